From an optimization exercise on the open Yosys and OpenROAD flow, aimed at small area and a short achievable clock period; shortcuts taken in it are not production practice. RTL that was checked went through simulation tests only; none was proved equivalent to the original. The runs stand in the order in which they began. Some may have run side by side, so a run need not build on the results above it, and the first need not be the original design. The series may have gaps, and a smaller design here may also do less where the tests do not look. For runs 1 to 7, 10 and 12, only the layout was checked, not whether the RTL still works. The flow treats the clock pin as an ideal source, which a real chip does not have. Power figures rest on the tool's default switching activity, not on a simulated workload.

--- flow/design.v ---
module fs_wbit (
  input  logic q,
  input  logic we,
  input  logic nwe,
  input  logic wd,
  output logic d
);
  assign d = (q & nwe) | (wd & we);
endmodule
module fs_rpair (
  input  logic sn0,
  input  logic d0,
  input  logic sn1,
  input  logic d1,
  output logic y
);
  assign y = !((sn0 | d0) & (sn1 | d1));
endmodule
module fs_rbit #(
  parameter int N = 256
) (
  input  logic [N-1:0] sn,
  input  logic [N-1:0] d,
  output logic         q
);
  logic [N/2-1:0] y;
  for (genvar i = 0; i < N / 2; i++) begin : g_pair
    fs_rpair u_pair (
      .sn0(sn[2*i]), .d0(d[2*i]), .sn1(sn[2*i+1]), .d1(d[2*i+1]), .y(y[i])
    );
  end
  assign q = ~|y;
endmodule
module fetch_stage #(
  parameter int PC_W = 8,
  parameter int INSTR_W = 16,
  parameter logic [INSTR_W-1:0] HALT_INSTR = 16'hFFFF
) (
  input  logic               clk,
  input  logic               rst,
  input  logic [PC_W-1:0]    pc_cur,
  output logic [PC_W-1:0]    pc_next,
  input  logic               redirect_valid,
  input  logic [PC_W-1:0]    redirect_target,
  output logic               id_valid,
  input  logic               id_ready,
  output logic [INSTR_W-1:0] id_instr,
  output logic [PC_W-1:0]    id_pc,
  input  logic               imem_we,
  input  logic [PC_W-1:0]    imem_waddr,
  input  logic [INSTR_W-1:0] imem_wdata,
  output logic               halted
);
  localparam int DEPTH = 1 << PC_W;
  logic [DEPTH-1:0]   wsel;
  logic [DEPTH-1:0]   rsel_n;
  logic [INSTR_W-1:0] mem   [DEPTH];
  logic [INSTR_W-1:0] mem_d [DEPTH];
  logic [DEPTH-1:0]   col   [INSTR_W];
  logic [INSTR_W-1:0] rdata;
  for (genvar r = 0; r < DEPTH; r++) begin : g_row
    assign wsel[r]   = imem_we & (imem_waddr == PC_W'(r));
    assign rsel_n[r] = (pc_cur != PC_W'(r));
    always_ff @(posedge clk)
      mem[r] <= mem_d[r];
    for (genvar c = 0; c < INSTR_W; c++) begin : g_col
      assign col[c][r] = mem[r][c];
      fs_wbit u_wbit (
        .q(mem[r][c]), .we(wsel[r]), .nwe(~wsel[r]), .wd(imem_wdata[c]),
        .d(mem_d[r][c])
      );
    end
  end
  for (genvar c = 0; c < INSTR_W; c++) begin : g_rbit
    fs_rbit #(.N(DEPTH)) u_rbit (.sn(rsel_n), .d(col[c]), .q(rdata[c]));
  end
  logic halt_hit;
  logic inc;
  logic load;
  assign halt_hit = !halted & id_valid & id_ready & (id_instr == HALT_INSTR);
  assign inc      = !halted & (!id_valid | (id_ready & (id_instr != HALT_INSTR)));
  assign load     = !id_valid | id_ready;
  assign pc_next = redirect_valid ? redirect_target : pc_cur + PC_W'(inc);
  always_ff @(posedge clk or negedge rst) begin
    if (!rst) begin
      halted   <= 1'b0;
      id_valid <= 1'b0;
    end else if (redirect_valid) begin
      halted   <= 1'b0;
      id_valid <= 1'b0;
    end else if (halt_hit) begin
      halted   <= 1'b1;
      id_valid <= 1'b0;
    end else if (!halted & (!id_valid | id_ready)) begin
      id_valid <= 1'b1;
    end
  end
  always_ff @(posedge clk) begin
    if (load) begin
      id_instr <= rdata;
      id_pc    <= pc_cur;
    end
  end
endmodule
--- flow/run.sh ---
#!/bin/bash
# synth_recipe.tcl (not shown) runs the flow's synth.tcl, then flattens the netlist and writes it again
# the make line also repeats each setting of config.mk as NAME=value (left out here)
make -C /OpenROAD-flow-scripts/flow DESIGN_CONFIG=/design/flow/config.mk WORK_HOME=/design/flow/orfs CLKGATE_MAP_FILE= SYNTH_SCRIPT=/design/flow/synth_recipe.tcl finish
--- flow/config.mk ---
export PLATFORM = sky130hd
export DESIGN_NAME = fetch_stage
export DESIGN_NICKNAME = fetch_stage
export VERILOG_FILES = /design/flow/design.v
export SDC_FILE = /design/flow/constraint.sdc
export NUM_CORES = 4
export LEC_CHECK = 0
export CAP_MARGIN = 20
export CORE_MARGIN = 2
export CORE_UTILIZATION = 30
export PLACE_DENSITY = 0.45
export SLEW_MARGIN = 20
export SYNTH_HIERARCHICAL = 1
--- flow/constraint.sdc ---
create_clock -name core_clock -period 5.0 [get_ports {clk}]
set_input_delay 1.0000 -clock core_clock [delete_from_list [all_inputs] [get_ports {clk}]]
set_output_delay 1.0000 -clock core_clock [all_outputs]
set_load 0.01 [all_outputs]
==> impl_metrics.env, run 1 <==
export IMPL_io_pins=79
export IMPL_synth_seq_cells=4122
export IMPL_fmax_mhz=196
export IMPL_synth_area_leaders="dfxtp_1, a22o_1, o22ai_1, nor4_1, nand2_1"
export IMPL_slew_viol_final=0
export IMPL_vias=127000
export IMPL_avgSynthCellArea_um2=11.7
export IMPL_endpoint_kind="output port"
export IMPL_grt_overflow_total=0
export IMPL_syn_inst=12000
export IMPL_drc=0
export IMPL_critPathLaunchType="flop"
export IMPL_viasPerCell=6.26
export IMPL_peakVddDrop_v=0.000353
export IMPL_hold_ws_ps=107
export IMPL_wire_per_inst_um=33.4
export IMPL_cts_buffers=444
export IMPL_dpl_instance_area_um2=161000
export IMPL_core_um2=467000
export IMPL_die_area_um2=474000
export IMPL_setup_viol=4
export IMPL_hold_path_class="primary input to async pin"
export IMPL_syn2layout_area_growth_pct=26.2
export IMPL_rsz0062_at_grt="true"
export IMPL_synth_top_area_cell="dfxtp_1"
export IMPL_netlist_area_leader_share_pct=58.4
export IMPL_cts_max_level=5
export IMPL_ys_flop_type="dfxtp_1"
export IMPL_min_period_over_period_pct=102
export IMPL_port_buffers=78
export IMPL_hold_viol_final=0
export IMPL_static_leakage_power_nw=69.0
export IMPL_ys_async_sr_fraction_pct=0.0485
export IMPL_drt_iter0_drc=14700
export IMPL_synth_cell_types=38
export IMPL_violations="negative setup slack"
export IMPL_required_ps=4000
export IMPL_max_cap_viol_count=0
export IMPL_grt_pass1_wl_mm=947
export IMPL_clockBufferDepth=4
export IMPL_cts_tree="done"
export IMPL_rows=251
export IMPL_fin_ws_ps=-101
export IMPL_synth_warnings=12
export IMPL_die_y_um=688
export IMPL_antenna_found_initial=61
export IMPL_dp_hpwl_mm=443
export IMPL_synth_seq_area_share_pct=58.9
export IMPL_first_global_vias=121000
export IMPL_crit_arrival_ps=4100
export IMPL_ant_nets=0
export IMPL_grt_max_degree=88
export IMPL_post_place_ws_ps=-760
export IMPL_utilization_pct=38.0
export IMPL_cts_num_sinks=4122
export IMPL_power_density_nw_per_um2=422
export IMPL_skew_ps=96.3
export IMPL_wl_mm=679
export IMPL_clk_pin_slew_ps=60
export IMPL_worstMarginPinSlew_ps=1370
export IMPL_dr_pass1_iters=6
export IMPL_critical_path_class="flop to output port"
export IMPL_synth_common_cells="a22o_1, dfxtp_1, o22ai_1"
export IMPL_status="finished with violations"
export IMPL_relSlewSlack_pct=8.09
export IMPL_layout_drive_gt1_share_pct=15.8
export IMPL_die_x_um=688
export IMPL_fin_area_um2=177000
export IMPL_grt_use_total_pct=27.4
export IMPL_layout_min_cycle_time_ps=5100
export IMPL_clkLatencyLatePin_ps=1090
export IMPL_gp_congestion=0.933
export IMPL_critPathMaxFanout=2
export IMPL_nFillCells=45100
export IMPL_cts_root_buffer="clkbuf_16"
export IMPL_fin_nets=13700
export IMPL_synth_edff_count=24
export IMPL_start_util_pct=30.1
export IMPL_finalSetupTns_ps=-172
export IMPL_syn_area_um2=140000
==> modules after synthesis (local to each module, per instance), a selection <==
module,flip-flops and latches,times used
fetch_stage,4122,1
fs_rpair,0,2048
fs_wbit,0,4096
==> layout by cell type (no fill, tap or decap), types with 90 or more instances in the layout <==
cell type / netlist / routed
clkinv_2: 0 / 90
nand4_1: 133 / 133
a22o_1: 4096 / 4096
clkbuf_1: 49 / 93
nand2_1: 535 / 530
buf_12: 0 / 258
dfxtp_1: 4096 / 4096
o22ai_1: 2048 / 2048
clkbuf_16: 0 / 450
nor2_2: 6 / 121
buf_4: 0 / 985
nor4_1: 496 / 485
clkbuf_8: 0 / 120
nor2_1: 316 / 176
==> area by class of cell <==
cell class	count	area, um2	area share [%]
antenna	30	75.1	0.0423
tap	6198	7750	4.37
clock buffer	662	13200	7.47
multi-input combinational	7802	57900	32.7
timing repair buffer	1328	13500	7.63
sequential	4122	82800	46.7
inverter	3	11.3	0.00635
clock inverter	162	1990	1.12
==> kinds of logic (layout without fill, tap and decap cells) <==
| kind of cell | count (synthesis) | count (layout) | synth area share, % |
|---|---|---|---|
| AND/OR/NAND/NOR | 1640 | 1640 | 5.91 |
| flip-flops | 4122 | 4122 | 58.9 |
| other | 0 | 30 | 0 |
| AO/OA/AOI/OAI | 6155 | 6155 | 34.7 |
| multiplexers | 2 | 2 | 0.0160 |
| adder cells (fa/ha/maj) | 2 | 2 | 0.0178 |
| buffers and inverters | 123 | 2155 | 0.392 |
| XOR/XNOR | 3 | 3 | 0.0187 |
==> stage by stage <==
stage / power, W / instances
4_1_cts: 0.0752 / 20300
6_report: 0.0749 / 20300
2_1_floorplan: 0.0379 / 12000
5_1_grt: 0.0769 / 20300
3_5_place_dp: 0.0408 / 19400
3_3_place_gp: 0.0407 / 19400
==> path summary, 6_finish.rpt <==
| kind | startpoint | endpoint | slack [ps] | cells after the start |
|---|---|---|---|---|
| max reg2reg | mem[104][1] | id_instr[1] | 1790 | 7 |
| max | id_instr[7] | pc_next[7] | -100 | 11 |
| min in group core_clock | imem_wdata[9] | mem[226][9] | 440 | 2 |
| max in group asynchronous | rst | halted | 4770 | 1 |
| min reg2reg | mem[187][13] | mem[187][13] | 480 | 1 |
| min | rst | id_valid | 110 | 1 |
==> state kept, by name (all words and copies together) (netlist names) <==
signal and cells:
id_valid 1, mem 4096, id_instr 16, id_pc 8, halted 1
==> per-layer routing <==
metal / part of all wire, % / vias up / GRT usage [%]
met5: 0.018 / - / 0.224
met4: 4.6 / 16 / 11.8
met3: 8.9 / 1153 / 5.97
met2: 43 / 6425 / 40.6
met1: 44 / 65500 / 38.1
li1: - / 54000 / -
==> worst max-delay path, cell delays in order, from the launching register on <==
cell and delay, ps:
edfxtp_1 410, buf_12 170, nand4_1 150, nor3_4 70
a221oi_2 310, clkbuf_16 240, ha_4 160, nand4_1 380
buf_4 330, or4_1 490, nand3_2 100, buf_6 110
==> power by group <==
part	leakage [nW]	internal [W]	switching [W]
combinational	28.0	0.00218	0.00272
clock	7.54	0.0199	0.0145
sequential	33.5	0.0346	0.000932
==> repair_timing <==
item | CTS | global route
setup buffers | 16 | 2
endpoints found under the setup margin | 8 | 5
pin swaps | 2 | 7
hold buffers | 0 | 0
gates resized for setup | 22 | 13
==> run 2: changes to the inputs <==
--- a/flow/design.v
+++ b/flow/design.v
@@ -31,4 +31,15 @@
   end
   assign q = ~|y;
+endmodule
+module fs_pcbit (
+  input  logic s_inc,
+  input  logic s_rdy,
+  input  logic s_hold,
+  input  logic u,
+  input  logic v,
+  input  logic w,
+  output logic y
+);
+  assign y = (s_inc & u) | (s_rdy & v) | (s_hold & w);
 endmodule
 module fetch_stage #(
@@ -75,27 +86,51 @@
     fs_rbit #(.N(DEPTH)) u_rbit (.sn(rsel_n), .d(col[c]), .q(rdata[c]));
   end
+  logic s_inc, s_rdy, s_hold;
   logic halt_hit;
-  logic inc;
-  logic load;
-  assign halt_hit = !halted & id_valid & id_ready & (id_instr == HALT_INSTR);
-  assign inc      = !halted & (!id_valid | (id_ready & (id_instr != HALT_INSTR)));
-  assign load     = !id_valid | id_ready;
-  assign pc_next = redirect_valid ? redirect_target : pc_cur + PC_W'(inc);
+  logic advance;
+  logic rd_halt;
+  logic [PC_W-1:0] pc_inc;
+  logic [PC_W-1:0] cand_inc, cand_rdy, cand_hold;
+  assign halt_hit = s_hold & id_valid & id_ready;
+  assign advance  = !halted & (!id_valid | id_ready);
+  assign rd_halt  = (rdata == HALT_INSTR);
+  assign pc_inc    = pc_cur + 1'b1;
+  assign cand_inc  = redirect_valid ? redirect_target : pc_inc;
+  assign cand_hold = redirect_valid ? redirect_target : pc_cur;
+  assign cand_rdy  = id_ready ? cand_inc : cand_hold;
+  for (genvar i = 0; i < PC_W; i++) begin : g_pc
+    fs_pcbit u_pcbit (
+      .s_inc(s_inc), .s_rdy(s_rdy), .s_hold(s_hold),
+      .u(cand_inc[i]), .v(cand_rdy[i]), .w(cand_hold[i]), .y(pc_next[i])
+    );
+  end
   always_ff @(posedge clk or negedge rst) begin
     if (!rst) begin
       halted   <= 1'b0;
       id_valid <= 1'b0;
+      s_inc    <= 1'b1;
+      s_rdy    <= 1'b0;
+      s_hold   <= 1'b0;
     end else if (redirect_valid) begin
       halted   <= 1'b0;
       id_valid <= 1'b0;
+      s_inc    <= 1'b1;
+      s_rdy    <= 1'b0;
+      s_hold   <= 1'b0;
     end else if (halt_hit) begin
       halted   <= 1'b1;
       id_valid <= 1'b0;
-    end else if (!halted & (!id_valid | id_ready)) begin
+      s_inc    <= 1'b0;
+      s_rdy    <= 1'b0;
+      s_hold   <= 1'b1;
+    end else if (advance) begin
       id_valid <= 1'b1;
+      s_inc    <= 1'b0;
+      s_rdy    <= !rd_halt;
+      s_hold   <= rd_halt;
     end
   end
   always_ff @(posedge clk) begin
-    if (load) begin
+    if (!id_valid | id_ready) begin
       id_instr <= rdata;
       id_pc    <= pc_cur;
--- a/flow/config.mk
+++ b/flow/config.mk
@@ -10,4 +10,5 @@
 export CORE_UTILIZATION = 30
 export PLACE_DENSITY = 0.45
+export SETUP_SLACK_MARGIN = 2.2
 export SLEW_MARGIN = 20
 export SYNTH_HIERARCHICAL = 1
==> run 2 against run 1 <==
The run now finishes clean; cell area up 5.9%; sequential power is essentially flat; synthesized area up 0.40%; non-clock buffer count is 436 higher; clock power is essentially flat; clock-buffer cell count decreased by 13.
==> impl_metrics.env, run 2 <==
export IMPL_nFillCells=44300
export IMPL_clkPwrFrac_pct=45.9
export IMPL_clk_pin_slew_ps=60
export IMPL_port_buffers=78
export IMPL_rsz0062_at_grt="true"
export IMPL_grt_use_total_pct=26.3
export IMPL_cp_top_family="simple AND/OR/NAND/NOR gates"
export IMPL_ant_nets=0
export IMPL_grt_overflow_total=0
export IMPL_drc=0
export IMPL_synth_edff_count=24
export IMPL_fin_ws_ps=757
export IMPL_power_frac_comb_pct=7.1
export IMPL_min_period_over_period_pct=84.9
export IMPL_switching_share_pct=23.9
export IMPL_static_leakage_power_nw=74.8
export IMPL_cts_num_sinks=4125
export IMPL_ys_flop_type="dfxtp_1"
export IMPL_slew_viol_final=0
export IMPL_finalSetupTns_ps=0
export IMPL_p_int_w=0.0575
export IMPL_rows=251
export IMPL_synth_common_cells="a22o_1, dfxtp_1, o22ai_1"
export IMPL_crit_arrival_ps=5160
export IMPL_synth_cell_types=43
export IMPL_clockBufferDepth=4
export IMPL_largest_register="mem"
export IMPL_die_area_um2=476000
export IMPL_io_pins=79
export IMPL_layout_drive_gt1_share_pct=23.3
export IMPL_cts_max_level=5
export IMPL_peakVddDrop_v=0.000315
export IMPL_clkLatencyLatePin_ps=1060
export IMPL_path_common_cell="buf_6"
export IMPL_skew_ps=65.5
export IMPL_syn_area_um2=141000
export IMPL_cts_root_buffer="clkbuf_16"
export IMPL_netlist_area_leader_share_pct=58.1
export IMPL_wire_per_inst_um=31.5
export IMPL_start_util_pct=30.2
export IMPL_holdBufCountCts=0
export IMPL_grt_pass1_wl_mm=925
export IMPL_antenna_found_initial=40
export IMPL_max_cap_viol_count=0
export IMPL_synth_top_area_cell="dfxtp_1"
export IMPL_cts_tree="done"
export IMPL_ys_async_sr_fraction_pct=0.121
export IMPL_critPathBufInv=9
export IMPL_fmax_mhz=236
export IMPL_endpoint_kind="flop"
export IMPL_hold_viol_final=0
export IMPL_stdcell_count=20800
export IMPL_seqPwrFrac_pct=47.1
export IMPL_path_cells="buf_6, buf_12, buf_8, ha_4, buf_6, and2_4, buf_16, buf_16, nand2_8, o22ai_1, nor4_2, buf_4, nand4_1, or4_4, nor2_4, nand4_1, nor2_4, buf_6, nand3_4, buf_6, nor4b_4"
export IMPL_slowest_delay_ps=730
export IMPL_dp_hpwl_mm=438
export IMPL_syn_inst=12100
export IMPL_drt_iter0_drc=12900
export IMPL_dpl_cell_count=19700
export IMPL_synth_warnings=12
export IMPL_synth_seq_cells=4125
export IMPL_dr_pass1_iters=6
export IMPL_core_um2=468000
export IMPL_hold_path_class="primary input to async pin"
export IMPL_synth_area_leaders="dfxtp_1, a22o_1, o22ai_1, nor4_1, nand2_1"
export IMPL_required_ps=5910
export IMPL_viasPerCell=6.12
export IMPL_grt_max_degree=91
export IMPL_largest_register_ffs=4096
export IMPL_synth_seq_area_share_pct=58.8
export IMPL_slowest_stage="or4_4"
export IMPL_layout_common_cells="a22o_1, dfxtp_1, o22ai_1"
export IMPL_critical_path_class="primary input to flop"
export IMPL_wl_mm=657
export IMPL_relSlewSlack_pct=18.2
export IMPL_avgSynthCellArea_um2=11.7
export IMPL_net_switching_power_w=0.0181
export IMPL_first_global_vias=123000
export IMPL_hold_ws_ps=205
export IMPL_power_density_nw_per_um2=402
export IMPL_vias=127000
export IMPL_cts_buffers=444
export IMPL_critPathMaxFanout=16
export IMPL_gp_congestion=0.946
export IMPL_status="timing/DRC/antenna clean"
export IMPL_syn2layout_area_growth_pct=33.2
export IMPL_setup_viol=0
export IMPL_critPathLaunchType="primary input"
export IMPL_layout_min_cycle_time_ps=4240
export IMPL_die_x_um=690
export IMPL_die_y_um=690
export IMPL_worstMarginPinSlew_ps=1230
export IMPL_post_place_ws_ps=-1800
export IMPL_fin_nets=14200
export IMPL_largestRegisters="mem x4096, id_instr x16, id_pc x8"
run 2: worst register-to-register path: stages (launching register included):
cell and delay (ps):
dfxtp_1 340, o22ai_1 100, nor4_1 700, nand4_1 180, buf_4 200, or4_1 510, buf_4 160, nor2_4 90
nand4_1 170, nor2_4 200, buf_6 140, nand3_4 120, buf_6 200, nor4b_4 120
run 2: power by group through the flow:
stage,registers (W),clock network (W),logic (W)
global placement,0.0362,0,0.00473
detailed placement,0.0362,0,0.00481
global route,0.0357,0.0365,0.00547
CTS,0.0355,0.0352,0.00514
finish,0.0356,0.0347,0.00533
floorplan,0.0360,0,0.00211
run 2: final timing paths:
kind                              startpoint  cells after the start  slack, ps           end
worst max-delay path               pc_cur[1]                     21        760         s_rdy
worst min-delay path                     rst                      1        210      id_valid
worst max register to register  mem[160][13]                     13       1650         s_rdy
worst min register to register  mem[113][11]                      1        480  mem[113][11]
max in group asynchronous                rst                      1       4520         s_inc
min in group core_clock            pc_cur[1]                      2        300      id_pc[1]
run 2: metrics by stage:
stage	power [W]	util (%)	instance area, um2
final	0.0756	40.2	188000
after global routing	0.0777	40.2	188000
after CTS	0.0759	39.6	185000
after detailed placement	0.0410	35.3	165000
after global placement	0.0409	35.3	165000
after floorplan	0.0381	-	143000
run 2: per-layer routing:
| layer | vias to the layer above | routed length (um) | track usage [%] |
|---|---|---|---|
| met5 | - | 184 | 0 |
| met4 | 12 | 33700 | 12.0 |
| met3 | 1125 | 52700 | 5.09 |
| met2 | 5803 | 286000 | 40.1 |
| met1 | 65300 | 284000 | 35.8 |
| li1 | 55200 | - | - |
run 2: cell type report:
class                   instances  area (um2)  share of cell area [%]
diodes                         66         165                  0.0879
clock buffers                 649       13200                    7.00
clock inverters               167        2190                    1.17
inverters                      68         359                   0.191
multi-input cells            7789       63600                    33.9
flip-flops and latches       4125       82800                    44.1
well taps                    6198        7750                    4.13
repair buffers               1764       17700                    9.45
run 2: repair_timing:
action / in CTS / in global routing
setup endpoints to repair: 2849 / 3669
pin swaps: 181 / 135
setup buffers: 140 / 65
gates resized for setup: 608 / 427
hold endpoints to repair: 0 / 0
gates cloned: 14 / 6
run 2: modules after synthesis, one instance, submodules excluded, excerpt:
module / copies in the design / area (um2)
fs_wbit: 4096 / 8.76
fetch_stage: 1 / 87800
fs_pcbit: 8 / 13.8
fs_rpair: 2048 / 6.26
run 2: kinds of logic (layout without fill, tap and decap cells):
group | after synthesis | after routing | synth area share (%)
xor+xnor | 11 | 11 | 0.0683
buf+inv | 197 | 2648 | 0.629
other cells | 0 | 66 | 0
flops | 4125 | 4125 | 58.8
simple gates | 1584 | 1594 | 5.75
mux | 18 | 18 | 0.144
compound gates | 6161 | 6161 | 34.6
fa+ha+maj | 5 | 5 | 0.0444
==> run 3: changes to the inputs <==
==> flow/design.v (replaced) <==
module fs_wbit (
  input  logic q,
  input  logic we,
  input  logic nwe,
  input  logic wd,
  output logic d
);
  assign d = (q & nwe) | (wd & we);
endmodule
module fs_rpair (
  input  logic sn0,
  input  logic d0,
  input  logic sn1,
  input  logic d1,
  output logic y
);
  assign y = !((sn0 | d0) & (sn1 | d1));
endmodule
module fs_nor2 (
  input  logic a,
  input  logic b,
  output logic y
);
  assign y = !(a | b);
endmodule
module fs_nand2 (
  input  logic a,
  input  logic b,
  output logic y
);
  assign y = !(a & b);
endmodule
module fs_nand4 (
  input  logic [3:0] a,
  output logic       y
);
  assign y = !(&a);
endmodule
module fs_rbit (
  input  logic [255:0] sn,
  input  logic [255:0] d,
  output logic         q
);
  logic [127:0] y1;
  logic [63:0]  y2;
  logic [15:0]  y3;
  logic [7:0]   y4;
  logic [1:0]   y5;
  for (genvar i = 0; i < 128; i++) begin : g_l1
    fs_rpair u (.sn0(sn[2*i]), .d0(d[2*i]), .sn1(sn[2*i+1]), .d1(d[2*i+1]), .y(y1[i]));
  end
  for (genvar i = 0; i < 64; i++) begin : g_l2
    fs_nor2 u (.a(y1[2*i]), .b(y1[2*i+1]), .y(y2[i]));
  end
  for (genvar i = 0; i < 16; i++) begin : g_l3
    fs_nand4 u (.a(y2[4*i+3:4*i]), .y(y3[i]));
  end
  for (genvar i = 0; i < 8; i++) begin : g_l4
    fs_nor2 u (.a(y3[2*i]), .b(y3[2*i+1]), .y(y4[i]));
  end
  for (genvar i = 0; i < 2; i++) begin : g_l5
    fs_nand4 u (.a(y4[4*i+3:4*i]), .y(y5[i]));
  end
  fs_nor2 u_l6 (.a(y5[0]), .b(y5[1]), .y(q));
endmodule
module fs_dec4 (
  input  logic [3:0]  a,
  output logic [15:0] y
);
  for (genvar k = 0; k < 16; k++) begin : g_k
    assign y[k] = (a == 4'(k));
  end
endmodule
module fs_andn #(
  parameter int N = 2
) (
  input  logic [N-1:0] a,
  output logic         y
);
  assign y = &a;
endmodule
module fs_mux2 (
  input  logic s,
  input  logic a0,
  input  logic a1,
  output logic y
);
  assign y = s ? a1 : a0;
endmodule
module fs_pcbit (
  input  logic s_inc,
  input  logic s_rdy,
  input  logic x,
  input  logic y,
  input  logic a,
  output logic q
);
  assign q = a ^ ((s_inc & x) | (s_rdy & y));
endmodule
module fs_snext_rdy (
  input  logic ld,
  input  logic keep,
  input  logic halt,
  input  logic s,
  output logic d
);
  assign d = (ld & !halt) | (keep & s);
endmodule
module fs_snext_hold (
  input  logic ld,
  input  logic keep,
  input  logic halt,
  input  logic s,
  output logic d
);
  assign d = (ld & halt) | (keep & s);
endmodule
module fetch_stage #(
  parameter int PC_W = 8,
  parameter int INSTR_W = 16,
  parameter logic [INSTR_W-1:0] HALT_INSTR = 16'hFFFF
) (
  input  logic               clk,
  input  logic               rst,
  input  logic [PC_W-1:0]    pc_cur,
  output logic [PC_W-1:0]    pc_next,
  input  logic               redirect_valid,
  input  logic [PC_W-1:0]    redirect_target,
  output logic               id_valid,
  input  logic               id_ready,
  output logic [INSTR_W-1:0] id_instr,
  output logic [PC_W-1:0]    id_pc,
  input  logic               imem_we,
  input  logic [PC_W-1:0]    imem_waddr,
  input  logic [INSTR_W-1:0] imem_wdata,
  output logic               halted
);
  localparam int DEPTH = 1 << PC_W;
  logic [15:0]        wlo, whi;
  logic [15:0]        rlo, rhi;
  logic [DEPTH-1:0]   wsel;
  logic [DEPTH-1:0]   rsel_n;
  logic [INSTR_W-1:0] mem   [DEPTH];
  logic [INSTR_W-1:0] mem_d [DEPTH];
  logic [DEPTH-1:0]   col   [INSTR_W];
  logic [INSTR_W-1:0] rdata;
  fs_dec4 u_wdec_lo (.a(imem_waddr[3:0]), .y(wlo));
  fs_dec4 u_wdec_hi (.a(imem_waddr[7:4]), .y(whi));
  fs_dec4 u_rdec_lo (.a(pc_cur[3:0]), .y(rlo));
  fs_dec4 u_rdec_hi (.a(pc_cur[7:4]), .y(rhi));
  for (genvar r = 0; r < DEPTH; r++) begin : g_row
    assign wsel[r] = imem_we & whi[r/16] & wlo[r%16];
    fs_nand2 u_rsel (.a(rhi[r/16]), .b(rlo[r%16]), .y(rsel_n[r]));
    always_ff @(posedge clk)
      mem[r] <= mem_d[r];
    for (genvar c = 0; c < INSTR_W; c++) begin : g_col
      assign col[c][r] = mem[r][c];
      fs_wbit u_wbit (
        .q(mem[r][c]), .we(wsel[r]), .nwe(~wsel[r]), .wd(imem_wdata[c]),
        .d(mem_d[r][c])
      );
    end
  end
  for (genvar c = 0; c < INSTR_W; c++) begin : g_rbit
    fs_rbit u_rbit (.sn(rsel_n), .d(col[c]), .q(rdata[c]));
  end
  logic s_inc, s_rdy, s_hold;
  logic halt_hit;
  logic advance;
  logic rd_halt;
  logic ld, keep;
  logic s_rdy_d, s_hold_d;
  assign halt_hit = s_hold & id_valid & id_ready;
  assign advance  = !halted & (!id_valid | id_ready);
  fs_andn #(.N(INSTR_W)) u_rd_halt (.a(rdata), .y(rd_halt));
  for (genvar i = 0; i < PC_W; i++) begin : g_pc
    logic a, x, y;
    fs_mux2 u_a (.s(redirect_valid), .a0(pc_cur[i]), .a1(redirect_target[i]), .y(a));
    if (i == 0) begin : g_b0
      assign x = !redirect_valid;
      fs_andn #(.N(2)) u_y (.a({!redirect_valid, id_ready}), .y(y));
    end else begin : g_bn
      fs_andn #(.N(i + 1)) u_x (.a({!redirect_valid, pc_cur[i-1:0]}), .y(x));
      fs_andn #(.N(i + 2)) u_y (.a({!redirect_valid, id_ready, pc_cur[i-1:0]}), .y(y));
    end
    fs_pcbit u_pcbit (.s_inc(s_inc), .s_rdy(s_rdy), .x(x), .y(y), .a(a), .q(pc_next[i]));
  end
  assign ld   = !redirect_valid & !halt_hit & advance;
  assign keep = !redirect_valid & !halt_hit & !advance;
  fs_snext_rdy  u_rdy_d  (.ld(ld), .keep(keep), .halt(rd_halt), .s(s_rdy), .d(s_rdy_d));
  fs_snext_hold u_hold_d (.ld(ld), .keep(keep | halt_hit), .halt(rd_halt), .s(s_hold), .d(s_hold_d));
  always_ff @(posedge clk or negedge rst) begin
    if (!rst) begin
      halted   <= 1'b0;
      id_valid <= 1'b0;
      s_inc    <= 1'b1;
      s_rdy    <= 1'b0;
      s_hold   <= 1'b0;
    end else begin
      s_rdy  <= s_rdy_d;
      s_hold <= s_hold_d;
      if (redirect_valid) begin
        halted   <= 1'b0;
        id_valid <= 1'b0;
        s_inc    <= 1'b1;
      end else if (halt_hit) begin
        halted   <= 1'b1;
        id_valid <= 1'b0;
        s_inc    <= 1'b0;
      end else if (advance) begin
        id_valid <= 1'b1;
        s_inc    <= 1'b0;
      end
    end
  end
  always_ff @(posedge clk) begin
    if (!id_valid | id_ready) begin
      id_instr <= rdata;
      id_pc    <= pc_cur;
    end
  end
endmodule
--- a/flow/config.mk
+++ b/flow/config.mk
@@ -8,7 +8,6 @@
 export CAP_MARGIN = 20
 export CORE_MARGIN = 2
-export CORE_UTILIZATION = 30
-export PLACE_DENSITY = 0.45
-export SETUP_SLACK_MARGIN = 2.2
+export CORE_UTILIZATION = 55
+export PLACE_DENSITY = 0.65
 export SLEW_MARGIN = 20
 export SYNTH_HIERARCHICAL = 1
==> run 3 against run 2 <==
Now fails the layout checks on negative setup slack; synthesized area is 1.5% higher; core utilization is 25 points higher; combinational power is 18% lower; register-to-register slack worse by 350 ps; final cell count is 15% lower; clock power is 6.6% lower; fmax is 17% lower; die area is 44% lower; synthesized cell count is 5.2% higher; sequential cell count stayed put; largest cell class unchanged.
==> impl_metrics.env, run 3 <==
export IMPL_peakVddDrop_v=0.000375
export IMPL_rows=187
export IMPL_die_y_um=514
export IMPL_synth_edff_count=24
export IMPL_fin_area_um2=170000
export IMPL_synthMuxAreaShare_pct=0.0840
export IMPL_synth_cell_types=41
export IMPL_drc=0
export IMPL_largest_register="mem"
export IMPL_hold_path_class="primary input to async pin"
export IMPL_path_cells="clkdlybuf4s50_1, buf_12, and4b_2, buf_4, nand2_1, buf_4, o22ai_1, nor2_1, nand4_1, nor2_1, nand4_1, nor2_1, nand4_1, nor4_4, buf_4, a22o_1"
export IMPL_nFillCells=20200
export IMPL_setup_viol=2
export IMPL_synth_common_cells="a22o_1, dfxtp_1, o22ai_1"
export IMPL_post_place_ws_ps=-940
export IMPL_grt_max_degree=88
export IMPL_dp_hpwl_mm=353
export IMPL_power_density_nw_per_um2=426
export IMPL_syn2layout_area_growth_pct=18.8
export IMPL_antenna_found_initial=35
export IMPL_gp_congestion=1.01
export IMPL_cts_tree="done"
export IMPL_first_global_vias=119000
export IMPL_synth_seq_area_share_pct=57.9
export IMPL_stdcell_count=17800
export IMPL_dpl_instance_area_um2=156000
export IMPL_wire_per_inst_um=31.5
export IMPL_cts_num_sinks=4125
export IMPL_critical_path_class="primary input to flop"
export IMPL_synth_compound_area_share_pct=34.1
export IMPL_cp_top_family="simple AND/OR/NAND/NOR gates"
export IMPL_static_leakage_power_nw=69.6
export IMPL_clkLatencyLatePin_ps=950
export IMPL_violations="negative setup slack"
export IMPL_ys_flop_type="dfxtp_1"
export IMPL_slowest_stage="nor2_1"
export IMPL_status="finished with violations"
export IMPL_layout_common_cells="a22o_1, dfxtp_1, o22ai_1"
export IMPL_synth_seq_cells=4125
export IMPL_relSlewSlack_pct=20.2
export IMPL_clk_pin_slew_ps=60
export IMPL_r2r_start="mem[22][3]"
export IMPL_crit_arrival_ps=5960
export IMPL_synth_area_leaders="dfxtp_1, a22o_1, o22ai_1, nor2_1, nand4_1"
export IMPL_worstRegToRegCells=11
export IMPL_endpoint_kind="flop"
export IMPL_grt_pass1_wl_mm=808
export IMPL_synth_comb_area_leader="compound AO/OA/AOI/OAI gates"
export IMPL_fin_nets=14100
export IMPL_required_ps=5860
export IMPL_core_um2=259000
export IMPL_drt_iter0_drc=17200
export IMPL_largestRegisters="mem x4096, id_instr x16, id_pc x8"
export IMPL_die_x_um=514
export IMPL_utilization_pct=65.6
export IMPL_post_synth_and_or_nand_nor_area_fraction_pct=6.71
export IMPL_max_cap_viol_count=0
export IMPL_post_cts_buffers=0
export IMPL_start_util_pct=55.2
export IMPL_cts_root_buffer="clkbuf_16"
export IMPL_die_area_um2=264000
export IMPL_vias=127000
export IMPL_synth_xor_area_share_pct=0.0490
export IMPL_yosys_cell_count_top_type="a22o_1"
export IMPL_finalPower_w=0.0724
export IMPL_dr_pass1_iters=8
export IMPL_synth_top_area_cell="dfxtp_1"
export IMPL_fin_ws_ps=-104
export IMPL_skew_ps=30.4
export IMPL_clockBufferDepth=4
export IMPL_reg2reg_to="s_hold"
export IMPL_dpl_cell_count=17000
export IMPL_viasPerCell=7.13
export IMPL_syn_inst=12700
export IMPL_slew_viol_final=0
export IMPL_port_buffers=78
export IMPL_io_pins=79
export IMPL_r2r_slack_ps=1300
export IMPL_slowest_delay_ps=700
export IMPL_critPathLaunchType="primary input"
export IMPL_layout_drive_gt1_share_pct=11.7
export IMPL_netlist_area_leader_share_pct=57.3
export IMPL_cts_max_level=5
export IMPL_ys_async_sr_fraction_pct=0.121
export IMPL_synthAdderAreaFrac_pct=0
export IMPL_worstMarginPinSlew_ps=1200
export IMPL_rsz0062_at_grt="false"
export IMPL_syn_area_um2=143000
export IMPL_min_period_over_period_pct=102
export IMPL_mostFrequentLayoutCell="a22o_1"
export IMPL_fmax_mhz=196
export IMPL_cts_buffers=411
export IMPL_critPathMaxFanout=17
export IMPL_critPathBufInv=5
export IMPL_grt_overflow_total=0
export IMPL_wl_mm=559
export IMPL_avgSynthCellArea_um2=11.2
export IMPL_layout_min_cycle_time_ps=5100
export IMPL_grt_use_total_pct=40.3
export IMPL_largest_register_ffs=4096
export IMPL_ant_nets=0
export IMPL_synth_warnings=12
export IMPL_hold_viol_final=0
[run 3: repair_timing]
action	4_1_cts	5_1_grt
gates resized for setup	0	3
hold buffers	0	0
endpoints found under the setup margin	0	2
[run 3: metal layers]
| metal | up-vias | routed length [um] | GRT usage (%) |
|---|---|---|---|
| met3 | 1393 | 64700 | 9.67 |
| met1 | 62900 | 227000 | 56.0 |
| li1 | 54400 | - | - |
| met4 | 10 | 30600 | 19.6 |
| met2 | 7850 | 237000 | 58.6 |
| met5 | - | 62 | 0 |
[run 3: worst max path at each step]
stage / depth (start not counted) / end / start / slack, ps
after floorplan: 12 / s_hold / pc_cur[1] / 1590
after global placement: 16 / s_hold / pc_cur[0] / -1020
after detailed placement: 17 / s_hold / pc_cur[3] / -940
after CTS: 17 / s_hold / pc_cur[3] / 20
after global routing: 17 / s_hold / pc_cur[3] / 60
final: 16 / s_hold / pc_cur[0] / -100
[run 3: Yosys stat by module (local to each module, per instance), a selection]
module         cells inside  flip-flops and latches  times used
fs_snext_rdy              3                       0           1
fs_nand2                  1                       0         256
fs_dec4                  20                       0           4
fs_rpair                  1                       0        2048
fs_nand4                  1                       0         288
fs_pcbit                  2                       0           8
fs_wbit                   1                       0        4096
fetch_stage            4731                    4125           1
fs_mux2                   1                       0           8
fs_nor2                   1                       0        1168
fs_snext_hold             1                       0           1
[run 3: metrics by stage]
step	setup TNS, ps	hold slack (ps)
after floorplan	0	456
after global placement	-2510	466
after detailed placement	-2610	470
after CTS	0	268
after global routing	0	310
final	-183	310
[run 3: logic make-up after synthesis]
family / after synthesis
AO/OA/AOI/OAI: 6160
flip-flops: 4125
AND/OR/NAND/NOR: 2095
buffers and inverters: 338
XOR/XNOR: 8
multiplexers: 8
[run 3: worst register-to-register path: stages (launching register included)]
cell and delay (ps):
dfxtp_1 340, o22ai_1 90, nor2_1 370, nand4_1 320, nor2_1 570, nand4_1 340
buf_4 240, nor2_1 140, nand4_1 220, nor4_4 650, buf_4 240, a22o_1 130
[run 3: cell type report]
type                    instances  area [um2]  area share (%)
clock buffers                 592       12100            7.14
diodes                         20        50.0          0.0294
multi-input cells            8271       58700            34.5
clock inverters               160        2080            1.22
well taps                    3402        4260            2.50
repair buffers                935        9000            5.30
flip-flops and latches       4125       82800            48.7
inverters                     261         980           0.576
[run 3: where the power goes]
part	internal, W	switching, W	leakage [nW]
sequential	0.0346	0.000962	33.6
clock	0.0190	0.0134	7.05
combinational	0.00196	0.00243	29.0
total	0.0556	0.0168	69.6
==> run 4: changes to the inputs <==
--- a/flow/config.mk
+++ b/flow/config.mk
@@ -8,6 +8,6 @@
 export CAP_MARGIN = 20
 export CORE_MARGIN = 2
-export CORE_UTILIZATION = 55
-export PLACE_DENSITY = 0.65
+export CORE_UTILIZATION = 30
+export PLACE_DENSITY = 0.45
 export SLEW_MARGIN = 20
 export SYNTH_HIERARCHICAL = 1
==> run 4 against run 3 <==
The layout still fails its checks (negative setup slack); clock-buffer cell count grew 58; critical path depth grew 2; sequential power is essentially flat; clock power grew 8.0%; setup slack lost 8.9 ps; via count shrank 3.8%; worst hold slack lost 62 ps; cell area grew 3.5%; synthesized area is the same; clock skew grew 38 ps; combinational power grew 4%; die area grew 83%; critical endpoint unchanged; largest power group unchanged.
==> impl_metrics.env, run 4 <==
export IMPL_post_place_ws_ps=-1410
export IMPL_seqPwrFrac_pct=47.3
export IMPL_relSlewSlack_pct=23.9
export IMPL_worstRegToRegCells=11
export IMPL_setup_viol=2
export IMPL_cts_tree="done"
export IMPL_first_global_vias=115000
export IMPL_cts_buffers=443
export IMPL_p_int_w=0.0572
export IMPL_nFillCells=46900
export IMPL_clockBufferDepth=4
export IMPL_slew_viol_final=0
export IMPL_io_pins=79
export IMPL_finalPower_w=0.0751
export IMPL_syn_area_um2=143000
export IMPL_power_density_nw_per_um2=426
export IMPL_synth_cell_types=41
export IMPL_port_buffers=78
export IMPL_syn_inst=12700
export IMPL_switching_share_pct=23.8
export IMPL_netlist_area_leader_share_pct=57.3
export IMPL_worstMarginPinSlew_ps=1140
export IMPL_slowest_delay_ps=590
export IMPL_reg2reg_to="s_hold"
export IMPL_largestRegisters="mem x4096, id_instr x16, id_pc x8"
export IMPL_die_y_um=695
export IMPL_peakVddDrop_v=0.000308
export IMPL_fin_ws_ps=-113
export IMPL_rows=253
export IMPL_mostFrequentLayoutCell="a22o_1"
export IMPL_cp_top_family="simple AND/OR/NAND/NOR gates"
export IMPL_rsz0062_at_grt="false"
export IMPL_wire_per_inst_um=29.9
export IMPL_syn2layout_area_growth_pct=23.0
export IMPL_stdcell_count=20800
export IMPL_gp_congestion=0.875
export IMPL_hold_viol_final=0
export IMPL_layout_common_cells="a22o_1, dfxtp_1, o22ai_1"
export IMPL_synth_common_cells="a22o_1, dfxtp_1, o22ai_1"
export IMPL_r2r_slack_ps=1230
export IMPL_start_util_pct=30.1
export IMPL_endpoint_kind="flop"
export IMPL_grt_overflow_total=0
export IMPL_crit_arrival_ps=6070
export IMPL_layout_drive_gt1_share_pct=13.1
export IMPL_dp_hpwl_mm=398
export IMPL_grt_pass1_wl_mm=880
export IMPL_fin_nets=14200
export IMPL_grt_use_total_pct=24.5
export IMPL_violations="negative setup slack"
export IMPL_die_x_um=695
export IMPL_synth_top_area_cell="dfxtp_1"
export IMPL_synth_area_leaders="dfxtp_1, a22o_1, o22ai_1, nor2_1, nand4_1"
export IMPL_largest_register="mem"
export IMPL_clkPwrFrac_pct=46.6
export IMPL_min_period_over_period_pct=102
export IMPL_status="finished with violations"
export IMPL_critical_path_class="primary input to flop"
export IMPL_ys_async_sr_fraction_pct=0.121
export IMPL_hold_ws_ps=248
export IMPL_ys_flop_type="dfxtp_1"
export IMPL_clkLatencyLatePin_ps=1030
export IMPL_synth_seq_area_share_pct=57.9
export IMPL_grt_max_degree=78
export IMPL_synth_seq_cells=4125
export IMPL_slowest_stage="nor4_4"
export IMPL_post_cts_buffers=0
export IMPL_yosys_cell_count_top_type="a22o_1"
export IMPL_skew_ps=68.0
export IMPL_hold_path_class="primary input to async pin"
export IMPL_die_area_um2=482000
export IMPL_largest_register_ffs=4096
export IMPL_synth_warnings=12
export IMPL_core_um2=475000
export IMPL_synth_edff_count=24
export IMPL_net_switching_power_w=0.0179
export IMPL_layout_min_cycle_time_ps=5110
export IMPL_clk_pin_slew_ps=60
export IMPL_r2r_start="mem[54][9]"
export IMPL_power_frac_comb_pct=6.1
export IMPL_wl_mm=623
export IMPL_viasPerCell=5.85
export IMPL_antenna_found_initial=46
export IMPL_ant_nets=0
export IMPL_cts_num_sinks=4125
export IMPL_max_cap_viol_count=0
export IMPL_cts_root_buffer="clkbuf_16"
export IMPL_dpl_cell_count=20000
export IMPL_static_leakage_power_nw=70.9
export IMPL_path_cells="clkdlybuf4s50_1, buf_4, buf_4, and4b_4, nand2_1, buf_4, buf_4, o22ai_1, nor2_1, nand4_1, nor2_2, nand4_1, buf_4, nor2_1, nand4_1, nor4_4, buf_4, a22o_1"
export IMPL_critPathMaxFanout=9
export IMPL_critPathBufInv=7
export IMPL_fmax_mhz=196
export IMPL_drt_iter0_drc=13000
export IMPL_critPathLaunchType="primary input"
export IMPL_drc=0
export IMPL_required_ps=5950
export IMPL_cts_max_level=5
export IMPL_avgSynthCellArea_um2=11.2
export IMPL_path_common_cell="buf_4"
export IMPL_dr_pass1_iters=6
export IMPL_vias=122000
==> run 4: cell counts after synthesis <==
No cell type changed its count.
==> run 4: worst max-delay path by stage <==
stage,from,end,cells past startpoint
5_1_grt,pc_cur[0],s_hold,19
2_1_floorplan,pc_cur[1],s_hold,12
4_1_cts,pc_cur[2],s_hold,18
6_report,pc_cur[2],s_hold,18
3_5_place_dp,pc_cur[2],s_hold,18
3_3_place_gp,pc_cur[2],s_hold,18
==> run 4: power by group through the flow <==
stage | Sequential (W) | Combinational (W) | Clock, W
after floorplan | 0.0360 | 0.00202 | 0
after global placement | 0.0362 | 0.00446 | 0
after detailed placement | 0.0362 | 0.00450 | 0
after CTS | 0.0355 | 0.00451 | 0.0355
after global routing | 0.0357 | 0.00471 | 0.0368
final | 0.0355 | 0.00455 | 0.0350
==> run 4: routing by layer <==
metal  up-vias  global-route usage (%)  wire [um]  share of wire [%]
li1      54900                       -          -                  -
met3       818                    3.45      38900                6.2
met2      4319                    37.2     272000                 44
met1     61800                    35.8     292000                 47
met4        26                    6.95      19300                3.1
met5         -                       0        172              0.028
==> run 4: cell families after synthesis <==
kind of cell	synth area share, %
AOI/OAI and AO/OA	34.1
DFF	57.9
and+or+nand+nor	6.71
buffers and inverters	1.12
xor gates and xnor gates	0.0490
muxes	0.0840
==> run 4: area by class of cell <==
class	instances	area, um2	area share (%)
flip-flops and latches	4125	82800	47.1
multi-input cells	8271	58700	33.4
clock buffers	650	13200	7.48
repair buffers	1085	10100	5.75
well taps	6247	7820	4.44
clock inverters	170	2290	1.30
inverters	261	980	0.557
diodes	23	57.6	0.0327
==> run 4: stage by stage <==
step	util, %	area (um2)	TNS [ps]
after floorplan	-	143000	0
after global placement	33.8	160000	-6320
after global routing	37.1	176000	0
after CTS	37.1	176000	0
final	37.1	176000	-196
after detailed placement	33.8	160000	-5400
==> run 4: what timing repair did <==
item / CTS / global route
resized for setup: 6 / 5
hold buffers: 0 / 0
pin swaps: 0 / 1
setup endpoints to repair: 2 / 2
==> run 4: per-module statistics from Yosys, one instance, submodules excluded, excerpt <==
module | copies in the design | cells
fs_nor2 | 1168 | 1
fs_snext_rdy | 1 | 3
fs_mux2 | 8 | 1
fs_nand4 | 288 | 1
fs_wbit | 4096 | 1
fs_snext_hold | 1 | 1
fs_rpair | 2048 | 1
fetch_stage | 1 | 4731
fs_nand2 | 256 | 1
fs_pcbit | 8 | 2
==> run 5: changes to the inputs <==
--- a/flow/config.mk
+++ b/flow/config.mk
@@ -8,6 +8,8 @@
 export CAP_MARGIN = 20
 export CORE_MARGIN = 2
-export CORE_UTILIZATION = 30
-export PLACE_DENSITY = 0.45
+export CORE_UTILIZATION = 70
+export PLACE_DENSITY = 0.8
+export SETUP_SLACK_MARGIN = 1.5
 export SLEW_MARGIN = 20
 export SYNTH_HIERARCHICAL = 1
+export TNS_END_PERCENT = 5
==> run 5 against run 4 <==
Now clean on timing, DRC and antenna; die area down 57%; sequential share of layout area is 1.7 points higher; global-route usage increased by 27 points; worst hold slack better by 50 ps; synthesized cell count stayed put; sequential power is essentially flat; critical path depth up 2; critical path type unchanged; highest routed layer unchanged.
==> impl_metrics.env, run 5 <==
export IMPL_status="timing/DRC/antenna clean"
export IMPL_cts_tree="done"
export IMPL_hold_ws_ps=298
export IMPL_hold_path_class="primary input to flop"
export IMPL_path_common_cell="buf_4"
export IMPL_avgSynthCellArea_um2=11.2
export IMPL_power_density_nw_per_um2=421
export IMPL_dp_hpwl_mm=338
export IMPL_ys_flop_type="dfxtp_1"
export IMPL_power_frac_comb_pct=6.4
export IMPL_slowest_stage="nor4_4"
export IMPL_slowest_delay_ps=480
export IMPL_clkLatencyLatePin_ps=990
export IMPL_reg2reg_to="s_hold"
export IMPL_worstMarginPinSlew_ps=1200
export IMPL_whs_endpoint="id_pc[4]"
export IMPL_synth_cell_types=41
export IMPL_dr_pass1_iters=11
export IMPL_finalPower_w=0.0715
export IMPL_drc=0
export IMPL_hold_viol_final=0
export IMPL_multi_input_comb_area_um2=59600
export IMPL_die_x_um=456
export IMPL_grt_overflow_total=0
export IMPL_critPathMaxFanout=16
export IMPL_synth_common_cells="a22o_1, dfxtp_1, o22ai_1"
export IMPL_ys_async_sr_fraction_pct=0.121
export IMPL_layout_min_cycle_time_ps=4010
export IMPL_gp_congestion=1.04
export IMPL_r2r_slack_ps=1680
export IMPL_synth_edff_count=24
export IMPL_die_area_um2=208000
export IMPL_synth_seq_cells=4125
export IMPL_min_period_over_period_pct=80.1
export IMPL_cts_root_buffer="clkbuf_16"
export IMPL_largest_register="mem"
export IMPL_fmax_mhz=250
export IMPL_core_um2=203000
export IMPL_antenna_found_initial=47
export IMPL_syn2layout_area_growth_pct=18.7
export IMPL_endpoint_kind="flop"
export IMPL_critPathLaunchType="primary input"
export IMPL_ant_nets=0
export IMPL_syn_area_um2=143000
export IMPL_critPathBufInv=9
export IMPL_clk_pin_slew_ps=80
export IMPL_port_buffers=78
export IMPL_drt_iter0_drc=22300
export IMPL_rows=165
export IMPL_register_area_um2=82800
export IMPL_crit_arrival_ps=4920
export IMPL_layout_drive_gt1_share_pct=13.3
export IMPL_cts_max_level=5
export IMPL_finalSetupTns_ps=0
export IMPL_largest_register_ffs=4096
export IMPL_relSlewSlack_pct=19.8
export IMPL_clockBufferDepth=4
export IMPL_seqPwrFrac_pct=49.9
export IMPL_critical_path_class="primary input to flop"
export IMPL_netlist_area_leader_share_pct=57.3
export IMPL_grt_pass1_wl_mm=817
export IMPL_required_ps=5910
export IMPL_fin_nets=14100
export IMPL_die_y_um=456
export IMPL_start_util_pct=70.6
export IMPL_layout_common_cells="a22o_1, dfxtp_1, o22ai_1"
export IMPL_first_global_vias=127000
export IMPL_holdBufCountCts=0
export IMPL_peakVddDrop_v=0.000436
export IMPL_cts_buffers=395
export IMPL_wire_per_inst_um=32.9
export IMPL_synth_top_area_cell="dfxtp_1"
export IMPL_io_pins=79
export IMPL_rsz0062_at_grt="true"
export IMPL_cp_top_family="simple AND/OR/NAND/NOR gates"
export IMPL_max_cap_viol_count=0
export IMPL_min_from="pc_cur[4]"
export IMPL_grt_use_total_pct=51.1
export IMPL_slew_viol_final=0
export IMPL_nFillCells=11100
export IMPL_hold_depth=1
export IMPL_yosys_cell_count_top_type="a22o_1"
export IMPL_synth_warnings=12
export IMPL_synth_area_leaders="dfxtp_1, a22o_1, o22ai_1, nor2_1, nand4_1"
export IMPL_largestRegisters="mem x4096, id_instr x16, id_pc x8"
export IMPL_vias=133000
export IMPL_net_switching_power_w=0.0165
export IMPL_cts_num_sinks=4125
export IMPL_viasPerCell=7.81
export IMPL_r2r_start="mem[104][4]"
export IMPL_synth_seq_area_share_pct=57.9
export IMPL_wl_mm=562
export IMPL_syn_inst=12700
export IMPL_static_leakage_power_nw=70.1
export IMPL_setup_viol=0
export IMPL_path_cells="buf_6, buf_6, nor4b_4, buf_12, nand2_8, bufbuf_16, buf_4, o22ai_1, nor2_1, buf_4, nand4_1, nor2_2, buf_4, nand4_1, buf_4, nor2_2, nand4_1, nor4_4, buf_4, a22o_1"
export IMPL_switching_share_pct=23.1
export IMPL_p_int_w=0.0550
export IMPL_skew_ps=38.3
export IMPL_mostFrequentLayoutCell="a22o_1"
export IMPL_worstRegToRegCells=12
export IMPL_grt_max_degree=96
export IMPL_clkPwrFrac_pct=43.7
[run 5: cell counts after synthesis]
Identical to the previous run, type by type.
[run 5: timing repair]
action | 4_1_cts | 5_1_grt
gates cloned | 18 | 1
endpoints found under the setup margin | 29 | 176
resized for setup | 368 | 72
setup buffers | 104 | 21
pin swaps | 78 | 70
[run 5: cell type report]
class,instances,area share [%]
Inverter,261,0.579
Clock inverter,131,1.05
Antenna cell,42,0.0619
Sequential cell,4125,48.8
Timing Repair Buffer,985,5.57
Timing Repair inverter,1,0.00442
Multi-Input combinational cell,8271,35.1
Clock buffer,566,6.87
Tap cell,2672,1.97
[run 5: worst max-delay path by stage]
stage | start | end | cells after the start
2_1_floorplan | pc_cur[1] | s_hold | 12
3_3_place_gp | pc_cur[3] | s_hold | 16
3_5_place_dp | pc_cur[3] | s_hold | 16
4_1_cts | pc_cur[6] | s_hold | 17
5_1_grt | pc_cur[6] | s_hold | 17
6_report | pc_cur[7] | s_hold | 20
[run 5: cell families after synthesis]
family                 after synthesis  share of synthesized area [%]
AND/OR/NAND/NOR                   2095                           6.71
buffers and inverters              338                           1.12
multiplexers                         8                         0.0840
XOR/XNOR                             8                         0.0490
AO/OA/AOI/OAI                     6160                           34.1
flip-flops                        4125                           57.9
[run 5: stage by stage]
stage / util (%) / setup WS, ps / cells / instance area (um2)
after global placement: 75.7 / -805 / 16200 / 153000
after CTS: 83.5 / 1280 / 17000 / 169000
after detailed placement: 75.7 / -826 / 16200 / 153000
after floorplan: - / 1590 / 12700 / 143000
after global routing: 83.7 / 1160 / 17000 / 170000
final: 83.8 / 993 / 17100 / 170000
[run 5: power by group through the flow]
stage | clock, W | sequential, W | combinational, W
floorplan | 0 | 0.0360 | 0.00202
global placement | 0 | 0.0362 | 0.00401
detailed placement | 0 | 0.0363 | 0.00414
CTS | 0.0310 | 0.0356 | 0.00430
global route | 0.0323 | 0.0358 | 0.00460
finish | 0.0312 | 0.0357 | 0.00461
[run 5: Yosys stat by module, one instance, submodules excluded, a selection]
| module | area, um2 | flops+latches | times used | cells |
|---|---|---|---|---|
| fs_snext_hold | 8.76 | 0 | 1 | 1 |
| fs_rpair | 6.26 | 0 | 2048 | 1 |
| fs_pcbit | 21.3 | 0 | 8 | 2 |
| fs_mux2 | 15.0 | 0 | 8 | 1 |
| fetch_stage | 85600 | 4125 | 1 | 4731 |
| fs_wbit | 8.76 | 0 | 4096 | 1 |
| fs_nand4 | 6.26 | 0 | 288 | 1 |
| fs_nor2 | 3.75 | 0 | 1168 | 1 |
| fs_nand2 | 3.75 | 0 | 256 | 1 |
| fs_dec4 | 277 | 0 | 4 | 20 |
| fs_snext_rdy | 16.3 | 0 | 1 | 3 |
[run 5: layer usage]
metal	global-route usage [%]	wire length [um]	up-vias
met5	0.987	552	-
met4	39.6	51600	50
met3	18.4	87500	3005
met2	71.1	227000	11800
met1	64.3	195000	64000
li1	-	-	54400
==> run 6: changes to the inputs <==
--- a/flow/config.mk
+++ b/flow/config.mk
@@ -8,6 +8,6 @@
 export CAP_MARGIN = 20
 export CORE_MARGIN = 2
-export CORE_UTILIZATION = 70
-export PLACE_DENSITY = 0.8
+export CORE_UTILIZATION = 55
+export PLACE_DENSITY = 0.65
 export SETUP_SLACK_MARGIN = 1.5
 export SLEW_MARGIN = 20
==> run 6 against run 5 <==
Clock skew down 7.0 ps; die area up 27%; clock power up 4%; sequential cell count did not move; register-to-register slack got worse by 90 ps; non-clock buffer count grew 82; worst hold slack gained 6.9 ps; synthesized cell count is the same; via count down 4.4%.
==> impl_metrics.env, run 6 <==
export IMPL_cts_num_sinks=4125
export IMPL_dr_pass1_iters=8
export IMPL_netlist_area_leader_share_pct=57.3
export IMPL_critical_path_class="primary input to flop"
export IMPL_grt_overflow_total=0
export IMPL_fin_nets=14200
export IMPL_fin_ws_ps=790
export IMPL_largest_register_ffs=4096
export IMPL_skew_ps=31.3
export IMPL_mostFrequentLayoutCell="a22o_1"
export IMPL_cts_tree="done"
export IMPL_gp_congestion=1.01
export IMPL_critPathLaunchType="primary input"
export IMPL_peakVddDrop_v=0.000375
export IMPL_start_util_pct=55.2
export IMPL_grt_use_total_pct=40.9
export IMPL_grt_max_degree=88
export IMPL_switching_share_pct=23.3
export IMPL_path_cells="buf_8, buf_6, and4b_4, buf_12, nand2_8, buf_6, buf_4, o22ai_2, nor2_2, nand4_1, nor2_2, buf_6, nand4_1, nor2_2, nand4_1, nor4_4, buf_4, a22o_1"
export IMPL_yosys_cell_count_top_type="a22o_1"
export IMPL_seqPwrFrac_pct=49.0
export IMPL_dp_hpwl_mm=353
export IMPL_p_int_w=0.0557
export IMPL_rows=187
export IMPL_setup_viol=0
export IMPL_syn2layout_area_growth_pct=21.0
export IMPL_core_um2=259000
export IMPL_critPathMaxFanout=8
export IMPL_cts_root_buffer="clkbuf_16"
export IMPL_cts_max_level=5
export IMPL_rsz0062_at_grt="true"
export IMPL_r2r_start="mem[202][8]"
export IMPL_wl_mm=567
export IMPL_worstMarginPinSlew_ps=1240
export IMPL_layout_min_cycle_time_ps=4210
export IMPL_clockBufferDepth=4
export IMPL_clkPwrFrac_pct=44.7
export IMPL_ant_nets=0
export IMPL_reg2reg_to="s_hold"
export IMPL_crit_arrival_ps=5070
export IMPL_synth_warnings=12
export IMPL_synth_top_area_cell="dfxtp_1"
export IMPL_nFillCells=19900
export IMPL_slowest_delay_ps=680
export IMPL_status="timing/DRC/antenna clean"
export IMPL_synth_seq_cells=4125
export IMPL_relSlewSlack_pct=17.1
export IMPL_die_x_um=514
export IMPL_synth_common_cells="a22o_1, dfxtp_1, o22ai_1"
export IMPL_synth_cell_types=41
export IMPL_hold_viol_final=0
export IMPL_power_frac_comb_pct=6.3
export IMPL_required_ps=5860
export IMPL_holdBufCountCts=0
export IMPL_clk_pin_slew_ps=60
export IMPL_hold_ws_ps=305
export IMPL_min_period_over_period_pct=84.2
export IMPL_largest_register="mem"
export IMPL_ys_async_sr_fraction_pct=0.121
export IMPL_ys_flop_type="dfxtp_1"
export IMPL_net_switching_power_w=0.0169
export IMPL_utilization_pct=66.8
export IMPL_syn_inst=12700
export IMPL_port_buffers=78
export IMPL_clkLatencyLatePin_ps=950
export IMPL_avgSynthCellArea_um2=11.2
export IMPL_power_density_nw_per_um2=419
export IMPL_antenna_found_initial=37
export IMPL_wire_per_inst_um=31.7
export IMPL_first_global_vias=120000
export IMPL_die_area_um2=264000
export IMPL_grt_pass1_wl_mm=818
export IMPL_layout_drive_gt1_share_pct=14.5
export IMPL_viasPerCell=7.12
export IMPL_vias=127000
export IMPL_r2r_slack_ps=1590
export IMPL_drc=0
export IMPL_endpoint_kind="flop"
export IMPL_largestRegisters="mem x4096, id_instr x16, id_pc x8"
export IMPL_synth_edff_count=24
export IMPL_max_cap_viol_count=0
export IMPL_layout_common_cells="a22o_1, dfxtp_1, o22ai_1"
export IMPL_worstRegToRegCells=11
export IMPL_fmax_mhz=238
export IMPL_synth_area_leaders="dfxtp_1, a22o_1, o22ai_1, nor2_1, nand4_1"
export IMPL_post_place_ws_ps=-940
export IMPL_drt_iter0_drc=17000
export IMPL_slowest_stage="nor4_4"
export IMPL_synth_seq_area_share_pct=57.9
export IMPL_hold_path_class="primary input to async pin"
export IMPL_syn_area_um2=143000
export IMPL_cts_buffers=411
export IMPL_io_pins=79
export IMPL_finalPower_w=0.0726
export IMPL_slew_viol_final=0
export IMPL_static_leakage_power_nw=71.4
export IMPL_die_y_um=514
[run 6: cell types whose count changed in the layout (fill, tap and decap cells not counted), sizes merged, moves of 2 or more]
cell and change:
dlygate4sd2 +3, inv +3, clkbuf +25, clkinvlp -5
clkdlybuf4s50 +3, diode -27, clkinv +33, dlymetal6s2s -2
buf +85, bufbuf -6
[run 6: layer usage]
metal,global-route usage [%],wire (um),up-vias
met5,0,301,-
met4,20.2,31400,37
met3,10.4,65900,1415
met2,59.7,241000,7753
met1,56.2,228000,63500
li1,-,-,54700
[run 6: per-module statistics from Yosys, one instance, submodules excluded, a selection]
| module | area, um2 | cells | times used | flip-flops and latches |
|---|---|---|---|---|
| fs_dec4 | 277 | 20 | 4 | 0 |
| fs_snext_rdy | 16.3 | 3 | 1 | 0 |
| fs_mux2 | 15.0 | 1 | 8 | 0 |
| fs_rpair | 6.26 | 1 | 2048 | 0 |
| fs_nand2 | 3.75 | 1 | 256 | 0 |
| fs_nor2 | 3.75 | 1 | 1168 | 0 |
| fetch_stage | 85600 | 4731 | 1 | 4125 |
| fs_wbit | 8.76 | 1 | 4096 | 0 |
| fs_snext_hold | 8.76 | 1 | 1 | 0 |
| fs_nand4 | 6.26 | 1 | 288 | 0 |
| fs_pcbit | 21.3 | 2 | 8 | 0 |
[run 6: cell type report]
cell class | count | area, um2 | share of cell area, %
timing repair buffer | 1067 | 10900 | 6.28
clock buffer | 592 | 12100 | 7.01
multi-input combinational | 8273 | 59900 | 34.6
inverter | 261 | 983 | 0.568
antenna | 15 | 37.5 | 0.0217
sequential | 4125 | 82800 | 47.8
timing repair inverter | 2 | 15.0 | 0.00867
clock inverter | 160 | 2080 | 1.20
tap | 3402 | 4260 | 2.46
[run 6: cell families (layout without fill, tap and decap cells)]
kind of cell | count (synthesis) | after routing | synth area share (%)
AND/OR/NAND/NOR | 2095 | 2097 | 6.71
other | 0 | 15 | 0
multiplexers | 8 | 8 | 0.0840
flip-flops | 4125 | 4125 | 57.9
XOR/XNOR | 8 | 8 | 0.0490
buffers and inverters | 338 | 2082 | 1.12
AO/OA/AOI/OAI | 6160 | 6160 | 34.1
[run 6: worst max path at each step]
stage	start	end	cells after the start
2_1_floorplan	pc_cur[1]	s_hold	12
3_3_place_gp	pc_cur[0]	s_hold	16
3_5_place_dp	pc_cur[3]	s_hold	17
4_1_cts	pc_cur[1]	s_hold	16
5_1_grt	pc_cur[3]	s_hold	18
6_report	pc_cur[4]	s_hold	18
[run 6: stage by stage]
stage	setup TNS, ps	area (um2)	instances
after global placement	-2510	156000	17000
final	0	173000	17900
after floorplan	0	143000	12700
after global routing	0	173000	17900
after CTS	0	173000	17900
after detailed placement	-2610	156000	17000
[run 6: worst max-delay path: cells and delay by family]
family	cells	cell delay, ps
and+or+nand+nor	9	2640
buffers and inverters	7	1130
AOI/OAI and AO/OA	2	200
[run 6: repair_timing]
item	in CTS	in global routing
resized for setup	468	77
cloned	19	1
pin swaps	110	86
endpoints found under the setup margin	26	78
setup buffers	95	22
[run 6: power by group through the flow]
stage | combinational [W] | clock (W) | sequential, W
global route | 0.00469 | 0.0338 | 0.0357
finish | 0.00460 | 0.0324 | 0.0356
detailed placement | 0.00423 | 0 | 0.0362
CTS | 0.00440 | 0.0325 | 0.0356
global placement | 0.00414 | 0 | 0.0362
floorplan | 0.00202 | 0 | 0.0360
==> run 7: changes to the inputs <==
--- a/flow/design.v
+++ b/flow/design.v
@@ -89,5 +89,5 @@
 endmodule
 module fs_pcbit (
-  input  logic s_inc,
+  input  logic s_inc_n,
   input  logic s_rdy,
   input  logic x,
@@ -96,23 +96,25 @@
   output logic q
 );
-  assign q = a ^ ((s_inc & x) | (s_rdy & y));
+  assign q = a ^ ((!s_inc_n & x) | (s_rdy & y));
 endmodule
 module fs_snext_rdy (
   input  logic ld,
   input  logic keep,
-  input  logic halt,
+  input  logic h0,
+  input  logic h1,
   input  logic s,
   output logic d
 );
-  assign d = (ld & !halt) | (keep & s);
+  assign d = (ld & !(h0 & h1)) | (keep & s);
 endmodule
 module fs_snext_hold (
   input  logic ld,
   input  logic keep,
-  input  logic halt,
+  input  logic h0,
+  input  logic h1,
   input  logic s,
   output logic d
 );
-  assign d = (ld & halt) | (keep & s);
+  assign d = (ld & h0 & h1) | (keep & s);
 endmodule
 module fetch_stage #(
@@ -165,13 +167,19 @@
     fs_rbit u_rbit (.sn(rsel_n), .d(col[c]), .q(rdata[c]));
   end
-  logic s_inc, s_rdy, s_hold;
+  logic s_inc_n, s_rdy, s_hold;
   logic halt_hit;
   logic advance;
-  logic rd_halt;
+  logic [3:0] rd_nib_n;
+  logic [1:0] rd_half;
   logic ld, keep;
   logic s_rdy_d, s_hold_d;
   assign halt_hit = s_hold & id_valid & id_ready;
   assign advance  = !halted & (!id_valid | id_ready);
-  fs_andn #(.N(INSTR_W)) u_rd_halt (.a(rdata), .y(rd_halt));
+  for (genvar k = 0; k < 4; k++) begin : g_hnib
+    fs_nand4 u (.a(rdata[4*k+3:4*k]), .y(rd_nib_n[k]));
+  end
+  for (genvar k = 0; k < 2; k++) begin : g_hhalf
+    fs_nor2 u (.a(rd_nib_n[2*k]), .b(rd_nib_n[2*k+1]), .y(rd_half[k]));
+  end
   for (genvar i = 0; i < PC_W; i++) begin : g_pc
     logic a, x, y;
@@ -184,15 +192,17 @@
       fs_andn #(.N(i + 2)) u_y (.a({!redirect_valid, id_ready, pc_cur[i-1:0]}), .y(y));
     end
-    fs_pcbit u_pcbit (.s_inc(s_inc), .s_rdy(s_rdy), .x(x), .y(y), .a(a), .q(pc_next[i]));
+    fs_pcbit u_pcbit (.s_inc_n(s_inc_n), .s_rdy(s_rdy), .x(x), .y(y), .a(a), .q(pc_next[i]));
   end
   assign ld   = !redirect_valid & !halt_hit & advance;
   assign keep = !redirect_valid & !halt_hit & !advance;
-  fs_snext_rdy  u_rdy_d  (.ld(ld), .keep(keep), .halt(rd_halt), .s(s_rdy), .d(s_rdy_d));
-  fs_snext_hold u_hold_d (.ld(ld), .keep(keep | halt_hit), .halt(rd_halt), .s(s_hold), .d(s_hold_d));
+  fs_snext_rdy  u_rdy_d  (.ld(ld), .keep(keep), .h0(rd_half[0]), .h1(rd_half[1]),
+                          .s(s_rdy), .d(s_rdy_d));
+  fs_snext_hold u_hold_d (.ld(ld), .keep(keep | halt_hit), .h0(rd_half[0]), .h1(rd_half[1]),
+                          .s(s_hold), .d(s_hold_d));
   always_ff @(posedge clk or negedge rst) begin
     if (!rst) begin
       halted   <= 1'b0;
       id_valid <= 1'b0;
-      s_inc    <= 1'b1;
+      s_inc_n  <= 1'b0;
       s_rdy    <= 1'b0;
       s_hold   <= 1'b0;
@@ -203,12 +213,12 @@
         halted   <= 1'b0;
         id_valid <= 1'b0;
-        s_inc    <= 1'b1;
+        s_inc_n  <= 1'b0;
       end else if (halt_hit) begin
         halted   <= 1'b1;
         id_valid <= 1'b0;
-        s_inc    <= 1'b0;
+        s_inc_n  <= 1'b1;
       end else if (advance) begin
         id_valid <= 1'b1;
-        s_inc    <= 1'b0;
+        s_inc_n  <= 1'b1;
       end
     end
--- a/flow/config.mk
+++ b/flow/config.mk
@@ -10,5 +10,5 @@
 export CORE_UTILIZATION = 55
 export PLACE_DENSITY = 0.65
-export SETUP_SLACK_MARGIN = 1.5
+export SETUP_SLACK_MARGIN = 2.2
 export SLEW_MARGIN = 20
 export SYNTH_HIERARCHICAL = 1
==> run 7 against run 6 <==
Still clean on timing, DRC and antenna; sequential power about the same; first-iteration DRC count is 4.7% lower; core utilization rose by 0.65 points; via count is essentially flat; clock skew is 12 ps higher; global-route usage fell by 0.72 points; sequential cell count unchanged; critical path depth unchanged; setup slack better by 460 ps; cell area is 0.89% higher; worst hold slack improved by 110 ps; largest power group unchanged.
==> impl_metrics.env, run 7 <==
export IMPL_dpl_instance_area_um2=157000
export IMPL_static_leakage_power_nw=71.8
export IMPL_grt_pass1_wl_mm=806
export IMPL_gr_usage_met2_pct=57.9
export IMPL_hold_ws_ps=410
export IMPL_r2r_slack_ps=1930
export IMPL_utilization_pct=67.4
export IMPL_slowest_stage="nand4_1"
export IMPL_die_x_um=514
export IMPL_wl_mm=558
export IMPL_nFillCells=19500
export IMPL_largest_register_ffs=4096
export IMPL_viasPerCell=7.06
export IMPL_critPathLaunchType="primary input"
export IMPL_fin_area_um2=175000
export IMPL_fmax_mhz=267
export IMPL_clk_pin_slew_ps=60
export IMPL_antenna_found_initial=32
export IMPL_slowest_delay_ps=420
export IMPL_start_util_pct=55.2
export IMPL_worstMarginPinSlew_ps=1260
export IMPL_layout_min_cycle_time_ps=3750
export IMPL_net_switching_power_w=0.0168
export IMPL_drc=0
export IMPL_synth_top_area_cell="dfxtp_1"
export IMPL_worstRegToRegCells=12
export IMPL_ys_flop_type="dfxtp_1"
export IMPL_cp_top_family="simple AND/OR/NAND/NOR gates"
export IMPL_hold_path_class="primary input to flop"
export IMPL_min_period_over_period_pct=75.0
export IMPL_mostFrequentLayoutCell="a22o_1"
export IMPL_port_buffers=78
export IMPL_skew_ps=42.9
export IMPL_critPathMaxFanout=8
export IMPL_min_from="pc_cur[3]"
export IMPL_avgSynthCellArea_um2=11.2
export IMPL_largestRegisters="mem x4096, id_instr x16, id_pc x8"
export IMPL_cts_buffers=409
export IMPL_rsz0062_at_grt="true"
export IMPL_synth_edff_count=24
export IMPL_grt_use_total_pct=40.2
export IMPL_clkLatencyLatePin_ps=960
export IMPL_syn_area_um2=143000
export IMPL_layout_common_cells="a22o_1, dfxtp_1, o22ai_1"
export IMPL_peakVddDrop_v=0.000387
export IMPL_hold_depth=2
export IMPL_die_area_um2=264000
export IMPL_largest_register="mem"
export IMPL_whs_endpoint="id_pc[3]"
export IMPL_dr_pass1_iters=8
export IMPL_ant_nets=0
export IMPL_synth_cell_types=39
export IMPL_seqPwrFrac_pct=49.1
export IMPL_ys_async_sr_fraction_pct=0.121
export IMPL_die_y_um=514
export IMPL_power_density_nw_per_um2=415
export IMPL_yosys_cell_count_top_type="a22o_1"
export IMPL_vias=127000
export IMPL_busiest_layer="met2"
export IMPL_grt_overflow_total=0
export IMPL_rows=187
export IMPL_slew_viol_final=0
export IMPL_met3_usage_pct=8.86
export IMPL_cts_root_buffer="clkbuf_16"
export IMPL_fin_nets=14300
export IMPL_core_um2=259000
export IMPL_switching_share_pct=23.2
export IMPL_path_common_cell="buf_6"
export IMPL_drt_iter0_drc=16200
export IMPL_synth_seq_cells=4125
export IMPL_cts_max_level=5
export IMPL_critPathBufInv=6
export IMPL_syn2layout_area_growth_pct=22.2
export IMPL_critical_path_class="primary input to flop"
export IMPL_status="timing/DRC/antenna clean"
export IMPL_max_cap_viol_count=0
export IMPL_dp_hpwl_mm=353
export IMPL_hold_viol_final=0
export IMPL_wire_per_inst_um=30.9
export IMPL_relSlewSlack_pct=16.0
export IMPL_synth_common_cells="a22o_1, dfxtp_1, o22ai_1"
export IMPL_reg2reg_to="s_rdy"
export IMPL_r2r_start="mem[197][7]"
export IMPL_synth_warnings=12
export IMPL_synth_area_leaders="dfxtp_1, a22o_1, o22ai_1, nor2_1, nand4_1"
export IMPL_p_int_w=0.0557
export IMPL_gp_congestion=0.981
export IMPL_clockBufferDepth=4
export IMPL_syn_inst=12700
export IMPL_setup_viol=0
export IMPL_grt_max_degree=104
export IMPL_synth_seq_area_share_pct=58.0
export IMPL_layout_drive_gt1_share_pct=15.2
export IMPL_finalPower_w=0.0725
export IMPL_clkPwrFrac_pct=44.3
export IMPL_cts_num_sinks=4125
export IMPL_required_ps=5850
export IMPL_met1_usage_pct=55.5
export IMPL_netlist_area_leader_share_pct=57.4
export IMPL_path_cells="buf_16, buf_8, and4bb_4, nand2_4, buf_6, buf_6, o22ai_2, nor2_2, nand4_1, nor2_4, buf_6, nand4_1, nor2_2, nand4_1, nor2_2, buf_6, nand2_2, a22o_1"
export IMPL_endpoint_kind="flop"
export IMPL_cts_tree="done"
export IMPL_power_frac_comb_pct=6.6
export IMPL_crit_arrival_ps=4600
export IMPL_io_pins=79
export IMPL_first_global_vias=120000
run 7: worst register-to-register path, cell delays in order, from the launching register on:
cell and delay (ps):
dfxtp_1 400, o22ai_4 100, nor2_4 130, nand4_1 390, nor2_4 400, buf_6 140
nand4_1 420, nor2_2 290, nand4_1 140, nor2_2 170, buf_6 140, nand2_2 50
a22o_1 210
run 7: repair_timing:
action,in CTS,in global routing
resized for setup,479,169
setup buffers,137,37
endpoints found under the setup margin,3788,3837
hold buffers,0,0
cloned,17,2
pin swaps,126,92
run 7: how the worst max path moves through the flow:
stage / start / endpoint / slack (ps) / cells after the start
2_1_floorplan: pc_cur[0] / s_hold / 1880 / 12
3_3_place_gp: pc_cur[1] / s_rdy / -830 / 19
3_5_place_dp: pc_cur[1] / s_rdy / -750 / 19
4_1_cts: pc_cur[0] / s_rdy / 1520 / 18
5_1_grt: pc_cur[6] / s_rdy / 1280 / 18
6_report: pc_cur[6] / s_rdy / 1250 / 18
run 7: cells by family (layout without fill, tap and decap cells):
kind of cell / count (synthesis) / in the layout / share of synthesized area (%)
flops: 4125 / 4125 / 58.0
buf+inv: 345 / 2221 / 1.12
xor+xnor: 8 / 8 / 0.0490
compound gates: 6160 / 6160 / 34.2
mux: 8 / 8 / 0.0840
simple gates: 2096 / 2097 / 6.62
other cells: 0 / 17 / 0
run 7: routing by layer:
| layer | vias to the layer above | part of all wire (%) | routed length, um |
|---|---|---|---|
| met5 | - | 0.019 | 106 |
| met3 | 1412 | 11 | 60900 |
| met2 | 7519 | 42 | 235000 |
| met1 | 63500 | 41 | 227000 |
| met4 | 18 | 6.3 | 35100 |
| li1 | 54900 | - | - |
run 7: cell type report:
type,instances,area [um2],share of cell area (%)
clock buffer,588,12100,6.95
inverter,267,1070,0.615
antenna,17,42.5,0.0244
tap,3402,4260,2.44
multi-input combinational,8273,59900,34.3
sequential,4125,82800,47.4
clock inverter,160,1890,1.08
timing repair buffer,1206,12600,7.20
run 7: Yosys stat by module (local to each module, per instance), excerpt:
module / cells inside / area, um2
fs_rpair: 1 / 6.26
fs_wbit: 1 / 8.76
fs_dec4: 20 / 277
fs_snext_rdy: 2 / 12.5
fs_nand4: 1 / 6.26
fs_snext_hold: 1 / 10.0
fs_mux2: 1 / 15.0
fs_pcbit: 3 / 25.0
fetch_stage: 4731 / 85500
fs_nor2: 1 / 3.75
fs_nand2: 1 / 3.75
run 7: per-stage QoR:
| stage | cells | TNS (ps) | setup slack [ps] |
|---|---|---|---|
| after floorplan | 12700 | 0 | 1880 |
| after global placement | 17100 | -2270 | -826 |
| after detailed placement | 17100 | -1970 | -753 |
| after CTS | 18000 | 0 | 1520 |
| after global routing | 18000 | 0 | 1280 |
| final | 18000 | 0 | 1250 |
run 7: power groups by stage:
stage	combinational (W)	sequential [W]	clock, W
global placement	0.00423	0.0362	0
finish	0.00479	0.0356	0.0321
detailed placement	0.00432	0.0362	0
global route	0.00488	0.0357	0.0336
CTS	0.00455	0.0356	0.0322
floorplan	0.00201	0.0360	0
==> run 8: changes to the inputs <==
--- a/flow/design.v
+++ b/flow/design.v
@@ -72,4 +72,15 @@
   end
 endmodule
+module fs_dec4e (
+  input  logic [3:0]  a,
+  input  logic        en,
+  output logic [15:0] y,
+  output logic [15:0] yn
+);
+  for (genvar k = 0; k < 16; k++) begin : g_k
+    assign y[k]  = en & (a == 4'(k));
+    assign yn[k] = !(en & (a == 4'(k)));
+  end
+endmodule
 module fs_andn #(
   parameter int N = 2
@@ -90,5 +101,6 @@
 module fs_pcbit (
   input  logic s_inc_n,
-  input  logic s_rdy,
+  input  logic vh0,
+  input  logic vh1,
   input  logic x,
   input  logic y,
@@ -96,25 +108,15 @@
   output logic q
 );
-  assign q = a ^ ((!s_inc_n & x) | (s_rdy & y));
-endmodule
-module fs_snext_rdy (
+  assign q = a ^ ((!s_inc_n & x) | (vh0 & y) | (vh1 & y));
+endmodule
+module fs_vhnext (
   input  logic ld,
   input  logic keep,
-  input  logic h0,
-  input  logic h1,
+  input  logic n0,
+  input  logic n1,
   input  logic s,
   output logic d
 );
-  assign d = (ld & !(h0 & h1)) | (keep & s);
-endmodule
-module fs_snext_hold (
-  input  logic ld,
-  input  logic keep,
-  input  logic h0,
-  input  logic h1,
-  input  logic s,
-  output logic d
-);
-  assign d = (ld & h0 & h1) | (keep & s);
+  assign d = (ld & (n0 | n1)) | (keep & s);
 endmodule
 module fetch_stage #(
@@ -139,7 +141,7 @@
 );
   localparam int DEPTH = 1 << PC_W;
-  logic [15:0]        wlo, whi;
+  logic [15:0]        wlo, whi, wlo_n, whi_n;
   logic [15:0]        rlo, rhi;
-  logic [DEPTH-1:0]   wsel;
+  logic [DEPTH-1:0]   wsel, wsel_n;
   logic [DEPTH-1:0]   rsel_n;
   logic [INSTR_W-1:0] mem   [DEPTH];
@@ -147,10 +149,11 @@
   logic [DEPTH-1:0]   col   [INSTR_W];
   logic [INSTR_W-1:0] rdata;
-  fs_dec4 u_wdec_lo (.a(imem_waddr[3:0]), .y(wlo));
-  fs_dec4 u_wdec_hi (.a(imem_waddr[7:4]), .y(whi));
+  fs_dec4e u_wdec_lo (.a(imem_waddr[3:0]), .en(1'b1), .y(wlo), .yn(wlo_n));
+  fs_dec4e u_wdec_hi (.a(imem_waddr[7:4]), .en(imem_we), .y(whi), .yn(whi_n));
   fs_dec4 u_rdec_lo (.a(pc_cur[3:0]), .y(rlo));
   fs_dec4 u_rdec_hi (.a(pc_cur[7:4]), .y(rhi));
   for (genvar r = 0; r < DEPTH; r++) begin : g_row
-    assign wsel[r] = imem_we & whi[r/16] & wlo[r%16];
+    fs_nor2  u_wsel   (.a(whi_n[r/16]), .b(wlo_n[r%16]), .y(wsel[r]));
+    fs_nand2 u_wsel_n (.a(whi[r/16]), .b(wlo[r%16]), .y(wsel_n[r]));
     fs_nand2 u_rsel (.a(rhi[r/16]), .b(rlo[r%16]), .y(rsel_n[r]));
     always_ff @(posedge clk)
@@ -159,5 +162,5 @@
       assign col[c][r] = mem[r][c];
       fs_wbit u_wbit (
-        .q(mem[r][c]), .we(wsel[r]), .nwe(~wsel[r]), .wd(imem_wdata[c]),
+        .q(mem[r][c]), .we(wsel[r]), .nwe(wsel_n[r]), .wd(imem_wdata[c]),
         .d(mem_d[r][c])
       );
@@ -167,18 +170,16 @@
     fs_rbit u_rbit (.sn(rsel_n), .d(col[c]), .q(rdata[c]));
   end
-  logic s_inc_n, s_rdy, s_hold;
+  logic s_inc_n, vh0, vh1;
+  logic slot_halt;
   logic halt_hit;
   logic advance;
   logic [3:0] rd_nib_n;
-  logic [1:0] rd_half;
   logic ld, keep;
-  logic s_rdy_d, s_hold_d;
-  assign halt_hit = s_hold & id_valid & id_ready;
-  assign advance  = !halted & (!id_valid | id_ready);
+  logic vh0_d, vh1_d;
+  assign slot_halt = id_valid & !vh0 & !vh1;
+  assign halt_hit  = slot_halt & id_ready;
+  assign advance   = !halted & (!id_valid | id_ready);
   for (genvar k = 0; k < 4; k++) begin : g_hnib
     fs_nand4 u (.a(rdata[4*k+3:4*k]), .y(rd_nib_n[k]));
-  end
-  for (genvar k = 0; k < 2; k++) begin : g_hhalf
-    fs_nor2 u (.a(rd_nib_n[2*k]), .b(rd_nib_n[2*k+1]), .y(rd_half[k]));
   end
   for (genvar i = 0; i < PC_W; i++) begin : g_pc
@@ -192,12 +193,12 @@
       fs_andn #(.N(i + 2)) u_y (.a({!redirect_valid, id_ready, pc_cur[i-1:0]}), .y(y));
     end
-    fs_pcbit u_pcbit (.s_inc_n(s_inc_n), .s_rdy(s_rdy), .x(x), .y(y), .a(a), .q(pc_next[i]));
+    fs_pcbit u_pcbit (
+      .s_inc_n(s_inc_n), .vh0(vh0), .vh1(vh1), .x(x), .y(y), .a(a), .q(pc_next[i])
+    );
   end
   assign ld   = !redirect_valid & !halt_hit & advance;
   assign keep = !redirect_valid & !halt_hit & !advance;
-  fs_snext_rdy  u_rdy_d  (.ld(ld), .keep(keep), .h0(rd_half[0]), .h1(rd_half[1]),
-                          .s(s_rdy), .d(s_rdy_d));
-  fs_snext_hold u_hold_d (.ld(ld), .keep(keep | halt_hit), .h0(rd_half[0]), .h1(rd_half[1]),
-                          .s(s_hold), .d(s_hold_d));
+  fs_vhnext u_vh0_d (.ld(ld), .keep(keep), .n0(rd_nib_n[0]), .n1(rd_nib_n[1]), .s(vh0), .d(vh0_d));
+  fs_vhnext u_vh1_d (.ld(ld), .keep(keep), .n0(rd_nib_n[2]), .n1(rd_nib_n[3]), .s(vh1), .d(vh1_d));
   always_ff @(posedge clk or negedge rst) begin
     if (!rst) begin
@@ -205,9 +206,9 @@
       id_valid <= 1'b0;
       s_inc_n  <= 1'b0;
-      s_rdy    <= 1'b0;
-      s_hold   <= 1'b0;
+      vh0      <= 1'b0;
+      vh1      <= 1'b0;
     end else begin
-      s_rdy  <= s_rdy_d;
-      s_hold <= s_hold_d;
+      vh0 <= vh0_d;
+      vh1 <= vh1_d;
       if (redirect_valid) begin
         halted   <= 1'b0;
==> flow/flow/run.sh (new file) <==
#!/bin/bash
# Layout flow: the standard ORFS flow (standard.sh, unchanged synthesis,
# floorplan, power grid, placement, CTS and routing), with two changes:
#  - the port buffers that buffer_ports inserts on every input and output
#    are plain sky130_fd_sc_hd__buf_4 cells instead of its default pick;
#  - after CTS, post_cts.tcl runs one more setup repair pass.
# Each tool's full output goes to the ORFS logs under orfs/logs and to
# standard.log here.
set -euo pipefail
here=$(cd "$(dirname "$0")" && pwd)
export BUFFER_PORTS_ARGS="-buffer_cell sky130_fd_sc_hd__buf_4"
export POST_CTS_TCL="$here/post_cts.tcl"
bash standard.sh > standard.log 2>&1
==> flow/flow/post_cts.tcl (new file) <==
# Extra setup repair after CTS (sourced by ORFS cts.tcl before it writes
# 4_1_cts.odb), then legalize the placement again.
repair_timing -setup -setup_margin 2.5 -repair_tns 10 -max_passes 100 -verbose
detailed_placement
check_placement -verbose
==> flow/standard.sh (new file) <==
#!/bin/bash
# synth_recipe.tcl (not shown) runs the flow's synth.tcl, then flattens the netlist and writes it again
# the make line also repeats each setting of config.mk as NAME=value (left out here)
make -C /OpenROAD-flow-scripts/flow DESIGN_CONFIG=/design/flow/config.mk WORK_HOME=/design/flow/orfs CLKGATE_MAP_FILE= SYNTH_SCRIPT=/design/flow/synth_recipe.tcl "${@:-finish}"
--- a/flow/config.mk
+++ b/flow/config.mk
@@ -8,6 +8,8 @@
 export CAP_MARGIN = 20
 export CORE_MARGIN = 2
-export CORE_UTILIZATION = 55
-export PLACE_DENSITY = 0.65
+export CORE_UTILIZATION = 65
+export CTS_CLUSTER_DIAMETER = 80
+export CTS_CLUSTER_SIZE = 28
+export PLACE_DENSITY = 0.75
 export SETUP_SLACK_MARGIN = 2.2
 export SLEW_MARGIN = 20
removed: flow/run.sh
==> run 8 against run 7 <==
Clock power fell by 47%; global-route usage rose by 9.6 points; sequential cell count did not move; register-to-register slack improved by 340 ps; critical path type unchanged.
==> impl_metrics.env, run 8 <==
export IMPL_die_area_um2=223000
export IMPL_largestRegisters="mem x4096, id_instr x16, id_pc x8"
export IMPL_netlist_area_leader_share_pct=57.6
export IMPL_core_um2=217000
export IMPL_power_density_nw_per_um2=339
export IMPL_grt_overflow_total=0
export IMPL_hold_path_class="primary input to flop"
export IMPL_viasPerCell=7.87
export IMPL_layout_drive_gt1_share_pct=12.6
export IMPL_synth_common_cells="a22o_1, dfxtp_1, o22ai_1"
export IMPL_largest_register_ffs=4096
export IMPL_slowest_stage="nand4_1"
export IMPL_reg2reg_to="vh1"
export IMPL_critPathLaunchType="primary input"
export IMPL_grt_use_total_pct=49.8
export IMPL_crit_end="vh1"
export IMPL_relSlewSlack_pct=19.5
export IMPL_register_area_um2=82800
export IMPL_rsz0062_at_grt="true"
export IMPL_r2r_slack_ps=2270
export IMPL_peakVddDrop_v=0.000394
export IMPL_rows=171
export IMPL_clk_pin_slew_ps=110
export IMPL_fmax_mhz=287
export IMPL_synth_edff_count=24
export IMPL_die_x_um=472
export IMPL_fin_nets=13900
export IMPL_min_period_over_period_pct=69.8
export IMPL_path_cells="buf_16, buf_8, and4bb_4, buf_12, nand2_4, buf_6, buf_6, o22ai_2, nor2_2, nand4_1, nor2_4, buf_6, nand4_1, buf_4, nor2_4, nand4_1, o21ai_1, nand2_1"
export IMPL_hold_viol_final=0
export IMPL_finalPower_w=0.0555
export IMPL_crit_cells=18
export IMPL_clkLatencyLatePin_ps=890
export IMPL_static_leakage_power_nw=64.8
export IMPL_cts_tree="done"
export IMPL_drc=0
export IMPL_dp_hpwl_mm=358
export IMPL_endpoint_kind="flop"
export IMPL_die_y_um=472
export IMPL_synth_area_leaders="dfxtp_1, a22o_1, o22ai_1, nor2_1, nand2_1"
export IMPL_port_buffers=78
export IMPL_syn_area_um2=142000
export IMPL_status="timing/DRC/antenna clean"
export IMPL_cts_num_sinks=4125
export IMPL_required_ps=5780
export IMPL_worstRegToRegCells=11
export IMPL_synth_seq_cells=4125
export IMPL_synth_cell_types=39
export IMPL_critPathMaxFanout=10
export IMPL_first_global_vias=123000
export IMPL_hold_ws_ps=370
export IMPL_synth_top_area_cell="dfxtp_1"
export IMPL_crit_arrival_ps=4270
export IMPL_start_util_pct=65.5
export IMPL_layout_common_cells="a22o_1, dfxtp_1, o22ai_1"
export IMPL_largest_register="mem"
export IMPL_wire_per_inst_um=34.6
export IMPL_nFillCells=14600
export IMPL_cp_top_family="simple AND/OR/NAND/NOR gates"
export IMPL_skew_ps=37.3
export IMPL_avgSynthCellArea_um2=11.2
export IMPL_met1_usage_pct=64.0
export IMPL_max_cap_viol_count=0
export IMPL_vias=133000
export IMPL_grt_max_degree=99
export IMPL_ys_flop_type="dfxtp_1"
export IMPL_drt_iter0_drc=21700
export IMPL_multi_input_comb_area_um2=62300
export IMPL_slew_viol_final=0
export IMPL_busiest_layer="met2"
export IMPL_ant_nets=0
export IMPL_worstMarginPinSlew_ps=1200
export IMPL_r2r_start="mem[90][12]"
export IMPL_gp_congestion=1.05
export IMPL_ys_async_sr_fraction_pct=0.121
export IMPL_layout_min_cycle_time_ps=3490
export IMPL_setup_viol=0
export IMPL_syn2layout_area_growth_pct=15.2
export IMPL_met3_usage_pct=16.0
export IMPL_critPathBufInv=7
export IMPL_dr_pass1_iters=9
export IMPL_critical_path_class="primary input to flop"
export IMPL_grt_pass1_wl_mm=835
export IMPL_antenna_found_initial=47
export IMPL_synth_warnings=12
export IMPL_synth_seq_area_share_pct=58.2
export IMPL_cp_startpoint="pc_cur[0]"
export IMPL_syn_inst=12700
export IMPL_wl_mm=584
export IMPL_slowest_delay_ps=580
export IMPL_gr_usage_met2_pct=68.5
export IMPL_io_pins=79
-- run 8: cell types whose count changed after synthesis, sizes merged, moves of 17 or more --
cell	before	now
and2	19	2
o21ai	1	20
nor2	1179	1458
inv	267	10
buf	62	12
nand2	516	547
-- run 8: worst min-delay path by stage --
stage / startpoint / endpoint / cells past startpoint
finish: pc_cur[2] / id_pc[2] / 1
global placement: mem[210][15] / mem[210][15] / 1
global route: pc_cur[2] / id_pc[2] / 1
floorplan: mem[0][0] / mem[0][0] / 1
detailed placement: mem[160][12] / mem[160][12] / 1
-- run 8: cell families after synthesis --
group	count (synthesis)	synth area share (%)
mux	8	0.0844
flops	4125	58.2
simple gates	2396	7.23
xor+xnor	8	0.0492
other cells	1	0.00264
buf+inv	22	0.104
compound gates	6168	34.3
-- run 8: layer usage --
layer,share of wire [%],wire (um)
met4,9.5,55700
met3,15,86200
met5,0.072,421
met1,35,207000
met2,40,235000
-- run 8: layout make-up --
| type | count | area share (%) |
|---|---|---|
| Clock inverter | 29 | 0.179 |
| Antenna cell | 88 | 0.134 |
| Timing Repair inverter | 2 | 0.00916 |
| Sequential cell | 4125 | 50.5 |
| Tap cell | 2854 | 2.18 |
| Timing Repair Buffer | 987 | 6.21 |
| Multi-Input combinational cell | 8593 | 38.0 |
| Inverter | 10 | 0.0252 |
| Clock buffer | 188 | 2.71 |
-- run 8: stage by stage --
| step | cells | setup WS, ps | cell area (um2) | utilization, % | TNS (ps) |
|---|---|---|---|---|---|
| global placement | 16300 | -306 | 152000 | 70.1 | -1340 |
| finish | 16900 | 1510 | 164000 | 75.4 | 0 |
| global route | 16800 | 1630 | 164000 | 75.3 | 0 |
| floorplan | 12700 | 2050 | 142000 | - | 0 |
| detailed placement | 16300 | -335 | 152000 | 70.1 | -691 |
-- run 8: power by group --
part / internal, W / leakage (nW) / switching [W] / total, W
registers: 0.0339 / 33.4 / 0.000724 / 0.0346
logic: 0.00157 / 29.0 / 0.00241 / 0.00398
clock network: 0.00656 / 2.32 / 0.0104 / 0.0170
total: 0.0420 / 64.8 / 0.0135 / 0.0555
-- run 8: per-module statistics from Yosys (local to each module, per instance), a selection --
module	cell area [um2]	copies in the design	flip-flops and latches
fetch_stage	82900	1	4125
fs_dec4	277	2	0
fs_dec4e	249	2	0
fs_mux2	15.0	8	0
fs_nand2	3.75	512	0
fs_nand4	6.26	292	0
fs_nor2	3.75	1424	0
fs_pcbit	22.5	8	0
fs_rpair	6.26	2048	0
fs_vhnext	12.5	2	0
fs_wbit	8.76	4096	0
==> run 9: changes to the inputs <==
==> flow/run.sh (new file) <==
#!/bin/bash
# synth_recipe.tcl (not shown) runs the flow's synth.tcl, then flattens the netlist and writes it again
# the make line also repeats each setting of config.mk as NAME=value (left out here)
make -C /OpenROAD-flow-scripts/flow DESIGN_CONFIG=/design/flow/config.mk WORK_HOME=/design/flow/orfs CLKGATE_MAP_FILE= SYNTH_SCRIPT=/design/flow/synth_recipe.tcl finish
removed: flow/flow/run.sh
removed: flow/flow/post_cts.tcl
removed: flow/standard.sh
==> run 9 against run 8 <==
Still clean; clock power barely moved; core utilization fell by 0.21 points; synthesized area did not move; sequential cell count did not move; combinational power fell by 4%; non-clock buffer count rose by 14; routed wire length fell by 2.0%; critical path type unchanged; highest routed layer unchanged.
==> impl_metrics.env, run 9 <==
export IMPL_status="timing/DRC/antenna clean"
export IMPL_io_pins=79
export IMPL_cts_tree="done"
export IMPL_hold_ws_ps=480
export IMPL_drt_iter0_drc=21100
export IMPL_wl_met2_mm=231
export IMPL_first_global_vias=121000
export IMPL_syn_inst=12700
export IMPL_dpl_cell_count=16300
export IMPL_synth_comb_area_leader="compound AO/OA/AOI/OAI gates"
export IMPL_gp_congestion=1.09
export IMPL_ys_async_sr_fraction_pct=0.121
export IMPL_skew_ps=38.0
export IMPL_nFillCells=14800
export IMPL_worstMarginPinSlew_ps=1180
export IMPL_crit_arrival_ps=4290
export IMPL_vias=131000
export IMPL_critPathMaxFanout=16
export IMPL_wl_met3_mm=85.0
export IMPL_required_ps=5770
export IMPL_cts_num_sinks=4125
export IMPL_ant_nets=0
export IMPL_dpl_instance_area_um2=153000
export IMPL_endpoint_kind="flop"
export IMPL_wl_mm=572
export IMPL_fmax_mhz=284
export IMPL_synth_warnings=12
export IMPL_hold_viol_final=0
export IMPL_wl_met1_mm=204
export IMPL_switching_share_pct=24.2
export IMPL_layout_drive_gt1_share_pct=12.7
export IMPL_synth_compound_area_share_pct=34.3
export IMPL_die_area_um2=223000
export IMPL_syn2layout_area_growth_pct=14.9
export IMPL_critical_path_class="primary input to flop"
export IMPL_netlist_area_leader_share_pct=57.6
export IMPL_cts_buffers=169
export IMPL_grt_use_total_pct=48.8
export IMPL_viasPerCell=7.78
export IMPL_hold_path_class="primary input to async pin"
export IMPL_cts_root_buffer="clkbuf_16"
export IMPL_grt_max_degree=97
export IMPL_setup_viol=0
export IMPL_peakVddDrop_v=0.000356
export IMPL_critPathLaunchType="primary input"
export IMPL_layout_min_cycle_time_ps=3520
export IMPL_synth_top_area_cell="dfxtp_1"
export IMPL_synth_area_leaders="dfxtp_1, a22o_1, o22ai_1, nor2_1, nand2_1"
export IMPL_dp_hpwl_mm=363
export IMPL_rows=171
export IMPL_power_density_nw_per_um2=338
export IMPL_slew_viol_final=0
export IMPL_rsz0062_at_grt="true"
export IMPL_synth_cell_types=39
export IMPL_seqPwrFrac_pct=62.6
export IMPL_die_x_um=472
export IMPL_power_frac_comb_pct=7.0
export IMPL_synth_common_cells="a22o_1, dfxtp_1, o22ai_1"
export IMPL_clk_pin_slew_ps=110
export IMPL_relSlewSlack_pct=20.9
export IMPL_dr_pass1_iters=10
export IMPL_ys_flop_type="dfxtp_1"
export IMPL_layout_common_cells="a22o_1, dfxtp_1, o22ai_1"
export IMPL_synth_xor_area_share_pct=0.0492
export IMPL_min_period_over_period_pct=70.4
export IMPL_grt_overflow_total=0
export IMPL_synthAdderAreaFrac_pct=0
export IMPL_post_synth_and_or_nand_nor_area_fraction_pct=7.23
export IMPL_largest_register="mem"
export IMPL_start_util_pct=65.5
export IMPL_largestRegisters="mem x4096, id_instr x16, id_pc x8"
export IMPL_antenna_found_initial=49
export IMPL_drc=0
export IMPL_static_leakage_power_nw=64.3
export IMPL_core_um2=217000
export IMPL_clockBufferDepth=3
export IMPL_worstRegToRegCells=10
export IMPL_synth_seq_area_share_pct=58.2
export IMPL_largest_register_ffs=4096
export IMPL_port_buffers=78
export IMPL_synth_edff_count=24
export IMPL_synthMuxAreaShare_pct=0.0844
export IMPL_finalSetupTns_ps=0
export IMPL_max_cap_viol_count=0
export IMPL_finalPower_w=0.0552
export IMPL_net_switching_power_w=0.0134
export IMPL_clkPwrFrac_pct=30.4
export IMPL_dr_max_layer_used="met5"
export IMPL_clkLatencyLatePin_ps=910
export IMPL_grt_pass1_wl_mm=821
export IMPL_synth_seq_cells=4125
export IMPL_syn_area_um2=142000
export IMPL_fin_area_um2=164000
export IMPL_die_y_um=472
export IMPL_stdcell_count=16900
export IMPL_cts_max_level=4
export IMPL_fin_nets=13900
export IMPL_avgSynthCellArea_um2=11.2
export IMPL_p_int_w=0.0418
export IMPL_wire_per_inst_um=34.0
[run 9: cell counts after synthesis]
No cell type changed its count.
[run 9: cells by family (layout without fill, tap and decap cells)]
logic type      after synthesis  count (layout)
other cells                   1              57
compound gates             6168            6168
buf+inv                      22            1229
simple gates               2396            2401
mux                           8               8
xor+xnor                      8               8
flops                      4125            4125
[run 9: path summary, 6_finish.rpt]
check	startpoint	end	slack [ps]
min	rst	vh0	480
max in group asynchronous	rst	vh1	4070
min in group core_clock	mem[161][11]	mem[161][11]	490
max reg2reg	mem[4][3]	vh0	2280
max	pc_cur[0]	vh1	1480
min reg2reg	mem[161][11]	mem[161][11]	490
[run 9: per-stage QoR]
step	utilization, %	worst slack [ps]
2_1_floorplan	-	2050
4_1_cts	74.3	1630
3_5_place_dp	70.3	-556
6_report	75.2	1480
3_3_place_gp	70.3	-519
5_1_grt	75.2	1580
[run 9: Yosys stat by module, one instance, submodules excluded, excerpt]
module,area [um2],cells inside,times used
fs_wbit,8.76,1,4096
fs_mux2,15.0,1,8
fs_dec4,277,20,2
fs_nor2,3.75,1,1424
fs_pcbit,22.5,4,8
fs_nand2,3.75,1,512
fs_rpair,6.26,1,2048
fs_nand4,6.26,1,292
fs_dec4e,249,48,2
fetch_stage,82900,4140,1
fs_vhnext,12.5,3,2
[run 9: layout make-up]
cell class | count | area [um2] | share of cell area [%]
Timing Repair Buffer | 1001 | 9890 | 6.05
Inverter | 10 | 41.3 | 0.0253
Tap cell | 2854 | 3570 | 2.18
Sequential cell | 4125 | 82800 | 50.7
Clock buffer | 188 | 4430 | 2.71
Timing Repair inverter | 2 | 15.0 | 0.00918
Antenna cell | 49 | 123 | 0.0750
Multi-Input combinational cell | 8593 | 62300 | 38.1
Clock inverter | 28 | 282 | 0.172
[run 9: worst max-delay path, cell delays in order]
cell and delay (ps):
buf_12 100, buf_12 110, buf_12 150, and4bb_4 270
buf_12 220, nand2_1 130, buf_6 200, o22ai_1 120
nor2_2 210, nand4_1 330, nor2_4 330, nand4_1 370
buf_4 280, nor2_4 110, nand4_1 110, o21ai_1 150
nand2_1 60
[run 9: repair_timing]
action	4_1_cts	5_1_grt
hold buffers	0	0
cloned	21	4
endpoints found under the hold margin	0	0
pin swaps	146	184
setup endpoints to repair	3746	3624
setup buffers	133	81
gates resized for setup	708	274
[run 9: power by group through the flow]
stage	combinational, W	clock (W)	sequential (W)
2_1_floorplan	0.00131	0	0.0350
3_3_place_gp	0.00318	0	0.0352
3_5_place_dp	0.00326	0	0.0352
4_1_cts	0.00351	0.0167	0.0345
5_1_grt	0.00382	0.0178	0.0346
6_report	0.00384	0.0168	0.0346
[run 9: routing by layer]
layer | vias up | GRT usage [%]
met5 | - | 0.151
met4 | 50 | 35.9
met3 | 2477 | 15.8
met2 | 10400 | 68.3
met1 | 63900 | 63.0
li1 | 54200 | -
==> run 10: changes to the inputs <==
--- a/flow/design.v
+++ b/flow/design.v
@@ -101,22 +101,39 @@
 module fs_pcbit (
   input  logic s_inc_n,
-  input  logic vh0,
-  input  logic vh1,
-  input  logic x,
-  input  logic y,
+  input  logic s_rdy,
+  input  logic s_hold,
+  input  logic pn,
+  input  logic qn,
+  input  logic an,
+  output logic q
+);
+  assign q = !((!s_inc_n & pn) | (s_rdy & qn) | (s_hold & an));
+endmodule
+module fs_xnor2 (
   input  logic a,
-  output logic q
-);
-  assign q = a ^ ((!s_inc_n & x) | (vh0 & y) | (vh1 & y));
-endmodule
-module fs_vhnext (
+  input  logic b,
+  output logic y
+);
+  assign y = !(a ^ b);
+endmodule
+module fs_snext_rdy (
   input  logic ld,
   input  logic keep,
-  input  logic n0,
-  input  logic n1,
+  input  logic h0,
+  input  logic h1,
   input  logic s,
   output logic d
 );
-  assign d = (ld & (n0 | n1)) | (keep & s);
+  assign d = (ld & !(h0 & h1)) | (keep & s);
+endmodule
+module fs_snext_hold (
+  input  logic ld,
+  input  logic keep,
+  input  logic h0,
+  input  logic h1,
+  input  logic s,
+  output logic d
+);
+  assign d = (ld & h0 & h1) | (keep & s);
 endmodule
 module fetch_stage #(
@@ -170,19 +187,21 @@
     fs_rbit u_rbit (.sn(rsel_n), .d(col[c]), .q(rdata[c]));
   end
-  logic s_inc_n, vh0, vh1;
-  logic slot_halt;
+  logic s_inc_n, s_rdy, s_hold;
   logic halt_hit;
   logic advance;
   logic [3:0] rd_nib_n;
+  logic [1:0] rd_half;
   logic ld, keep;
-  logic vh0_d, vh1_d;
-  assign slot_halt = id_valid & !vh0 & !vh1;
-  assign halt_hit  = slot_halt & id_ready;
-  assign advance   = !halted & (!id_valid | id_ready);
+  logic s_rdy_d, s_hold_d;
+  assign halt_hit = s_hold & id_valid & id_ready;
+  assign advance  = !halted & (!id_valid | id_ready);
   for (genvar k = 0; k < 4; k++) begin : g_hnib
     fs_nand4 u (.a(rdata[4*k+3:4*k]), .y(rd_nib_n[k]));
   end
+  for (genvar k = 0; k < 2; k++) begin : g_hhalf
+    fs_nor2 u (.a(rd_nib_n[2*k]), .b(rd_nib_n[2*k+1]), .y(rd_half[k]));
+  end
   for (genvar i = 0; i < PC_W; i++) begin : g_pc
-    logic a, x, y;
+    logic a, x, y, pn, qn, an;
     fs_mux2 u_a (.s(redirect_valid), .a0(pc_cur[i]), .a1(redirect_target[i]), .y(a));
     if (i == 0) begin : g_b0
@@ -193,12 +212,18 @@
       fs_andn #(.N(i + 2)) u_y (.a({!redirect_valid, id_ready, pc_cur[i-1:0]}), .y(y));
     end
+    fs_xnor2 u_pn (.a(a), .b(x), .y(pn));
+    fs_xnor2 u_qn (.a(a), .b(y), .y(qn));
+    assign an = !a;
     fs_pcbit u_pcbit (
-      .s_inc_n(s_inc_n), .vh0(vh0), .vh1(vh1), .x(x), .y(y), .a(a), .q(pc_next[i])
+      .s_inc_n(s_inc_n), .s_rdy(s_rdy), .s_hold(s_hold),
+      .pn(pn), .qn(qn), .an(an), .q(pc_next[i])
     );
   end
   assign ld   = !redirect_valid & !halt_hit & advance;
   assign keep = !redirect_valid & !halt_hit & !advance;
-  fs_vhnext u_vh0_d (.ld(ld), .keep(keep), .n0(rd_nib_n[0]), .n1(rd_nib_n[1]), .s(vh0), .d(vh0_d));
-  fs_vhnext u_vh1_d (.ld(ld), .keep(keep), .n0(rd_nib_n[2]), .n1(rd_nib_n[3]), .s(vh1), .d(vh1_d));
+  fs_snext_rdy  u_rdy_d  (.ld(ld), .keep(keep), .h0(rd_half[0]), .h1(rd_half[1]),
+                          .s(s_rdy), .d(s_rdy_d));
+  fs_snext_hold u_hold_d (.ld(ld), .keep(keep | (!redirect_valid & halt_hit)), .h0(rd_half[0]), .h1(rd_half[1]),
+                          .s(s_hold), .d(s_hold_d));
   always_ff @(posedge clk or negedge rst) begin
     if (!rst) begin
@@ -206,9 +231,9 @@
       id_valid <= 1'b0;
       s_inc_n  <= 1'b0;
-      vh0      <= 1'b0;
-      vh1      <= 1'b0;
+      s_rdy    <= 1'b0;
+      s_hold   <= 1'b0;
     end else begin
-      vh0 <= vh0_d;
-      vh1 <= vh1_d;
+      s_rdy  <= s_rdy_d;
+      s_hold <= s_hold_d;
       if (redirect_valid) begin
         halted   <= 1'b0;
==> flow/flow/run.sh (new file) <==
#!/bin/bash
# Layout flow: the standard ORFS flow (standard.sh, unchanged synthesis,
# floorplan, power grid, placement, CTS and routing), with three changes:
#  - the port buffers that buffer_ports inserts on every input and output
#    are plain sky130_fd_sc_hd__buf_4 cells instead of its default pick;
#  - before global placement, pre_place.tcl gives the upper levels of the
#    memory read tree a stronger drive (same cell function, larger size);
#  - after CTS, post_cts.tcl runs one more setup repair pass.
# Each tool's full output goes to the ORFS logs under orfs/logs and to
# standard.log here.
set -euo pipefail
here=$(cd "$(dirname "$0")" && pwd)
export BUFFER_PORTS_ARGS="-buffer_cell sky130_fd_sc_hd__buf_4"
export PRE_GLOBAL_PLACE_TCL="$here/pre_place.tcl"
export POST_CTS_TCL="$here/post_cts.tcl"
bash standard.sh > standard.log 2>&1
==> flow/flow/post_cts.tcl (new file) <==
# Extra setup repair after CTS (sourced by ORFS cts.tcl before it writes
# 4_1_cts.odb), then legalize the placement again.
repair_timing -setup -setup_margin 2.5 -repair_tns 10 -max_passes 100 -verbose
detailed_placement
check_placement -verbose
==> flow/flow/pre_place.tcl (new file) <==
# Upsize the gates that drive the long wires of the memory read tree
# (same function, larger drive). The tree's gates are found by the names of
# the nets they drive (submodule instance paths survive flattening in the
# net names): every nand4 of the tree and of the HALT check, and every nor2
# of the tree that is fed by nand4s (the upper levels).
set db [ord::get_db]
set block [ord::get_db_block]
proc out_net {inst} {
  foreach it [$inst getITerms] {
    if {[$it isOutputSignal]} { return [$it getNet] }
  }
  return ""
}
proc in_drivers {inst} {
  set res {}
  foreach it [$inst getITerms] {
    if {![$it isInputSignal]} { continue }
    set net [$it getNet]
    if {$net eq "NULL" || $net eq ""} { continue }
    foreach d [$net getITerms] {
      if {[$d isOutputSignal]} { lappend res [[[$d getInst] getMaster] getName] }
    }
  }
  return $res
}
set n4 0; set n2 0; set n2b 0
foreach inst [$block getInsts] {
  set m [[$inst getMaster] getName]
  if {$m ne "sky130_fd_sc_hd__nand4_1" && $m ne "sky130_fd_sc_hd__nor2_1"} { continue }
  set net [out_net $inst]
  if {$net eq ""} { continue }
  set nm [$net getName]
  if {[string first "u_rbit" $nm] < 0 && [string first "hnib" $nm] < 0 && [string first "rdata" $nm] < 0 && [string first "rd_nib" $nm] < 0 && [string first "hhalf" $nm] < 0 && [string first "rd_half" $nm] < 0} { continue }
  if {$m eq "sky130_fd_sc_hd__nand4_1"} {
    $inst swapMaster [$db findMaster sky130_fd_sc_hd__nand4_2]
    incr n4
  } else {
    set drv [in_drivers $inst]
    if {[lsearch -glob $drv "sky130_fd_sc_hd__nand4*"] < 0} { continue }
    if {[llength [$net getITerms]] > 2} {
      $inst swapMaster [$db findMaster sky130_fd_sc_hd__nor2_4]
      incr n2b
    } else {
      $inst swapMaster [$db findMaster sky130_fd_sc_hd__nor2_2]
      incr n2
    }
  }
}
puts "pre_place: nand4 -> _2: $n4, nor2 -> _2: $n2, nor2 -> _4: $n2b"
==> flow/standard.sh (new file) <==
#!/bin/bash
# synth_recipe.tcl (not shown) runs the flow's synth.tcl, then flattens the netlist and writes it again
# the make line also repeats each setting of config.mk as NAME=value (left out here)
make -C /OpenROAD-flow-scripts/flow DESIGN_CONFIG=/design/flow/config.mk WORK_HOME=/design/flow/orfs CLKGATE_MAP_FILE= SYNTH_SCRIPT=/design/flow/synth_recipe.tcl "${@:-finish}"
removed: flow/run.sh
==> run 10 against run 9 <==
Still clean on timing, DRC and antenna; sequential share of layout area shrank 0.68 points; cell area grew 1.4%; synthesized cell count about the same; routed wire length is 2.1% higher; critical path type is now primary input to output port; largest power group unchanged.
==> impl_metrics.env, run 10 <==
export IMPL_status="timing/DRC/antenna clean"
export IMPL_peakVddDrop_v=0.000374
export IMPL_min_period_over_period_pct=70.7
export IMPL_endpoint_kind="output port"
export IMPL_stdcell_count=16800
export IMPL_clk_pin_slew_ps=100
export IMPL_die_area_um2=223000
export IMPL_critPathMaxFanout=12
export IMPL_die_x_um=472
export IMPL_slew_viol_final=0
export IMPL_finalSetupTns_ps=0
export IMPL_die_y_um=472
export IMPL_synth_top_area_cell="dfxtp_1"
export IMPL_synth_area_leaders="dfxtp_1, a22o_1, o22ai_1, nor2_1, nand2_1"
export IMPL_crit_arrival_ps=2540
export IMPL_utilization_pct=76.3
export IMPL_fmax_mhz=283
export IMPL_nFillCells=14500
export IMPL_io_pins=79
export IMPL_r2r_start="mem[241][0]"
export IMPL_drc=0
export IMPL_synth_edff_count=24
export IMPL_min_from="redirect_valid"
export IMPL_hold_path_class="primary input to flop"
export IMPL_synth_cell_types=39
export IMPL_layout_min_cycle_time_ps=3540
export IMPL_finalPower_w=0.0559
export IMPL_vias=133000
export IMPL_wire_per_inst_um=34.7
export IMPL_max_cap_viol_count=0
export IMPL_layout_common_cells="a22o_1, dfxtp_1, o22ai_1"
export IMPL_gp_congestion=1.06
export IMPL_setup_viol=0
export IMPL_cts_num_sinks=4125
export IMPL_dpl_cell_count=16300
export IMPL_relSlewSlack_pct=17.5
export IMPL_start_util_pct=65.5
export IMPL_grt_use_total_pct=50.0
export IMPL_fin_nets=13900
export IMPL_wl_mm=585
export IMPL_grt_overflow_total=0
export IMPL_synth_seq_area_share_pct=58.2
export IMPL_layout_drive_gt1_share_pct=15.1
export IMPL_syn_area_um2=142000
export IMPL_dr_pass1_iters=9
export IMPL_port_buffers=78
export IMPL_static_leakage_power_nw=64.5
export IMPL_register_area_um2=82800
export IMPL_grt_max_degree=96
export IMPL_clkLatencyLatePin_ps=890
export IMPL_dp_hpwl_mm=361
export IMPL_avgSynthCellArea_um2=11.2
export IMPL_largest_register="mem"
export IMPL_ant_nets=0
export IMPL_hold_viol_final=0
export IMPL_critical_path_class="primary input to output port"
export IMPL_critPathLaunchType="primary input"
export IMPL_netlist_area_leader_share_pct=57.6
export IMPL_mostFrequentLayoutCell="a22o_1"
export IMPL_largestRegisters="mem x4096, id_instr x16, id_pc x8"
export IMPL_syn_inst=12700
export IMPL_largest_register_ffs=4096
export IMPL_worstMarginPinSlew_ps=1240
export IMPL_grt_pass1_wl_mm=837
export IMPL_rows=171
export IMPL_synth_warnings=12
export IMPL_ys_async_sr_fraction_pct=0.121
export IMPL_ys_flop_type="dfxtp_1"
export IMPL_antenna_found_initial=39
export IMPL_synth_common_cells="a22o_1, dfxtp_1, o22ai_1"
export IMPL_power_density_nw_per_um2=337
export IMPL_required_ps=4000
export IMPL_viasPerCell=7.89
export IMPL_multi_input_comb_area_um2=64800
export IMPL_synth_seq_cells=4125
export IMPL_core_um2=217000
export IMPL_drt_iter0_drc=21200
export IMPL_yosys_cell_count_top_type="a22o_1"
export IMPL_first_global_vias=122000
export IMPL_skew_ps=28.7
export IMPL_cp_startpoint="redirect_valid"
export IMPL_cts_tree="done"
export IMPL_syn2layout_area_growth_pct=16.4
export IMPL_rsz0062_at_grt="true"
==> run 10: cell types whose count changed in the layout (fill, tap and decap cells not counted), sizes merged, moves of 4 or more <==
cell / delta
clkdlybuf4s50: -40
buf: -27
diode: +25
o21ai: -20
xnor2: +16
a222oi: +8
xor2: -8
clkbuf: +6
bufinv: +5
inv: +5
clkinv: +4
nor2: +4
==> run 10: modules after synthesis, one instance, submodules excluded, a selection <==
module	cell area, um2	cells
fs_snext_hold	10.0	1
fs_dec4	277	20
fs_nand2	3.75	1
fs_rpair	6.26	1
fs_mux2	15.0	1
fs_wbit	8.76	1
fetch_stage	83000	4148
fs_snext_rdy	12.5	2
fs_pcbit	13.8	2
fs_nor2	3.75	1
fs_dec4e	249	48
fs_xnor2	8.76	1
fs_nand4	6.26	1
==> run 10: critical path, cell delays in order <==
cell and delay (ps):
buf_16 120, clkinvlp_4 150, buf_4 220, nand4_1 130
nor2_1 170, xnor2_1 110, a222oi_1 410, buf_4 200
==> run 10: layout make-up <==
cell class / count / area share, %
clock buffers: 191 / 2.74
repair buffers: 935 / 5.64
multi-input cells: 8593 / 39.1
well taps: 2854 / 2.15
clock inverters: 35 / 0.256
flip-flops and latches: 4125 / 50.0
inverters: 18 / 0.0430
diodes: 74 / 0.112
==> run 10: path summary, 6_finish.rpt <==
kind	endpoint	slack (ps)	cells after the start
worst min register to register	mem[116][1]	490	1
worst max-delay path	pc_next[7]	1460	8
worst max register to register	s_hold	2490	10
max in group asynchronous	s_rdy	4230	2
min in group asynchronous	id_valid	550	2
worst min-delay path	halted	450	3
==> run 10: cells by family after synthesis <==
logic type / after synthesis / share of synthesized area [%]
xor gates and xnor gates: 16 / 0.0984
DFF: 4125 / 58.2
buffers and inverters: 30 / 0.125
AOI/OAI and AO/OA: 6159 / 34.3
and+or+nand+nor: 2396 / 7.21
other: 1 / 0.00263
muxes: 8 / 0.0844
==> run 10: power breakdown <==
part | total (W) | internal, W | switching, W
logic | 0.00405 | 0.00155 | 0.00250
clock network | 0.0173 | 0.00689 | 0.0104
registers | 0.0346 | 0.0339 | 0.000724
==> run 10: layer usage <==
layer	vias to the layer above	share of wire (%)	wire length, um	track usage [%]
li1	54200	-	-	-
met1	64200	35	205000	63.5
met2	11600	40	235000	69.1
met3	2750	15	88000	17.7
met4	10	9.6	56100	38.8
met5	-	0.038	220	0.584
==> run 10: per-stage QoR <==
stage                     worst slack [ps]  area, um2  hold WS, ps
after floorplan                       1880     142000          456
after global placement                 189     155000          466
after detailed placement               143     155000          470
after global routing                  1520     166000          436
final                                 1460     166000          451
==> run 11: changes to the inputs <==
==> flow/design.v: back to that of run 8 <==
--- a/flow/flow/pre_place.tcl
+++ b/flow/flow/pre_place.tcl
@@ -31,5 +31,5 @@
   if {$net eq ""} { continue }
   set nm [$net getName]
-  if {[string first "u_rbit" $nm] < 0 && [string first "hnib" $nm] < 0 && [string first "rdata" $nm] < 0 && [string first "rd_nib" $nm] < 0 && [string first "hhalf" $nm] < 0 && [string first "rd_half" $nm] < 0} { continue }
+  if {[string first "u_rbit" $nm] < 0 && [string first "hnib" $nm] < 0 && [string first "rdata" $nm] < 0 && [string first "rd_nib" $nm] < 0} { continue }
   if {$m eq "sky130_fd_sc_hd__nand4_1"} {
     $inst swapMaster [$db findMaster sky130_fd_sc_hd__nand4_2]
==> run 11 against run 10 <==
Still clean; non-clock buffer count is 8 lower; setup slack gained 320 ps; synthesized cell count is essentially flat; sequential share of layout area grew 0.089 points; synthesized area barely moved; sequential power about the same; clock power hardly changed; register-to-register slack better by 120 ps; routed wire length up 0.19%; worst hold slack worse by 84 ps; global-route usage hardly changed; critical path type is now flop to output port.
==> impl_metrics.env, run 11 <==
export IMPL_status="timing/DRC/antenna clean"
export IMPL_wire_per_inst_um=34.9
export IMPL_cp_top_family="flip-flops"
export IMPL_first_global_vias=122000
export IMPL_dpl_instance_area_um2=155000
export IMPL_grt_overflow_total=0
export IMPL_skew_ps=26.4
export IMPL_cts_num_sinks=4125
export IMPL_reg2reg_to="vh0"
export IMPL_layout_common_cells="a22o_1, dfxtp_1, o22ai_1"
export IMPL_synth_edff_count=24
export IMPL_power_density_nw_per_um2=336
export IMPL_avgSynthCellArea_um2=11.2
export IMPL_critPathBufInv=2
export IMPL_utilization_pct=76.1
export IMPL_netlist_area_leader_share_pct=57.6
export IMPL_min_from="redirect_valid"
export IMPL_finalSetupTns_ps=0
export IMPL_met1_usage_pct=64.4
export IMPL_largestRegisters="mem x4096, id_instr x16, id_pc x8"
export IMPL_rows=171
export IMPL_worstMarginPinSlew_ps=1210
export IMPL_synth_common_cells="a22o_1, dfxtp_1, o22ai_1"
export IMPL_nFillCells=14600
export IMPL_grt_use_total_pct=50.0
export IMPL_critical_path_class="flop to output port"
export IMPL_wl_mm=586
export IMPL_max_cap_viol_count=0
export IMPL_viasPerCell=7.87
export IMPL_syn_inst=12700
export IMPL_synth_warnings=12
export IMPL_busiest_layer="met2"
export IMPL_syn_area_um2=142000
export IMPL_finalPower_w=0.0556
export IMPL_hold_path_class="primary input to flop"
export IMPL_multi_input_comb_area_um2=64900
export IMPL_rsz0062_at_grt="true"
export IMPL_hold_ws_ps=367
export IMPL_dp_hpwl_mm=365
export IMPL_slew_viol_final=0
export IMPL_crit_arrival_ps=2220
export IMPL_antenna_found_initial=33
export IMPL_peakVddDrop_v=0.000361
export IMPL_min_period_over_period_pct=64.4
export IMPL_ys_flop_type="dfxtp_1"
export IMPL_met3_usage_pct=17.3
export IMPL_die_y_um=472
export IMPL_layout_drive_gt1_share_pct=15.2
export IMPL_ant_nets=0
export IMPL_critPathLaunchType="flop"
export IMPL_hold_viol_final=0
export IMPL_vias=132000
export IMPL_grt_max_degree=94
export IMPL_path_cells="buf_8, o21ai_1, o21ai_1, xor2_1, buf_4"
export IMPL_fin_nets=13900
export IMPL_clkLatencyLatePin_ps=890
export IMPL_clkPwrFrac_pct=30.7
export IMPL_switching_share_pct=24.4
export IMPL_power_frac_comb_pct=7.1
export IMPL_crit_cells=5
export IMPL_grt_pass1_wl_mm=837
export IMPL_die_x_um=472
export IMPL_static_leakage_power_nw=64.6
export IMPL_io_pins=79
export IMPL_hold_depth=2
export IMPL_ys_async_sr_fraction_pct=0.121
export IMPL_gp_congestion=1.06
export IMPL_fmax_mhz=311
export IMPL_clk_pin_slew_ps=110
export IMPL_register_area_um2=82900
export IMPL_synth_top_area_cell="dfxtp_1"
export IMPL_seqPwrFrac_pct=62.2
export IMPL_drt_iter0_drc=21700
export IMPL_largest_register_ffs=4096
export IMPL_port_buffers=78
export IMPL_fin_area_um2=165000
export IMPL_r2r_slack_ps=2610
export IMPL_synth_area_leaders="dfxtp_1, a22o_1, o22ai_1, nor2_1, nand2_1"
export IMPL_endpoint_kind="output port"
export IMPL_worstRegToRegCells=9
export IMPL_whs_endpoint="halted"
export IMPL_net_switching_power_w=0.0135
export IMPL_relSlewSlack_pct=19.5
export IMPL_largest_register="mem"
export IMPL_die_area_um2=223000
export IMPL_critPathMaxFanout=5
export IMPL_path_common_cell="o21ai_1"
export IMPL_synth_cell_types=39
export IMPL_required_ps=4000
export IMPL_core_um2=217000
export IMPL_drc=0
export IMPL_p_int_w=0.0421
export IMPL_gr_usage_met2_pct=67.7
export IMPL_synth_seq_area_share_pct=58.2
export IMPL_r2r_start="mem[34][2]"
export IMPL_synth_seq_cells=4125
export IMPL_layout_min_cycle_time_ps=3220
export IMPL_syn2layout_area_growth_pct=16.3
export IMPL_cts_tree="done"
export IMPL_dr_pass1_iters=9
export IMPL_start_util_pct=65.5
export IMPL_slowest_stage="dfrtp_4"
export IMPL_setup_viol=0
export IMPL_slowest_delay_ps=510
run 11: power by group through the flow:
stage | logic, W | clock network (W) | registers [W]
global route | 0.00389 | 0.0180 | 0.0347
global placement | 0.00328 | 0 | 0.0352
finish | 0.00393 | 0.0171 | 0.0346
floorplan | 0.00131 | 0 | 0.0350
detailed placement | 0.00337 | 0 | 0.0353
run 11: final cells by class:
cell class | count | share of cell area [%]
Antenna cell | 63 | 0.0953
Clock buffer | 185 | 2.69
Sequential cell | 4125 | 50.1
Timing Repair inverter | 2 | 0.00756
Multi-Input combinational cell | 8591 | 39.2
Timing Repair Buffer | 927 | 5.48
Clock inverter | 29 | 0.223
Inverter | 10 | 0.0250
Tap cell | 2854 | 2.16
run 11: worst max path at each step:
stage,from,end
6_report,vh1,pc_next[4]
5_1_grt,vh1,pc_next[2]
3_5_place_dp,pc_cur[2],vh0
3_3_place_gp,pc_cur[2],vh0
2_1_floorplan,imem_waddr[1],mem[100][0]
run 11: through the flow:
step           setup slack, ps  std cells
6_report                  1780      16800
5_1_grt                   1800      16700
3_5_place_dp              -300      16300
3_3_place_gp              -417      16300
2_1_floorplan             2050      12700
run 11: metal layers:
metal | routed length, um | part of all wire (%)
met5 | 358 | 0.061
met4 | 54900 | 9.4
met3 | 89900 | 15
met2 | 233000 | 40
met1 | 208000 | 35
run 11: worst reg2reg max path: stages (launching register included):
cell,delay (ps)
dfxtp_1,360
o22ai_1,140
nor2_1,320
nand4_2,290
nor2_4,360
nand4_4,270
nor2_4,220
nand4_4,140
o21ai_1,140
nand2_1,60
run 11: kinds of logic (layout without fill, tap and decap cells):
kind of cell / Yosys count / in the layout / synth area share (%)
DFF: 4125 / 4125 / 58.2
AOI/OAI and AO/OA: 6168 / 6168 / 34.3
xor gates and xnor gates: 8 / 8 / 0.0492
buffers and inverters: 22 / 1153 / 0.104
muxes: 8 / 8 / 0.0844
other: 1 / 71 / 0.00264
and+or+nand+nor: 2396 / 2399 / 7.23
run 11: modules after synthesis (local to each module, per instance), a selection:
module | flops+latches | times used | cells
fetch_stage | 4125 | 1 | 4140
fs_nor2 | 0 | 1424 | 1
fs_wbit | 0 | 4096 | 1
fs_dec4e | 0 | 2 | 48
fs_rpair | 0 | 2048 | 1
fs_mux2 | 0 | 8 | 1
fs_dec4 | 0 | 2 | 20
fs_nand2 | 0 | 512 | 1
fs_vhnext | 0 | 2 | 3
fs_pcbit | 0 | 8 | 4
fs_nand4 | 0 | 292 | 1
==> run 12: changes to the inputs <==
--- a/flow/design.v
+++ b/flow/design.v
@@ -109,4 +109,12 @@
 );
   assign q = a ^ ((!s_inc_n & x) | (vh0 & y) | (vh1 & y));
+endmodule
+module fs_incnext (
+  input  logic clr,
+  input  logic set,
+  input  logic s,
+  output logic d
+);
+  assign d = !clr & (set | s);
 endmodule
 module fs_vhnext (
@@ -170,5 +178,6 @@
     fs_rbit u_rbit (.sn(rsel_n), .d(col[c]), .q(rdata[c]));
   end
-  logic s_inc_n, vh0, vh1;
+  localparam int NCOPY = PC_W / 2;
+  logic [NCOPY-1:0] s_inc_n, vh0, vh1;
   logic slot_halt;
   logic halt_hit;
@@ -176,6 +185,6 @@
   logic [3:0] rd_nib_n;
   logic ld, keep;
-  logic vh0_d, vh1_d;
-  assign slot_halt = id_valid & !vh0 & !vh1;
+  logic [NCOPY-1:0] vh0_d, vh1_d, s_inc_n_d;
+  assign slot_halt = id_valid & !vh0[0] & !vh1[0];
   assign halt_hit  = slot_halt & id_ready;
   assign advance   = !halted & (!id_valid | id_ready);
@@ -194,32 +203,41 @@
     end
     fs_pcbit u_pcbit (
-      .s_inc_n(s_inc_n), .vh0(vh0), .vh1(vh1), .x(x), .y(y), .a(a), .q(pc_next[i])
+      .s_inc_n(s_inc_n[i/2]), .vh0(vh0[i/2]), .vh1(vh1[i/2]), .x(x), .y(y), .a(a),
+      .q(pc_next[i])
     );
   end
   assign ld   = !redirect_valid & !halt_hit & advance;
   assign keep = !redirect_valid & !halt_hit & !advance;
-  fs_vhnext u_vh0_d (.ld(ld), .keep(keep), .n0(rd_nib_n[0]), .n1(rd_nib_n[1]), .s(vh0), .d(vh0_d));
-  fs_vhnext u_vh1_d (.ld(ld), .keep(keep), .n0(rd_nib_n[2]), .n1(rd_nib_n[3]), .s(vh1), .d(vh1_d));
+  for (genvar k = 0; k < NCOPY; k++) begin : g_vh
+    fs_vhnext u_vh0_d (.ld(ld), .keep(keep), .n0(rd_nib_n[0]), .n1(rd_nib_n[1]), .s(vh0[k]), .d(vh0_d[k]));
+    fs_vhnext u_vh1_d (.ld(ld), .keep(keep), .n0(rd_nib_n[2]), .n1(rd_nib_n[3]), .s(vh1[k]), .d(vh1_d[k]));
+    fs_incnext u_inc_d (.clr(redirect_valid), .set(halt_hit | advance), .s(s_inc_n[k]), .d(s_inc_n_d[k]));
+  end
   always_ff @(posedge clk or negedge rst) begin
     if (!rst) begin
       halted   <= 1'b0;
       id_valid <= 1'b0;
-      s_inc_n  <= 1'b0;
-      vh0      <= 1'b0;
-      vh1      <= 1'b0;
     end else begin
-      vh0 <= vh0_d;
-      vh1 <= vh1_d;
       if (redirect_valid) begin
         halted   <= 1'b0;
         id_valid <= 1'b0;
-        s_inc_n  <= 1'b0;
       end else if (halt_hit) begin
         halted   <= 1'b1;
         id_valid <= 1'b0;
-        s_inc_n  <= 1'b1;
       end else if (advance) begin
         id_valid <= 1'b1;
-        s_inc_n  <= 1'b1;
+      end
+    end
+  end
+  for (genvar k = 0; k < NCOPY; k++) begin : g_state
+    always_ff @(posedge clk or negedge rst) begin
+      if (!rst) begin
+        s_inc_n[k] <= 1'b0;
+        vh0[k]     <= 1'b0;
+        vh1[k]     <= 1'b0;
+      end else begin
+        s_inc_n[k] <= s_inc_n_d[k];
+        vh0[k]     <= vh0_d[k];
+        vh1[k]     <= vh1_d[k];
       end
     end
==> flow/flow/pre_place.tcl (replaced) <==
# Upsize gates that drive long, heavily loaded wires (same function, larger
# drive). Gates are found by the names of the nets they drive: submodule
# instance paths survive flattening in the net names.
#  - memory read tree and HALT check: every nand4, and every nor2 fed by
#    nand4s (the upper tree levels);
#  - row decoders: the predecoded lines (to size 4) and the row select
#    gates (to size 2).
set db [ord::get_db]
set block [ord::get_db_block]
proc out_net {inst} {
  foreach it [$inst getITerms] {
    if {[$it isOutputSignal]} { return [$it getNet] }
  }
  return ""
}
proc in_drivers {inst} {
  set res {}
  foreach it [$inst getITerms] {
    if {![$it isInputSignal]} { continue }
    set net [$it getNet]
    if {$net eq "NULL" || $net eq ""} { continue }
    foreach d [$net getITerms] {
      if {[$d isOutputSignal]} { lappend res [[[$d getInst] getMaster] getName] }
    }
  }
  return $res
}
proc has_any {nm keys} {
  foreach k $keys { if {[string first $k $nm] >= 0} { return 1 } }
  return 0
}
# Swap inst to the same cell at drive strength size, if it is weaker.
proc upsize {inst size} {
  set m [[$inst getMaster] getName]
  if {![regexp {^(sky130_fd_sc_hd__[a-z0-9]+)_([0-9]+)$} $m -> base cur]} { return 0 }
  if {$cur >= $size} { return 0 }
  set new [[ord::get_db] findMaster ${base}_$size]
  if {$new eq "NULL" || $new eq ""} { return 0 }
  $inst swapMaster $new
  return 1
}
set cnt(tree) 0; set cnt(pre) 0; set cnt(sel) 0
foreach inst [$block getInsts] {
  set m [[$inst getMaster] getName]
  set net [out_net $inst]
  if {$net eq ""} { continue }
  set nm [$net getName]
  set fo [expr {[llength [$net getITerms]] - 1}]
  if {[has_any $nm {.u.sn0 .u.sn1 u_wbit.we u_wbit.nwe}] && $fo >= 8} {
    incr cnt(sel) [upsize $inst 2]
  } elseif {[has_any $nm {u_rsel.a u_rsel.b u_wsel.a u_wsel.b u_wsel_n.a u_wsel_n.b}] && $fo >= 8} {
    incr cnt(pre) [upsize $inst 4]
  } elseif {[has_any $nm {u_rbit hnib rdata rd_nib}]} {
    if {$m eq "sky130_fd_sc_hd__nand4_1"} {
      incr cnt(tree) [upsize $inst 2]
    } elseif {$m eq "sky130_fd_sc_hd__nor2_1"} {
      if {[lsearch -glob [in_drivers $inst] "sky130_fd_sc_hd__nand4*"] < 0} { continue }
      incr cnt(tree) [upsize $inst [expr {$fo > 1 ? 4 : 2}]]
    }
  }
}
puts "pre_place: upsized tree $cnt(tree), predecode $cnt(pre), row select $cnt(sel)"
==> run 12 against run 11 <==
Still clean; non-clock buffer count down 500; clock power about the same; combinational power up 3%; via count down 2.4%; sequential cell count up 9; sequential share of layout area up 0.55 points; fmax down 6.7%; synthesized cell count up 0.23%; clock skew up 29 ps; global-route usage down 0.19 points; worst hold slack worse by 22 ps; largest cell class unchanged; largest power group unchanged.
==> impl_metrics.env, run 12 <==
export IMPL_largestRegisters="mem x4096, id_instr x16, id_pc x8"
export IMPL_critical_path_class="primary input to output port"
export IMPL_cp_top_family="buffers and inverters"
export IMPL_drc=0
export IMPL_synth_common_cells="a22o_1, dfxtp_1, o22ai_1"
export IMPL_viasPerCell=7.93
export IMPL_syn2layout_area_growth_pct=15.1
export IMPL_syn_area_um2=143000
export IMPL_layout_min_cycle_time_ps=3450
export IMPL_relSlewSlack_pct=17.6
export IMPL_synth_warnings=12
export IMPL_grt_use_total_pct=49.8
export IMPL_grt_overflow_total=0
export IMPL_gr_usage_met2_pct=69.4
export IMPL_rsz0062_at_grt="true"
export IMPL_ys_flop_type="dfxtp_1"
export IMPL_required_ps=4000
export IMPL_grt_pass1_wl_mm=831
export IMPL_dpl_instance_area_um2=153000
export IMPL_slew_viol_final=0
export IMPL_finalSetupTns_ps=0
export IMPL_static_leakage_power_nw=63.2
export IMPL_synth_xor_area_share_pct=0.0491
export IMPL_fin_nets=13400
export IMPL_synthMuxAreaShare_pct=0.0842
export IMPL_met1_usage_pct=62.9
export IMPL_whs_endpoint="id_pc[1]"
export IMPL_dpl_cell_count=15800
export IMPL_core_um2=218000
export IMPL_synth_top_area_cell="dfxtp_1"
export IMPL_endpoint_kind="output port"
export IMPL_critPathLaunchType="primary input"
export IMPL_ant_nets=0
export IMPL_gp_congestion=1.01
export IMPL_skew_ps=55.7
export IMPL_syn_inst=12800
export IMPL_met3_usage_pct=15.3
export IMPL_wl_mm=582
export IMPL_cts_tree="done"
export IMPL_synth_edff_count=24
export IMPL_hold_viol_final=0
export IMPL_busiest_layer="met2"
export IMPL_hold_depth=1
export IMPL_status="timing/DRC/antenna clean"
export IMPL_worstRegToRegCells=9
export IMPL_wire_per_inst_um=35.8
export IMPL_synth_seq_cells=4134
export IMPL_crit_arrival_ps=2450
export IMPL_finalPower_w=0.0555
export IMPL_fin_area_um2=164000
export IMPL_drt_iter0_drc=21400
export IMPL_clk_pin_slew_ps=100
export IMPL_slowest_delay_ps=380
export IMPL_post_synth_and_or_nand_nor_area_fraction_pct=7.23
export IMPL_r2r_slack_ps=2480
export IMPL_setup_viol=0
export IMPL_worstMarginPinSlew_ps=1240
export IMPL_cts_num_sinks=4134
export IMPL_antenna_found_initial=9
export IMPL_min_period_over_period_pct=69.1
export IMPL_die_y_um=472
export IMPL_layout_common_cells="a22o_1, dfxtp_1, o22ai_1"
export IMPL_largest_register="mem"
export IMPL_peakVddDrop_v=0.000451
export IMPL_r2r_start="mem[184][9]"
export IMPL_synth_seq_area_share_pct=58.3
export IMPL_min_from="pc_cur[1]"
export IMPL_start_util_pct=65.5
export IMPL_utilization_pct=75.4
export IMPL_path_cells="buf_16, clkinvlp_4, buf_6, nand4_1, nor2_1, inv_1, o21ai_4, xor2_1, buf_4"
export IMPL_layout_drive_gt1_share_pct=16.0
export IMPL_avgSynthCellArea_um2=11.2
export IMPL_critPathBufInv=5
export IMPL_fmax_mhz=290
export IMPL_dr_pass1_iters=9
export IMPL_hold_path_class="primary input to flop"
export IMPL_reg2reg_to="vh1[2]"
export IMPL_critPathMaxFanout=5
export IMPL_rows=171
export IMPL_die_area_um2=223000
export IMPL_power_density_nw_per_um2=338
export IMPL_dp_hpwl_mm=363
export IMPL_grt_max_degree=94
export IMPL_synth_compound_area_share_pct=34.3
export IMPL_first_global_vias=120000
export IMPL_ys_async_sr_fraction_pct=0.339
export IMPL_io_pins=79
export IMPL_max_cap_viol_count=0
export IMPL_synthAdderAreaFrac_pct=0
export IMPL_stdcell_count=16300
export IMPL_netlist_area_leader_share_pct=57.5
export IMPL_slowest_stage="o21ai_4"
export IMPL_synth_comb_area_leader="compound AO/OA/AOI/OAI gates"
export IMPL_die_x_um=472
export IMPL_synth_area_leaders="dfxtp_1, a22o_1, o22ai_1, nor2_1, nand2_1"
export IMPL_port_buffers=78
export IMPL_synth_cell_types=39
export IMPL_vias=129000
export IMPL_largest_register_ffs=4096
export IMPL_clkLatencyLatePin_ps=940
run 12: changes by cell type after synthesis:
cell,previous run,this run
o221a_1,1,0
nand2b_1,7,6
and3_1,3,4
o21ai_1,18,25
nor3b_2,3,2
o21ba_1,0,4
dfrtp_1,5,14
nand2_1,547,559
o21ai_0,2,1
run 12: how the worst max path moves through the flow:
| stage | start | end | slack (ps) | cells past startpoint |
|---|---|---|---|---|
| after global routing | redirect_valid | pc_next[6] | 1600 | 9 |
| after floorplan | pc_cur[0] | vh0[0] | 2010 | 12 |
| after global placement | pc_cur[2] | vh1[2] | -100 | 12 |
| after detailed placement | pc_cur[2] | vh1[1] | -40 | 12 |
| final | redirect_valid | pc_next[6] | 1550 | 9 |
run 12: cell type report:
cell class	instances	area, um2
sequential	4134	83100
multi-input combinational	8615	67800
fill	14700	53500
timing repair buffer	427	4900
clock buffer	189	4480
tap	2854	3570
clock inverter	23	233
inverter	10	41.3
antenna	11	27.5
run 12: Yosys stat by module, one instance, submodules excluded, a selection:
module | cell area (um2) | times used | cells | flops+latches
fs_dec4 | 277 | 2 | 20 | 0
fs_mux2 | 15.0 | 8 | 1 | 0
fs_nand4 | 6.26 | 292 | 1 | 0
fs_nor2 | 3.75 | 1424 | 1 | 0
fs_pcbit | 22.5 | 8 | 4 | 0
fs_vhnext | 12.5 | 8 | 3 | 0
run 12: worst reg2reg max path, cell delays in order (launching register included):
cell and delay [ps]:
dfxtp_1 350, o22ai_1 130, nor2_2 230, nand4_4 170, nor2_4 520, nand4_4 310
nor2_4 210, nand4_4 200, o21ai_2 190, nand2_1 70
run 12: report_power, final:
part / switching (W) / internal (W)
registers: 0.000694 / 0.0340
clock network: 0.0103 / 0.00650
logic: 0.00257 / 0.00145
run 12: stage by stage:
| step | hold WS (ps) | setup slack [ps] |
|---|---|---|
| floorplan | 456 | 2010 |
| global placement | 466 | -100 |
| detailed placement | 470 | -44.0 |
| global route | 336 | 1600 |
| finish | 346 | 1550 |
run 12: logic make-up (layout without fill, tap and decap cells):
| family | after synthesis | count (layout) |
|---|---|---|
| AOI/OAI and AO/OA | 6177 | 6177 |
| xor gates and xnor gates | 8 | 8 |
| buffers and inverters | 22 | 649 |
| DFF | 4134 | 4134 |
| muxes | 8 | 8 |
| other | 1 | 19 |
| and+or+nand+nor | 2407 | 2414 |
run 12: layer usage:
layer | up-vias | part of all wire, %
li1 | 53200 | -
met1 | 63100 | 35
met2 | 10300 | 40
met3 | 2433 | 14
met4 | 0 | 10
met5 | - | 0
==> run 13: changes to the inputs <==
--- a/flow/design.v
+++ b/flow/design.v
@@ -63,4 +63,30 @@
   end
   fs_nor2 u_l6 (.a(y5[0]), .b(y5[1]), .y(q));
+endmodule
+module fs_dec2 (
+  input  logic [1:0] a,
+  output logic [3:0] y
+);
+  for (genvar k = 0; k < 4; k++) begin : g_k
+    assign y[k] = (a == 2'(k));
+  end
+endmodule
+module fs_and2 (
+  input  logic a,
+  input  logic b,
+  output logic y
+);
+  assign y = a & b;
+endmodule
+module fs_dec4p (
+  input  logic [3:0]  a,
+  output logic [15:0] y
+);
+  logic [3:0] lo, hi;
+  fs_dec2 u_lo (.a(a[1:0]), .y(lo));
+  fs_dec2 u_hi (.a(a[3:2]), .y(hi));
+  for (genvar k = 0; k < 16; k++) begin : g_k
+    fs_and2 u (.a(hi[k/4]), .b(lo[k%4]), .y(y[k]));
+  end
 endmodule
 module fs_dec4 (
@@ -159,6 +185,6 @@
   fs_dec4e u_wdec_lo (.a(imem_waddr[3:0]), .en(1'b1), .y(wlo), .yn(wlo_n));
   fs_dec4e u_wdec_hi (.a(imem_waddr[7:4]), .en(imem_we), .y(whi), .yn(whi_n));
-  fs_dec4 u_rdec_lo (.a(pc_cur[3:0]), .y(rlo));
-  fs_dec4 u_rdec_hi (.a(pc_cur[7:4]), .y(rhi));
+  fs_dec4p u_rdec_lo (.a(pc_cur[3:0]), .y(rlo));
+  fs_dec4p u_rdec_hi (.a(pc_cur[7:4]), .y(rhi));
   for (genvar r = 0; r < DEPTH; r++) begin : g_row
     fs_nor2  u_wsel   (.a(whi_n[r/16]), .b(wlo_n[r%16]), .y(wsel[r]));
==> run 13 against run 12 <==
Still clean; register-to-register slack improved by 150 ps; routed wire length decreased by 0.89%; setup slack improved by 330 ps; cell area increased by 0.41%; sequential power about the same; fmax increased by 10%; via count decreased by 0.25%; global-route usage decreased by 0.41 points; sequential cell count unchanged; synthesized cell count about the same; clock power about the same; clock skew decreased by 18 ps; highest routed layer is now met5.
==> impl_metrics.env, run 13 <==
export IMPL_status="timing/DRC/antenna clean"
export IMPL_critPathMaxFanout=16
export IMPL_grt_use_total_pct=49.4
export IMPL_nFillCells=14500
export IMPL_slowest_delay_ps=430
export IMPL_dpl_instance_area_um2=153000
export IMPL_io_pins=79
export IMPL_fmax_mhz=320
export IMPL_slowest_stage="nor2_4"
export IMPL_vias=129000
export IMPL_cts_tree="done"
export IMPL_syn_inst=12800
export IMPL_wl_mm=577
export IMPL_largest_register_ffs=4096
export IMPL_grt_pass1_wl_mm=826
export IMPL_crit_end="vh1[1]"
export IMPL_grt_max_degree=93
export IMPL_hold_viol_final=0
export IMPL_hold_path_class="primary input to flop"
export IMPL_viasPerCell=7.93
export IMPL_syn_area_um2=142000
export IMPL_cp_startpoint="pc_cur[3]"
export IMPL_slew_viol_final=0
export IMPL_synth_cell_types=35
export IMPL_clkLatencyLatePin_ps=900
export IMPL_largest_register="mem"
export IMPL_fin_nets=13400
export IMPL_rows=171
export IMPL_dpl_cell_count=15800
export IMPL_multi_input_comb_area_um2=68800
export IMPL_skew_ps=37.4
export IMPL_finalPower_w=0.0555
export IMPL_synth_area_leaders="dfxtp_1, a22o_1, o22ai_1, nor2_1, nand2_1"
export IMPL_path_cells="buf_6, and2_2, and2_4, buf_12, nand2_8, o22ai_1, nor2_1, nand4_4, nor2_4, nand4_4, nor2_4, nand4_4, o21ai_2, nand2_1"
export IMPL_dp_hpwl_mm=352
export IMPL_dr_pass1_iters=9
export IMPL_fin_area_um2=165000
export IMPL_worstMarginPinSlew_ps=1240
export IMPL_synth_seq_area_share_pct=58.4
export IMPL_critPathLaunchType="primary input"
export IMPL_die_x_um=472
export IMPL_netlist_area_leader_share_pct=57.6
export IMPL_min_period_over_period_pct=62.5
export IMPL_critical_path_class="primary input to flop"
export IMPL_r2r_slack_ps=2630
export IMPL_wire_per_inst_um=35.6
export IMPL_finalSetupTns_ps=0
export IMPL_peakVddDrop_v=0.000421
export IMPL_largestRegisters="mem x4096, id_instr x16, id_pc x8"
export IMPL_core_um2=217000
export IMPL_clk_pin_slew_ps=110
export IMPL_layout_common_cells="a22o_1, dfxtp_1, o22ai_1"
export IMPL_r2r_start="mem[5][15]"
export IMPL_die_y_um=472
export IMPL_start_util_pct=65.5
export IMPL_layout_min_cycle_time_ps=3130
export IMPL_synth_top_area_cell="dfxtp_1"
export IMPL_setup_viol=0
export IMPL_ys_flop_type="dfxtp_1"
export IMPL_worstRegToRegCells=9
export IMPL_power_density_nw_per_um2=337
export IMPL_stdcell_count=16200
export IMPL_first_global_vias=120000
export IMPL_drc=0
export IMPL_avgSynthCellArea_um2=11.2
export IMPL_synth_seq_cells=4134
export IMPL_die_area_um2=223000
export IMPL_synth_warnings=12
export IMPL_drt_iter0_drc=20700
export IMPL_grt_overflow_total=0
export IMPL_static_leakage_power_nw=63.4
export IMPL_port_buffers=78
export IMPL_synth_edff_count=24
export IMPL_cts_num_sinks=4134
export IMPL_ys_async_sr_fraction_pct=0.339
export IMPL_endpoint_kind="flop"
export IMPL_reg2reg_to="vh1[1]"
export IMPL_min_from="pc_cur[2]"
export IMPL_max_cap_viol_count=0
export IMPL_register_area_um2=83100
export IMPL_ant_nets=0
export IMPL_required_ps=5780
export IMPL_path_common_cell="nand4_4"
export IMPL_syn2layout_area_growth_pct=15.7
export IMPL_antenna_found_initial=12
export IMPL_layout_drive_gt1_share_pct=16.5
export IMPL_gp_congestion=1.06
export IMPL_rsz0062_at_grt="true"
export IMPL_crit_arrival_ps=3910
export IMPL_synth_common_cells="a22o_1, dfxtp_1, o22ai_1"
export IMPL_relSlewSlack_pct=17.2
## run 13: cell count changes after synthesis, sizes merged
cell | previous run | this run
and4bb | 12 | 0
buf | 12 | 4
and2 | 2 | 38
nor2b | 4 | 8
and4 | 4 | 2
nor4b | 8 | 0
nor4 | 2 | 0
nor2 | 1458 | 1462
and4b | 8 | 0
and2b | 0 | 4
## run 13: report_power, final
group | internal [W] | total [W] | switching (W)
clock | 0.00653 | 0.0168 | 0.0103
combinational | 0.00145 | 0.00405 | 0.00260
sequential | 0.0340 | 0.0346 | 0.000656
## run 13: per-stage QoR
step	setup WS (ps)	hold WS, ps	util [%]
3_5_place_dp	220	470	70.3
6_report	1870	346	75.8
5_1_grt	1790	326	75.8
2_1_floorplan	2050	456	-
3_3_place_gp	156	466	70.3
## run 13: final cells by class
class | count | share of cell area (%)
Antenna cell | 11 | 0.0167
Clock buffer | 190 | 2.72
Clock inverter | 19 | 0.129
Inverter | 10 | 0.0251
Multi-Input combinational cell | 8648 | 41.8
Sequential cell | 4134 | 50.4
Tap cell | 2854 | 2.17
Timing Repair Buffer | 353 | 2.75
Timing Repair inverter | 1 | 0.00456
## run 13: cell families after synthesis
group / synth area share [%]
other: 0.00263
muxes: 0.0844
and+or+nand+nor: 7.13
AOI/OAI and AO/OA: 34.3
xor gates and xnor gates: 0.0492
DFF: 58.4
buffers and inverters: 0.0404
## run 13: worst min-delay path by stage
stage,cells past startpoint,end,slack (ps)
after floorplan,1,mem[0][0],460
after global placement,1,mem[242][6],470
final,1,id_pc[2],350
after detailed placement,1,mem[12][3],470
after global routing,1,id_pc[2],330
## run 13: metal layers
metal	GRT usage [%]	part of all wire, %
met4	38.5	10
met3	15.2	14
met2	69.5	40
met5	0.498	0.050
met1	63.0	35
## run 13: per-module statistics from Yosys, one instance, submodules excluded, excerpt
module | flip-flops and latches | times used | cell area, um2 | cells inside
fs_nand2 | 0 | 512 | 3.75 | 1
fs_vhnext | 0 | 8 | 12.5 | 3
fs_nor2 | 0 | 1424 | 3.75 | 1
fs_incnext | 0 | 4 | 10.0 | 1
fs_and2 | 0 | 32 | 6.26 | 1
fs_dec4e | 0 | 2 | 249 | 48
fetch_stage | 4134 | 1 | 83100 | 4147
fs_wbit | 0 | 4096 | 8.76 | 1
fs_pcbit | 0 | 8 | 22.5 | 4
fs_mux2 | 0 | 8 | 15.0 | 1
fs_rpair | 0 | 2048 | 6.26 | 1
fs_dec2 | 0 | 4 | 26.3 | 4
fs_nand4 | 0 | 292 | 6.26 | 1
## run 13: worst max-delay path: cells and delay by family
| kind | cells | cell delay [ps] |
|---|---|---|
| buffers and inverters | 2 | 320 |
| AND/OR/NAND/NOR | 10 | 2240 |
| AO/OA/AOI/OAI | 2 | 280 |
==> run 14: changes to the inputs <==
--- a/flow/config.mk
+++ b/flow/config.mk
@@ -8,8 +8,8 @@
 export CAP_MARGIN = 20
 export CORE_MARGIN = 2
-export CORE_UTILIZATION = 65
+export CORE_UTILIZATION = 72
 export CTS_CLUSTER_DIAMETER = 80
 export CTS_CLUSTER_SIZE = 28
-export PLACE_DENSITY = 0.75
+export PLACE_DENSITY = 0.82
 export SETUP_SLACK_MARGIN = 2.2
 export SLEW_MARGIN = 20
==> run 14 against run 13 <==
Total power down 0.40%; core utilization is 7.7 points higher; largest power group unchanged; die area down 9.6%; fmax is 7.9% lower; sequential cell count is the same; global-route usage grew 5.9 points; clock power barely moved; final cell count shrank 1.5%; clock skew down 4.4 ps; cell area down 0.28%.
==> impl_metrics.env, run 14 <==
export IMPL_p_int_w=0.0417
export IMPL_whs_endpoint="id_pc[6]"
export IMPL_ys_async_sr_fraction_pct=0.339
export IMPL_largest_register_ffs=4096
export IMPL_clkPwrFrac_pct=29.8
export IMPL_static_leakage_power_nw=62.8
export IMPL_die_y_um=449
export IMPL_r2r_start="mem[41][1]"
export IMPL_wl_mm=585
export IMPL_antenna_found_initial=16
export IMPL_ys_flop_type="dfxtp_1"
export IMPL_syn_inst=12800
export IMPL_synth_seq_cells=4134
export IMPL_reg2reg_to="vh0[0]"
export IMPL_ant_nets=0
export IMPL_cp_top_family="flip-flops"
export IMPL_required_ps=4000
export IMPL_fin_ws_ps=1600
export IMPL_slew_viol_final=0
export IMPL_critPathMaxFanout=3
export IMPL_hold_path_class="primary input to flop"
export IMPL_synth_area_leaders="dfxtp_1, a22o_1, o22ai_1, nor2_1, nand2_1"
export IMPL_dpl_instance_area_um2=152000
export IMPL_gp_congestion=1.12
export IMPL_min_period_over_period_pct=67.9
export IMPL_max_cap_viol_count=0
export IMPL_synth_cell_types=35
export IMPL_clkLatencyLatePin_ps=920
export IMPL_switching_share_pct=24.5
export IMPL_synth_top_area_cell="dfxtp_1"
export IMPL_worstRegToRegCells=9
export IMPL_syn_area_um2=142000
export IMPL_net_switching_power_w=0.0135
export IMPL_largest_register="mem"
export IMPL_cts_num_sinks=4134
export IMPL_first_global_vias=124000
export IMPL_grt_use_total_pct=55.3
export IMPL_syn2layout_area_growth_pct=15.4
export IMPL_endpoint_kind="output port"
export IMPL_stdcell_count=16000
export IMPL_post_place_ws_ps=261
export IMPL_fin_area_um2=164000
export IMPL_power_density_nw_per_um2=336
export IMPL_avgSynthCellArea_um2=11.2
export IMPL_hold_depth=1
export IMPL_crit_arrival_ps=2400
export IMPL_cts_tree="done"
export IMPL_netlist_area_leader_share_pct=57.6
export IMPL_grt_overflow_total=0
export IMPL_min_from="pc_cur[6]"
export IMPL_critical_path_class="flop to output port"
export IMPL_hold_ws_ps=314
export IMPL_io_pins=79
export IMPL_synth_warnings=12
export IMPL_status="timing/DRC/antenna clean"
export IMPL_path_common_cell="o21ai_1"
export IMPL_relSlewSlack_pct=16.6
export IMPL_port_buffers=78
export IMPL_drt_iter0_drc=24900
export IMPL_core_um2=197000
export IMPL_peakVddDrop_v=0.000418
export IMPL_rows=163
export IMPL_die_x_um=449
export IMPL_worstMarginPinSlew_ps=1250
export IMPL_start_util_pct=72.3
export IMPL_layout_drive_gt1_share_pct=16.2
export IMPL_slowest_delay_ps=660
export IMPL_critPathLaunchType="flop"
export IMPL_hold_viol_final=0
export IMPL_fin_nets=13400
export IMPL_rsz0062_at_grt="true"
export IMPL_grt_max_degree=90
export IMPL_vias=133000
export IMPL_die_area_um2=201000
export IMPL_seqPwrFrac_pct=62.8
export IMPL_dp_hpwl_mm=349
export IMPL_wire_per_inst_um=36.6
export IMPL_synth_edff_count=24
export IMPL_power_frac_comb_pct=7.4
export IMPL_drc=0
export IMPL_dr_pass1_iters=21
export IMPL_slowest_stage="dfrtp_2"
export IMPL_synth_seq_area_share_pct=58.4
export IMPL_critPathBufInv=1
export IMPL_clk_pin_slew_ps=120
export IMPL_layout_common_cells="a22o_1, dfxtp_1, o22ai_1"
export IMPL_dpl_cell_count=15600
export IMPL_fmax_mhz=295
export IMPL_setup_viol=0
export IMPL_viasPerCell=8.31
export IMPL_layout_min_cycle_time_ps=3400
export IMPL_skew_ps=33.0
export IMPL_finalSetupTns_ps=0
export IMPL_largestRegisters="mem x4096, id_instr x16, id_pc x8"
export IMPL_synth_common_cells="a22o_1, dfxtp_1, o22ai_1"
export IMPL_path_cells="o21ai_1, o21ai_1, xor2_1, buf_4"
export IMPL_grt_pass1_wl_mm=844
export IMPL_r2r_slack_ps=2450
-- run 14: cell counts after synthesis --
No cell type changed its count.
-- run 14: worst max path at each step --
stage                             start     endpoint  cells after the start
after floorplan           imem_waddr[1]  mem[100][0]                      4
after global placement        pc_cur[0]       vh1[0]                     13
after detailed placement      pc_cur[0]       vh1[0]                     13
after global routing          pc_cur[1]   pc_next[6]                      7
final                            vh1[1]   pc_next[2]                      4
-- run 14: worst reg2reg max path, cell delays in order (launching register included) --
cell	delay [ps]
dfxtp_1	470
o22ai_1	150
nor2_1	290
nand4_2	190
nor2_4	380
nand4_4	320
nor2_4	220
nand4_4	140
o21ai_2	190
nand2_1	90
-- run 14: logic make-up (layout without fill, tap and decap cells) --
logic type / Yosys count / count (layout) / share of synthesized area (%)
compound gates: 6177 / 6177 / 34.3
flops: 4134 / 4134 / 58.4
simple gates: 2423 / 2437 / 7.13
buf+inv: 14 / 557 / 0.0404
xor+xnor: 8 / 8 / 0.0492
mux: 8 / 8 / 0.0844
other cells: 1 / 19 / 0.00263
-- run 14: final cells by class --
type	count	area [um2]
clock inverter	8	124
timing repair inverter	1	7.51
antenna	11	27.5
clock buffer	183	4320
timing repair buffer	355	4460
inverter	10	41.3
multi-input combinational	8638	68900
sequential	4134	83100
fill	10700	32500
tap	2640	3300
-- run 14: modules after synthesis, one instance, submodules excluded, excerpt --
module	flops+latches	times used	area [um2]
fs_wbit	0	4096	8.76
fs_rpair	0	2048	6.26
fs_dec4e	0	2	249
fs_mux2	0	8	15.0
fs_incnext	0	4	10.0
fs_and2	0	32	6.26
fetch_stage	4134	1	83100
fs_nand2	0	512	3.75
-- run 14: power by group through the flow --
stage | Clock, W | Sequential (W) | Combinational [W]
final | 0.0165 | 0.0347 | 0.00408
after global routing | 0.0173 | 0.0348 | 0.00399
after detailed placement | 0 | 0.0354 | 0.00334
after global placement | 0 | 0.0353 | 0.00324
after floorplan | 0 | 0.0351 | 0.00130
-- run 14: through the flow --
step	util (%)	total power, W
finish	83.5	0.0553
global route	83.5	0.0561
detailed placement	77.5	0.0387
global placement	77.5	0.0386
floorplan	-	0.0364
-- run 14: layer usage --
metal	vias up	track usage [%]	routed length, um
met5	-	2.32	681
met4	19	47.0	66600
met3	3569	23.3	99400
met2	12400	75.1	227000
met1	63700	67.3	191000
li1	53000	-	-
==> run 15: changes to the inputs <==
--- a/flow/flow/pre_place.tcl
+++ b/flow/flow/pre_place.tcl
@@ -2,6 +2,5 @@
 # drive). Gates are found by the names of the nets they drive: submodule
 # instance paths survive flattening in the net names.
-#  - memory read tree and HALT check: every nand4, and every nor2 fed by
-#    nand4s (the upper tree levels);
+#  - memory read tree and HALT check: every nand4 and every nor2;
 #  - row decoders: the predecoded lines (to size 4) and the row select
 #    gates (to size 2).
@@ -55,5 +54,11 @@
       incr cnt(tree) [upsize $inst 2]
     } elseif {$m eq "sky130_fd_sc_hd__nor2_1"} {
-      if {[lsearch -glob [in_drivers $inst] "sky130_fd_sc_hd__nand4*"] < 0} { continue }
+      # Upper levels (fed by nand4s) to size 2 or 4, the first nor2 level
+      # (fed by the o22ai pairs) to size 2.
+      if {[lsearch -glob [in_drivers $inst] "sky130_fd_sc_hd__nand4*"] < 0} {
+        if {[lsearch -glob [in_drivers $inst] "sky130_fd_sc_hd__o22ai*"] < 0} { continue }
+        incr cnt(tree) [upsize $inst 2]
+        continue
+      }
       incr cnt(tree) [upsize $inst [expr {$fo > 1 ? 4 : 2}]]
     }
--- a/flow/config.mk
+++ b/flow/config.mk
@@ -8,8 +8,8 @@
 export CAP_MARGIN = 20
 export CORE_MARGIN = 2
-export CORE_UTILIZATION = 72
+export CORE_UTILIZATION = 65
 export CTS_CLUSTER_DIAMETER = 80
 export CTS_CLUSTER_SIZE = 28
-export PLACE_DENSITY = 0.82
+export PLACE_DENSITY = 0.75
 export SETUP_SLACK_MARGIN = 2.2
 export SLEW_MARGIN = 20
==> run 15 against run 14 <==
Via count decreased by 2.8%; sequential share of layout area down 0.94 points; core utilization shrank 6.5 points; sequential power barely moved; sequential cell count did not move; register-to-register slack improved by 240 ps; global-route usage down 5.8 points; first-iteration DRC count decreased by 20%; total power increased by 0.55%; non-clock buffer count grew 40; setup slack better by 280 ps; synthesized area unchanged; critical path type is now primary input to flop; largest cell class unchanged.
==> impl_metrics.env, run 15 <==
export IMPL_viasPerCell=7.94
export IMPL_register_area_um2=83100
export IMPL_critPathLaunchType="primary input"
export IMPL_fin_nets=13400
export IMPL_worstMarginPinSlew_ps=1180
export IMPL_path_cells="buf_4, nor2b_1, nand2_4, nor2_2, a22o_1"
export IMPL_first_global_vias=121000
export IMPL_synth_common_cells="a22o_1, dfxtp_1, o22ai_1"
export IMPL_netlist_area_leader_share_pct=57.6
export IMPL_die_area_um2=223000
export IMPL_status="timing/DRC/antenna clean"
export IMPL_io_pins=79
export IMPL_min_period_over_period_pct=62.3
export IMPL_rsz0062_at_grt="true"
export IMPL_peakVddDrop_v=0.000340
export IMPL_utilization_pct=77.0
export IMPL_gp_congestion=1.06
export IMPL_max_cap_viol_count=0
export IMPL_antenna_found_initial=14
export IMPL_synth_warnings=12
export IMPL_drt_iter0_drc=19900
export IMPL_endpoint_kind="flop"
export IMPL_finalSetupTns_ps=0
export IMPL_skew_ps=50.4
export IMPL_clk_pin_slew_ps=110
export IMPL_ant_nets=0
export IMPL_syn2layout_area_growth_pct=17.6
export IMPL_cp_top_family="simple AND/OR/NAND/NOR gates"
export IMPL_synth_top_area_cell="dfxtp_1"
export IMPL_drc=0
export IMPL_syn_area_um2=142000
export IMPL_fmax_mhz=321
export IMPL_ys_async_sr_fraction_pct=0.339
export IMPL_relSlewSlack_pct=21.6
export IMPL_wl_met1_mm=203
export IMPL_synth_seq_cells=4134
export IMPL_static_leakage_power_nw=64.0
export IMPL_crit_arrival_ps=3930
export IMPL_wl_met2_mm=236
export IMPL_layout_drive_gt1_share_pct=22.6
export IMPL_critPathMaxFanout=16
export IMPL_wl_met3_mm=81.8
export IMPL_synth_area_leaders="dfxtp_1, a22o_1, o22ai_1, nor2_1, nand2_1"
export IMPL_port_buffers=78
export IMPL_layout_common_cells="a22o_1, dfxtp_1, o22ai_1"
export IMPL_dpl_instance_area_um2=155000
export IMPL_slowest_delay_ps=900
export IMPL_largest_register="mem"
export IMPL_dpl_cell_count=15800
export IMPL_core_um2=217000
export IMPL_cts_tree="done"
export IMPL_hold_path_class="primary input to flop"
export IMPL_fin_area_um2=167000
export IMPL_slew_viol_final=0
export IMPL_grt_use_total_pct=49.6
export IMPL_nFillCells=14100
export IMPL_setup_viol=0
export IMPL_avgSynthCellArea_um2=11.2
export IMPL_power_density_nw_per_um2=332
export IMPL_stdcell_count=16300
export IMPL_hold_viol_final=0
export IMPL_synth_edff_count=24
export IMPL_dr_pass1_iters=9
export IMPL_wire_per_inst_um=35.5
export IMPL_required_ps=5820
export IMPL_vias=129000
export IMPL_syn_inst=12800
export IMPL_critPathBufInv=1
export IMPL_die_x_um=472
export IMPL_start_util_pct=65.5
export IMPL_wl_mm=578
export IMPL_cts_num_sinks=4134
export IMPL_grt_overflow_total=0
export IMPL_synth_cell_types=35
export IMPL_multi_input_comb_area_um2=70900
export IMPL_rows=171
export IMPL_ys_flop_type="dfxtp_1"
export IMPL_largest_register_ffs=4096
export IMPL_dr_max_layer_used="met5"
export IMPL_critical_path_class="primary input to flop"
export IMPL_layout_min_cycle_time_ps=3110
export IMPL_synth_seq_area_share_pct=58.4
export IMPL_largestRegisters="mem x4096, id_instr x16, id_pc x8"
export IMPL_die_y_um=472
export IMPL_dp_hpwl_mm=354
export IMPL_clkLatencyLatePin_ps=900
export IMPL_grt_max_degree=92
export IMPL_slowest_stage="nor2_2"
export IMPL_grt_pass1_wl_mm=832
[run 15: cell families after synthesis]
logic type                after synthesis  share of synthesized area [%]
DFF                                  4134                           58.4
buffers and inverters                  14                         0.0404
AOI/OAI and AO/OA                    6177                           34.3
and+or+nand+nor                      2423                           7.13
xor gates and xnor gates                8                         0.0492
muxes                                   8                         0.0844
other                                   1                        0.00263
[run 15: final cells by class]
cell class | count | share of cell area [%]
timing repair buffer | 395 | 3.00
tap | 2854 | 2.13
timing repair inverter | 1 | 0.00448
antenna | 16 | 0.0239
clock inverter | 21 | 0.149
inverter | 10 | 0.0247
clock buffer | 186 | 2.66
sequential | 4134 | 49.6
multi-input combinational | 8648 | 42.4
[run 15: power breakdown]
| part | total, W | internal, W | leakage, nW | switching (W) |
|---|---|---|---|---|
| logic | 0.00410 | 0.00150 | 28.1 | 0.00260 |
| clock network | 0.0168 | 0.00652 | 2.31 | 0.0103 |
| registers | 0.0346 | 0.0340 | 33.5 | 0.000675 |
[run 15: metal layers]
metal / track usage (%) / vias to the layer above
met3: 15.6 / 2352
met4: 39.8 / 6
met2: 69.7 / 10000
met5: 0 / -
met1: 62.6 / 63500
li1: - / 53200
[run 15: final timing paths]
path / startpoint / end / slack [ps] / depth (start not counted)
min in group asynchronous: rst / vh1[0] / 520 / 2
hold / removal: pc_cur[7] / id_pc[7] / 340 / 1
max in group asynchronous: rst / vh0[0] / 4240 / 2
setup / recovery: imem_waddr[1] / mem[142][12] / 1890 / 5
hold reg to reg: mem[48][13] / mem[48][13] / 490 / 1
setup reg to reg: mem[108][2] / vh0[1] / 2690 / 9
[run 15: stage by stage]
| stage | hold WS, ps | total power, W | setup WS, ps |
|---|---|---|---|
| finish | 339 | 0.0556 | 1890 |
| global route | 331 | 0.0566 | 1870 |
| detailed placement | 470 | 0.0388 | 373 |
| global placement | 466 | 0.0386 | 296 |
| floorplan | 456 | 0.0364 | 2050 |
[run 15: modules after synthesis, one instance, submodules excluded, a selection]
module / cells / times used
fs_pcbit: 4 / 8
fs_nor2: 1 / 1424
fetch_stage: 4147 / 1
fs_dec4e: 48 / 2
fs_dec2: 4 / 4
fs_nand4: 1 / 292
fs_vhnext: 3 / 8
fs_nand2: 1 / 512

re-timing with driven ports:
No port has a modelled driver above. Below, the same layouts with a new extraction and two added sets of constraints. Step 1: set_driving_cell puts a clkbuf_16 on clk and a buf_2 on each other input, an assumption about the parent block. Step 2 adds t to the input delays and takes it off the output delays; t is the mean of the earliest and latest rising clock arrival at the registers after step 1. Input paths then give back, and output paths get back, about the clock's delay inside the block. Slacks: ideal / step 1 / step 2; pairs: ideal / step 1.
| run | shift t [ns] | setup WS [ns] | clock arrival spread, ns |
|---|---|---|---|
| run 1 | 1.147 | -0.101 / -0.200 / -0.731 | 0.112 / 0.112 |
| run 2 | 1.154 | 0.757 / 0.848 / -0.306 | 0.083 / 0.082 |
| run 3 | 1.027 | -0.104 / -0.024 / -1.052 | 0.051 / 0.051 |
| run 4 | 1.113 | -0.113 / -0.023 / -1.135 | 0.077 / 0.077 |
| run 5 | 1.084 | 0.993 / 1.044 / -0.040 | 0.046 / 0.046 |
| run 6 | 1.032 | 0.790 / 0.828 / -0.205 | 0.051 / 0.051 |
| run 7 | 1.038 | 1.248 / 1.282 / 0.244 | 0.046 / 0.046 |
| run 8 | 0.978 | 1.511 / 1.350 / 0.373 | 0.043 / 0.043 |
| run 9 | 0.988 | 1.478 / 1.349 / 0.362 | 0.041 / 0.041 |
| run 10 | 0.980 | 1.464 / 1.266 / 0.554 | 0.034 / 0.035 |
| run 11 | 0.983 | 1.780 / 1.675 / 0.722 | 0.040 / 0.039 |
| run 12 | 1.012 | 1.547 / 1.361 / 0.644 | 0.056 / 0.057 |
| run 13 | 0.987 | 1.874 / 1.763 / 0.776 | 0.038 / 0.038 |
| run 14 | 1.008 | 1.605 / 1.501 / 0.756 | 0.041 / 0.041 |
| run 15 | 0.972 | 1.885 / 1.808 / 0.836 | 0.053 / 0.053 |
With both steps, setup timing fails in run 2, run 5 and run 6, where it was met with ideal ports. For run 8, which loses most, drivers alone change the setup slack by -0.161 ns; drivers and shift together by -1.138 ns.
